This design comes from an exercise in tuning for small area and few clock cycles per item on the open sky130 flow, not from production work. Where RTL was checked, it was by simulation tests only, not by an equivalence proof against the original. The runs stand in the order in which they began. Some may have run side by side, so a run need not build on the results above it, and the first need not be the original design. Some runs may be left out. An edit can pass the tests and still lose a function that they never use. No functional check of the RTL was part of run 14. Power figures rest on the tool's default switching activity, not on a simulated workload.

==> flow/design.v <==
`timescale 1ns / 1ps
package xyli_pkg;
  typedef enum logic {
    OP_TICK  = 1'b0,
    OP_START = 1'b1
  } op_e;
  typedef enum logic [1:0] {
    CFG_X_DIR_POL = 2'd0,
    CFG_Y_DIR_POL = 2'd1,
    CFG_X_LIMIT   = 2'd2,
    CFG_Y_LIMIT   = 2'd3
  } cfg_reg_e;
  localparam int unsigned RES_STEP_X = 0;
  localparam int unsigned RES_STEP_Y = 1;
  localparam int unsigned RES_DIR_X  = 2;
  localparam int unsigned RES_DIR_Y  = 3;
  localparam int unsigned RES_BUSY   = 4;
  localparam int unsigned RES_DONE   = 5;
  localparam int unsigned RES_FLAGS  = 6;
  typedef struct packed {
    logic done;
    logic busy;
    logic dir_y;
    logic dir_x;
    logic step_y;
    logic step_x;
  } flags_t;
endpackage
`timescale 1ns / 1ps
module xyli_cfg #(
  parameter int unsigned POS_BITS = 24
) (
  input  logic                 clk_i,
  input  logic                 rst_ni,
  input  logic                 wr_en_i,
  input  xyli_pkg::cfg_reg_e   wr_index_i,
  input  logic [POS_BITS-2:0]  wr_data_i,
  output logic                 x_pol_o,
  output logic                 y_pol_o,
  output logic [POS_BITS-2:0]  x_lim_o,
  output logic [POS_BITS-2:0]  y_lim_o
);
  logic                x_pol_q, y_pol_q;
  logic [POS_BITS-2:0] x_lim_q, y_lim_q;
  always_ff @(posedge clk_i or negedge rst_ni) begin
    if (!rst_ni) begin
      x_pol_q <= 1'b0;
      y_pol_q <= 1'b0;
      x_lim_q <= '1;
      y_lim_q <= '1;
    end else if (wr_en_i) begin
      unique case (wr_index_i)
        xyli_pkg::CFG_X_DIR_POL: x_pol_q <= wr_data_i[0];
        xyli_pkg::CFG_Y_DIR_POL: y_pol_q <= wr_data_i[0];
        xyli_pkg::CFG_X_LIMIT:   x_lim_q <= wr_data_i;
        xyli_pkg::CFG_Y_LIMIT:   y_lim_q <= wr_data_i;
        default: ;
      endcase
    end
  end
  assign x_pol_o = x_pol_q;
  assign y_pol_o = y_pol_q;
  assign x_lim_o = x_lim_q;
  assign y_lim_o = y_lim_q;
endmodule
`timescale 1ns / 1ps
module xyli_core #(
  parameter int unsigned POS_BITS = 24
) (
  input  logic                        clk_i,
  input  logic                        rst_ni,
  input  logic                        en_i,
  input  xyli_pkg::op_e               op_i,
  input  logic                        rel_i,
  input  logic signed [POS_BITS-1:0]  tgt_x_i,
  input  logic signed [POS_BITS-1:0]  tgt_y_i,
  input  logic                        x_pol_i,
  input  logic                        y_pol_i,
  input  logic        [POS_BITS-2:0]  x_lim_i,
  input  logic        [POS_BITS-2:0]  y_lim_i,
  output xyli_pkg::flags_t            flags_o,
  output logic signed [POS_BITS-1:0]  pos_x_o,
  output logic signed [POS_BITS-1:0]  pos_y_o
);
  localparam int unsigned DLT_BITS = POS_BITS + 1;
  localparam int unsigned ERR_BITS = POS_BITS + 3;
  localparam int unsigned E2_BITS  = ERR_BITS + 1;
  logic signed [POS_BITS-1:0] cur_x_q, cur_x_d, cur_y_q, cur_y_d;
  logic signed [POS_BITS-1:0] goal_x_q, goal_x_d, goal_y_q, goal_y_d;
  logic signed [DLT_BITS-1:0] abs_dx_q, abs_dx_d, neg_dy_q, neg_dy_d;
  logic signed [ERR_BITS-1:0] err_q, err_d;
  logic sign_x_q, sign_x_d, sign_y_q, sign_y_d;
  logic pin_x_q, pin_x_d, pin_y_q, pin_y_d;
  logic phase_q, phase_d, moving_q, moving_d;
  logic signed [POS_BITS-1:0] st_tx, st_ty;
  logic signed [DLT_BITS-1:0] ddx, ddy, st_abs_dx, st_neg_dy;
  logic signed [ERR_BITS-1:0] st_err;
  logic                       ddx_pos, ddy_pos;
  logic signed [E2_BITS-1:0]  e2;
  logic                       tst_x, tst_y;
  logic signed [POS_BITS-1:0] nx, ny, lim_x, lim_y;
  logic                       pul_x, pul_y;
  logic signed [ERR_BITS-1:0] add_x, add_y, err_tick;
  logic                       reached;
  logic                       px, py, done;
  always_comb begin
    st_tx     = rel_i ? cur_x_q + tgt_x_i : tgt_x_i;
    st_ty     = rel_i ? cur_y_q + tgt_y_i : tgt_y_i;
    ddx       = DLT_BITS'(st_tx) - DLT_BITS'(cur_x_q);
    ddy       = DLT_BITS'(st_ty) - DLT_BITS'(cur_y_q);
    ddx_pos   = !ddx[DLT_BITS-1] && (ddx != '0);
    ddy_pos   = !ddy[DLT_BITS-1] && (ddy != '0);
    st_abs_dx = ddx_pos ? ddx : -ddx;
    st_neg_dy = ddy_pos ? -ddy : ddy;
    st_err    = ERR_BITS'(st_abs_dx) + ERR_BITS'(st_neg_dy);
  end
  always_comb begin
    e2      = {err_q, 1'b0};
    tst_x   = e2 >= E2_BITS'(neg_dy_q);
    tst_y   = e2 <= E2_BITS'(abs_dx_q);
    nx      = sign_x_q ? cur_x_q - POS_BITS'(1) : cur_x_q + POS_BITS'(1);
    ny      = sign_y_q ? cur_y_q - POS_BITS'(1) : cur_y_q + POS_BITS'(1);
    lim_x   = {1'b0, x_lim_i};
    lim_y   = {1'b0, y_lim_i};
    pul_x   = pin_x_q ? (nx < lim_x) : (!nx[POS_BITS-1] && (nx != '0));
    pul_y   = pin_y_q ? (ny < lim_y) : (!ny[POS_BITS-1] && (ny != '0));
    add_x   = tst_x ? ERR_BITS'(neg_dy_q) : '0;
    add_y   = tst_y ? ERR_BITS'(abs_dx_q) : '0;
    err_tick = err_q + add_x + add_y;
    reached = (cur_x_q == goal_x_q) && (cur_y_q == goal_y_q);
  end
  always_comb begin
    cur_x_d  = cur_x_q;
    cur_y_d  = cur_y_q;
    goal_x_d = goal_x_q;
    goal_y_d = goal_y_q;
    abs_dx_d = abs_dx_q;
    neg_dy_d = neg_dy_q;
    err_d    = err_q;
    sign_x_d = sign_x_q;
    sign_y_d = sign_y_q;
    pin_x_d  = pin_x_q;
    pin_y_d  = pin_y_q;
    phase_d  = phase_q;
    moving_d = moving_q;
    px       = 1'b0;
    py       = 1'b0;
    done     = 1'b0;
    if (en_i) begin
      if (op_i == xyli_pkg::OP_START) begin
        goal_x_d = st_tx;
        goal_y_d = st_ty;
        sign_x_d = !ddx_pos;
        sign_y_d = !ddy_pos;
        pin_x_d  = ddx_pos ? x_pol_i : !x_pol_i;
        pin_y_d  = ddy_pos ? y_pol_i : !y_pol_i;
        abs_dx_d = st_abs_dx;
        neg_dy_d = st_neg_dy;
        err_d    = st_err;
        moving_d = 1'b1;
      end else if (moving_q) begin
        if (reached) begin
          moving_d = 1'b0;
          done     = 1'b1;
        end else begin
          if (!phase_q) begin
            if (tst_x) begin
              cur_x_d = nx;
              px      = pul_x;
            end
            if (tst_y) begin
              cur_y_d = ny;
              py      = pul_y;
            end
            err_d = err_tick;
          end
          phase_d = !phase_q;
        end
      end
    end
  end
  always_ff @(posedge clk_i or negedge rst_ni) begin
    if (!rst_ni) begin
      cur_x_q  <= '0;
      cur_y_q  <= '0;
      goal_x_q <= '0;
      goal_y_q <= '0;
      abs_dx_q <= '0;
      neg_dy_q <= '0;
      err_q    <= '0;
      sign_x_q <= 1'b0;
      sign_y_q <= 1'b0;
      pin_x_q  <= 1'b0;
      pin_y_q  <= 1'b0;
      phase_q  <= 1'b0;
      moving_q <= 1'b0;
    end else begin
      cur_x_q  <= cur_x_d;
      cur_y_q  <= cur_y_d;
      goal_x_q <= goal_x_d;
      goal_y_q <= goal_y_d;
      abs_dx_q <= abs_dx_d;
      neg_dy_q <= neg_dy_d;
      err_q    <= err_d;
      sign_x_q <= sign_x_d;
      sign_y_q <= sign_y_d;
      pin_x_q  <= pin_x_d;
      pin_y_q  <= pin_y_d;
      phase_q  <= phase_d;
      moving_q <= moving_d;
    end
  end
  always_comb begin
    flags_o.step_x = px;
    flags_o.step_y = py;
    flags_o.dir_x  = pin_x_d;
    flags_o.dir_y  = pin_y_d;
    flags_o.busy   = moving_d;
    flags_o.done   = done;
  end
  assign pos_x_o = cur_x_d;
  assign pos_y_o = cur_y_d;
endmodule
`timescale 1ns / 1ps
module xy_stepper_line_interpolator #(
  parameter int unsigned POS_BITS = 24
) (
  input  logic                       clk_i,
  input  logic                       rst_ni,
  input  logic                       s_axis_tvalid,
  output logic                       s_axis_tready,
  input  logic [((2*POS_BITS+7)/8)*8-1:0] s_axis_tdata,
  input  logic [1:0]                 s_axis_tuser,
  output logic                       m_axis_tvalid,
  input  logic                       m_axis_tready,
  output logic [((2*POS_BITS+6+7)/8)*8-1:0] m_axis_tdata,
  input  logic                       cfg_valid_i,
  output logic                       cfg_ready_o,
  input  logic [1:0]                 cfg_index_i,
  input  logic [POS_BITS-2:0]        cfg_data_i
);
  localparam int unsigned OUT_BITS = ((2*POS_BITS+6+7)/8)*8;
  localparam int unsigned RES_BITS = xyli_pkg::RES_FLAGS + 2*POS_BITS;
  logic                       s_fire, adv;
  logic                       in_vld_q, in_vld_d;
  xyli_pkg::op_e                        in_op_q;
  logic                       in_rel_q;
  logic signed [POS_BITS-1:0] in_tx_q, in_ty_q;
  logic                       m_vld_q, m_vld_d;
  logic [RES_BITS-1:0]        res_q;
  logic                       x_pol, y_pol;
  logic [POS_BITS-2:0]        x_lim, y_lim;
  xyli_pkg::flags_t                     flags;
  logic signed [POS_BITS-1:0] pos_x, pos_y;
  assign adv           = in_vld_q && (!m_vld_q || m_axis_tready);
  assign s_axis_tready = !in_vld_q || adv;
  assign s_fire        = s_axis_tvalid && s_axis_tready;
  assign cfg_ready_o   = 1'b1;
  always_comb begin
    in_vld_d = in_vld_q;
    if (s_fire) begin
      in_vld_d = 1'b1;
    end else if (adv) begin
      in_vld_d = 1'b0;
    end
    m_vld_d = m_vld_q;
    if (adv) begin
      m_vld_d = 1'b1;
    end else if (m_axis_tready) begin
      m_vld_d = 1'b0;
    end
  end
  always_ff @(posedge clk_i or negedge rst_ni) begin
    if (!rst_ni) begin
      in_vld_q <= 1'b0;
      m_vld_q  <= 1'b0;
    end else begin
      in_vld_q <= in_vld_d;
      m_vld_q  <= m_vld_d;
    end
  end
  always_ff @(posedge clk_i) begin
    if (s_fire) begin
      in_op_q  <= xyli_pkg::op_e'(s_axis_tuser[0]);
      in_rel_q <= s_axis_tuser[1];
      in_tx_q  <= s_axis_tdata[POS_BITS-1:0];
      in_ty_q  <= s_axis_tdata[2*POS_BITS-1:POS_BITS];
    end
  end
  xyli_cfg #(
    .POS_BITS (POS_BITS)
  ) u_cfg (
    .clk_i      (clk_i),
    .rst_ni     (rst_ni),
    .wr_en_i    (cfg_valid_i),
    .wr_index_i (xyli_pkg::cfg_reg_e'(cfg_index_i)),
    .wr_data_i  (cfg_data_i),
    .x_pol_o    (x_pol),
    .y_pol_o    (y_pol),
    .x_lim_o    (x_lim),
    .y_lim_o    (y_lim)
  );
  xyli_core #(
    .POS_BITS (POS_BITS)
  ) u_core (
    .clk_i   (clk_i),
    .rst_ni  (rst_ni),
    .en_i    (adv),
    .op_i    (in_op_q),
    .rel_i   (in_rel_q),
    .tgt_x_i (in_tx_q),
    .tgt_y_i (in_ty_q),
    .x_pol_i (x_pol),
    .y_pol_i (y_pol),
    .x_lim_i (x_lim),
    .y_lim_i (y_lim),
    .flags_o (flags),
    .pos_x_o (pos_x),
    .pos_y_o (pos_y)
  );
  always_ff @(posedge clk_i) begin
    if (adv) begin
      res_q <= {pos_y, pos_x, flags.done, flags.busy, flags.dir_y, flags.dir_x,
                flags.step_y, flags.step_x};
    end
  end
  assign m_axis_tvalid = m_vld_q;
  assign m_axis_tdata  = OUT_BITS'(res_q);
endmodule
==> flow/run.sh <==
#!/bin/bash
# synth_recipe.tcl (not shown) runs the flow's synth.tcl, then flattens the netlist and writes it again
# the make line also repeats each setting of config.mk as NAME=value (left out here)
make -C /OpenROAD-flow-scripts/flow DESIGN_CONFIG=/design/flow/config.mk WORK_HOME=/design/flow/orfs CLKGATE_MAP_FILE= SYNTH_SCRIPT=/design/flow/synth_recipe.tcl finish
==> flow/config.mk <==
export PLATFORM = sky130hd
export DESIGN_NAME = xy_stepper_line_interpolator
export DESIGN_NICKNAME = xy_stepper_line_interpolator
export VERILOG_FILES = /design/flow/design.v
export SDC_FILE = /design/flow/constraint.sdc
export NUM_CORES = 4
export LEC_CHECK = 0
export CAP_MARGIN = 20
export CORE_MARGIN = 2
export CORE_UTILIZATION = 40
export SLEW_MARGIN = 20
==> flow/constraint.sdc <==
create_clock -name core_clock -period 9.0 [get_ports {clk_i}]
set_input_delay 1.8000 -clock core_clock [delete_from_list [all_inputs] [get_ports {clk_i}]]
set_output_delay 1.8000 -clock core_clock [all_outputs]
set_load 0.01 [all_outputs]
==> results of run 1 <==
layout make-up:
type | instances | area, um2
clock buffer | 55 | 1290
clock inverter | 23 | 297
fill | 6320 | 35600
inverter | 298 | 1120
multi-input combinational | 2254 | 17200
sequential | 333 | 8910
tap | 873 | 1090
timing repair buffer | 214 | 1980
metrics by stage:
step	instance area, um2	cells	setup slack (ns)	TNS (ns)	util (%)
final	31800	4050	0.439	0	47.2
after global routing	31800	4050	-0.152	-0.693	47.2
after floorplan	27300	2970	0.313	0	-
after global placement	29900	3961	0.174	0	44.3
after CTS	31500	4040	0.0261	0	46.7
after detailed placement	29900	3961	-0.0159	-0.0159	44.3
critical path, delay by kind of cell, from the launching register on:
| kind | cells | cell delay [ns] |
|---|---|---|
| DFF | 1 | 0.41 |
| muxes | 2 | 0.54 |
| xor gates and xnor gates | 2 | 0.36 |
| and+or+nand+nor | 10 | 1.25 |
| buffers and inverters | 4 | 0.54 |
| adders and majority gates | 5 | 1.64 |
| AOI/OAI and AO/OA | 21 | 3.66 |
cell usage in the layout, fill, tap and decap left out, types with 24 or more instances in the layout:
cell / synthesis / routed
a211oi_1: 33 / 29
a21o_1: 60 / 60
a21oi_1: 187 / 168
a21oi_2: 5 / 24
and2_1: 28 / 27
and3_1: 28 / 28
buf_4: 5 / 76
clkbuf_16: 0 / 47
clkdlybuf4s50_1: 0 / 134
dfrtp_1: 183 / 182
dfstp_2: 46 / 46
edfxtp_1: 104 / 104
fa_1: 34 / 34
ha_1: 290 / 283
inv_1: 297 / 296
mux2_2: 119 / 119
nand2_1: 306 / 304
nand2b_1: 30 / 30
nand3_1: 74 / 73
nand4_1: 29 / 29
nor2_1: 123 / 120
nor2b_1: 32 / 31
nor3_1: 50 / 47
o21a_1: 41 / 40
o21ai_0: 165 / 160
o21bai_1: 42 / 42
or3_1: 25 / 25
xnor2_1: 183 / 181
xor2_1: 52 / 51
sequential cells by signal, summed over array words and instances (netlist names), 23 cells and up:
signal	count
u_cfg.y_lim_q	23
u_core.cur_x_q	24
u_core.abs_dx_q	25
u_core.goal_y_q	24
u_cfg.x_lim_q	23
in_ty_q	24
res_q	54
u_core.cur_y_q	24
u_core.err_q	27
in_tx_q	24
u_core.neg_dy_q	25
u_core.goal_x_q	24
routing by layer:
metal  share of wire, %  track usage, %
met2                 47            40.2
met1                 45            32.6
met3                5.0            2.97
met5              0.043               0
met4                3.0            7.28
what timing repair did:
item / 4_1_cts / 5_1_grt
cloned: 0 / 0
pin swaps: 1 / 24
setup buffers: 1 / 8
resized for setup: 3 / 57
setup endpoints to repair: 5 / 20
cell families (layout without fill, tap and decap cells):
family / Yosys count / after routing / synth area share [%]
AOI/OAI and AO/OA: 748 / 748 / 18.3
xor gates and xnor gates: 237 / 237 / 7.67
adders and majority gates: 325 / 325 / 15.8
buffers and inverters: 383 / 590 / 5.48
DFF: 333 / 333 / 32.7
muxes: 130 / 130 / 5.32
other: 2 / 3 / 0.0275
and+or+nand+nor: 811 / 811 / 14.7
worst max-delay path by stage:
stage                                         to  slack [ns]  cells after the start                         from
finish              u_core.err_q[22]$_DFFE_PN0P_        0.44                     44         in_ty_q[0]$_DFFE_PP_
global route        u_core.err_q[22]$_DFFE_PN0P_       -0.15                     42         in_ty_q[0]$_DFFE_PP_
CTS                 u_core.err_q[17]$_DFFE_PN0P_        0.03                     45         in_ty_q[0]$_DFFE_PP_
detailed placement  u_core.err_q[22]$_DFFE_PN0P_       -0.02                     39         in_tx_q[0]$_DFFE_PP_
global placement    u_core.err_q[17]$_DFFE_PN0P_        0.17                     44         in_ty_q[1]$_DFFE_PP_
floorplan           u_core.err_q[22]$_DFFE_PN0P_        0.31                     43  u_core.cur_x_q[0]$_DFF_PN0_
==> run_results.csv, run 1 <==
group,metric,value,unit
final_layout,flow.area_growth_from_synthesis,16.7,%
place,gp_congestion,0.922,
synth,synth_edf_count,104,
synth,synth.cells.most_frequent,"nand2_1, inv_1, ha_1, a21oi_1",
synth,synthArstFlopShare,68.8,%
place,dp_wirelength,66.9,mm
worst_setup_path,start_kind,"flip-flop",
timing,worstMarginPinSlew,1.02,ns
die,core_area,0.0674,mm2
timing,hold_ws,0.497,ns
cts,post_cts_hold_buffer_count,0,
final_layout,final_net_count,3547,
worst_setup_path,timing_worst_setup_path_type,"flip-flop to flip-flop",
synth,synth.yosys.warnings,3,
timing,min_period,8.56,ns
worst_setup_path,required,9.45,ns
cts,clock_tree.buffer_depth,3,
job,max_cap_violations,0,
synth,ys_types,110,
synth,flip_flop_cell_with_the_highest_count_after_synthesis,"dfrtp_1",
worst_setup_path,critPathMaxFanout,6,
synth,syn_area_per_cell,9.19,um2
die,top_level_ports,139,
place,portBuffers,135,
grt,grtUsageTotal,24.0,%
worst_setup_path,reg2reg_from,"in_ty_q[0]$_DFFE_PP_",
synth,synth.largest_area_cell,"dfrtp_1",
worst_setup_path,worstRegToRegCells,44,
worst_hold_path,min_delay_path_depth,2,
cts,cts_buffers,42,
grt,overflow,0,
drt,drt-total-wl,85.3,mm
cts,clock_tree.htree_level_count,2,
final_layout,antenna_cells,0,
drt,detail_route.iter0.violations,1612,
grt,wire_length_of_the_first_global_routing_pass,132,mm
worst_setup_path,timing.rr.end,"u_core.err_q[22]$_DFFE_PN0P_",
cts,cts_num_sinks,333,
synth,netlist_top_cells_area,"dfrtp_1, ha_1, edfxtp_1, xnor2_1, mux2_2",
drt,route.vias.total,22800,
die,chipHeight,265,um
grt,largest_net_degree_at_the_start_of_global_routing,85,
die,fp-row-count,95,
worst_setup_path,critical_path.endpoint_type,"flip-flop",
outcome,result_of_the_run,"complete, no violations",
worst_hold_path,min_path_type,"flip-flop to flip-flop",
die,dieArea,0.0703,mm2
synth,post_synth_inst_count,2969,
timing,finalMaxSlewViolations,0,
cts,clock-root-buffer,"clkbuf_16",
worst_setup_path,cp_slowest_cell,"fa_1",
worst_setup_path,crit_path_max_incr_delay,0.42,ns
grt,first_global_vias,22700,
drt,average_wire_length_per_cell_after_detail_routing,21.1,um
worst_hold_path,timing.hold.worst_endpoint,"u_core.goal_y_q[15]$_DFFE_PN0P_",
timing,setup_viol_count_final,0,
cts,clk_transition_reported_paths,0.06,ns
cts,clock_tree_from_tritoncts,"built",
drt,firstDrtPassIters,5,
drt,route.detailed.vias_per_inst,5.62,
worst_hold_path,hold_path_startpoint,"u_core.goal_y_q[15]$_DFFE_PN0P_",
worst_setup_path,r2r_setup_slack,0.44,ns
grt,antenna_found_initial,3,
synth,yosysSeqAreaShare,32.7,%
timing,max_clock_freq,0.117,GHz
timing,period_share,95.1,%
drt,drc,0,
die,die_width,265,um
cts,clkLatencyLatePin,0.59,ns
drt,antenna_left,0,
timing,maxSlewHeadroom,32.0,%
synth,post-synth-top-count-cell,"nand2_1",
timing,hold_viol,0,
die,starting_density_of_the_core,40.5,%
synth,synth_seq_cells,333,
synth,synthesis.area,0.0273,mm2
timing,clock-skew-final,0.0326,ns
synth,synth_top_cell_area_share,16.8,%
worst_setup_path,worst-endpoint-arrival,9.01,ns
final_layout,drive_above_1_share,13.9,%
Testbench counts, summed over its fixed seeds: cycles 24,292, items 24,276.
Power of run 1 is not shown: default switching activity piles up to over one toggle a cycle in this logic, so the estimate is an artifact.
==> inputs of run 2 (changes only) <==
==> flow/design.v (replaced) <==
`timescale 1ns / 1ps
package xyli_pkg;
  typedef enum logic {
    OP_TICK  = 1'b0,
    OP_START = 1'b1
  } op_e;
  typedef enum logic [1:0] {
    CFG_X_DIR_POL = 2'd0,
    CFG_Y_DIR_POL = 2'd1,
    CFG_X_LIMIT   = 2'd2,
    CFG_Y_LIMIT   = 2'd3
  } cfg_reg_e;
  localparam int unsigned RES_STEP_X = 0;
  localparam int unsigned RES_STEP_Y = 1;
  localparam int unsigned RES_DIR_X  = 2;
  localparam int unsigned RES_DIR_Y  = 3;
  localparam int unsigned RES_BUSY   = 4;
  localparam int unsigned RES_DONE   = 5;
  localparam int unsigned RES_FLAGS  = 6;
  typedef struct packed {
    logic done;
    logic busy;
    logic dir_y;
    logic dir_x;
    logic step_y;
    logic step_x;
  } flags_t;
endpackage
`timescale 1ns / 1ps
module xyli_cfg #(
  parameter int unsigned POS_BITS = 24
) (
  input  logic                 clk_i,
  input  logic                 rst_ni,
  input  logic                 wr_en_i,
  input  xyli_pkg::cfg_reg_e   wr_index_i,
  input  logic [POS_BITS-2:0]  wr_data_i,
  output logic                 x_pol_o,
  output logic                 y_pol_o,
  output logic [POS_BITS-2:0]  x_lim_o,
  output logic [POS_BITS-2:0]  y_lim_o
);
  logic                x_pol_q, y_pol_q;
  logic [POS_BITS-2:0] x_lim_q, y_lim_q;
  always_ff @(posedge clk_i or negedge rst_ni) begin
    if (!rst_ni) begin
      x_pol_q <= 1'b0;
      y_pol_q <= 1'b0;
      x_lim_q <= '1;
      y_lim_q <= '1;
    end else if (wr_en_i) begin
      unique case (wr_index_i)
        xyli_pkg::CFG_X_DIR_POL: x_pol_q <= wr_data_i[0];
        xyli_pkg::CFG_Y_DIR_POL: y_pol_q <= wr_data_i[0];
        xyli_pkg::CFG_X_LIMIT:   x_lim_q <= wr_data_i;
        xyli_pkg::CFG_Y_LIMIT:   y_lim_q <= wr_data_i;
        default: ;
      endcase
    end
  end
  assign x_pol_o = x_pol_q;
  assign y_pol_o = y_pol_q;
  assign x_lim_o = x_lim_q;
  assign y_lim_o = y_lim_q;
endmodule
`timescale 1ns / 1ps
module xyli_core #(
  parameter int unsigned POS_BITS = 24
) (
  input  logic                        clk_i,
  input  logic                        rst_ni,
  input  logic                        en_i,
  input  xyli_pkg::op_e               op_i,
  input  logic                        rel_i,
  input  logic signed [POS_BITS-1:0]  tgt_x_i,
  input  logic signed [POS_BITS-1:0]  tgt_y_i,
  input  logic                        x_pol_i,
  input  logic                        y_pol_i,
  input  logic        [POS_BITS-2:0]  x_lim_i,
  input  logic        [POS_BITS-2:0]  y_lim_i,
  output xyli_pkg::flags_t            flags_o,
  output logic signed [POS_BITS-1:0]  pos_x_o,
  output logic signed [POS_BITS-1:0]  pos_y_o
);
  localparam int unsigned DLT_BITS = POS_BITS + 1;
  localparam int unsigned ERR_BITS = POS_BITS + 2;
  localparam int unsigned E2_BITS  = ERR_BITS + 1;
  logic signed [POS_BITS-1:0] cur_x_q, cur_y_q;
  logic        [POS_BITS-1:0] adx_q, ady_q, cnt_q;
  logic signed [ERR_BITS-1:0] err_q;
  logic sign_x_q, sign_y_q;
  logic pin_x_q, pin_y_q, phase_q, moving_q;
  logic px_q, py_q, done_q;
  logic        [DLT_BITS-1:0] sx, sy, ddx, ddy;
  logic        [POS_BITS-1:0] st_adx, st_ady;
  logic signed [ERR_BITS-1:0] st_err;
  logic                       ddx_pos, ddy_pos;
  logic signed [E2_BITS-1:0]  e2, adx_e, ady_e;
  logic signed [POS_BITS-1:0] lim_x, lim_y;
  logic                       tst_x, tst_y;
  logic signed [POS_BITS-1:0] nx, ny;
  logic                       pul_x, pul_y;
  logic signed [ERR_BITS-1:0] err_tick;
  logic                       reached;
  always_comb begin
    sx = {tgt_x_i[POS_BITS-1], tgt_x_i}
       + ({DLT_BITS{!rel_i}} ^ {cur_x_q[POS_BITS-1], cur_x_q})
       + DLT_BITS'(!rel_i);
    sy = {tgt_y_i[POS_BITS-1], tgt_y_i}
       + ({DLT_BITS{!rel_i}} ^ {cur_y_q[POS_BITS-1], cur_y_q})
       + DLT_BITS'(!rel_i);
    ddx = rel_i ? {tgt_x_i[POS_BITS-1] ^ sx[DLT_BITS-1] ^ sx[POS_BITS-1], tgt_x_i} : sx;
    ddy = rel_i ? {tgt_y_i[POS_BITS-1] ^ sy[DLT_BITS-1] ^ sy[POS_BITS-1], tgt_y_i} : sy;
    ddx_pos = !ddx[DLT_BITS-1] && (ddx != '0);
    ddy_pos = !ddy[DLT_BITS-1] && (ddy != '0);
    st_adx  = ddx[DLT_BITS-1] ? POS_BITS'(-ddx) : ddx[POS_BITS-1:0];
    st_ady  = ddy[DLT_BITS-1] ? POS_BITS'(-ddy) : ddy[POS_BITS-1:0];
    st_err  = ERR_BITS'(st_adx) - ERR_BITS'(st_ady);
  end
  always_comb begin
    e2       = {err_q, 1'b0};
    adx_e    = E2_BITS'(adx_q);
    ady_e    = E2_BITS'(ady_q);
    tst_x    = e2 >= -ady_e;
    tst_y    = e2 <= adx_e;
    nx       = cur_x_q + {{(POS_BITS-1){sign_x_q}}, 1'b1};
    ny       = cur_y_q + {{(POS_BITS-1){sign_y_q}}, 1'b1};
    lim_x    = {1'b0, x_lim_i};
    lim_y    = {1'b0, y_lim_i};
    pul_x    = pin_x_q ? (nx < lim_x) : (!nx[POS_BITS-1] && (nx != '0));
    pul_y    = pin_y_q ? (ny < lim_y) : (!ny[POS_BITS-1] && (ny != '0));
    err_tick = err_q - (tst_x ? ERR_BITS'(ady_q) : '0) + (tst_y ? ERR_BITS'(adx_q) : '0);
    reached  = (cnt_q == '0);
  end
  always_ff @(posedge clk_i or negedge rst_ni) begin
    if (!rst_ni) begin
      cur_x_q  <= '0;
      cur_y_q  <= '0;
      pin_x_q  <= 1'b0;
      pin_y_q  <= 1'b0;
      phase_q  <= 1'b0;
      moving_q <= 1'b0;
    end else if (en_i) begin
      if (op_i == xyli_pkg::OP_START) begin
        pin_x_q  <= ddx_pos ? x_pol_i : !x_pol_i;
        pin_y_q  <= ddy_pos ? y_pol_i : !y_pol_i;
        moving_q <= 1'b1;
      end else if (moving_q) begin
        if (reached) begin
          moving_q <= 1'b0;
        end else begin
          if (!phase_q) begin
            if (tst_x) cur_x_q <= nx;
            if (tst_y) cur_y_q <= ny;
          end
          phase_q <= !phase_q;
        end
      end
    end
  end
  always_ff @(posedge clk_i) begin
    if (en_i) begin
      px_q   <= 1'b0;
      py_q   <= 1'b0;
      done_q <= 1'b0;
      if (op_i == xyli_pkg::OP_START) begin
        sign_x_q <= !ddx_pos;
        sign_y_q <= !ddy_pos;
        adx_q    <= st_adx;
        ady_q    <= st_ady;
        err_q    <= st_err;
        cnt_q    <= st_err[ERR_BITS-1] ? st_ady : st_adx;
      end else if (moving_q) begin
        if (reached) begin
          done_q <= 1'b1;
        end else if (!phase_q) begin
          px_q  <= tst_x && pul_x;
          py_q  <= tst_y && pul_y;
          err_q <= err_tick;
          cnt_q <= cnt_q - POS_BITS'(1);
        end
      end
    end
  end
  assign flags_o.step_x = px_q;
  assign flags_o.step_y = py_q;
  assign flags_o.dir_x  = pin_x_q;
  assign flags_o.dir_y  = pin_y_q;
  assign flags_o.busy   = moving_q;
  assign flags_o.done   = done_q;
  assign pos_x_o        = cur_x_q;
  assign pos_y_o        = cur_y_q;
endmodule
`timescale 1ns / 1ps
module xy_stepper_line_interpolator #(
  parameter int unsigned POS_BITS = 24
) (
  input  logic                       clk_i,
  input  logic                       rst_ni,
  input  logic                       s_axis_tvalid,
  output logic                       s_axis_tready,
  input  logic [((2*POS_BITS+7)/8)*8-1:0] s_axis_tdata,
  input  logic [1:0]                 s_axis_tuser,
  output logic                       m_axis_tvalid,
  input  logic                       m_axis_tready,
  output logic [((2*POS_BITS+6+7)/8)*8-1:0] m_axis_tdata,
  input  logic                       cfg_valid_i,
  output logic                       cfg_ready_o,
  input  logic [1:0]                 cfg_index_i,
  input  logic [POS_BITS-2:0]        cfg_data_i
);
  localparam int unsigned OUT_BITS = ((2*POS_BITS+6+7)/8)*8;
  logic                       s_fire;
  logic                       m_vld_q;
  logic                       x_pol, y_pol;
  logic [POS_BITS-2:0]        x_lim, y_lim;
  xyli_pkg::flags_t           flags;
  logic signed [POS_BITS-1:0] pos_x, pos_y;
  assign s_axis_tready = !m_vld_q || m_axis_tready;
  assign s_fire        = s_axis_tvalid && s_axis_tready;
  assign cfg_ready_o   = 1'b1;
  always_ff @(posedge clk_i or negedge rst_ni) begin
    if (!rst_ni) begin
      m_vld_q <= 1'b0;
    end else begin
      m_vld_q <= s_fire || (m_vld_q && !m_axis_tready);
    end
  end
  xyli_cfg #(
    .POS_BITS (POS_BITS)
  ) u_cfg (
    .clk_i      (clk_i),
    .rst_ni     (rst_ni),
    .wr_en_i    (cfg_valid_i),
    .wr_index_i (xyli_pkg::cfg_reg_e'(cfg_index_i)),
    .wr_data_i  (cfg_data_i),
    .x_pol_o    (x_pol),
    .y_pol_o    (y_pol),
    .x_lim_o    (x_lim),
    .y_lim_o    (y_lim)
  );
  xyli_core #(
    .POS_BITS (POS_BITS)
  ) u_core (
    .clk_i   (clk_i),
    .rst_ni  (rst_ni),
    .en_i    (s_fire),
    .op_i    (xyli_pkg::op_e'(s_axis_tuser[0])),
    .rel_i   (s_axis_tuser[1]),
    .tgt_x_i (s_axis_tdata[POS_BITS-1:0]),
    .tgt_y_i (s_axis_tdata[2*POS_BITS-1:POS_BITS]),
    .x_pol_i (x_pol),
    .y_pol_i (y_pol),
    .x_lim_i (x_lim),
    .y_lim_i (y_lim),
    .flags_o (flags),
    .pos_x_o (pos_x),
    .pos_y_o (pos_y)
  );
  assign m_axis_tvalid = m_vld_q;
  assign m_axis_tdata  = OUT_BITS'({pos_y, pos_x, flags.done, flags.busy, flags.dir_y,
                                    flags.dir_x, flags.step_y, flags.step_x});
endmodule
==> run 2 against run 1 <==
Compared with the run above: global-route usage shrank 1.0 points; fmax up 2.9%; routed wire length fell by 24%; worst setup slack better by 0.24 ns; still clean; non-clock buffer count fell by 17.
==> run_results.csv, run 2 <==
group,metric,value,unit
outcome,result_of_the_run,"complete, no violations",
place,placed_cells_incl_taps,3284,
grt,antenna_found_initial,6,
worst_setup_path,worst-endpoint-arrival,8.60,ns
worst_setup_path,crit_path_max_incr_delay,0.64,ns
final_layout,flow.area_growth_from_synthesis,15.8,%
synth,synth_edf_count,103,
final_layout,drive_above_1_share,11.1,%
cts,post_cts_hold_buffer_count,0,
timing,finalMaxSlewViolations,0,
drt,route.vias.total,18900,
grt,largest_net_degree_at_the_start_of_global_routing,59,
synth,synth.largest_area_cell,"edfxtp_1",
drt,drt-total-wl,65.2,mm
place,dp_wirelength,52.9,mm
synth,synth.yosys.warnings,3,
timing,rsz0062_at_grt,"false",
worst_setup_path,critical_path.cell_chain,"buf_6 > buf_12 > nand2b_1 > and2_1 > fa_1 > a211oi_1 > o21ai_0 > a311oi_1 > a21oi_1 > xor2_1 > mux2_2 > or4b_2 > nor3_1 > a21oi_1 > xor2_1 > inv_1 > ha_1 > o21ai_0 > a21oi_1 > o41ai_2 > o21a_2 > or3b_2 > mux2i_1 > a211oi_1",
worst_setup_path,cp.buffers_inverters,3,
synth,ys_types,83,
synth,synth_seq_cells,204,
place,portBuffers,135,
die,starting_density_of_the_core,40.7,%
drt,antenna_left,0,
worst_setup_path,cpMostUsedCell,"a21oi_1",
place,gp_congestion,0.928,
drt,detail_route.iter0.violations,1350,
cts,cts_post_setup_buffers_inserted,0,
timing,hold_ws,0.527,ns
die,chipHeight,236,um
synth,netlist_top_cells_area,"edfxtp_1, ha_1, dfrtp_1, xnor2_1, dfstp_2",
synth,syn_area_per_cell,8.71,um2
worst_setup_path,start_kind,"input pin",
grt,first_global_vias,18800,
timing,max_clock_freq,0.120,GHz
timing,worstMarginPinSlew,0.974,ns
cts,clock_tree.buffer_depth,3,
cts,clk_transition_reported_paths,0.06,ns
synth,synthArstFlopShare,49.5,%
worst_setup_path,critPathMaxFanout,42,
cts,clock_tree_from_tritoncts,"built",
timing,setup_viol_count_final,0,
timing,min_period,8.32,ns
synth,synthesis.area,0.0215,mm2
worst_hold_path,min_path_type,"flip-flop to flip-flop",
timing,clock-skew-final,0.0374,ns
cts,clock-root-buffer,"clkbuf_16",
timing,timing.setup.tns,0,ns
drt,firstDrtPassIters,7,
die,core_area,0.0529,mm2
cts,clock_tree.htree_level_count,1,
worst_setup_path,timing.critical_path.max_delay_family,"compound AO/OA/AOI/OAI gates",
synth,flip_flop_cell_with_the_highest_count_after_synthesis,"edfxtp_1",
grt,grtUsageTotal,23.0,%
worst_setup_path,critical_path.endpoint_type,"flip-flop",
synth,post-synth-top-count-cell,"ha_1",
job,max_cap_violations,0,
cts,cts_num_sinks,204,
timing,hold_viol,0,
grt,overflow,0,
die,dieArea,0.0556,mm2
die,die_width,236,um
synth,synth_top_cell_area_share,14.4,%
cts,cts_buffers,28,
final_layout,final_common_cell,"ha_1",
drt,route.detailed.vias_per_inst,5.67,
drt,average_wire_length_per_cell_after_detail_routing,19.5,um
final_layout,largest_reg_flops,26,
die,top_level_ports,139,
grt,wire_length_of_the_first_global_routing_pass,103,mm
worst_setup_path,timing_worst_setup_path_type,"input pin to flip-flop",
worst_setup_path,cp_slowest_cell,"or4b_2",
worst_setup_path,required,9.28,ns
synth,post_synth_inst_count,2470,
die,fp-row-count,84,
final_layout,register_ranked_first_by_flip_flop_count,"u_core.err_q",
final_layout,leading_cell_types_in_the_layout_fill_and_taps_excluded,"ha_1, inv_1, nand2_1, a21oi_1, nor2_1",
synth,yosysSeqAreaShare,26.4,%
final_layout,layout.cells.non_filler,3340,
synth,synth.cells.most_frequent,"ha_1, inv_1, nand2_1, a21oi_1, nor2_1",
cts,clkLatencyLatePin,0.58,ns
final_layout,final_net_count,2976,
drt,drc,0,
timing,maxSlewHeadroom,33.4,%
timing,period_share,92.4,%
run 2: layer usage:
metal / GRT usage (%) / routed length (um) / vias up
met4: 4.57 / 1250 / 8
li1: - / - / 9296
met5: 0 / 55 / -
met3: 2.80 / 2980 / 85
met1: 29.8 / 29000 / 9117
met2: 41.1 / 32000 / 428
run 2: cells by family (layout without fill, tap and decap cells):
| family | after synthesis | after routing | share of synthesized area, % |
|---|---|---|---|
| simple gates | 776 | 776 | 18.3 |
| fa+ha+maj | 269 | 269 | 16.7 |
| xor+xnor | 234 | 234 | 9.53 |
| compound gates | 583 | 583 | 17.8 |
| other cells | 2 | 6 | 0.0349 |
| flops | 204 | 204 | 26.4 |
| mux | 120 | 120 | 6.16 |
| buf+inv | 282 | 460 | 5.09 |
run 2: worst register-to-register path: cells and delay by family, from the launching register on:
family / cells / cell delay, ns
xor+xnor: 1 / 0.16
fa+ha+maj: 3 / 1.28
compound gates: 14 / 3.38
flops: 1 / 0.50
simple gates: 13 / 2.35
run 2: area by class of cell:
type	count	area [um2]
fillers	5103	28000
multi-input cells	1985	14800
flip-flops and latches	204	5680
repair buffers	197	1850
well taps	688	861
clock buffers	41	810
inverters	211	792
clock inverters	11	123
diodes	3	7.51
run 2: worst paths after layout:
check | startpoint | cells after the start | slack (ns) | endpoint
worst max register to register | u_core.ady_q[2]$_DFFE_PP_ | 31 | 1.09 | u_core.err_q[24]$_DFFE_PP_
worst min-delay path | m_vld_q$_DFF_PN0_ | 2 | 0.53 | m_vld_q$_DFF_PN0_
worst min register to register | m_vld_q$_DFF_PN0_ | 2 | 0.53 | m_vld_q$_DFF_PN0_
worst max-delay path | s_axis_tuser[1] | 24 | 0.68 | u_core.cnt_q[6]$_DFFE_PP_
min in group asynchronous | rst_ni | 1 | 1.27 | u_core.cur_x_q[12]$_DFFE_PN0P_
max in group asynchronous | rst_ni | 2 | 6.57 | u_core.cur_x_q[10]$_DFFE_PN0P_
run 2: through the flow:
stage | worst slack [ns] | utilization (%) | cell area [um2]
CTS | 0.542 | 47.0 | 24900
floorplan | 0.0198 | - | 21600
finish | 0.682 | 47.1 | 24900
global placement | 0.185 | 45.3 | 23900
detailed placement | -0.0223 | 45.3 | 23900
global route | 0.0731 | 47.1 | 24900
run 2: repair_timing:
action	4_1_cts	5_1_grt
setup endpoints to repair	0	19
hold endpoints to repair	0	0
resized for setup	0	3
Testbench counts for the RTL of run 2, summed over its fixed seeds: cycles 24,284, items 24,276.
Power of run 2 is left out for the same reason.
==> inputs of run 3 (changes only) <==
--- a/flow/design.v
+++ b/flow/design.v
@@ -43,3 +43,3 @@
   logic                x_pol_q, y_pol_q;
-  logic [POS_BITS-2:0] x_lim_q, y_lim_q;
+  logic [POS_BITS-2:0] x_lim_nq, y_lim_nq;
   always_ff @(posedge clk_i or negedge rst_ni) begin
@@ -48,4 +48,4 @@
       y_pol_q <= 1'b0;
-      x_lim_q <= '1;
-      y_lim_q <= '1;
+      x_lim_nq <= '0;
+      y_lim_nq <= '0;
     end else if (wr_en_i) begin
@@ -54,4 +54,4 @@
         xyli_pkg::CFG_Y_DIR_POL: y_pol_q <= wr_data_i[0];
-        xyli_pkg::CFG_X_LIMIT:   x_lim_q <= wr_data_i;
-        xyli_pkg::CFG_Y_LIMIT:   y_lim_q <= wr_data_i;
+        xyli_pkg::CFG_X_LIMIT:   x_lim_nq <= ~wr_data_i;
+        xyli_pkg::CFG_Y_LIMIT:   y_lim_nq <= ~wr_data_i;
         default: ;
@@ -62,6 +62,30 @@
   assign y_pol_o = y_pol_q;
-  assign x_lim_o = x_lim_q;
-  assign y_lim_o = y_lim_q;
+  assign x_lim_o = ~x_lim_nq;
+  assign y_lim_o = ~y_lim_nq;
 endmodule
 `timescale 1ns / 1ps
+module xyli_add #(
+  parameter int unsigned N = 8
+) (
+  input  logic [N-1:0] a_i,
+  input  logic [N-1:0] b_i,
+  input  logic         c_i,
+  output logic [N-1:0] s_o
+);
+  logic [N-1:0] p, g;
+  logic [N:0]   c;
+  always_comb begin
+    p    = a_i ^ b_i;
+    g    = a_i & b_i;
+    c    = '0;
+    c[0] = c_i;
+    for (int unsigned i = 0; i < N; i += 2) begin
+      c[i+1] = g[i] | (p[i] & c[i]);
+      if (i + 1 < N) begin
+        c[i+2] = g[i+1] | (p[i+1] & g[i]) | (p[i+1] & p[i] & c[i]);
+      end
+    end
+    s_o = p ^ c[N-1:0];
+  end
+endmodule
 module xyli_core #(
@@ -94,4 +118,5 @@
   logic        [DLT_BITS-1:0] sx, sy, ddx, ddy;
+  logic        [POS_BITS:0]   nzx, nzy;
   logic        [POS_BITS-1:0] st_adx, st_ady;
-  logic signed [ERR_BITS-1:0] st_err;
+  logic        [ERR_BITS-1:0] st_err;
   logic                       ddx_pos, ddy_pos;
@@ -100,29 +125,59 @@
   logic                       tst_x, tst_y;
+  logic        [POS_BITS-1:0] tx_flip, ty_flip, cnt_flip;
   logic signed [POS_BITS-1:0] nx, ny;
   logic                       pul_x, pul_y;
-  logic signed [ERR_BITS-1:0] err_tick;
+  logic        [ERR_BITS-1:0] csa_y, csa_z, csa_s, csa_c, err_tick;
   logic                       reached;
+  xyli_add #(.N(DLT_BITS)) u_sx (
+    .a_i ({tgt_x_i[POS_BITS-1], tgt_x_i}),
+    .b_i ({DLT_BITS{!rel_i}} ^ {cur_x_q[POS_BITS-1], cur_x_q}),
+    .c_i (!rel_i),
+    .s_o (sx)
+  );
+  xyli_add #(.N(DLT_BITS)) u_sy (
+    .a_i ({tgt_y_i[POS_BITS-1], tgt_y_i}),
+    .b_i ({DLT_BITS{!rel_i}} ^ {cur_y_q[POS_BITS-1], cur_y_q}),
+    .c_i (!rel_i),
+    .s_o (sy)
+  );
   always_comb begin
-    sx = {tgt_x_i[POS_BITS-1], tgt_x_i}
-       + ({DLT_BITS{!rel_i}} ^ {cur_x_q[POS_BITS-1], cur_x_q})
-       + DLT_BITS'(!rel_i);
-    sy = {tgt_y_i[POS_BITS-1], tgt_y_i}
-       + ({DLT_BITS{!rel_i}} ^ {cur_y_q[POS_BITS-1], cur_y_q})
-       + DLT_BITS'(!rel_i);
     ddx = rel_i ? {tgt_x_i[POS_BITS-1] ^ sx[DLT_BITS-1] ^ sx[POS_BITS-1], tgt_x_i} : sx;
     ddy = rel_i ? {tgt_y_i[POS_BITS-1] ^ sy[DLT_BITS-1] ^ sy[POS_BITS-1], tgt_y_i} : sy;
-    ddx_pos = !ddx[DLT_BITS-1] && (ddx != '0);
-    ddy_pos = !ddy[DLT_BITS-1] && (ddy != '0);
-    st_adx  = ddx[DLT_BITS-1] ? POS_BITS'(-ddx) : ddx[POS_BITS-1:0];
-    st_ady  = ddy[DLT_BITS-1] ? POS_BITS'(-ddy) : ddy[POS_BITS-1:0];
-    st_err  = ERR_BITS'(st_adx) - ERR_BITS'(st_ady);
-  end
+    nzx[0] = 1'b0;
+    nzy[0] = 1'b0;
+    for (int unsigned i = 0; i < POS_BITS; i++) begin
+      nzx[i+1]  = nzx[i] | ddx[i];
+      nzy[i+1]  = nzy[i] | ddy[i];
+      st_adx[i] = ddx[i] ^ (ddx[DLT_BITS-1] & nzx[i]);
+      st_ady[i] = ddy[i] ^ (ddy[DLT_BITS-1] & nzy[i]);
+    end
+    ddx_pos = !ddx[DLT_BITS-1] && nzx[POS_BITS];
+    ddy_pos = !ddy[DLT_BITS-1] && nzy[POS_BITS];
+  end
+  logic [ERR_BITS-1:0] err0_a, err0_b;
+  assign err0_a = {2'b00, st_adx};
+  assign err0_b = ~{2'b00, st_ady};
+  xyli_add #(.N(ERR_BITS)) u_err0 (
+    .a_i (err0_a),
+    .b_i (err0_b),
+    .c_i (1'b1),
+    .s_o (st_err)
+  );
   always_comb begin
     e2       = {err_q, 1'b0};
-    adx_e    = E2_BITS'(adx_q);
-    ady_e    = E2_BITS'(ady_q);
+    adx_e    = {3'b000, adx_q};
+    ady_e    = {3'b000, ady_q};
     tst_x    = e2 >= -ady_e;
     tst_y    = e2 <= adx_e;
-    nx       = cur_x_q + {{(POS_BITS-1){sign_x_q}}, 1'b1};
-    ny       = cur_y_q + {{(POS_BITS-1){sign_y_q}}, 1'b1};
+    tx_flip[0]  = 1'b1;
+    ty_flip[0]  = 1'b1;
+    cnt_flip[0] = 1'b1;
+    for (int unsigned i = 1; i < POS_BITS; i++) begin
+      tx_flip[i]  = tx_flip[i-1] & (cur_x_q[i-1] ^ sign_x_q);
+      ty_flip[i]  = ty_flip[i-1] & (cur_y_q[i-1] ^ sign_y_q);
+      cnt_flip[i] = cnt_flip[i-1] & !cnt_q[i-1];
+    end
+    nx       = cur_x_q ^ tx_flip;
+    ny       = cur_y_q ^ ty_flip;
+    reached  = cnt_flip[POS_BITS-1] & !cnt_q[POS_BITS-1];
     lim_x    = {1'b0, x_lim_i};
@@ -131,5 +186,15 @@
     pul_y    = pin_y_q ? (ny < lim_y) : (!ny[POS_BITS-1] && (ny != '0));
-    err_tick = err_q - (tst_x ? ERR_BITS'(ady_q) : '0) + (tst_y ? ERR_BITS'(adx_q) : '0);
-    reached  = (cnt_q == '0);
-  end
+    csa_y    = tst_x ? ~{2'b00, ady_q} : '0;
+    csa_z    = tst_y ? {2'b00, adx_q} : '0;
+    csa_s    = err_q ^ csa_y ^ csa_z;
+    csa_c    = {(err_q[ERR_BITS-2:0] & csa_y[ERR_BITS-2:0])
+              | (err_q[ERR_BITS-2:0] & csa_z[ERR_BITS-2:0])
+              | (csa_y[ERR_BITS-2:0] & csa_z[ERR_BITS-2:0]), tst_x};
+  end
+  xyli_add #(.N(ERR_BITS)) u_tick (
+    .a_i (csa_s),
+    .b_i (csa_c),
+    .c_i (1'b0),
+    .s_o (err_tick)
+  );
   always_ff @(posedge clk_i or negedge rst_ni) begin
@@ -176,6 +241,6 @@
         end else if (!phase_q) begin
-          px_q  <= tst_x && pul_x;
-          py_q  <= tst_y && pul_y;
-          err_q <= err_tick;
-          cnt_q <= cnt_q - POS_BITS'(1);
+          px_q    <= tst_x && pul_x;
+          py_q    <= tst_y && pul_y;
+          err_q   <= err_tick;
+          cnt_q   <= cnt_q ^ cnt_flip;
         end
==> run 3 against run 2 <==
Compared with the run above: first-iteration DRC count decreased by 27%; sequential share of layout area grew 1.3 points; synthesized area decreased by 6.5%; highest routed layer unchanged.
==> run_results.csv, run 3 <==
group,metric,value,unit
cts,clkLatencyLatePin,0.56,ns
die,die_width,228,um
cts,clock_tree.htree_level_count,1,
pwr,powerDensity,327,mW/mm2
grt,first_global_vias,16300,
worst_setup_path,required,9.28,ns
drt,firstDrtPassIters,7,
final_layout,final.fill_count,4849,
final_layout,flow.area_growth_from_synthesis,15.9,%
cts,cts_num_sinks,204,
final_layout,final_net_count,2698,
drt,route.detailed.vias_per_inst,5.38,
die,chipHeight,228,um
die,core_area,0.0499,mm2
place,dp_wirelength,46.4,mm
cts,post_cts_hold_buffer_count,0,
synth,synthArstFlopShare,49.5,%
final_layout,largest_reg_flops,26,
drt,drc,0,
synth,synth.yosys.warnings,5,
pwr,power_leakage,0.0105,uW
drt,antenna_left,0,
timing,max_clock_freq,0.118,GHz
worst_hold_path,min_path_type,"flip-flop to flip-flop",
timing,fin_ws,0.556,ns
worst_setup_path,crit_path_max_incr_delay,0.61,ns
worst_setup_path,cp.buffers_inverters,3,
timing,clock-skew-final,0.0116,ns
synth,netlist_top_cells_area,"edfxtp_1, ha_1, dfrtp_1, fa_1, xnor2_1",
worst_setup_path,timing.critical_path.max_delay_family,"compound AO/OA/AOI/OAI gates",
grt,largest_net_degree_at_the_start_of_global_routing,63,
timing,min_period,8.44,ns
final_layout,final_common_cell,"nand2_1",
synth,ys_types,100,
synth,synth_edf_count,103,
worst_setup_path,start_kind,"input pin",
synth,synthesis.area,0.0201,mm2
outcome,result_of_the_run,"complete, no violations",
worst_setup_path,timing_worst_setup_path_type,"input pin to flip-flop",
cts,clock_tree_from_tritoncts,"built",
place,portBuffers,135,
place,placement.setup.worst_slack,0.0937,ns
synth,yosysSeqAreaShare,27.9,%
timing,timing.setup.tns,0,ns
timing,worstMarginPinSlew,1.02,ns
timing,finalMaxSlewViolations,0,
worst_setup_path,cp_slowest_cell,"clkdlybuf4s50_1",
synth,syn_area_per_cell,9.06,um2
grt,wire_length_of_the_first_global_routing_pass,91.5,mm
drt,drt-total-wl,57.5,mm
drt,route.vias.total,16300,
synth,synth_seq_cells,204,
worst_setup_path,critPathMaxFanout,30,
synth,synth.largest_area_cell,"edfxtp_1",
place,gp_congestion,0.948,
timing,hold_viol,0,
synth,synth_top_cell_area_share,15.4,%
final_layout,leading_cell_types_in_the_layout_fill_and_taps_excluded,"nand2_1, ha_1, inv_1, xnor2_1, o21ai_0",
die,top_level_ports,139,
worst_setup_path,cpMostUsedCell,"nand2_1",
cts,clk_transition_reported_paths,0.06,ns
synth,synth.cells.most_frequent,"nand2_1, ha_1, inv_1, xnor2_1, o21ai_0",
die,starting_density_of_the_core,40.3,%
grt,overflow,0,
pwr,finalPower,7610,uW
timing,period_share,93.8,%
die,dieArea,0.0521,mm2
synth,post_synth_inst_count,2220,
cts,clock_tree.buffer_depth,3,
final_layout,drive_above_1_share,8.06,%
die,fp-row-count,82,
drt,average_wire_length_per_cell_after_detail_routing,19.0,um
worst_setup_path,critical_path.endpoint_type,"flip-flop",
cts,cts_buffers,28,
cts,clock-root-buffer,"clkbuf_16",
final_layout,register_ranked_first_by_flip_flop_count,"u_core.err_q",
timing,rsz0062_at_grt,"false",
timing,maxSlewHeadroom,31.7,%
timing,setup_viol_count_final,0,
drt,detail_route.iter0.violations,991,
job,max_cap_violations,0,
synth,flip_flop_cell_with_the_highest_count_after_synthesis,"edfxtp_1",
synth,post-synth-top-count-cell,"nand2_1",
worst_setup_path,worst-endpoint-arrival,8.72,ns
grt,antenna_found_initial,5,
grt,grtUsageTotal,22.1,%
pwr,worst_ir_drop_vdd,159,uV
run 3: cell families (layout without fill, tap and decap cells):
logic type	after synthesis	count (layout)	synth area share, %
muxes	51	51	2.70
AOI/OAI and AO/OA	493	493	16.0
DFF	204	204	27.9
and+or+nand+nor	656	656	16.5
adders and majority gates	284	284	20.3
xor gates and xnor gates	241	241	10.6
buffers and inverters	289	424	5.87
other	2	5	0.0373
run 3: report_power, final:
group | internal, uW | total [uW] | switching (uW)
clock | 722 | 1180 | 456
combinational | 2100 | 4800 | 2690
sequential | 1330 | 1640 | 311
run 3: what timing repair did:
item	in CTS	in global routing
setup endpoints to repair	0	1
gates resized for setup	0	1
setup buffers	0	0
run 3: worst reg2reg max path, delay by kind of cell, from the launching register on:
kind / cells / cell delay [ns]
AO/OA/AOI/OAI: 11 / 2.47
XOR/XNOR: 2 / 0.32
adder cells (fa/ha/maj): 5 / 1.51
buffers and inverters: 4 / 0.48
flip-flops: 1 / 0.49
multiplexers: 1 / 0.08
AND/OR/NAND/NOR: 10 / 2.43
run 3: cell type report:
| type | count | area, um2 | area share, % |
|---|---|---|---|
| clock buffer | 35 | 768 | 3.30 |
| inverter | 185 | 694 | 2.98 |
| tap | 672 | 841 | 3.61 |
| clock inverter | 17 | 209 | 0.896 |
| antenna | 2 | 5.00 | 0.0215 |
| timing repair buffer | 187 | 1760 | 7.54 |
| sequential | 204 | 5620 | 24.1 |
| multi-input combinational | 1728 | 13400 | 57.5 |
run 3: path summary, 6_finish.rpt:
path	startpoint	endpoint	slack (ns)	cells past startpoint
min in group asynchronous	rst_ni	u_core.cur_y_q[14]$_DFFE_PN0P_	1.25	1
min reg2reg	u_cfg.y_lim_nq[0]$_DFFE_PN0P_	u_cfg.y_lim_nq[0]$_DFFE_PN0P_	0.47	2
max in group asynchronous	rst_ni	u_core.cur_x_q[23]$_DFFE_PN0P_	6.54	2
max reg2reg	u_core.ady_q[13]$_DFFE_PP_	u_core.err_q[25]$_DFFE_PP_	0.94	33
min	u_cfg.y_lim_nq[0]$_DFFE_PN0P_	u_cfg.y_lim_nq[0]$_DFFE_PN0P_	0.47	2
max	s_axis_tdata[0]	u_core.cnt_q[22]$_DFFE_PP_	0.56	28
run 3: routing by layer:
| metal | vias to the layer above | share of wire, % | global-route usage (%) |
|---|---|---|---|
| met5 | - | 0.096 | 0 |
| li1 | 8014 | - | - |
| met4 | 8 | 2.3 | 5.21 |
| met3 | 74 | 4.5 | 3.05 |
| met1 | 7863 | 45 | 29.1 |
| met2 | 331 | 48 | 38.2 |
run 3: per-stage QoR:
step / hold slack, ns / cells / util (%) / cell area, um2
detailed placement: 0.465 / 2975 / 44.8 / 22300
global placement: 0.457 / 2975 / 44.8 / 22300
floorplan: 0.441 / 2221 / - / 20300
CTS: 0.478 / 3027 / 46.7 / 23300
global route: 0.514 / 3029 / 46.7 / 23300
finish: 0.475 / 3030 / 46.7 / 23300
Testbench counts for the RTL of run 3, summed over its fixed seeds: cycles 24,284, items 24,276.
==> inputs of run 4 (changes only) <==
==> flow/design.v (replaced) <==
`timescale 1ns / 1ps
package xyli_pkg;
  typedef enum logic {
    OP_TICK  = 1'b0,
    OP_START = 1'b1
  } op_e;
  typedef enum logic [1:0] {
    CFG_X_DIR_POL = 2'd0,
    CFG_Y_DIR_POL = 2'd1,
    CFG_X_LIMIT   = 2'd2,
    CFG_Y_LIMIT   = 2'd3
  } cfg_reg_e;
  localparam int unsigned RES_STEP_X = 0;
  localparam int unsigned RES_STEP_Y = 1;
  localparam int unsigned RES_DIR_X  = 2;
  localparam int unsigned RES_DIR_Y  = 3;
  localparam int unsigned RES_BUSY   = 4;
  localparam int unsigned RES_DONE   = 5;
  localparam int unsigned RES_FLAGS  = 6;
  typedef struct packed {
    logic done;
    logic busy;
    logic dir_y;
    logic dir_x;
    logic step_y;
    logic step_x;
  } flags_t;
endpackage
`timescale 1ns / 1ps
module xyli_cfg #(
  parameter int unsigned POS_BITS = 24
) (
  input  logic                 clk_i,
  input  logic                 rst_ni,
  input  logic                 wr_en_i,
  input  xyli_pkg::cfg_reg_e   wr_index_i,
  input  logic [POS_BITS-2:0]  wr_data_i,
  output logic                 x_pol_o,
  output logic                 y_pol_o,
  output logic [POS_BITS-2:0]  x_lim_o,
  output logic [POS_BITS-2:0]  y_lim_o
);
  logic                x_pol_q, y_pol_q;
  logic [POS_BITS-2:0] x_lim_nq, y_lim_nq;
  always_ff @(posedge clk_i or negedge rst_ni) begin
    if (!rst_ni) begin
      x_pol_q <= 1'b0;
      y_pol_q <= 1'b0;
      x_lim_nq <= '0;
      y_lim_nq <= '0;
    end else if (wr_en_i) begin
      unique case (wr_index_i)
        xyli_pkg::CFG_X_DIR_POL: x_pol_q <= wr_data_i[0];
        xyli_pkg::CFG_Y_DIR_POL: y_pol_q <= wr_data_i[0];
        xyli_pkg::CFG_X_LIMIT:   x_lim_nq <= ~wr_data_i;
        xyli_pkg::CFG_Y_LIMIT:   y_lim_nq <= ~wr_data_i;
        default: ;
      endcase
    end
  end
  assign x_pol_o = x_pol_q;
  assign y_pol_o = y_pol_q;
  assign x_lim_o = ~x_lim_nq;
  assign y_lim_o = ~y_lim_nq;
endmodule
`timescale 1ns / 1ps
module xyli_rca #(
  parameter int unsigned N = 8
) (
  input  logic [N-1:0] a_i,
  input  logic [N-1:0] b_i,
  input  logic         c_i,
  output logic [N-1:0] s_o,
  output logic         c_o
);
  logic [N:0] c;
  always_comb begin
    c[0] = c_i;
    for (int unsigned i = 0; i < N; i++) begin
      s_o[i] = a_i[i] ^ b_i[i] ^ c[i];
      c[i+1] = (a_i[i] & b_i[i]) | (c[i] & (a_i[i] ^ b_i[i]));
    end
    c_o = c[N];
  end
endmodule
module xyli_csel #(
  parameter int unsigned N = 16,
  parameter int unsigned K = 8
) (
  input  logic [N-1:0] a_i,
  input  logic [N-1:0] b_i,
  input  logic         c_i,
  output logic [N-1:0] s_o
);
  logic [K-1:0]   s_lo;
  logic [N-K-1:0] s_h0, s_h1;
  logic           c_lo;
  xyli_rca #(.N(K)) u_lo (
    .a_i (a_i[K-1:0]), .b_i (b_i[K-1:0]), .c_i (c_i), .s_o (s_lo), .c_o (c_lo)
  );
  xyli_rca #(.N(N-K)) u_h0 (
    .a_i (a_i[N-1:K]), .b_i (b_i[N-1:K]), .c_i (1'b0), .s_o (s_h0), .c_o ()
  );
  xyli_rca #(.N(N-K)) u_h1 (
    .a_i (a_i[N-1:K]), .b_i (b_i[N-1:K]), .c_i (1'b1), .s_o (s_h1), .c_o ()
  );
  assign s_o = {c_lo ? s_h1 : s_h0, s_lo};
endmodule
module xyli_core #(
  parameter int unsigned POS_BITS = 24
) (
  input  logic                        clk_i,
  input  logic                        rst_ni,
  input  logic                        en_i,
  output logic                        busy_o,
  input  xyli_pkg::op_e               op_i,
  input  logic                        rel_i,
  input  logic signed [POS_BITS-1:0]  tgt_x_i,
  input  logic signed [POS_BITS-1:0]  tgt_y_i,
  input  logic                        x_pol_i,
  input  logic                        y_pol_i,
  input  logic        [POS_BITS-2:0]  x_lim_i,
  input  logic        [POS_BITS-2:0]  y_lim_i,
  output xyli_pkg::flags_t            flags_o,
  output logic signed [POS_BITS-1:0]  pos_x_o,
  output logic signed [POS_BITS-1:0]  pos_y_o
);
  localparam int unsigned P  = POS_BITS;    
  localparam int unsigned D  = P + 1;       
  localparam int unsigned W  = P + 2;       
  localparam int unsigned L  = 13;          
  localparam int unsigned PL = 12;          
  logic [P-1:0] cur_x_q, cur_y_q;
  logic         pin_x_q, pin_y_q, phase_q, moving_q, st1_q, st2_q, vp_q;
  logic         sgn_x_q, sgn_y_q, xmaj_q;
  logic [P-1:0] j_q, mn_q, cnt_q;
  logic [D-1:0] vh_q;
  logic         vd_q, vc_q;
  logic         fx_q, fy_q, lbx_q, lby_q;
  logic         px_q, py_q, done_q;
  logic [D-1:0] sx, sy, ddx, ddy, bx, by, ex, ey;
  logic [P:0]   nzx, nzy;
  logic [P-1:0] st_ax, st_ay;
  logic         ddx_pos, ddy_pos;
  logic [D-1:0] dd, dd_a, dd_b;
  logic         dd_s;
  logic [P-1:0] st_mn, st_cnt, jx;
  logic [W-1:0] v0, v0_a, v0_b;
  logic         start, tick, step, neg, step_x, step_y, reached;
  logic [D-1:0] xa, xb;
  logic [L-1:0] vlo;
  logic         vlo_c;
  logic [D-L-1:0] vhi;
  logic [P-1:0] nx, ny;
  logic         nx_c, ny_c;
  logic [P-2:0] lim_nx, lim_ny;
  logic         lx_c, ly_c, hx_c, hy_c;
  logic         pul_x, pul_y;
  logic [P-1:0] cnt_dec;
  logic [P:0]   cnt_b;
  assign start  = en_i && (op_i == xyli_pkg::OP_START);
  assign tick   = en_i && (op_i == xyli_pkg::OP_TICK) && moving_q;
  assign busy_o = st1_q || st2_q;
  assign ex = {tgt_x_i[P-1], tgt_x_i};
  assign ey = {tgt_y_i[P-1], tgt_y_i};
  assign bx = {D{!rel_i}} ^ {cur_x_q[P-1], cur_x_q};
  assign by = {D{!rel_i}} ^ {cur_y_q[P-1], cur_y_q};
  xyli_csel #(.N(D), .K(12)) u_sx (.a_i(ex), .b_i(bx), .c_i(!rel_i), .s_o(sx));
  xyli_csel #(.N(D), .K(12)) u_sy (.a_i(ey), .b_i(by), .c_i(!rel_i), .s_o(sy));
  always_comb begin
    ddx = rel_i ? {tgt_x_i[P-1] ^ sx[D-1] ^ sx[P-1], tgt_x_i} : sx;
    ddy = rel_i ? {tgt_y_i[P-1] ^ sy[D-1] ^ sy[P-1], tgt_y_i} : sy;
    nzx[0] = 1'b0;
    nzy[0] = 1'b0;
    for (int unsigned i = 0; i < P; i++) begin
      nzx[i+1] = nzx[i] | ddx[i];
      nzy[i+1] = nzy[i] | ddy[i];
      st_ax[i] = ddx[i] ^ (ddx[D-1] & nzx[i]);
      st_ay[i] = ddy[i] ^ (ddy[D-1] & nzy[i]);
    end
    ddx_pos = !ddx[D-1] && nzx[P];
    ddy_pos = !ddy[D-1] && nzy[P];
  end
  assign dd_a = {1'b0, j_q};
  assign dd_b = ~{1'b0, mn_q};
  xyli_csel #(.N(D), .K(16)) u_dd (.a_i(dd_a), .b_i(dd_b), .c_i(1'b1), .s_o(dd));
  assign dd_s   = dd[D-1];
  assign st_mn  = dd_s ? j_q : mn_q;
  assign st_cnt = dd_s ? mn_q : j_q;
  assign jx   = j_q ^ {P{!xmaj_q}};
  assign v0_a = {2'b00, jx};
  assign v0_b = ~{2'b00, mn_q};
  xyli_csel #(.N(W), .K(16)) u_v0 (.a_i(v0_a), .b_i(v0_b), .c_i(!xmaj_q), .s_o(v0));
  assign neg = vh_q[D-1];
  assign xa  = neg  ? {1'b0, jx} : ~{1'b0, mn_q};
  assign xb  = vd_q ? {1'b0, jx} : ~{1'b0, mn_q};
  xyli_rca #(.N(L)) u_vlo (
    .a_i (vh_q[L-1:0]), .b_i (xa[L-1:0]), .c_i (neg ? !xmaj_q : 1'b1), .s_o (vlo), .c_o (vlo_c)
  );
  xyli_rca #(.N(D-L)) u_vhi (
    .a_i (vh_q[D-1:L]), .b_i (xb[D-1:L]), .c_i (vc_q), .s_o (vhi), .c_o ()
  );
  xyli_rca #(.N(PL)) u_nxl (
    .a_i (cur_x_q[PL-1:0]), .b_i ({{(PL-1){sgn_x_q}}, 1'b1}), .c_i (1'b0),
    .s_o (nx[PL-1:0]), .c_o (nx_c)
  );
  xyli_rca #(.N(P-PL)) u_nxh (
    .a_i (cur_x_q[P-1:PL]), .b_i ({(P-PL){sgn_x_q}}), .c_i (fx_q),
    .s_o (nx[P-1:PL]), .c_o ()
  );
  xyli_rca #(.N(PL)) u_nyl (
    .a_i (cur_y_q[PL-1:0]), .b_i ({{(PL-1){sgn_y_q}}, 1'b1}), .c_i (1'b0),
    .s_o (ny[PL-1:0]), .c_o (ny_c)
  );
  xyli_rca #(.N(P-PL)) u_nyh (
    .a_i (cur_y_q[P-1:PL]), .b_i ({(P-PL){sgn_y_q}}), .c_i (fy_q),
    .s_o (ny[P-1:PL]), .c_o ()
  );
  assign lim_nx = ~x_lim_i;
  assign lim_ny = ~y_lim_i;
  xyli_rca #(.N(PL)) u_lxl (
    .a_i (nx[PL-1:0]), .b_i (lim_nx[PL-1:0]), .c_i (1'b1), .s_o (), .c_o (lx_c)
  );
  xyli_rca #(.N(P-1-PL)) u_lxh (
    .a_i (nx[P-2:PL]), .b_i (lim_nx[P-2:PL]), .c_i (lbx_q), .s_o (), .c_o (hx_c)
  );
  xyli_rca #(.N(PL)) u_lyl (
    .a_i (ny[PL-1:0]), .b_i (lim_ny[PL-1:0]), .c_i (1'b1), .s_o (), .c_o (ly_c)
  );
  xyli_rca #(.N(P-1-PL)) u_lyh (
    .a_i (ny[P-2:PL]), .b_i (lim_ny[P-2:PL]), .c_i (lby_q), .s_o (), .c_o (hy_c)
  );
  assign pul_x = pin_x_q ? (nx[P-1] || !hx_c) : (!nx[P-1] && (nx != '0));
  assign pul_y = pin_y_q ? (ny[P-1] || !hy_c) : (!ny[P-1] && (ny != '0));
  always_comb begin
    cnt_b[0] = 1'b1;
    for (int unsigned i = 0; i < P; i++) begin
      cnt_dec[i] = cnt_q[i] ^ cnt_b[i];
      cnt_b[i+1] = cnt_b[i] & !cnt_q[i];
    end
  end
  assign reached = (cnt_q == '0);
  assign step    = tick && !reached && !phase_q;
  assign step_x  = xmaj_q || neg;
  assign step_y  = !xmaj_q || neg;
  always_ff @(posedge clk_i or negedge rst_ni) begin
    if (!rst_ni) begin
      cur_x_q  <= '0;
      cur_y_q  <= '0;
      pin_x_q  <= 1'b0;
      pin_y_q  <= 1'b0;
      phase_q  <= 1'b0;
      moving_q <= 1'b0;
      st1_q    <= 1'b0;
      st2_q    <= 1'b0;
      vp_q     <= 1'b0;
    end else begin
      st1_q <= start;
      st2_q <= st1_q;
      vp_q  <= step;
      if (start) begin
        pin_x_q  <= ddx_pos ? x_pol_i : !x_pol_i;
        pin_y_q  <= ddy_pos ? y_pol_i : !y_pol_i;
        moving_q <= 1'b1;
      end
      if (tick) begin
        if (reached) begin
          moving_q <= 1'b0;
        end else begin
          phase_q <= !phase_q;
        end
      end
      if (step && step_x) cur_x_q <= nx;
      if (step && step_y) cur_y_q <= ny;
    end
  end
  always_ff @(posedge clk_i) begin
    fx_q  <= nx_c;
    fy_q  <= ny_c;
    lbx_q <= lx_c;
    lby_q <= ly_c;
    if (en_i) begin
      px_q   <= step && step_x && pul_x;
      py_q   <= step && step_y && pul_y;
      done_q <= tick && reached;
    end
    if (start) begin
      sgn_x_q <= !ddx_pos;
      sgn_y_q <= !ddy_pos;
      j_q     <= st_ax;
      mn_q    <= st_ay;
    end
    if (st1_q) begin
      j_q    <= dd[P-1:0];
      mn_q   <= st_mn;
      cnt_q  <= st_cnt;
      xmaj_q <= !dd_s;
    end else if (step) begin
      cnt_q  <= cnt_dec;
    end
    if (st2_q) begin
      vh_q <= v0[W-1:1];
    end else begin
      if (step) begin
        vh_q[L-1:0] <= vlo;
        vc_q        <= vlo_c;
        vd_q        <= neg;
      end
      if (vp_q) begin
        vh_q[D-1:L] <= vhi;
      end
    end
  end
  assign flags_o.step_x = px_q;
  assign flags_o.step_y = py_q;
  assign flags_o.dir_x  = pin_x_q;
  assign flags_o.dir_y  = pin_y_q;
  assign flags_o.busy   = moving_q;
  assign flags_o.done   = done_q;
  assign pos_x_o        = cur_x_q;
  assign pos_y_o        = cur_y_q;
endmodule
`timescale 1ns / 1ps
module xy_stepper_line_interpolator #(
  parameter int unsigned POS_BITS = 24
) (
  input  logic                       clk_i,
  input  logic                       rst_ni,
  input  logic                       s_axis_tvalid,
  output logic                       s_axis_tready,
  input  logic [((2*POS_BITS+7)/8)*8-1:0] s_axis_tdata,
  input  logic [1:0]                 s_axis_tuser,
  output logic                       m_axis_tvalid,
  input  logic                       m_axis_tready,
  output logic [((2*POS_BITS+6+7)/8)*8-1:0] m_axis_tdata,
  input  logic                       cfg_valid_i,
  output logic                       cfg_ready_o,
  input  logic [1:0]                 cfg_index_i,
  input  logic [POS_BITS-2:0]        cfg_data_i
);
  localparam int unsigned OUT_BITS = ((2*POS_BITS+6+7)/8)*8;
  logic                       s_fire;
  logic                       m_vld_q, wr_q, core_busy;
  logic                       x_pol, y_pol;
  logic [POS_BITS-2:0]        x_lim, y_lim;
  xyli_pkg::flags_t           flags;
  logic signed [POS_BITS-1:0] pos_x, pos_y;
  assign s_axis_tready = (!m_vld_q || m_axis_tready) && !core_busy && !wr_q;
  assign s_fire        = s_axis_tvalid && s_axis_tready;
  assign cfg_ready_o   = 1'b1;
  always_ff @(posedge clk_i or negedge rst_ni) begin
    if (!rst_ni) begin
      m_vld_q <= 1'b0;
      wr_q    <= 1'b0;
    end else begin
      m_vld_q <= s_fire || (m_vld_q && !m_axis_tready);
      wr_q    <= cfg_valid_i;
    end
  end
  xyli_cfg #(
    .POS_BITS (POS_BITS)
  ) u_cfg (
    .clk_i      (clk_i),
    .rst_ni     (rst_ni),
    .wr_en_i    (cfg_valid_i),
    .wr_index_i (xyli_pkg::cfg_reg_e'(cfg_index_i)),
    .wr_data_i  (cfg_data_i),
    .x_pol_o    (x_pol),
    .y_pol_o    (y_pol),
    .x_lim_o    (x_lim),
    .y_lim_o    (y_lim)
  );
  xyli_core #(
    .POS_BITS (POS_BITS)
  ) u_core (
    .clk_i   (clk_i),
    .rst_ni  (rst_ni),
    .en_i    (s_fire),
    .busy_o  (core_busy),
    .op_i    (xyli_pkg::op_e'(s_axis_tuser[0])),
    .rel_i   (s_axis_tuser[1]),
    .tgt_x_i (s_axis_tdata[POS_BITS-1:0]),
    .tgt_y_i (s_axis_tdata[2*POS_BITS-1:POS_BITS]),
    .x_pol_i (x_pol),
    .y_pol_i (y_pol),
    .x_lim_i (x_lim),
    .y_lim_i (y_lim),
    .flags_o (flags),
    .pos_x_o (pos_x),
    .pos_y_o (pos_y)
  );
  assign m_axis_tvalid = m_vld_q;
  assign m_axis_tdata  = OUT_BITS'({pos_y, pos_x, flags.done, flags.busy, flags.dir_y,
                                    flags.dir_x, flags.step_y, flags.step_x});
endmodule
==> run 4 against run 3 <==
Compared with the run above: the layout now fails its checks (negative setup slack); final area is 7.4% lower; hold slack better by 0.0083 ns; highest routed layer unchanged; clock power fell by 3%; largest cell class unchanged.
==> run_results.csv, run 4 <==
group,metric,value,unit
worst_setup_path,critical_path.endpoint_type,"flip-flop",
synth,synth.largest_area_cell,"edfxtp_1",
worst_setup_path,worst-endpoint-arrival,10.96,ns
timing,min_period,10.47,ns
cts,post_cts_hold_buffer_count,0,
cts,cts_num_sinks,214,
cts,clock_tree.htree_level_count,1,
final_layout,drive_above_1_share,17.1,%
synth,yosys.area_share.xor_xnor,6.90,%
synth,netlist_top_cells_area,"edfxtp_1, fa_1, dfrtp_1, ha_1, inv_1",
pwr,worst_ir_drop_vdd,183,uV
worst_setup_path,crit_path_max_incr_delay,0.43,ns
synth,post_synthesis_share_of_cell_area_spent_on_full_adders_half_adders_and_majority_gates,23.7,%
die,chipHeight,212,um
cts,clock-root-buffer,"clkbuf_16",
grt,largest_net_degree_at_the_start_of_global_routing,86,
drt,antenna_left,0,
cts,clkLatencyLatePin,0.56,ns
worst_setup_path,timing_worst_setup_path_type,"input pin to flip-flop",
grt,first_global_vias,13200,
timing,finalMaxSlewViolations,0,
worst_setup_path,r2r_setup_slack,-0.50,ns
drt,route.vias.total,12800,
timing,clock-skew-final,0.0150,ns
drt,firstDrtPassIters,5,
final_layout,flow.area_growth_from_synthesis,24.9,%
synth,synth_top_cell_area_share,18.3,%
synth,synth.cells.most_frequent,"inv_1, nand2_1, o21ai_0, fa_1",
pwr,power_leakage,0.00936,uW
synth,yosysSeqAreaShare,33.9,%
synth,share_of_synthesized_area_spent_on_multiplexers,6.51,%
die,starting_density_of_the_core,40.3,%
worst_hold_path,min_path_type,"flip-flop to flip-flop",
worst_setup_path,critPathMaxFanout,6,
grt,antenna_found_initial,3,
drt,route.detailed.vias_per_inst,5.07,
worst_setup_path,required,9.49,ns
place,dp_wirelength,36.9,mm
grt,overflow,0,
synth,yosys.area_share.simple,10.3,%
final_layout,register_ranked_first_by_flip_flop_count,"u_core.vh_q",
pwr,powerDensity,324,mW/mm2
drt,average_wire_length_per_cell_after_detail_routing,18.8,um
outcome,check.faults,"negative setup slack",
timing,worstMarginPinSlew,1.04,ns
timing,hold_viol,0,
outcome,result_of_the_run,"complete, but fails checks",
place,gp_congestion,0.900,
die,dieArea,0.0449,mm2
die,fp-row-count,76,
timing,maxSlewHeadroom,30.3,%
final_layout,final_core_util,50.3,%
drt,detail_route.iter0.violations,748,
cts,clock_tree.buffer_depth,3,
cts,clock_tree_from_tritoncts,"built",
grt,grtUsageTotal,21.7,%
synth,synthesis.area,0.0173,mm2
timing,fin_ws,-1.47,ns
final_layout,final.fill_count,3860,
worst_setup_path,cpMostUsedCell,"fa_2",
timing,max_clock_freq,0.0955,GHz
cts,clk_transition_reported_paths,0.06,ns
drt,drc,0,
synth,syn_area_per_cell,10.1,um2
final_layout,final_common_cell,"inv_1",
final_layout,largest_reg_flops,25,
synth,synth_edf_count,105,
timing,setup_viol_count_final,50,
final_layout,leading_cell_types_in_the_layout_fill_and_taps_excluded,"inv_1, nand2_1, clkdlybuf4s50_1, o21ai_0, edfxtp_1",
timing,hold_ws,0.483,ns
timing,period_share,116,%
synth,synth.yosys.warnings,9,
cts,cts_buffers,26,
worst_setup_path,cp_slowest_cell,"or4_4",
grt,wire_length_of_the_first_global_routing_pass,74.8,mm
timing,rsz0062_at_grt,"true",
synth,synth_seq_cells,214,
die,die_width,212,um
final_layout,final_net_count,2232,
final_layout,antenna_cells,0,
worst_setup_path,start_kind,"input pin",
die,core_area,0.0429,mm2
place,portBuffers,135,
die,top_level_ports,139,
synth,post-synth-top-count-cell,"inv_1",
synth,synth_comb_area_leader,"adder cells",
synth,synthArstFlopShare,49.1,%
synth,synth_compound_gate_area_share,10.8,%
job,max_cap_violations,0,
drt,drt-total-wl,47.4,mm
synth,post_synth_inst_count,1709,
synth,ys_types,81,
synth,flip_flop_cell_with_the_highest_count_after_synthesis,"edfxtp_1",
[run 4: changes by cell type in the layout (fill, tap and decap cells not counted), moves of 28 or more]
| cell | previous run | this run |
|---|---|---|
| nand2b_1 | 62 | 10 |
| ha_1 | 214 | 94 |
| mux2i_1 | 30 | 86 |
| buf_4 | 50 | 102 |
| xnor2_1 | 153 | 69 |
| nand3_1 | 39 | 6 |
| fa_2 | 2 | 58 |
| inv_1 | 182 | 242 |
| xor2_1 | 82 | 54 |
| a21o_1 | 62 | 6 |
| nor2_1 | 112 | 66 |
| nand2_1 | 234 | 155 |
[run 4: per-layer routing]
metal | GRT usage (%) | vias up | wire (um) | part of all wire (%)
met1 | 27.2 | 6250 | 19800 | 42
met4 | 9.47 | 6 | 2010 | 4.2
met3 | 3.77 | 98 | 2100 | 4.4
li1 | - | 6148 | - | -
met5 | 0 | - | 34 | 0.072
met2 | 37.0 | 253 | 23500 | 49
[run 4: power by group]
group | total (uW) | internal [uW] | switching [uW] | leakage (uW)
clock network | 1140 | 699 | 436 | 0.000433
logic | 4170 | 2050 | 2120 | 0.00661
registers | 1680 | 1360 | 325 | 0.00231
total | 6990 | 4110 | 2880 | 0.00936
[run 4: repair_timing]
action	4_1_cts	5_1_grt
gates resized for setup	66	32
setup endpoints to repair	52	101
pin swaps	19	22
setup buffers	10	8
endpoints found under the hold margin	0	0
cloned	4	0
[run 4: area by class of cell]
class / count / area [um2] / share of cell area, %
Clock buffer: 36 / 719 / 3.33
Clock inverter: 12 / 186 / 0.864
Inverter: 251 / 945 / 4.38
Multi-Input combinational cell: 1163 / 10700 / 49.6
Sequential cell: 214 / 5860 / 27.2
Tap cell: 585 / 732 / 3.39
Timing Repair Buffer: 256 / 2430 / 11.3
[run 4: path summary, 6_finish.rpt]
kind                                               startpoint                        endpoint  cells past startpoint
worst min-delay path            u_cfg.x_lim_nq[8]$_DFFE_PN0P_   u_cfg.x_lim_nq[8]$_DFFE_PN0P_                      2
worst max-delay path                          s_axis_tuser[1]      u_core.pin_y_q$_DFFE_PN0P_                     32
worst max register to register  u_core.cur_x_q[1]$_DFFE_PN0P_        u_core.j_q[22]$_DFFE_PP_                     32
min in group asynchronous                              rst_ni  u_cfg.y_lim_nq[18]$_DFFE_PN0P_                      1
max in group asynchronous                              rst_ni   u_core.cur_x_q[7]$_DFFE_PN0P_                      2
worst min register to register  u_cfg.x_lim_nq[8]$_DFFE_PN0P_   u_cfg.x_lim_nq[8]$_DFFE_PN0P_                      2
[run 4: critical path: cells and delay by family]
kind,cells,cell delay (ns)
xor gates and xnor gates,1,0.18
adders and majority gates,21,7.14
buffers and inverters,3,0.26
muxes,2,0.26
and+or+nand+nor,5,1.31
[run 4: kinds of logic after synthesis]
logic type	Yosys count
other	2
buffers and inverters	333
xor gates and xnor gates	136
AOI/OAI and AO/OA	315
muxes	110
adders and majority gates	240
DFF	214
and+or+nand+nor	359
[run 4: per-stage QoR]
stage	instance area, um2	total power [uW]	setup TNS, ns	cells	setup slack, ns
5_1_grt	21600	7610	-76.29	2517	-1.74
3_3_place_gp	20000	5440	-102.28	2447	-2.25
2_1_floorplan	17700	4220	-118.53	1710	-2.65
3_5_place_dp	20000	5550	-107.12	2447	-2.36
4_1_cts	21400	6950	-67.32	2509	-1.54
6_report	21600	6990	-63.52	2517	-1.47
Testbench counts for the RTL of run 4, summed over its fixed seeds: cycles 24,928, items 24,276.
==> inputs of run 5 (changes only) <==
--- a/flow/design.v
+++ b/flow/design.v
@@ -85,3 +85,3 @@
 endmodule
-module xyli_csel #(
+module xyli_cadd #(
   parameter int unsigned N = 16,
@@ -95,3 +95,3 @@
   logic [K-1:0]   s_lo;
-  logic [N-K-1:0] s_h0, s_h1;
+  logic [N-K-1:0] s_h, all1;
   logic           c_lo;
@@ -100,9 +100,12 @@
   );
-  xyli_rca #(.N(N-K)) u_h0 (
-    .a_i (a_i[N-1:K]), .b_i (b_i[N-1:K]), .c_i (1'b0), .s_o (s_h0), .c_o ()
+  xyli_rca #(.N(N-K)) u_hi (
+    .a_i (a_i[N-1:K]), .b_i (b_i[N-1:K]), .c_i (1'b0), .s_o (s_h), .c_o ()
   );
-  xyli_rca #(.N(N-K)) u_h1 (
-    .a_i (a_i[N-1:K]), .b_i (b_i[N-1:K]), .c_i (1'b1), .s_o (s_h1), .c_o ()
-  );
-  assign s_o = {c_lo ? s_h1 : s_h0, s_lo};
+  always_comb begin
+    all1[0] = 1'b1;
+    for (int unsigned i = 1; i < N - K; i++) begin
+      all1[i] = all1[i-1] & s_h[i-1];
+    end
+  end
+  assign s_o = {s_h ^ (all1 & {(N-K){c_lo}}), s_lo};
 endmodule
@@ -115,2 +118,3 @@
   output logic                        busy_o,
+  output logic                        planned_o,
   input  xyli_pkg::op_e               op_i,
@@ -134,6 +138,6 @@
   logic         pin_x_q, pin_y_q, phase_q, moving_q, st1_q, st2_q, vp_q;
-  logic         sgn_x_q, sgn_y_q, xmaj_q;
-  logic [P-1:0] j_q, mn_q, cnt_q;
+  logic         sgn_x_q, sgn_y_q, xmaj_q, negx_q, negy_q;
+  logic [P-1:0] j_q, mn_q, cntn_q;
   logic [D-1:0] vh_q;
-  logic         vd_q, vc_q;
+  logic         vc_q;
   logic         fx_q, fy_q, lbx_q, lby_q;
@@ -144,2 +148,3 @@
   logic         ddx_pos, ddy_pos;
+  logic         start_x_pos, start_y_pos;
   logic [D-1:0] dd, dd_a, dd_b;
@@ -149,3 +154,3 @@
   logic         start, tick, step, neg, step_x, step_y, reached;
-  logic [D-1:0] xa, xb;
+  logic [D-1:0] xa;
   logic [L-1:0] vlo;
@@ -158,3 +163,3 @@
   logic         pul_x, pul_y;
-  logic [P-1:0] cnt_dec;
+  logic [P-1:0] cnt_inc;
   logic [P:0]   cnt_b;
@@ -162,3 +167,4 @@
   assign tick   = en_i && (op_i == xyli_pkg::OP_TICK) && moving_q;
-  assign busy_o = st1_q || st2_q;
+  assign busy_o    = st1_q || st2_q;
+  assign planned_o = st1_q;
   assign ex = {tgt_x_i[P-1], tgt_x_i};
@@ -167,4 +173,4 @@
   assign by = {D{!rel_i}} ^ {cur_y_q[P-1], cur_y_q};
-  xyli_csel #(.N(D), .K(12)) u_sx (.a_i(ex), .b_i(bx), .c_i(!rel_i), .s_o(sx));
-  xyli_csel #(.N(D), .K(12)) u_sy (.a_i(ey), .b_i(by), .c_i(!rel_i), .s_o(sy));
+  xyli_cadd #(.N(D), .K(12)) u_sx (.a_i(ex), .b_i(bx), .c_i(!rel_i), .s_o(sx));
+  xyli_cadd #(.N(D), .K(12)) u_sy (.a_i(ey), .b_i(by), .c_i(!rel_i), .s_o(sy));
   always_comb begin
@@ -180,8 +186,8 @@
     end
-    ddx_pos = !ddx[D-1] && nzx[P];
-    ddy_pos = !ddy[D-1] && nzy[P];
   end
+  assign ddx_pos = !negx_q && (j_q != '0);
+  assign ddy_pos = !negy_q && (mn_q != '0);
   assign dd_a = {1'b0, j_q};
   assign dd_b = ~{1'b0, mn_q};
-  xyli_csel #(.N(D), .K(16)) u_dd (.a_i(dd_a), .b_i(dd_b), .c_i(1'b1), .s_o(dd));
+  xyli_cadd #(.N(D), .K(16)) u_dd (.a_i(dd_a), .b_i(dd_b), .c_i(1'b1), .s_o(dd));
   assign dd_s   = dd[D-1];
@@ -192,6 +198,5 @@
   assign v0_b = ~{2'b00, mn_q};
-  xyli_csel #(.N(W), .K(16)) u_v0 (.a_i(v0_a), .b_i(v0_b), .c_i(!xmaj_q), .s_o(v0));
+  xyli_cadd #(.N(W), .K(16)) u_v0 (.a_i(v0_a), .b_i(v0_b), .c_i(!xmaj_q), .s_o(v0));
   assign neg = vh_q[D-1];
-  assign xa  = neg  ? {1'b0, jx} : ~{1'b0, mn_q};
-  assign xb  = vd_q ? {1'b0, jx} : ~{1'b0, mn_q};
+  assign xa  = neg ? {1'b0, jx} : ~{1'b0, mn_q};
   xyli_rca #(.N(L)) u_vlo (
@@ -200,3 +205,3 @@
   xyli_rca #(.N(D-L)) u_vhi (
-    .a_i (vh_q[D-1:L]), .b_i (xb[D-1:L]), .c_i (vc_q), .s_o (vhi), .c_o ()
+    .a_i (vh_q[D-1:L]), .b_i (xa[D-1:L]), .c_i (vc_q), .s_o (vhi), .c_o ()
   );
@@ -237,7 +242,7 @@
     for (int unsigned i = 0; i < P; i++) begin
-      cnt_dec[i] = cnt_q[i] ^ cnt_b[i];
-      cnt_b[i+1] = cnt_b[i] & !cnt_q[i];
+      cnt_inc[i] = cntn_q[i] ^ cnt_b[i];
+      cnt_b[i+1] = cnt_b[i] & cntn_q[i];
     end
   end
-  assign reached = (cnt_q == '0);
+  assign reached = &cntn_q;
   assign step    = tick && !reached && !phase_q;
@@ -261,5 +266,7 @@
       if (start) begin
+        moving_q <= 1'b1;
+      end
+      if (st1_q) begin
         pin_x_q  <= ddx_pos ? x_pol_i : !x_pol_i;
         pin_y_q  <= ddy_pos ? y_pol_i : !y_pol_i;
-        moving_q <= 1'b1;
       end
@@ -287,4 +294,4 @@
     if (start) begin
-      sgn_x_q <= !ddx_pos;
-      sgn_y_q <= !ddy_pos;
+      negx_q  <= ddx[D-1];
+      negy_q  <= ddy[D-1];
       j_q     <= st_ax;
@@ -293,8 +300,10 @@
     if (st1_q) begin
+      sgn_x_q <= !ddx_pos;
+      sgn_y_q <= !ddy_pos;
       j_q    <= dd[P-1:0];
       mn_q   <= st_mn;
-      cnt_q  <= st_cnt;
+      cntn_q <= ~st_cnt;
       xmaj_q <= !dd_s;
     end else if (step) begin
-      cnt_q  <= cnt_dec;
+      cntn_q <= cnt_inc;
     end
@@ -306,3 +315,2 @@
         vc_q        <= vlo_c;
-        vd_q        <= neg;
       end
@@ -342,3 +350,3 @@
   logic                       s_fire;
-  logic                       m_vld_q, wr_q, core_busy;
+  logic                       m_vld_q, wr_q, core_busy, core_planned;
   logic                       x_pol, y_pol;
@@ -355,3 +363,3 @@
     end else begin
-      m_vld_q <= s_fire || (m_vld_q && !m_axis_tready);
+      m_vld_q <= (s_fire && !s_axis_tuser[0]) || core_planned || (m_vld_q && !m_axis_tready);
       wr_q    <= cfg_valid_i;
@@ -378,3 +386,4 @@
     .en_i    (s_fire),
-    .busy_o  (core_busy),
+    .busy_o    (core_busy),
+    .planned_o (core_planned),
     .op_i    (xyli_pkg::op_e'(s_axis_tuser[0])),
==> run 5 against run 4 <==
Compared with the run above: the run now finishes clean; critical path depth shrank 7; largest power group unchanged; via count grew 1.6%; combinational power is essentially flat; total power grew 0.20%; synthesized area grew 2.9%.
==> run_results.csv, run 5 <==
group,metric,value,unit
timing,period_share,96.5,%
synth,yosysSeqAreaShare,33.1,%
die,dieArea,0.0462,mm2
die,die_width,215,um
synth,syn_area_per_cell,10.1,um2
pwr,power_leakage,0.00874,uW
synth,netlist_top_cells_area,"edfxtp_1, fa_1, dfrtp_1, ha_1, xnor2_1",
drt,route.vias.total,13000,
synth,synth.largest_area_cell,"edfxtp_1",
grt,first_global_vias,13100,
drt,firstDrtPassIters,5,
grt,largest_net_degree_at_the_start_of_global_routing,75,
worst_setup_path,crit_path_max_incr_delay,0.46,ns
timing,clock-skew-final,0.0201,ns
synth,synthesis.area,0.0178,mm2
place,placed_cells_incl_taps,2432,
place,portBuffers,135,
die,chipHeight,215,um
worst_hold_path,min_path_type,"flip-flop to flip-flop",
cts,clock_tree.buffer_depth,3,
timing,setup_viol_count_final,0,
die,fp-row-count,77,
drt,drc,0,
pwr,finalPower,7000,uW
grt,antenna_found_initial,3,
synth,synth_edf_count,106,
worst_setup_path,timing.critical_path.max_delay_family,"adder cells",
cts,clock_tree_from_tritoncts,"built",
final_layout,final_net_count,2195,
worst_setup_path,worst-endpoint-arrival,9.00,ns
die,starting_density_of_the_core,40.4,%
grt,wire_length_of_the_first_global_routing_pass,75.3,mm
place,gp_congestion,0.896,
final_layout,flow.area_growth_from_synthesis,17.4,%
timing,worstMarginPinSlew,0.999,ns
final_layout,final.fill_count,4125,
die,top_level_ports,139,
worst_setup_path,timing_worst_setup_path_type,"flip-flop to flip-flop",
pwr,powerDensity,336,mW/mm2
worst_setup_path,cp_slowest_cell,"fa_1",
synth,post-synth-top-count-cell,"inv_1",
timing,finalMaxSlewViolations,0,
cts,clock_tree.htree_level_count,1,
worst_setup_path,required,9.31,ns
final_layout,layout.cells.non_filler,2495,
synth,post_synth_inst_count,1758,
synth,synth.yosys.warnings,12,
worst_setup_path,cpMostUsedCell,"fa_2",
worst_setup_path,critical_path.endpoint_type,"flip-flop",
timing,maxSlewHeadroom,32.9,%
pwr,swShare,43.9,%
synth,synth.cells.most_frequent,"inv_1, nand2_1, fa_1, o21ai_0, edfxtp_1",
timing,max_clock_freq,0.115,GHz
synth,synthArstFlopShare,48.8,%
timing,min_period,8.69,ns
pwr,intPower,3930,uW
drt,drt-total-wl,48.1,mm
drt,route.detailed.vias_per_inst,5.20,
grt,grtUsageTotal,20.8,%
drt,average_wire_length_per_cell_after_detail_routing,19.3,um
place,dp_wirelength,37.5,mm
pwr,sw_power,3070,uW
final_layout,largest_reg_flops,25,
final_layout,final_common_cell,"inv_1",
timing,hold_viol,0,
pwr,power.sequential.fraction,25.2,%
job,max_cap_violations,0,
worst_setup_path,start_kind,"flip-flop",
cts,clk_transition_reported_paths,0.06,ns
synth,flip_flop_cell_with_the_highest_count_after_synthesis,"edfxtp_1",
pwr,share_of_total_power_in_combinational_logic,60.0,%
worst_setup_path,cp.buffers_inverters,2,
synth,synth_seq_cells,215,
cts,clkLatencyLatePin,0.57,ns
final_layout,leading_cell_types_in_the_layout_fill_and_taps_excluded,"inv_1, nand2_1, o21ai_0, clkdlybuf4s50_1, fa_1",
drt,antenna_left,0,
cts,cts_num_sinks,215,
worst_setup_path,critPathMaxFanout,6,
synth,ys_types,89,
cts,clock-root-buffer,"clkbuf_16",
outcome,result_of_the_run,"complete, no violations",
pwr,clockPowerShare,14.8,%
cts,cts_buffers,26,
synth,synth_top_cell_area_share,17.9,%
timing,rsz0062_at_grt,"false",
drt,detail_route.iter0.violations,759,
pwr,worst_ir_drop_vdd,184,uV
final_layout,drive_above_1_share,10.7,%
die,core_area,0.0440,mm2
final_layout,register_ranked_first_by_flip_flop_count,"u_core.vh_q",
grt,overflow,0,
-- run 5: cell types whose count changed after synthesis, sizes merged, moves of 19 or more --
cell	before	now
a21oi	77	48
mux2i	91	65
mux2	19	44
xnor2	77	96
nand2	159	199
inv	250	211
-- run 5: cells by family (layout without fill, tap and decap cells) --
family          Yosys count  count (layout)  synth area share (%)
xor+xnor                152             153                  7.53
simple gates            454             454                  13.0
other cells               2               6                0.0422
fa+ha+maj               235             235                  23.1
flops                   215             215                  33.1
mux                     109             109                  6.44
buf+inv                 295             435                  6.71
compound gates          296             296                  10.0
-- run 5: per-stage QoR --
| step | utilization, % | setup slack [ns] | hold WS [ns] | area, um2 | setup TNS [ns] |
|---|---|---|---|---|---|
| final | 47.4 | 0.311 | 0.483 | 20900 | 0 |
| after detailed placement | 45.1 | -0.00895 | 0.475 | 19900 | -0.00895 |
| after global routing | 47.4 | 0.0500 | 0.507 | 20900 | 0 |
| after global placement | 45.1 | 0.141 | 0.461 | 19900 | 0 |
| after floorplan | - | 0.000399 | 0.441 | 18000 | 0 |
| after CTS | 47.0 | 0.0102 | 0.489 | 20700 | 0 |
-- run 5: power by group through the flow --
stage / clock network [uW] / logic (uW) / registers (uW)
after floorplan: 0 / 2980 / 1660
after global placement: 0 / 4050 / 1780
after detailed placement: 0 / 4150 / 1780
after CTS: 1060 / 4180 / 1760
after global routing: 1100 / 4750 / 1800
final: 1040 / 4200 / 1760
-- run 5: worst paths after layout --
| check | slack, ns | end | depth (start not counted) | from |
|---|---|---|---|---|
| max | 0.31 | u_core.cntn_q[7]$_DFFE_PP_ | 25 | u_core.j_q[0]$_DFFE_PP_ |
| min reg2reg | 0.48 | u_cfg.x_lim_nq[22]$_DFFE_PN0P_ | 2 | u_cfg.x_lim_nq[22]$_DFFE_PN0P_ |
| min | 0.48 | u_cfg.x_lim_nq[22]$_DFFE_PN0P_ | 2 | u_cfg.x_lim_nq[22]$_DFFE_PN0P_ |
| max reg2reg | 0.31 | u_core.cntn_q[7]$_DFFE_PP_ | 25 | u_core.j_q[0]$_DFFE_PP_ |
| min in group asynchronous | 1.22 | u_cfg.x_lim_nq[10]$_DFFE_PN0P_ | 1 | rst_ni |
| max in group asynchronous | 6.39 | u_core.st1_q$_DFF_PN0_ | 2 | rst_ni |
-- run 5: area by class of cell --
type | instances | area [um2] | area share [%]
multi-input cells | 1250 | 10900 | 52.1
flip-flops and latches | 215 | 5890 | 28.2
repair buffers | 175 | 1710 | 8.20
inverters | 212 | 796 | 3.81
clock buffers | 40 | 786 | 3.77
well taps | 592 | 741 | 3.55
clock inverters | 8 | 56.3 | 0.270
diodes | 3 | 7.51 | 0.0360
-- run 5: timing repair --
item | CTS | global route
endpoints found under the hold margin | 0 | 0
hold buffers | 0 | 0
endpoints found under the setup margin | 0 | 44
setup buffers | 0 | 8
gates resized for setup | 0 | 4
-- run 5: worst reg2reg max path, stage by stage, from the launching register on --
cell and delay (ns):
edfxtp_1 0.35, inv_1 0.05, ha_1 0.22, fa_2 0.40, fa_2 0.40, fa_1 0.46
fa_2 0.41, fa_2 0.40, fa_2 0.41, fa_2 0.40, fa_2 0.41, fa_2 0.40
fa_2 0.41, fa_2 0.42, fa_2 0.41, fa_2 0.40, fa_2 0.40, fa_1 0.45
and4b_1 0.29, and3_4 0.21, nand3_2 0.11, nor2_4 0.20, xnor2_4 0.23, clkbuf_16 0.24
mux2i_1 0.07, mux2_2 0.28
-- run 5: routing by layer --
layer  vias to the layer above  GRT usage [%]  wire length [um]
met4                         4           5.93              1310
met5                         -              0                25
met3                        83           3.75              2610
met2                       311           36.0             23800
li1                       6227              -                 -
met1                      6338           26.6             20300
Testbench counts for the RTL of run 5, summed over its fixed seeds: cycles 24,928, items 24,276.
==> inputs of run 6 (changes only) <==
==> flow/flow/run.sh (new file) <==
#!/bin/bash
# The standard layout (standard.sh), with the port buffers that ORFS puts on every
# input and output made the smallest buffer cell instead of the delay buffer it picks itself.
set -e
export BUFFER_PORTS_ARGS="-buffer_cell sky130_fd_sc_hd__buf_1"
bash standard.sh > standard.log 2>&1
==> flow/standard.sh (new file) <==
#!/bin/bash
# synth_recipe.tcl (not shown) runs the flow's synth.tcl, then flattens the netlist and writes it again
# the make line also repeats each setting of config.mk as NAME=value (left out here)
make -C /OpenROAD-flow-scripts/flow DESIGN_CONFIG=/design/flow/config.mk WORK_HOME=/design/flow/orfs CLKGATE_MAP_FILE= SYNTH_SCRIPT=/design/flow/synth_recipe.tcl "${@:-finish}"
removed: flow/run.sh
==> run 6 against run 5 <==
Compared with the run above: critical path depth unchanged; routed wire length down 2.1%; hold slack worse by 0.0072 ns; fmax down 0.17%; largest cell class unchanged.
==> run_results.csv, run 6 <==
group,metric,value,unit
outcome,result_of_the_run,"complete, no violations",
timing,min_period,8.70,ns
worst_setup_path,cp.buffers_inverters,3,
synth,post_synthesis_share_of_cell_area_spent_on_full_adders_half_adders_and_majority_gates,23.1,%
worst_hold_path,min_path_type,"flip-flop to flip-flop",
pwr,worst_ir_drop_vdd,192,uV
final_layout,register_ranked_first_by_flip_flop_count,"u_core.vh_q",
final_layout,leading_cell_types_in_the_layout_fill_and_taps_excluded,"inv_1, nand2_1, o21ai_0, buf_1, fa_1",
synth,synth_edf_count,106,
cts,clkLatencyLatePin,0.56,ns
worst_setup_path,crit_path_start,"u_core.j_q[0]$_DFFE_PP_",
synth,yosysSeqAreaShare,33.1,%
final_layout,final_net_count,2183,
drt,drt-total-wl,47.1,mm
cts,clock-root-buffer,"clkbuf_16",
worst_setup_path,timing.rr.end,"u_core.mn_q[17]$_DFFE_PP_",
timing,timing.setup.tns,0,ns
grt,largest_net_degree_at_the_start_of_global_routing,64,
timing,finalMaxSlewViolations,0,
worst_setup_path,cp_slowest_cell,"fa_1",
worst_setup_path,r2r_setup_slack,0.30,ns
synth,yosys.area_share.xor_xnor,7.53,%
grt,overflow,0,
drt,average_wire_length_per_cell_after_detail_routing,19.0,um
cts,clock_tree.buffer_depth,3,
place,portBuffers,135,
cts,post_cts_hold_buffer_count,0,
timing,maxSlewHeadroom,35.1,%
place,gp_congestion,0.886,
die,die_width,215,um
synth,yosys.area_share.simple,13.0,%
worst_setup_path,cpMostUsedCell,"fa_2",
grt,grtUsageTotal,20.6,%
worst_hold_path,hold_path_startpoint,"u_cfg.y_lim_nq[0]$_DFFE_PN0P_",
pwr,powerDensity,340,mW/mm2
timing,hold_viol,0,
drt,route.vias.total,13000,
synth,synth_seq_cells,215,
worst_setup_path,worstRegToRegCells,25,
synth,synth.cells.most_frequent,"inv_1, nand2_1, fa_1, o21ai_0, edfxtp_1",
final_layout,flow.area_growth_from_synthesis,11.8,%
worst_setup_path,timing.critical_path.max_delay_family,"adder cells",
synth,synth_top_cell_area_share,17.9,%
grt,antenna_found_initial,4,
die,chipHeight,215,um
grt,wire_length_of_the_first_global_routing_pass,74.5,mm
worst_setup_path,start_kind,"flip-flop",
final_layout,largest_reg_flops,25,
timing,clock-skew-final,0.0225,ns
synth,syn_area_per_cell,10.1,um2
synth,netlist_top_cells_area,"edfxtp_1, fa_1, dfrtp_1, ha_1, xnor2_1",
drt,antenna_left,0,
synth,post_synth_inst_count,1758,
die,core_area,0.0440,mm2
final_layout,drive_above_1_share,10.2,%
die,dieArea,0.0462,mm2
timing,worstMarginPinSlew,0.966,ns
cts,clock_tree.htree_level_count,1,
synth,synth_compound_gate_area_share,10.0,%
timing,max_clock_freq,0.115,GHz
pwr,power_leakage,0.00830,uW
worst_setup_path,reg2reg_from,"u_core.j_q[0]$_DFFE_PP_",
grt,first_global_vias,13300,
synth,share_of_synthesized_area_spent_on_multiplexers,6.44,%
synth,synthArstFlopShare,48.8,%
cts,cts_buffers,25,
worst_setup_path,critPathMaxFanout,13,
worst_setup_path,required,9.26,ns
final_layout,final_common_cell,"inv_1",
timing,rsz0062_at_grt,"false",
die,starting_density_of_the_core,40.4,%
worst_setup_path,timing_worst_setup_path_type,"flip-flop to flip-flop",
synth,synth.largest_area_cell,"edfxtp_1",
worst_setup_path,critical_path.endpoint_type,"flip-flop",
cts,cts_num_sinks,215,
synth,flip_flop_cell_with_the_highest_count_after_synthesis,"edfxtp_1",
worst_setup_path,number_of_stages_on_the_worst_setup_path,25,
cts,clock_tree_from_tritoncts,"built",
synth,synthesis.area,0.0178,mm2
place,dp_wirelength,37.8,mm
timing,hold_ws,0.476,ns
die,top_level_ports,139,
drt,route.detailed.vias_per_inst,5.24,
synth,ys_types,89,
worst_setup_path,crit_path_max_incr_delay,0.46,ns
synth,synth.yosys.warnings,12,
die,fp-row-count,77,
timing,setup_viol_count_final,0,
worst_setup_path,worst-endpoint-arrival,8.96,ns
synth,synth_comb_area_leader,"adder cells",
drt,detail_route.iter0.violations,652,
worst_setup_path,crit_end,"u_core.mn_q[17]$_DFFE_PP_",
drt,drc,0,
job,max_cap_violations,0,
drt,firstDrtPassIters,5,
synth,post-synth-top-count-cell,"inv_1",
cts,clk_transition_reported_paths,0.06,ns
timing,period_share,96.7,%
run 6: cell counts after synthesis:
Identical to the previous run, type by type.
run 6: metrics by stage:
| stage | cell area [um2] | total power (uW) | instances | setup WS, ns | util (%) |
|---|---|---|---|---|---|
| 6_report | 19900 | 6750 | 2482 | 0.296 | 45.2 |
| 5_1_grt | 19900 | 7400 | 2480 | 0.0394 | 45.1 |
| 4_1_cts | 19800 | 6810 | 2477 | 0.0173 | 45.0 |
| 3_5_place_dp | 19000 | 5790 | 2431 | 0.00285 | 43.2 |
| 3_3_place_gp | 19000 | 5680 | 2431 | 0.148 | 43.2 |
| 2_1_floorplan | 18000 | 4640 | 1759 | 0.000399 | - |
run 6: layer usage:
layer | vias up | routed length, um | global-route usage [%]
met3 | 102 | 2110 | 3.27
met5 | - | 27 | 0
met1 | 6386 | 19600 | 25.2
met4 | 4 | 2040 | 8.50
met2 | 282 | 23300 | 36.0
li1 | 6222 | - | -
run 6: where the power goes:
group	leakage, uW	switching, uW	internal (uW)	total (uW)
combinational	0.00559	2280	1740	4020
sequential	0.00232	350	1400	1750
clock	0.000391	424	560	983
total	0.00830	3050	3700	6750
run 6: worst min-delay path by stage:
stage	slack [ns]	cells past startpoint	endpoint
6_report	0.48	2	u_cfg.y_lim_nq[0]$_DFFE_PN0P_
2_1_floorplan	0.44	2	u_cfg.x_lim_nq[0]$_DFFE_PN0P_
4_1_cts	0.48	2	u_cfg.y_lim_nq[0]$_DFFE_PN0P_
5_1_grt	0.50	2	u_cfg.y_lim_nq[0]$_DFFE_PN0P_
3_3_place_gp	0.46	2	u_cfg.x_lim_nq[0]$_DFFE_PN0P_
3_5_place_dp	0.47	2	u_cfg.y_lim_nq[0]$_DFFE_PN0P_
run 6: final cells by class:
class                   count  area, um2
clock buffers              34        721
clock inverters            12       66.3
repair buffers            165        793
multi-input cells        1249      10900
flip-flops and latches    215       5890
well taps                 592        741
diodes                      3       7.51
inverters                 212        796
fillers                  4248      24100
run 6: worst min-delay path: cells and delay by family (launching register included):
| family | cells | cell delay, ns |
|---|---|---|
| and+or+nand+nor | 1 | 0.04 |
| DFF | 1 | 0.34 |
| AOI/OAI and AO/OA | 1 | 0.06 |
run 6: cells by family after synthesis:
kind of cell | count (synthesis)
AND/OR/NAND/NOR | 454
XOR/XNOR | 152
adder cells (fa/ha/maj) | 235
other | 2
flip-flops | 215
multiplexers | 109
AO/OA/AOI/OAI | 296
buffers and inverters | 295
run 6: what timing repair did:
| action | 4_1_cts | 5_1_grt |
|---|---|---|
| setup buffers | 0 | 0 |
| hold endpoints to repair | 0 | 0 |
| endpoints found under the setup margin | 0 | 48 |
| resized for setup | 0 | 6 |
==> inputs of run 7 (changes only) <==
--- a/flow/config.mk
+++ b/flow/config.mk
@@ -9,3 +9,3 @@
 export CORE_MARGIN = 2
-export CORE_UTILIZATION = 40
+export CORE_UTILIZATION = 60
 export SLEW_MARGIN = 20
==> run 7 against run 6 <==
Compared with the run above: routed wire length is 3.2% lower; cell count is 8.1% lower; via count is 0.83% lower; count of clock-buffer cells in the layout is 1 lower; worst setup slack worse by 0.0097 ns; critical path depth is 1 lower; register-to-register slack hardly changed; clock power is 12% higher; first-iteration DRC count is 17% higher; fmax is 0.11% lower; final area is 0.75% lower; non-clock buffer count is 1 higher; critical path type unchanged; highest routed layer unchanged.
==> run_results.csv, run 7 <==
group,metric,value,unit
final_layout,final.fill_count,2353,
pwr,intPower,3820,uW
final_layout,largest_reg_flops,25,
die,core_area,0.0294,mm2
worst_setup_path,crit_end,"u_core.cntn_q[20]$_DFFE_PP_",
timing,rsz0062_at_grt,"false",
die,fp-row-count,63,
pwr,share_of_total_power_in_combinational_logic,58.5,%
synth,synth_seq_cells,215,
worst_setup_path,crit_path_start,"u_core.mn_q[0]$_DFFE_PP_",
drt,drt-total-wl,45.6,mm
cts,clock-root-buffer,"clkbuf_16",
timing,hold_ws,0.480,ns
place,dp_wirelength,35.7,mm
drt,antenna_left,0,
worst_setup_path,timing.critical_path.max_delay_family,"adder cells",
worst_setup_path,r2r_setup_slack,0.29,ns
cts,cts_buffers,24,
cts,clock_tree.buffer_depth,3,
final_layout,final_net_count,2183,
worst_setup_path,crit_path_max_incr_delay,0.47,ns
grt,grtUsageMet2,51.7,%
grt,overflow,0,
grt,grtUsageTotal,30.2,%
worst_setup_path,cp_slowest_cell,"fa_1",
final_layout,final_common_cell,"inv_1",
timing,finalMaxSlewViolations,0,
synth,post-synth-top-count-cell,"inv_1",
worst_setup_path,worstRegToRegCells,24,
worst_setup_path,cp.buffers_inverters,1,
pwr,clockPowerShare,16.1,%
pwr,swShare,44.3,%
job,max_cap_violations,0,
grt,wire_length_of_the_first_global_routing_pass,71.8,mm
drt,route.detailed.vias_per_inst,5.65,
drt,detail_route.iter0.violations,762,
timing,worstMarginPinSlew,0.980,ns
drt,firstDrtPassIters,6,
synth,synthArstFlopShare,48.8,%
pwr,sw_power,3040,uW
outcome,result_of_the_run,"complete, no violations",
grt,global_route.usage.met3,5.36,%
timing,hold_viol,0,
pwr,worst_ir_drop_vdd,257,uV
timing,period_share,96.8,%
die,die_width,176,um
place,gp_congestion,0.917,
die,chipHeight,176,um
pwr,power.sequential.fraction,25.4,%
timing,min_period,8.71,ns
grt,gr-usage-met1,38.5,%
synth,ys_types,89,
worst_setup_path,number_of_stages_on_the_worst_setup_path,24,
final_layout,register_ranked_first_by_flip_flop_count,"u_core.vh_q",
drt,average_wire_length_per_cell_after_detail_routing,20.0,um
drt,drc,0,
cts,clock_tree_from_tritoncts,"built",
worst_setup_path,reg2reg_from,"u_core.mn_q[0]$_DFFE_PP_",
place,placement.setup.worst_slack,-0.00923,ns
pwr,powerDensity,348,mW/mm2
synth,netlist_top_cells_area,"edfxtp_1, fa_1, dfrtp_1, ha_1, xnor2_1",
final_layout,drive_above_1_share,10.3,%
worst_hold_path,min_path_type,"flip-flop to flip-flop",
grt,largest_net_degree_at_the_start_of_global_routing,85,
synth,synthesis.area,0.0178,mm2
cts,post_cts_hold_buffer_count,0,
worst_setup_path,timing.rr.end,"u_core.cntn_q[20]$_DFFE_PP_",
place,placed_cells_incl_taps,2229,
synth,synth.yosys.warnings,12,
timing,maxSlewHeadroom,34.1,%
cts,clk_transition_reported_paths,0.06,ns
grt,first_global_vias,13000,
grt,gr_peak_layer,"met2",
cts,clkLatencyLatePin,0.55,ns
worst_setup_path,critical_path.cell_chain,"ha_1 > fa_1 > fa_2 > fa_1 > fa_2 > fa_1 > fa_2 > fa_2 > fa_2 > fa_2 > fa_2 > fa_2 > fa_2 > fa_2 > fa_2 > fa_2 > and4b_1 > and3_4 > nand3_2 > nor2_4 > xnor2_4 > buf_6 > mux2i_1 > mux2_2",
worst_setup_path,timing_worst_setup_path_type,"flip-flop to flip-flop",
worst_setup_path,critPathMaxFanout,5,
synth,synth_top_cell_area_share,17.9,%
synth,synth.cells.most_frequent,"inv_1, nand2_1, fa_1, o21ai_0, edfxtp_1",
worst_setup_path,required,9.28,ns
worst_setup_path,critical_path.endpoint_type,"flip-flop",
grt,antenna_found_initial,7,
final_layout,layout.cells.non_filler,2280,
die,starting_density_of_the_core,60.5,%
worst_setup_path,start_kind,"flip-flop",
final_layout,leading_cell_types_in_the_layout_fill_and_taps_excluded,"inv_1, nand2_1, o21ai_0, buf_1, fa_1",
worst_setup_path,worst-endpoint-arrival,8.99,ns
timing,timing.setup.tns,0,ns
cts,clock_tree.htree_level_count,1,
synth,synth.largest_area_cell,"edfxtp_1",
die,top_level_ports,139,
synth,yosysSeqAreaShare,33.1,%
drt,route.vias.total,12900,
synth,syn_area_per_cell,10.1,um2
final_layout,flow.area_growth_from_synthesis,10.9,%
timing,max_clock_freq,0.115,GHz
timing,setup_viol_count_final,0,
synth,flip_flop_cell_with_the_highest_count_after_synthesis,"edfxtp_1",
place,portBuffers,135,
pwr,power_leakage,0.00835,uW
cts,cts_num_sinks,215,
worst_setup_path,cpMostUsedCell,"fa_2",
die,dieArea,0.0310,mm2
synth,post_synth_inst_count,1758,
synth,synth_edf_count,106,
timing,clock-skew-final,0.0332,ns
pwr,finalPower,6860,uW
timing,fin_ws,0.286,ns
run 7: cell types whose count changed in the layout (fill, tap and decap cells not counted), moves of 2 or more:
cell       change
clkinv_1       -2
bufinv_16      +3
clkbuf_1       -2
buf_6          +2
run 7: cells by family (layout without fill, tap and decap cells):
kind of cell / after synthesis / count (layout) / synth area share (%)
AND/OR/NAND/NOR: 454 / 454 / 13.0
buffers and inverters: 295 / 422 / 6.71
XOR/XNOR: 152 / 152 / 7.53
AO/OA/AOI/OAI: 296 / 296 / 10.0
flip-flops: 215 / 215 / 33.1
multiplexers: 109 / 109 / 6.44
other: 2 / 7 / 0.0422
adder cells (fa/ha/maj): 235 / 235 / 23.1
run 7: power by group through the flow:
stage               clock (uW)  sequential [uW]  combinational [uW]
floorplan                    0             1660                2980
global route              1150             1780                4540
detailed placement           0             1760                3960
global placement             0             1760                3850
finish                    1100             1750                4010
CTS                       1120             1750                4030
run 7: cell type report:
cell class	instances	area [um2]	area share [%]
Multi-Input combinational cell	1249	10900	55.0
Clock inverter	11	143	0.723
Clock buffer	33	749	3.80
Tap cell	390	488	2.47
Sequential cell	215	5890	29.9
Antenna cell	4	10.0	0.0507
Inverter	212	796	4.03
Timing Repair Buffer	166	791	4.01
run 7: worst min path at each step:
stage	to	slack (ns)	start	depth (start not counted)
floorplan	u_cfg.x_lim_nq[0]$_DFFE_PN0P_	0.44	u_cfg.x_lim_nq[0]$_DFFE_PN0P_	2
global placement	u_cfg.y_lim_nq[0]$_DFFE_PN0P_	0.46	u_cfg.y_lim_nq[0]$_DFFE_PN0P_	2
detailed placement	u_cfg.y_lim_nq[0]$_DFFE_PN0P_	0.47	u_cfg.y_lim_nq[0]$_DFFE_PN0P_	2
CTS	u_cfg.y_lim_nq[0]$_DFFE_PN0P_	0.48	u_cfg.y_lim_nq[0]$_DFFE_PN0P_	2
global route	u_cfg.x_lim_nq[2]$_DFFE_PN0P_	0.51	u_cfg.x_lim_nq[2]$_DFFE_PN0P_	2
finish	u_cfg.y_lim_nq[0]$_DFFE_PN0P_	0.48	u_cfg.y_lim_nq[0]$_DFFE_PN0P_	2
run 7: through the flow:
step                      cell area, um2  utilization (%)
after floorplan                    18000                -
after global placement             18800             63.8
after detailed placement           18800             63.8
after CTS                          19700             67.0
after global routing               19700             67.1
final                              19700             67.1
run 7: worst min-delay path: cells and delay by family, from the launching register on:
kind               cells  cell delay (ns)
and+or+nand+nor        1             0.04
DFF                    1             0.34
AOI/OAI and AO/OA      1             0.06
run 7: repair_timing:
action	CTS	global route
gates cloned	1	0
pin swaps	1	2
gates resized for setup	0	7
setup buffers	2	0
endpoints found under the setup margin	11	48
run 7: per-layer routing:
| metal | vias to the layer above | part of all wire, % |
|---|---|---|
| met4 | 6 | 3.8 |
| met2 | 319 | 50 |
| met3 | 104 | 5.3 |
| met5 | - | 0.099 |
| met1 | 6255 | 41 |
| li1 | 6204 | - |
==> inputs of run 8 (changes only) <==
--- a/flow/config.mk
+++ b/flow/config.mk
@@ -9,3 +9,4 @@
 export CORE_MARGIN = 2
-export CORE_UTILIZATION = 60
+export CORE_UTILIZATION = 40
+export CTS_BUF_LIST = sky130_fd_sc_hd__clkbuf_8
 export SLEW_MARGIN = 20
==> run 8 against run 7 <==
Compared with the run above: register-to-register slack hardly changed; count of clock-buffer cells in the layout increased by 11; clock skew increased by 0.0047 ns; cell count up 9.9%; critical path type unchanged; largest cell class unchanged.
==> run_results.csv, run 8 <==
group,metric,value,unit
worst_setup_path,critPathMaxFanout,13,
final_layout,final_net_count,2197,
synth,synthArstFlopShare,48.8,%
synth,syn_area_per_cell,10.1,um2
die,starting_density_of_the_core,40.4,%
synth,flip_flop_cell_with_the_highest_count_after_synthesis,"edfxtp_1",
die,dieArea,0.0462,mm2
synth,ys_types,89,
final_layout,largest_reg_flops,25,
worst_hold_path,min_delay_path_depth,2,
worst_setup_path,worstRegToRegCells,25,
cts,clk_transition_reported_paths,0.06,ns
drt,route.detailed.vias_per_inst,5.24,
synth,netlist_top_cells_area,"edfxtp_1, fa_1, dfrtp_1, ha_1, xnor2_1",
synth,post-synth-top-count-cell,"inv_1",
final_layout,layout.cells.non_filler,2506,
pwr,power_leakage,0.00835,uW
outcome,result_of_the_run,"complete, no violations",
cts,cts_num_sinks,215,
timing,min_period,8.70,ns
drt,antenna_left,0,
cts,clock_tree.buffer_depth,3,
cts,clkLatencyLatePin,0.57,ns
final_layout,leading_cell_types_in_the_layout_fill_and_taps_excluded,"inv_1, nand2_1, o21ai_0, buf_1, fa_1",
synth,synth_seq_cells,215,
grt,overflow,0,
worst_setup_path,required,9.28,ns
timing,fin_ws,0.297,ns
drt,route.met3.wl,2.47,mm
worst_hold_path,min_path_type,"flip-flop to flip-flop",
die,die_width,215,um
synth,synth.largest_area_cell,"edfxtp_1",
drt,drc,0,
cts,cts_buffers,39,
final_layout,ff_latch_area,0.00589,mm2
synth,post_synth_inst_count,1758,
worst_setup_path,worst-endpoint-arrival,8.99,ns
final_layout,drive_above_1_share,10.7,%
synth,synthesis.area,0.0178,mm2
worst_hold_path,hold_path_startpoint,"u_cfg.y_lim_nq[0]$_DFFE_PN0P_",
place,placement.setup.worst_slack,0.00285,ns
drt,detail_route.iter0.violations,689,
cts,clock_tree_from_tritoncts,"built",
worst_setup_path,timing.rr.end,"u_core.mn_q[5]$_DFFE_PP_",
pwr,powerDensity,337,mW/mm2
synth,synth_top_cell_area_share,17.9,%
place,dp_wirelength,37.8,mm
synth,synth_edf_count,106,
final_layout,final_common_cell,"inv_1",
grt,first_global_vias,13400,
grt,wire_length_of_the_first_global_routing_pass,74.8,mm
job,max_cap_violations,0,
timing,setup_viol_count_final,0,
die,fp-row-count,77,
place,gp_congestion,0.886,
final_layout,final.fill_count,4296,
die,top_level_ports,139,
timing,worstMarginPinSlew,0.980,ns
worst_setup_path,critical_path.endpoint_type,"flip-flop",
grt,antenna_found_initial,3,
final_layout,flow.area_growth_from_synthesis,11.6,%
cts,clock-root-buffer,"clkbuf_8",
timing,timing.setup.tns,0,ns
worst_setup_path,start_kind,"flip-flop",
timing,clock-skew-final,0.0380,ns
drt,firstDrtPassIters,5,
timing,finalMaxSlewViolations,0,
drt,wl_met1,19.4,mm
grt,grtUsageTotal,20.7,%
drt,wl_met2,23.4,mm
drt,drt-total-wl,47.3,mm
timing,period_share,96.7,%
drt,top_layer_used,"met5",
final_layout,register_ranked_first_by_flip_flop_count,"u_core.vh_q",
final_layout,final_core_util,45.1,%
timing,maxSlewHeadroom,34.2,%
drt,average_wire_length_per_cell_after_detail_routing,18.9,um
synth,synth.cells.most_frequent,"inv_1, nand2_1, fa_1, o21ai_0, edfxtp_1",
place,portBuffers,135,
synth,synth.yosys.warnings,12,
die,core_area,0.0440,mm2
die,chipHeight,215,um
final_layout,multiInputGateArea,0.0109,mm2
place,placed_cells_incl_taps,2431,
grt,largest_net_degree_at_the_start_of_global_routing,64,
timing,hold_viol,0,
cts,clock_tree.htree_level_count,2,
drt,route.vias.total,13100,
worst_setup_path,timing_worst_setup_path_type,"flip-flop to flip-flop",
synth,yosysSeqAreaShare,33.1,%
worst_setup_path,r2r_setup_slack,0.30,ns
timing,max_clock_freq,0.115,GHz
pwr,worst_ir_drop_vdd,159,uV
timing,rsz0062_at_grt,"false",
worst_setup_path,reg2reg_from,"u_core.j_q[0]$_DFFE_PP_",
worst_hold_path,timing.hold.worst_endpoint,"u_cfg.y_lim_nq[0]$_DFFE_PN0P_",
==> run 8: cell counts after synthesis <==
No cell type changed its count.
==> run 8: worst max-delay path by stage <==
stage	end	slack [ns]	cells past startpoint	startpoint
2_1_floorplan	u_core.mn_q[0]$_DFFE_PP_	0.0004	25	u_core.j_q[0]$_DFFE_PP_
3_3_place_gp	u_core.cntn_q[7]$_DFFE_PP_	0.15	25	u_core.j_q[0]$_DFFE_PP_
3_5_place_dp	u_core.cntn_q[2]$_DFFE_PP_	0.003	24	u_core.mn_q[0]$_DFFE_PP_
4_1_cts	u_core.cntn_q[2]$_DFFE_PP_	0.02	25	u_core.j_q[0]$_DFFE_PP_
5_1_grt	u_core.mn_q[10]$_DFFE_PP_	0.07	25	u_core.j_q[0]$_DFFE_PP_
6_report	u_core.mn_q[5]$_DFFE_PP_	0.30	25	u_core.j_q[0]$_DFFE_PP_
==> run 8: metal layers <==
layer  vias to the layer above  global-route usage (%)
met4                         4                    8.47
met5                         -                       0
li1                       6241                       -
met1                      6444                    25.1
met2                       334                    36.3
met3                       111                    3.85
==> run 8: cells by family (layout without fill, tap and decap cells) <==
family | count (synthesis) | in the layout | share of synthesized area, %
other | 2 | 5 | 0.0422
adders and majority gates | 235 | 235 | 23.1
and+or+nand+nor | 454 | 454 | 13.0
AOI/OAI and AO/OA | 296 | 296 | 10.0
xor gates and xnor gates | 152 | 152 | 7.53
DFF | 215 | 215 | 33.1
buffers and inverters | 295 | 448 | 6.71
muxes | 109 | 109 | 6.44
==> run 8: cell type report <==
type	instances	share of cell area [%]
antenna	2	0.0252
clock buffer	44	3.05
clock inverter	27	0.725
inverter	212	4.01
multi-input combinational	1249	54.7
sequential	215	29.7
tap	592	3.73
timing repair buffer	165	4.02
==> run 8: critical path: stages (launching register included) <==
cell       delay [ns]
edfxtp_1         0.35
inv_1            0.05
ha_1             0.21
fa_1             0.46
fa_2             0.41
fa_2             0.40
fa_2             0.40
fa_1             0.47
fa_2             0.42
fa_2             0.41
fa_2             0.40
fa_2             0.41
fa_2             0.41
fa_2             0.40
fa_2             0.40
fa_2             0.40
fa_2             0.40
fa_1             0.43
and4b_2          0.33
and3_4           0.22
nand3_2          0.11
nor2_4           0.16
xnor2_4          0.11
buf_12           0.17
o22ai_4          0.25
clkbuf_16        0.22
==> run 8: through the flow <==
stage                     cell area, um2  hold slack, ns  total power [uW]
after global placement             19000           0.460              5680
after global routing               19800           0.501              7330
after CTS                          19800           0.482              6740
after detailed placement           19000           0.470              5790
final                              19800           0.476              6680
after floorplan                    18000           0.441              4640
==> run 8: where the power goes <==
group	internal [uW]	switching (uW)
Sequential	1400	351
Combinational	1750	2280
Clock	478	432
Total	3620	3060
==> run 8: repair_timing <==
action	in CTS	in global routing
gates resized for setup	0	7
setup endpoints to repair	0	48
hold buffers	0	0
setup buffers	0	0
==> inputs of run 9 (changes only) <==
--- a/flow/config.mk
+++ b/flow/config.mk
@@ -10,3 +10,5 @@
 export CORE_UTILIZATION = 40
-export CTS_BUF_LIST = sky130_fd_sc_hd__clkbuf_8
+export CTS_BUF_LIST = sky130_fd_sc_hd__clkbuf_16
+export CTS_CLUSTER_DIAMETER = 100
+export CTS_CLUSTER_SIZE = 25
 export SLEW_MARGIN = 20
==> run 9 against run 8 <==
Compared with the run above: routed wire length down 1.3%; global-route usage down 0.40 points; critical endpoint is now u_core.mn_q[0]$_DFFE_PP_; sequential cell count unchanged; hold slack better by 0.013 ns; clock skew down 0.014 ns; count of clock-buffer cells in the layout down 28; die area unchanged; final area down 1.6%; core utilization down 0.70 points; critical path depth unchanged; still clean on timing, DRC and antenna.
==> run_results.csv, run 9 <==
group,metric,value,unit
worst_setup_path,cp.buffers_inverters,3,
worst_setup_path,reg2reg_from,"u_core.j_q[0]$_DFFE_PP_",
drt,route.vias.total,12900,
final_layout,final_core_util,44.4,%
worst_setup_path,start_kind,"flip-flop",
die,chipHeight,215,um
final_layout,register_ranked_first_by_flip_flop_count,"u_core.vh_q",
worst_setup_path,worst-endpoint-arrival,8.91,ns
drt,average_wire_length_per_cell_after_detail_routing,19.0,um
synth,synth_comb_area_leader,"adder cells",
cts,post_cts_hold_buffer_count,0,
worst_hold_path,min_delay_path_depth,2,
worst_setup_path,cp_slowest_cell,"fa_1",
final_layout,leading_cell_types_in_the_layout_fill_and_taps_excluded,"inv_1, nand2_1, o21ai_0, buf_1, fa_1",
synth,share_of_synthesized_area_spent_on_multiplexers,6.44,%
timing,min_period,8.70,ns
worst_setup_path,crit_path_max_incr_delay,0.46,ns
synth,yosys.area_share.xor_xnor,7.53,%
synth,yosysSeqAreaShare,33.1,%
die,die_width,215,um
place,gp_congestion,0.886,
pwr,powerDensity,330,mW/mm2
synth,synth.cells.most_frequent,"inv_1, nand2_1, fa_1, o21ai_0, edfxtp_1",
drt,antenna_left,0,
timing,hold_ws,0.489,ns
worst_hold_path,min_path_type,"flip-flop to flip-flop",
synth,synth_edf_count,106,
drt,route.detailed.vias_per_inst,5.25,
worst_setup_path,required,9.21,ns
drt,detail_route.iter0.violations,775,
worst_setup_path,critPathMaxFanout,13,
cts,clock_tree_from_tritoncts,"built",
worst_setup_path,worstRegToRegCells,25,
cts,cts_num_sinks,215,
timing,rsz0062_at_grt,"false",
die,fp-row-count,77,
worst_hold_path,hold_path_startpoint,"u_cfg.y_lim_nq[0]$_DFFE_PN0P_",
die,core_area,0.0440,mm2
timing,hold_viol,0,
pwr,power_leakage,0.00814,uW
cts,clkLatencyLatePin,0.49,ns
timing,max_clock_freq,0.115,GHz
job,max_cap_violations,0,
grt,global_route.usage.met3,2.90,%
grt,wire_length_of_the_first_global_routing_pass,73.8,mm
synth,flip_flop_cell_with_the_highest_count_after_synthesis,"edfxtp_1",
worst_setup_path,r2r_setup_slack,0.30,ns
grt,overflow,0,
synth,netlist_top_cells_area,"edfxtp_1, fa_1, dfrtp_1, ha_1, xnor2_1",
worst_hold_path,timing.hold.worst_endpoint,"u_cfg.y_lim_nq[0]$_DFFE_PN0P_",
final_layout,final_common_cell,"inv_1",
synth,post-synth-top-count-cell,"inv_1",
cts,clock_tree.buffer_depth,3,
synth,yosys.area_share.simple,13.0,%
grt,grtUsageMet2,36.0,%
place,dp_wirelength,37.8,mm
grt,first_global_vias,13200,
synth,synth_top_cell_area_share,17.9,%
timing,clock-skew-final,0.0243,ns
final_layout,final_net_count,2172,
grt,antenna_found_initial,3,
worst_setup_path,timing.critical_path.max_delay_family,"adder cells",
synth,post_synthesis_share_of_cell_area_spent_on_full_adders_half_adders_and_majority_gates,23.1,%
synth,ys_types,89,
place,portBuffers,135,
synth,synth.yosys.warnings,12,
cts,clock_tree.htree_level_count,1,
die,starting_density_of_the_core,40.4,%
cts,clk_transition_reported_paths,0.11,ns
timing,period_share,96.7,%
grt,grtUsageTotal,20.3,%
drt,drc,0,
timing,finalMaxSlewViolations,0,
synth,synth.largest_area_cell,"edfxtp_1",
die,dieArea,0.0462,mm2
timing,setup_viol_count_final,0,
synth,syn_area_per_cell,10.1,um2
synth,synthesis.area,0.0178,mm2
final_layout,largest_reg_flops,25,
timing,maxSlewHeadroom,34.4,%
outcome,result_of_the_run,"complete, no violations",
worst_setup_path,timing.rr.end,"u_core.mn_q[0]$_DFFE_PP_",
synth,synth_seq_cells,215,
final_layout,drive_above_1_share,9.23,%
cts,cts_buffers,13,
cts,clock-root-buffer,"clkbuf_16",
worst_setup_path,critical_path.endpoint_type,"flip-flop",
die,top_level_ports,139,
synth,synthArstFlopShare,48.8,%
worst_setup_path,timing_worst_setup_path_type,"flip-flop to flip-flop",
timing,worstMarginPinSlew,0.977,ns
timing,timing.setup.tns,0,ns
drt,drt-total-wl,46.7,mm
synth,synth_compound_gate_area_share,10.0,%
drt,firstDrtPassIters,6,
grt,gr-usage-met1,25.1,%
final_layout,flow.area_growth_from_synthesis,9.86,%
grt,gr_peak_layer,"met2",
worst_setup_path,cpMostUsedCell,"fa_2",
pwr,worst_ir_drop_vdd,174,uV
synth,post_synth_inst_count,1758,
grt,largest_net_degree_at_the_start_of_global_routing,64,
[run 9: what timing repair did]
item / CTS / global route
endpoints found under the hold margin: 0 / 0
gates resized for setup: 0 / 6
setup endpoints to repair: 0 / 48
setup buffers: 0 / 1
[run 9: cell type report]
| class | count | area [um2] |
|---|---|---|
| diodes | 2 | 5.00 |
| well taps | 592 | 741 |
| flip-flops and latches | 215 | 5890 |
| repair buffers | 166 | 801 |
| multi-input cells | 1249 | 10900 |
| clock buffers | 16 | 400 |
| inverters | 212 | 796 |
| fillers | 4289 | 24500 |
| clock inverters | 5 | 38.8 |
[run 9: per-layer routing]
layer  up-vias  wire length [um]
met4         4              1830
li1       6176                 -
met2       296             23300
met5         -                27
met1      6344             19600
met3        91              1990
[run 9: tightest hold or removal path, stage by stage, from the launching register on]
cell,delay [ns]
dfrtp_1,0.35
nand2_1,0.05
o21ai_0,0.06
[run 9: power breakdown]
| group | internal, uW | switching (uW) |
|---|---|---|
| Combinational | 1740 | 2280 |
| Clock | 325 | 354 |
| Sequential | 1390 | 351 |
[run 9: how the worst max path moves through the flow]
stage	from	end	slack (ns)	depth (start not counted)
floorplan	u_core.j_q[0]$_DFFE_PP_	u_core.mn_q[0]$_DFFE_PP_	0.0004	25
global placement	u_core.j_q[0]$_DFFE_PP_	u_core.cntn_q[7]$_DFFE_PP_	0.15	25
detailed placement	u_core.mn_q[0]$_DFFE_PP_	u_core.cntn_q[2]$_DFFE_PP_	0.003	24
CTS	u_core.j_q[0]$_DFFE_PP_	u_core.cntn_q[0]$_DFFE_PP_	0.01	25
global route	u_core.j_q[0]$_DFFE_PP_	u_core.mn_q[0]$_DFFE_PP_	0.03	25
finish	u_core.j_q[0]$_DFFE_PP_	u_core.mn_q[0]$_DFFE_PP_	0.30	25
[run 9: cell families (layout without fill, tap and decap cells)]
family | count (synthesis) | after routing
and+or+nand+nor | 454 | 454
AOI/OAI and AO/OA | 296 | 296
buffers and inverters | 295 | 399
adders and majority gates | 235 | 235
DFF | 215 | 215
xor gates and xnor gates | 152 | 152
muxes | 109 | 109
other | 2 | 5
[run 9: per-stage QoR]
stage | cells | cell area, um2 | power [uW] | worst slack [ns]
finish | 2457 | 19500 | 6450 | 0.297
global route | 2455 | 19500 | 7080 | 0.0321
detailed placement | 2431 | 19000 | 5790 | 0.00285
floorplan | 1759 | 18000 | 4640 | 0.000399
CTS | 2452 | 19500 | 6490 | 0.0125
global placement | 2431 | 19000 | 5680 | 0.148
==> inputs of run 10 (changes only) <==
--- a/flow/design.v
+++ b/flow/design.v
@@ -286,2 +286,5 @@
     fy_q  <= ny_c;
+    negx_q <= ddx[D-1];      
+    negy_q <= ddy[D-1];
+    vc_q   <= vlo_c;         
     lbx_q <= lx_c;
@@ -294,4 +297,2 @@
     if (start) begin
-      negx_q  <= ddx[D-1];
-      negy_q  <= ddy[D-1];
       j_q     <= st_ax;
@@ -314,3 +315,2 @@
         vh_q[L-1:0] <= vlo;
-        vc_q        <= vlo_c;
       end
==> run 10 against run 9 <==
Compared with the run above: still clean on timing, DRC and antenna; sequential share of layout area fell by 0.078 points; final area decreased by 0.29%; sequential cell count stayed put; synthesized cell count shrank 0.63%; fmax shrank 0.29%; count of clock-buffer cells in the layout down 3; non-clock buffer count increased by 6; largest power group unchanged.
==> run_results.csv, run 10 <==
group,metric,value,unit
outcome,result_of_the_run,"complete, no violations",
pwr,power_leakage,0.00812,uW
drt,route.detailed.vias_per_inst,5.25,
drt,route.vias.total,12800,
cts,clock-root-buffer,"clkbuf_16",
worst_setup_path,cpMostUsedCell,"fa_2",
grt,first_global_vias,13100,
synth,synthesis.area,0.0177,mm2
final_layout,leading_cell_types_in_the_layout_fill_and_taps_excluded,"inv_1, nand2_1, o21ai_0, fa_1, buf_1",
pwr,power.sequential.fraction,27.2,%
cts,clock_tree_from_tritoncts,"built",
pwr,worst_ir_drop_vdd,161,uV
synth,synth.largest_area_cell,"fa_1",
synth,synth.cells.most_frequent,"inv_1, nand2_1, fa_1, o21ai_0, dfrtp_1",
worst_setup_path,required,9.24,ns
synth,netlist_top_cells_area,"fa_1, edfxtp_1, dfrtp_1, ha_1, xnor2_1",
final_layout,final_core_util,44.9,%
place,gp_congestion,0.906,
timing,min_period,8.73,ns
timing,period_share,97.0,%
worst_setup_path,timing.critical_path.max_delay_family,"adder cells",
final_layout,drive_above_1_share,9.36,%
drt,average_wire_length_per_cell_after_detail_routing,19.2,um
drt,firstDrtPassIters,4,
pwr,sw_power,3000,uW
worst_setup_path,critical_path.cell_chain,"ha_1 > fa_1 > fa_2 > fa_2 > fa_2 > fa_2 > fa_2 > fa_2 > fa_2 > fa_2 > fa_2 > fa_1 > fa_2 > fa_2 > fa_1 > fa_1 > and4b_1 > and3_4 > nand3_2 > nor2_4 > xnor2_4 > clkbuf_16 > mux2i_1 > mux2_2",
worst_setup_path,crit_path_max_incr_delay,0.46,ns
final_layout,final_net_count,2168,
worst_setup_path,cp.buffers_inverters,1,
pwr,share_of_total_power_in_combinational_logic,62.5,%
synth,flip_flop_cell_with_the_highest_count_after_synthesis,"dfrtp_1",
drt,drc,0,
die,top_level_ports,139,
pwr,powerDensity,334,mW/mm2
synth,post-synth-top-count-cell,"inv_1",
grt,overflow,0,
die,starting_density_of_the_core,40.7,%
pwr,swShare,46.2,%
timing,hold_viol,0,
worst_setup_path,critPathMaxFanout,6,
grt,wire_length_of_the_first_global_routing_pass,74.7,mm
grt,global_route.usage.met3,2.51,%
grt,grtUsageTotal,20.5,%
cts,cts_num_sinks,215,
job,max_cap_violations,0,
timing,max_clock_freq,0.115,GHz
die,core_area,0.0434,mm2
cts,cts_buffers,13,
drt,antenna_left,0,
synth,synth_top_cell_area_share,17.7,%
grt,gr-usage-met1,26.5,%
worst_setup_path,timing_worst_setup_path_type,"flip-flop to flip-flop",
pwr,clockPowerShare,10.4,%
timing,finalMaxSlewViolations,0,
die,die_width,214,um
worst_setup_path,worst-endpoint-arrival,8.97,ns
synth,ys_types,80,
final_layout,final_common_cell,"inv_1",
final_layout,flow.area_growth_from_synthesis,10.4,%
place,dp_wirelength,37.3,mm
pwr,intPower,3500,uW
die,chipHeight,214,um
synth,yosysSeqAreaShare,33.2,%
final_layout,ff_latch_area,0.00586,mm2
die,fp-row-count,76,
timing,clock-skew-final,0.0321,ns
synth,synthArstFlopShare,48.8,%
cts,clock_tree.htree_level_count,1,
synth,post_synth_inst_count,1747,
final_layout,register_ranked_first_by_flip_flop_count,"u_core.vh_q",
grt,antenna_found_initial,5,
synth,synth_edf_count,103,
grt,largest_net_degree_at_the_start_of_global_routing,64,
die,dieArea,0.0458,mm2
place,placed_cells_incl_taps,2419,
timing,timing.setup.tns,0,ns
synth,syn_area_per_cell,10.1,um2
timing,worstMarginPinSlew,0.883,ns
cts,clk_transition_reported_paths,0.10,ns
synth,synth_seq_cells,215,
timing,setup_viol_count_final,0,
cts,clkLatencyLatePin,0.50,ns
drt,drt-total-wl,47.0,mm
grt,grtUsageMet2,36.2,%
synth,synth.yosys.warnings,12,
timing,rsz0062_at_grt,"false",
grt,gr_peak_layer,"met2",
cts,post_cts_hold_buffer_count,0,
cts,clock_tree.buffer_depth,3,
place,portBuffers,135,
timing,maxSlewHeadroom,41.0,%
final_layout,layout.cells.non_filler,2445,
drt,detail_route.iter0.violations,757,
worst_hold_path,min_path_type,"flip-flop to flip-flop",
final_layout,final.fill_count,4283,
worst_setup_path,cp_slowest_cell,"fa_1",
final_layout,multiInputGateArea,0.0108,mm2
final_layout,largest_reg_flops,25,
worst_setup_path,critical_path.endpoint_type,"flip-flop",
worst_setup_path,start_kind,"flip-flop",
## run 10: changes by cell type after synthesis, moves of 4 or more
cell | before | now
o21ai_1 | 15 | 3
buf_2 | 21 | 13
o21ai_0 | 148 | 155
clkbuf_1 | 42 | 48
a21oi_1 | 47 | 52
nand2_1 | 199 | 194
buf_1 | 6 | 10
nor3_1 | 25 | 21
o31ai_1 | 7 | 11
or4_1 | 7 | 11
## run 10: logic make-up (layout without fill, tap and decap cells)
| family | Yosys count | count (layout) | share of synthesized area, % |
|---|---|---|---|
| and+or+nand+nor | 438 | 438 | 12.4 |
| AOI/OAI and AO/OA | 300 | 300 | 10.3 |
| buffers and inverters | 295 | 406 | 6.64 |
| adders and majority gates | 235 | 235 | 23.3 |
| DFF | 215 | 215 | 33.2 |
| xor gates and xnor gates | 152 | 152 | 7.54 |
| muxes | 110 | 110 | 6.61 |
| other | 2 | 4 | 0.0425 |
## run 10: what timing repair did
action | CTS | global route
endpoints found under the setup margin | 0 | 24
gates resized for setup | 0 | 2
setup buffers | 0 | 1
## run 10: worst register-to-register path: stages (launching register included)
cell	delay, ns
edfxtp_1	0.41
ha_1	0.22
fa_1	0.46
fa_2	0.41
fa_2	0.41
fa_2	0.41
fa_2	0.41
fa_2	0.40
fa_2	0.41
fa_2	0.41
fa_2	0.40
fa_2	0.40
fa_1	0.46
fa_2	0.41
fa_2	0.40
fa_1	0.45
fa_1	0.45
and4b_1	0.29
and3_4	0.22
nand3_2	0.12
nor2_4	0.16
xnor2_4	0.21
clkbuf_16	0.24
mux2i_1	0.07
mux2_2	0.27
## run 10: final timing paths
check	cells after the start	to	start	slack [ns]
max in group asynchronous	2	u_core.st1_q$_DFF_PN0_	rst_ni	6.36
max	24	u_core.cntn_q[1]$_DFFE_PP_	u_core.mn_q[0]$_DFFE_PP_	0.27
max reg2reg	24	u_core.cntn_q[1]$_DFFE_PP_	u_core.mn_q[0]$_DFFE_PP_	0.27
min reg2reg	2	u_cfg.y_lim_nq[0]$_DFFE_PN0P_	u_cfg.y_lim_nq[0]$_DFFE_PN0P_	0.49
min in group asynchronous	1	u_cfg.x_lim_nq[10]$_DFFE_PN0P_	rst_ni	1.40
min	2	u_cfg.y_lim_nq[0]$_DFFE_PN0P_	u_cfg.y_lim_nq[0]$_DFFE_PN0P_	0.49
## run 10: power by group through the flow
stage | registers [uW] | logic, uW | clock network (uW)
finish | 1770 | 4060 | 674
global route | 1800 | 4610 | 723
CTS | 1760 | 4070 | 691
detailed placement | 1790 | 4030 | 0
global placement | 1780 | 3920 | 0
floorplan | 1660 | 3010 | 0
## run 10: metrics by stage
step | setup WS [ns] | instance area (um2) | total power, uW | hold WS, ns
6_report | 0.272 | 19500 | 6500 | 0.488
3_5_place_dp | 0.0849 | 19000 | 5820 | 0.468
4_1_cts | 0.0974 | 19400 | 6520 | 0.492
3_3_place_gp | 0.228 | 19000 | 5700 | 0.461
2_1_floorplan | -0.0158 | 17900 | 4670 | 0.441
5_1_grt | 0.0127 | 19500 | 7130 | 0.523
## run 10: layout make-up
| type | instances | share of cell area, % |
|---|---|---|
| Sequential cell | 215 | 30.1 |
| Tap cell | 585 | 3.76 |
| Clock inverter | 8 | 0.469 |
| Clock buffer | 13 | 1.67 |
| Timing Repair Buffer | 172 | 4.46 |
| Antenna cell | 1 | 0.0128 |
| Multi-Input combinational cell | 1238 | 55.4 |
| Inverter | 213 | 4.11 |
## run 10: metal layers
layer	up-vias	share of wire [%]	wire length (um)
met1	6289	43	20000
met3	98	4.2	1960
li1	6142	-	-
met2	309	50	23500
met5	-	0.13	61
met4	8	3.1	1470
Testbench counts for the RTL of run 10, summed over its fixed seeds: cycles 24,928, items 24,276.
==> inputs of run 11 (changes only) <==
--- a/flow/config.mk
+++ b/flow/config.mk
@@ -12,3 +12,3 @@
 export CTS_CLUSTER_DIAMETER = 100
-export CTS_CLUSTER_SIZE = 25
+export CTS_CLUSTER_SIZE = 30
 export SLEW_MARGIN = 20
==> run 11 against run 10 <==
Compared with the run above: final area is 0.10% lower; largest power group unchanged; critical path depth stayed put; hold slack better by 0.0032 ns; first-iteration DRC count is 3.2% higher; synthesized cell count stayed put; clock power is 4.3% lower; via count is 0.42% higher.
==> run_results.csv, run 11 <==
group,metric,value,unit
outcome,result_of_the_run,"complete, no violations",
synth,synthArstFlopShare,48.8,%
final_layout,final_core_util,44.9,%
place,portBuffers,135,
worst_setup_path,crit_path_start,"u_core.mn_q[0]$_DFFE_PP_",
grt,overflow,0,
synth,synth.yosys.warnings,12,
cts,clock_tree.htree_level_count,1,
cts,clkLatencyLatePin,0.51,ns
die,top_level_ports,139,
final_layout,final_net_count,2167,
pwr,power_leakage,0.00810,uW
timing,max_clock_freq,0.114,GHz
drt,drc,0,
cts,clock_tree.buffer_depth,3,
final_layout,final_common_cell,"inv_1",
final_layout,largest_reg_flops,25,
synth,synth_top_cell_area_share,17.7,%
drt,firstDrtPassIters,5,
drt,route.detailed.vias_per_inst,5.28,
drt,antenna_left,0,
synth,synth_edf_count,103,
timing,min_period,8.75,ns
synth,flip_flop_cell_with_the_highest_count_after_synthesis,"dfrtp_1",
worst_hold_path,min_path_type,"flip-flop to flip-flop",
place,gp_congestion,0.906,
timing,hold_ws,0.491,ns
job,max_cap_violations,0,
drt,route.vias.total,12900,
timing,setup_viol_count_final,0,
die,dieArea,0.0458,mm2
timing,timing.setup.tns,0,ns
pwr,powerDensity,333,mW/mm2
synth,netlist_top_cells_area,"fa_1, edfxtp_1, dfrtp_1, ha_1, xnor2_1",
worst_setup_path,worst-endpoint-arrival,9.01,ns
die,fp-row-count,76,
worst_setup_path,start_kind,"flip-flop",
grt,grtUsageTotal,20.5,%
grt,largest_net_degree_at_the_start_of_global_routing,64,
cts,cts_num_sinks,215,
cts,clock-root-buffer,"clkbuf_16",
pwr,worst_ir_drop_vdd,143,uV
grt,first_global_vias,13100,
final_layout,register_ranked_first_by_flip_flop_count,"u_core.vh_q",
cts,cts_buffers,12,
synth,post_synth_inst_count,1747,
die,die_width,214,um
cts,clk_transition_reported_paths,0.11,ns
place,dp_wirelength,37.3,mm
drt,average_wire_length_per_cell_after_detail_routing,19.2,um
synth,synthesis.area,0.0177,mm2
worst_setup_path,critical_path.endpoint_type,"flip-flop",
timing,worstMarginPinSlew,0.891,ns
grt,antenna_found_initial,5,
die,chipHeight,214,um
synth,ys_types,80,
timing,period_share,97.2,%
final_layout,flow.area_growth_from_synthesis,10.2,%
final_layout,final.fill_count,4294,
timing,rsz0062_at_grt,"false",
synth,synth_seq_cells,215,
synth,post-synth-top-count-cell,"inv_1",
synth,synth.cells.most_frequent,"inv_1, nand2_1, fa_1, o21ai_0, dfrtp_1",
synth,synth.largest_area_cell,"fa_1",
worst_setup_path,required,9.27,ns
worst_setup_path,timing_worst_setup_path_type,"flip-flop to flip-flop",
timing,maxSlewHeadroom,40.5,%
worst_hold_path,hold_path_startpoint,"u_cfg.y_lim_nq[0]$_DFFE_PN0P_",
worst_setup_path,reg2reg_from,"u_core.mn_q[0]$_DFFE_PP_",
final_layout,drive_above_1_share,9.36,%
timing,hold_viol,0,
die,core_area,0.0434,mm2
timing,finalMaxSlewViolations,0,
grt,wire_length_of_the_first_global_routing_pass,74.6,mm
synth,syn_area_per_cell,10.1,um2
cts,clock_tree_from_tritoncts,"built",
worst_setup_path,critPathMaxFanout,6,
timing,clock-skew-final,0.0346,ns
synth,yosysSeqAreaShare,33.2,%
final_layout,leading_cell_types_in_the_layout_fill_and_taps_excluded,"inv_1, nand2_1, o21ai_0, fa_1, buf_1",
die,starting_density_of_the_core,40.7,%
cts,post_cts_hold_buffer_count,0,
drt,drt-total-wl,47.0,mm
drt,detail_route.iter0.violations,781,
## run 11: cell counts after synthesis
Identical to the previous run, type by type.
## run 11: per-stage QoR
stage          cells  setup slack [ns]  total power [uW]  area (um2)
6_report        2444             0.255              6470       19500
2_1_floorplan   1748           -0.0158              4670       17900
5_1_grt         2443            0.0111              7100       19500
3_3_place_gp    2419             0.228              5700       19000
4_1_cts         2439            0.0955              6490       19400
3_5_place_dp    2419            0.0849              5820       19000
## run 11: worst max-delay path, cell delays in order (launching register included)
cell       delay (ns)
edfxtp_1         0.42
ha_1             0.23
fa_1             0.46
fa_2             0.41
fa_2             0.41
fa_2             0.41
fa_2             0.41
fa_2             0.40
fa_2             0.41
fa_2             0.41
fa_2             0.40
fa_2             0.40
fa_1             0.46
fa_2             0.41
fa_2             0.40
fa_1             0.45
fa_1             0.45
and4b_1          0.28
and3_4           0.22
nand3_2          0.12
nor2_4           0.16
xnor2_4          0.21
clkbuf_16        0.24
mux2i_1          0.07
mux2_2           0.28
## run 11: power by group
group	leakage, uW	total (uW)	internal [uW]	switching (uW)
clock	0.000192	645	279	366
combinational	0.00559	4060	1790	2270
sequential	0.00232	1760	1400	369
total	0.00810	6470	3460	3010
## run 11: layer usage
metal / vias to the layer above / track usage, % / wire length, um
met1: 6364 / 26.6 / 20200
met4: 8 / 5.74 / 1380
met5: - / 0 / 61
li1: 6134 / - / -
met3: 86 / 2.60 / 1930
met2: 308 / 36.1 / 23500
## run 11: path summary, 6_finish.rpt
check	endpoint	slack, ns	cells after the start
setup / recovery	u_core.cntn_q[20]$_DFFE_PP_	0.25	24
hold / removal	u_cfg.y_lim_nq[0]$_DFFE_PN0P_	0.49	2
setup reg to reg	u_core.cntn_q[20]$_DFFE_PP_	0.25	24
hold reg to reg	u_cfg.y_lim_nq[0]$_DFFE_PN0P_	0.49	2
max in group asynchronous	u_core.st1_q$_DFF_PN0_	6.38	2
min in group asynchronous	u_cfg.x_lim_nq[4]$_DFFE_PN0P_	1.39	1
## run 11: what timing repair did
| item | 4_1_cts | 5_1_grt |
|---|---|---|
| setup buffers | 0 | 1 |
| gates resized for setup | 0 | 2 |
| endpoints found under the setup margin | 0 | 24 |
## run 11: kinds of logic (layout without fill, tap and decap cells)
kind of cell / count (synthesis) / count (layout) / synth area share [%]
muxes: 110 / 110 / 6.61
buffers and inverters: 295 / 405 / 6.64
xor gates and xnor gates: 152 / 152 / 7.54
AOI/OAI and AO/OA: 300 / 300 / 10.3
DFF: 215 / 215 / 33.2
other: 2 / 4 / 0.0425
and+or+nand+nor: 438 / 438 / 12.4
adders and majority gates: 235 / 235 / 23.3
## run 11: final cells by class
| type | instances | area, um2 | area share, % |
|---|---|---|---|
| Multi-Input combinational cell | 1238 | 10800 | 55.5 |
| Sequential cell | 215 | 5860 | 30.1 |
| Timing Repair Buffer | 172 | 868 | 4.46 |
| Inverter | 213 | 801 | 4.12 |
| Tap cell | 585 | 732 | 3.76 |
| Clock buffer | 13 | 325 | 1.67 |
| Clock inverter | 7 | 71.3 | 0.367 |
| Antenna cell | 1 | 2.50 | 0.0129 |
==> inputs of run 12 (changes only) <==
--- a/flow/config.mk
+++ b/flow/config.mk
@@ -12,3 +12,4 @@
 export CTS_CLUSTER_DIAMETER = 100
-export CTS_CLUSTER_SIZE = 30
+export CTS_CLUSTER_SIZE = 25
+export GPL_TIMING_DRIVEN = 0
 export SLEW_MARGIN = 20
==> run 12 against run 11 <==
Compared with the run above: register-to-register slack about the same; combinational power increased by 7.4%; hold slack got worse by 0.0070 ns; global-route usage increased by 2.7 points; sequential power about the same; clock skew decreased by 0.012 ns; still clean on timing, DRC and antenna; synthesized cell count unchanged; routed wire length increased by 13%.
==> run_results.csv, run 12 <==
group,metric,value,unit
die,die_width,214,um
final_layout,register_ranked_first_by_flip_flop_count,"u_core.vh_q",
final_layout,final_common_cell,"inv_1",
cts,cts_num_sinks,215,
final_layout,flow.area_growth_from_synthesis,15.5,%
cts,clock_tree.buffer_depth,3,
grt,wire_length_of_the_first_global_routing_pass,83.0,mm
final_layout,drive_above_1_share,12.9,%
worst_setup_path,timing_worst_setup_path_type,"input pin to flip-flop",
timing,timing.setup.tns,0,ns
worst_setup_path,required,9.26,ns
worst_setup_path,critPathMaxFanout,10,
die,top_level_ports,139,
die,starting_density_of_the_core,40.7,%
timing,max_clock_freq,0.114,GHz
final_layout,final.fill_count,4173,
final_layout,largest_reg_flops,25,
worst_setup_path,cp.buffers_inverters,12,
final_layout,final_net_count,2250,
final_layout,leading_cell_types_in_the_layout_fill_and_taps_excluded,"inv_1, nand2_1, o21ai_0, buf_1, fa_1",
worst_setup_path,crit_path_max_incr_delay,0.43,ns
drt,average_wire_length_per_cell_after_detail_routing,21.0,um
synth,synth.largest_area_cell,"fa_1",
cts,clock_tree_from_tritoncts,"built",
timing,setup_viol_count_final,0,
drt,firstDrtPassIters,5,
synth,syn_area_per_cell,10.1,um2
cts,cts_buffers,14,
cts,clock-root-buffer,"clkbuf_16",
timing,maxSlewHeadroom,37.0,%
timing,worstMarginPinSlew,0.946,ns
cts,clk_transition_reported_paths,0.10,ns
job,max_cap_violations,0,
cts,clock_tree.htree_level_count,1,
drt,drt-total-wl,53.2,mm
place,portBuffers,135,
worst_setup_path,cp_slowest_cell,"or4_4",
grt,largest_net_degree_at_the_start_of_global_routing,33,
worst_setup_path,worst-endpoint-arrival,9.06,ns
outcome,result_of_the_run,"complete, no violations",
drt,antenna_left,0,
synth,post-synth-top-count-cell,"inv_1",
pwr,swShare,46.7,%
drt,drc,0,
pwr,power_leakage,0.00848,uW
timing,period_share,97.8,%
synth,flip_flop_cell_with_the_highest_count_after_synthesis,"dfrtp_1",
pwr,intPower,3640,uW
place,dp_wirelength,42.7,mm
cts,clkLatencyLatePin,0.50,ns
pwr,powerDensity,335,mW/mm2
worst_hold_path,min_path_type,"flip-flop to flip-flop",
synth,synth_edf_count,103,
timing,finalMaxSlewViolations,0,
pwr,worst_ir_drop_vdd,209,uV
synth,ys_types,80,
die,fp-row-count,76,
synth,yosysSeqAreaShare,33.2,%
timing,min_period,8.80,ns
synth,post_synth_inst_count,1747,
synth,synthesis.area,0.0177,mm2
worst_setup_path,critical_path.endpoint_type,"flip-flop",
grt,first_global_vias,14400,
worst_setup_path,cpMostUsedCell,"fa_2",
synth,synthArstFlopShare,48.8,%
drt,detail_route.iter0.violations,758,
die,dieArea,0.0458,mm2
final_layout,layout.cells.non_filler,2530,
die,chipHeight,214,um
drt,route.detailed.vias_per_inst,5.33,
die,core_area,0.0434,mm2
synth,synth.cells.most_frequent,"inv_1, nand2_1, fa_1, o21ai_0, dfrtp_1",
worst_setup_path,timing.critical_path.max_delay_family,"adder cells",
synth,synth_top_cell_area_share,17.7,%
synth,synth_seq_cells,215,
cts,post_cts_hold_buffer_count,0,
drt,route.vias.total,13500,
place,gp_congestion,0.941,
grt,grtUsageTotal,23.3,%
synth,netlist_top_cells_area,"fa_1, edfxtp_1, dfrtp_1, ha_1, xnor2_1",
place,placed_cells_incl_taps,2473,
pwr,sw_power,3190,uW
worst_setup_path,start_kind,"input pin",
grt,overflow,0,
pwr,share_of_total_power_in_combinational_logic,63.9,%
timing,hold_viol,0,
synth,synth.yosys.warnings,12,
pwr,clockPowerShare,10.3,%
grt,antenna_found_initial,6,
timing,clock-skew-final,0.0224,ns
pwr,power.sequential.fraction,25.9,%
timing,hold_ws,0.484,ns
final_layout,final_core_util,47.0,%
run 12: cell types whose count changed in the layout (fill, tap and decap cells not counted), sizes merged:
cell and delta:
diode +2, o22ai +1, buf +39, inv +1, nand3b +1, clkbuf +41
clkdlybuf4s15 +1
run 12: final timing paths:
kind | startpoint | end | slack [ns] | cells past startpoint
worst max-delay path | s_axis_tuser[1] | u_core.mn_q[16]$_DFFE_PP_ | 0.20 | 31
worst min-delay path | u_cfg.x_lim_nq[0]$_DFFE_PN0P_ | u_cfg.x_lim_nq[0]$_DFFE_PN0P_ | 0.48 | 2
worst max register to register | u_core.j_q[0]$_DFFE_PP_ | u_core.cntn_q[12]$_DFFE_PP_ | 0.24 | 27
worst min register to register | u_cfg.x_lim_nq[0]$_DFFE_PN0P_ | u_cfg.x_lim_nq[0]$_DFFE_PN0P_ | 0.48 | 2
max in group asynchronous | rst_ni | u_core.phase_q$_DFFE_PN0P_ | 6.99 | 3
min in group asynchronous | rst_ni | u_cfg.x_lim_nq[19]$_DFFE_PN0P_ | 1.23 | 1
run 12: area by class of cell:
type	instances	area, um2	share of cell area [%]
Sequential cell	215	5860	28.7
Tap cell	585	732	3.59
Inverter	213	805	3.95
Timing Repair Buffer	174	910	4.46
Clock inverter	8	81.3	0.399
Clock buffer	15	375	1.84
Antenna cell	3	7.51	0.0368
Multi-Input combinational cell	1240	11100	54.2
Buffer	77	564	2.77
run 12: kinds of logic after synthesis:
group / count (synthesis) / synth area share [%]
other cells: 2 / 0.0425
fa+ha+maj: 235 / 23.3
buf+inv: 295 / 6.64
flops: 215 / 33.2
simple gates: 438 / 12.4
mux: 110 / 6.61
compound gates: 300 / 10.3
xor+xnor: 152 / 7.54
run 12: routing by layer:
layer | routed length (um) | vias up | GRT usage [%]
met5 | 39 | - | 0
li1 | - | 6312 | -
met1 | 21500 | 6671 | 28.4
met4 | 2130 | 6 | 8.22
met2 | 26800 | 386 | 42.0
met3 | 2740 | 104 | 3.16
run 12: stage by stage:
| step | worst slack (ns) | power, uW | cell area, um2 |
|---|---|---|---|
| after floorplan | -0.0158 | 4670 | 17900 |
| after global routing | -0.0111 | 7450 | 20400 |
| after global placement | -1.75 | 5770 | 19100 |
| after detailed placement | -1.83 | 5910 | 19300 |
| final | 0.196 | 6820 | 20400 |
| after CTS | 0.00361 | 6780 | 20200 |
run 12: power by group through the flow:
stage                     logic, uW  registers, uW  clock network, uW
after CTS                      4320           1760                709
after detailed placement       4130           1780                  0
final                          4360           1760                701
after floorplan                3010           1660                  0
after global routing           4910           1790                743
after global placement         3990           1780                  0
run 12: worst min-delay path: stages (launching register included):
cell and delay, ns:
dfrtp_1 0.35, nand2_1 0.04, o21ai_0 0.06
run 12: timing repair:
| item | in CTS | in global routing |
|---|---|---|
| gates cloned | 2 | 1 |
| setup buffers | 24 | 9 |
| setup endpoints to repair | 106 | 95 |
| gates resized for setup | 63 | 31 |
| pin swaps | 14 | 20 |
==> inputs of run 13 (changes only) <==
--- a/flow/config.mk
+++ b/flow/config.mk
@@ -10,6 +10,5 @@
 export CORE_UTILIZATION = 40
-export CTS_BUF_LIST = sky130_fd_sc_hd__clkbuf_16
-export CTS_CLUSTER_DIAMETER = 100
-export CTS_CLUSTER_SIZE = 25
-export GPL_TIMING_DRIVEN = 0
+export CTS_BUF_LIST = sky130_fd_sc_hd__clkbuf_8
+export CTS_CLUSTER_DIAMETER = 80
+export CTS_CLUSTER_SIZE = 15
 export SLEW_MARGIN = 20
==> run 13 against run 12 <==
Compared with the run above: worst setup slack better by 0.069 ns; largest power group unchanged; core utilization down 2.3 points; critical path depth down 7; combinational power down 7.1%; still clean on timing, DRC and antenna; sequential share of layout area up 1.5 points; hold slack better by 0.0035 ns; routed wire length down 11%.
==> run_results.csv, run 13 <==
group,metric,value,unit
die,fp-row-count,76,
final_layout,register_ranked_first_by_flip_flop_count,"u_core.vh_q",
worst_setup_path,required,9.32,ns
worst_setup_path,worst-endpoint-arrival,9.05,ns
outcome,result_of_the_run,"complete, no violations",
grt,wire_length_of_the_first_global_routing_pass,75.0,mm
synth,post_synth_inst_count,1747,
synth,flip_flop_cell_with_the_highest_count_after_synthesis,"dfrtp_1",
timing,maxSlewHeadroom,40.6,%
cts,clock_tree_from_tritoncts,"built",
final_layout,final_common_cell,"inv_1",
final_layout,multiInputGateArea,0.0108,mm2
drt,route.vias.total,12900,
final_layout,final.fill_count,4312,
final_layout,leading_cell_types_in_the_layout_fill_and_taps_excluded,"inv_1, nand2_1, o21ai_0, fa_1, buf_1",
drt,antenna_left,0,
worst_setup_path,critPathMaxFanout,12,
synth,synth_seq_cells,215,
worst_setup_path,start_kind,"flip-flop",
place,gp_congestion,0.906,
die,die_width,214,um
synth,synth.yosys.warnings,12,
timing,fin_ws,0.266,ns
place,placement.setup.worst_slack,0.0849,ns
synth,netlist_top_cells_area,"fa_1, edfxtp_1, dfrtp_1, ha_1, xnor2_1",
timing,period_share,97.0,%
final_layout,drive_above_1_share,9.47,%
die,starting_density_of_the_core,40.7,%
synth,post-synth-top-count-cell,"inv_1",
timing,hold_ws,0.488,ns
drt,average_wire_length_per_cell_after_detail_routing,19.3,um
final_layout,ff_latch_area,0.00586,mm2
die,top_level_ports,139,
timing,worstMarginPinSlew,0.890,ns
synth,syn_area_per_cell,10.1,um2
grt,grtUsageTotal,20.7,%
worst_setup_path,critical_path.endpoint_type,"flip-flop",
drt,firstDrtPassIters,7,
worst_hold_path,min_path_type,"flip-flop to flip-flop",
timing,setup_viol_count_final,0,
grt,overflow,0,
die,chipHeight,214,um
job,max_cap_violations,0,
place,dp_wirelength,37.3,mm
drt,drc,0,
grt,antenna_found_initial,5,
cts,clk_transition_reported_paths,0.11,ns
synth,synthArstFlopShare,48.8,%
synth,synth_top_cell_area_share,17.7,%
grt,first_global_vias,13100,
synth,yosysSeqAreaShare,33.2,%
final_layout,final_core_util,44.7,%
synth,synth.largest_area_cell,"fa_1",
pwr,finalPower,6390,uW
timing,clock-skew-final,0.0427,ns
cts,cts_num_sinks,215,
timing,max_clock_freq,0.114,GHz
final_layout,largest_reg_flops,25,
pwr,power_leakage,0.00810,uW
drt,drt-total-wl,47.3,mm
worst_setup_path,timing_worst_setup_path_type,"flip-flop to flip-flop",
final_layout,flow.area_growth_from_synthesis,9.83,%
timing,finalMaxSlewViolations,0,
die,dieArea,0.0458,mm2
grt,largest_net_degree_at_the_start_of_global_routing,64,
die,core_area,0.0434,mm2
cts,post_cts_hold_buffer_count,0,
cts,clock_tree.buffer_depth,3,
drt,detail_route.iter0.violations,771,
cts,clock-root-buffer,"clkbuf_8",
cts,cts_buffers,19,
synth,synth.cells.most_frequent,"inv_1, nand2_1, fa_1, o21ai_0, dfrtp_1",
timing,min_period,8.73,ns
final_layout,final_net_count,2173,
timing,hold_viol,0,
cts,clkLatencyLatePin,0.58,ns
place,portBuffers,135,
synth,synth_edf_count,103,
cts,clock_tree.htree_level_count,1,
drt,route.detailed.vias_per_inst,5.25,
pwr,powerDensity,330,mW/mm2
pwr,worst_ir_drop_vdd,152,uV
synth,synthesis.area,0.0177,mm2
synth,ys_types,80,
timing,rsz0062_at_grt,"false",
## run 13: cell counts after synthesis
No cell type changed its count.
## run 13: power by group
part	total, uW	internal, uW	leakage, uW	switching (uW)
Combinational	4050	1790	0.00558	2270
Clock	575	211	0.000200	364
Sequential	1760	1400	0.00232	368
## run 13: what timing repair did
item                                    in CTS  in global routing
setup buffers                                0                  1
endpoints found under the hold margin        0                  0
endpoints found under the setup margin       0                 24
resized for setup                            0                  2
## run 13: stage by stage
stage,TNS [ns],instance area [um2],cells
2_1_floorplan,-0.0158,17900,1748
3_3_place_gp,0,19000,2419
3_5_place_dp,0,19000,2419
4_1_cts,0,19300,2451
5_1_grt,0,19400,2454
6_report,0,19400,2455
## run 13: worst paths after layout
| kind | from | end | slack, ns | cells after the start |
|---|---|---|---|---|
| max | u_core.mn_q[0]$_DFFE_PP_ | u_core.cntn_q[3]$_DFFE_PP_ | 0.27 | 24 |
| min | u_cfg.y_lim_nq[0]$_DFFE_PN0P_ | u_cfg.y_lim_nq[0]$_DFFE_PN0P_ | 0.49 | 2 |
| max reg2reg | u_core.mn_q[0]$_DFFE_PP_ | u_core.cntn_q[3]$_DFFE_PP_ | 0.27 | 24 |
| min reg2reg | u_cfg.y_lim_nq[0]$_DFFE_PN0P_ | u_cfg.y_lim_nq[0]$_DFFE_PN0P_ | 0.49 | 2 |
| max in group asynchronous | rst_ni | u_core.st1_q$_DFF_PN0_ | 6.46 | 2 |
| min in group asynchronous | rst_ni | u_cfg.y_lim_nq[0]$_DFFE_PN0P_ | 1.32 | 1 |
## run 13: layer usage
metal / routed length [um] / GRT usage [%]
met5: 61 / 0
met4: 1590 / 6.71
met1: 20100 / 26.7
met2: 23400 / 36.2
met3: 2150 / 2.61
## run 13: worst max-delay path, stage by stage, from the launching register on
cell	delay (ns)
edfxtp_1	0.41
ha_1	0.22
fa_1	0.46
fa_2	0.41
fa_2	0.41
fa_2	0.41
fa_2	0.41
fa_2	0.40
fa_2	0.41
fa_2	0.41
fa_2	0.40
fa_2	0.40
fa_1	0.46
fa_2	0.41
fa_2	0.40
fa_1	0.45
fa_1	0.45
and4b_1	0.29
and3_4	0.22
nand3_2	0.11
nor2_4	0.16
xnor2_4	0.19
clkbuf_16	0.26
mux2i_1	0.08
mux2_2	0.27
## run 13: cells by family after synthesis
logic type | share of synthesized area [%]
AOI/OAI and AO/OA | 10.3
and+or+nand+nor | 12.4
muxes | 6.61
xor gates and xnor gates | 7.54
adders and majority gates | 23.3
buffers and inverters | 6.64
other | 0.0425
DFF | 33.2
## run 13: cell type report
cell class	count	share of cell area, %
multi-input cells	1238	55.7
flip-flops and latches	215	30.2
repair buffers	171	4.42
inverters	213	4.13
well taps	585	3.78
clock buffers	20	1.42
clock inverters	12	0.310
diodes	1	0.0129
==> inputs of run 14 (changes only) <==
--- a/flow/design.v
+++ b/flow/design.v
@@ -191,3 +191,3 @@
   assign dd_b = ~{1'b0, mn_q};
-  xyli_cadd #(.N(D), .K(16)) u_dd (.a_i(dd_a), .b_i(dd_b), .c_i(1'b1), .s_o(dd));
+  xyli_cadd #(.N(D), .K(13)) u_dd (.a_i(dd_a), .b_i(dd_b), .c_i(1'b1), .s_o(dd));
   assign dd_s   = dd[D-1];
@@ -198,3 +198,3 @@
   assign v0_b = ~{2'b00, mn_q};
-  xyli_cadd #(.N(W), .K(16)) u_v0 (.a_i(v0_a), .b_i(v0_b), .c_i(!xmaj_q), .s_o(v0));
+  xyli_cadd #(.N(W), .K(14)) u_v0 (.a_i(v0_a), .b_i(v0_b), .c_i(!xmaj_q), .s_o(v0));
   assign neg = vh_q[D-1];
--- a/flow/config.mk
+++ b/flow/config.mk
@@ -10,5 +10,5 @@
 export CORE_UTILIZATION = 40
-export CTS_BUF_LIST = sky130_fd_sc_hd__clkbuf_8
-export CTS_CLUSTER_DIAMETER = 80
-export CTS_CLUSTER_SIZE = 15
+export CTS_BUF_LIST = sky130_fd_sc_hd__clkbuf_16
+export CTS_CLUSTER_DIAMETER = 100
+export CTS_CLUSTER_SIZE = 25
 export SLEW_MARGIN = 20
==> run 14 against run 13 <==
Compared with the run above: still clean on timing, DRC and antenna; sequential share of layout area is 0.059 points lower; clock skew is 0.0061 ns lower; register-to-register slack better by 0.07 ns; first-iteration DRC count is 18% higher; fmax is 0.80% higher; largest power group unchanged; highest routed layer unchanged.
==> run_results.csv, run 14 <==
group,metric,value,unit
die,top_level_ports,139,
place,placement.setup.worst_slack,0.239,ns
worst_setup_path,critPathMaxFanout,24,
grt,antenna_found_initial,2,
die,starting_density_of_the_core,40.3,%
final_layout,layout.cells.non_filler,2408,
place,placed_cells_incl_taps,2383,
final_layout,largest_reg_flops,25,
synth,synth_edf_count,103,
worst_setup_path,crit_path_start,"u_core.mn_q[0]$_DFFE_PP_",
timing,hold_viol,0,
cts,clock-root-buffer,"clkbuf_16",
cts,cts_post_setup_buffers_inserted,0,
job,max_cap_violations,0,
die,dieArea,0.0461,mm2
place,gp_congestion,0.946,
grt,wire_length_of_the_first_global_routing_pass,76.1,mm
grt,first_global_vias,13200,
timing,timing.setup.tns,0,ns
timing,clock-skew-final,0.0365,ns
drt,drc,0,
drt,route.detailed.vias_per_inst,5.31,
worst_hold_path,min_path_type,"flip-flop to flip-flop",
worst_setup_path,crit_end,"u_core.mn_q[1]$_DFFE_PP_",
timing,min_period,8.67,ns
synth,synth.largest_area_cell,"fa_1",
die,die_width,215,um
die,chipHeight,215,um
cts,post_cts_hold_buffer_count,0,
outcome,result_of_the_run,"complete, no violations",
final_layout,register_ranked_first_by_flip_flop_count,"u_core.vh_q",
worst_setup_path,worst-endpoint-arrival,8.85,ns
drt,route.met3.wl,2.45,mm
pwr,power_leakage,0.00836,uW
final_layout,drive_above_1_share,7.76,%
grt,grtUsageTotal,21.0,%
die,core_area,0.0440,mm2
place,portBuffers,135,
synth,synth_top_cell_area_share,17.6,%
worst_setup_path,reg2reg_from,"u_core.mn_q[0]$_DFFE_PP_",
timing,worstMarginPinSlew,0.780,ns
place,dp_wirelength,38.6,mm
cts,clock_tree_from_tritoncts,"built",
drt,top_layer_used,"met5",
drt,wl_met1,20.1,mm
timing,rsz0062_at_grt,"false",
worst_setup_path,start_kind,"flip-flop",
synth,synth_seq_cells,215,
worst_setup_path,worstRegToRegCells,21,
grt,largest_net_degree_at_the_start_of_global_routing,74,
synth,ys_types,87,
worst_setup_path,r2r_setup_slack,0.33,ns
final_layout,antenna_cells,0,
synth,synth.cells.most_frequent,"inv_1, fa_1, nand2_1, dfrtp_1",
timing,setup_viol_count_final,0,
worst_setup_path,critical_path.endpoint_type,"flip-flop",
synth,syn_area_per_cell,10.4,um2
synth,yosysSeqAreaShare,33.0,%
worst_setup_path,timing.rr.end,"u_core.mn_q[1]$_DFFE_PP_",
synth,synthArstFlopShare,48.8,%
drt,route.vias.total,12800,
synth,synth.yosys.warnings,10,
drt,drt-total-wl,47.8,mm
synth,netlist_top_cells_area,"fa_1, edfxtp_1, dfrtp_1, ha_1, mux2i_1",
drt,average_wire_length_per_cell_after_detail_routing,19.8,um
timing,period_share,96.3,%
worst_setup_path,timing_worst_setup_path_type,"flip-flop to flip-flop",
timing,maxSlewHeadroom,48.0,%
drt,detail_route.iter0.violations,906,
synth,flip_flop_cell_with_the_highest_count_after_synthesis,"dfrtp_1",
cts,clk_transition_reported_paths,0.10,ns
cts,clkLatencyLatePin,0.52,ns
drt,antenna_left,0,
synth,post-synth-top-count-cell,"inv_1",
timing,fin_ws,0.335,ns
final_layout,flow.area_growth_from_synthesis,9.43,%
drt,wl_met2,23.6,mm
final_layout,final_core_util,44.1,%
grt,overflow,0,
pwr,finalPower,6840,uW
synth,post_synth_inst_count,1710,
final_layout,final_net_count,2123,
cts,cts_num_sinks,215,
cts,clock_tree.buffer_depth,3,
synth,synthesis.area,0.0178,mm2
die,fp-row-count,77,
worst_setup_path,required,9.18,ns
final_layout,leading_cell_types_in_the_layout_fill_and_taps_excluded,"inv_1, nand2_1, fa_1, buf_1, dfrtp_1",
timing,max_clock_freq,0.115,GHz
cts,clock_tree.htree_level_count,1,
pwr,powerDensity,352,mW/mm2
cts,cts_buffers,14,
timing,finalMaxSlewViolations,0,
pwr,worst_ir_drop_vdd,195,uV
drt,firstDrtPassIters,5,
final_layout,final_common_cell,"inv_1",
-- run 14: cell count changes after synthesis, moves of 6 or more --
cell,previous run,this run
mux2i_1,63,97
buf_1,10,4
xnor2_1,94,88
o21ai_1,3,30
clkbuf_1,48,41
nand2b_1,10,17
buf_2,13,21
or2_2,11,4
o21ai_0,155,103
nand2_1,194,151
nor2_1,60,52
nand3_1,19,31
-- run 14: logic make-up after synthesis --
kind of cell | after synthesis | synth area share (%)
buffers and inverters | 289 | 6.60
AO/OA/AOI/OAI | 278 | 9.81
flip-flops | 215 | 33.0
XOR/XNOR | 150 | 7.48
other | 2 | 0.0423
multiplexers | 143 | 8.39
AND/OR/NAND/NOR | 398 | 11.5
adder cells (fa/ha/maj) | 235 | 23.2
-- run 14: metal layers --
layer | vias to the layer above | GRT usage (%)
met1 | 6299 | 27.1
met3 | 92 | 3.09
met2 | 330 | 36.4
met4 | 4 | 6.55
met5 | - | 0
li1 | 6053 | -
-- run 14: stage by stage --
stage / hold WS, ns / instance area, um2
2_1_floorplan: 0.432 / 17900
3_3_place_gp: 0.463 / 18900
3_5_place_dp: 0.479 / 18900
4_1_cts: 0.503 / 19400
5_1_grt: 0.524 / 19400
6_report: 0.493 / 19400
-- run 14: repair_timing --
item                                    CTS  global route
endpoints found under the hold margin     0             0
endpoints found under the setup margin    0            24
gates resized for setup                   0             1
-- run 14: power by group --
part           internal, uW  switching, uW
sequential             1420            369
clock                   350            389
combinational          1870           2440
total                  3640           3200
-- run 14: cell type report --
class / count / area (um2)
inverter: 209 / 785
clock buffer: 15 / 375
sequential: 215 / 5860
fill: 4262 / 24600
tap: 592 / 741
timing repair buffer: 161 / 729
multi-input combinational: 1207 / 10800
clock inverter: 9 / 119
-- run 14: worst max-delay path, cell delays in order, from the launching register on --
cell,delay (ns)
edfxtp_1,0.51
ha_1,0.26
fa_1,0.45
fa_1,0.46
fa_1,0.47
fa_1,0.46
fa_1,0.46
fa_1,0.47
fa_1,0.47
fa_1,0.48
fa_1,0.47
fa_1,0.46
fa_1,0.46
fa_1,0.44
and4b_1,0.33
and3_1,0.31
nand4_1,0.18
nor2_2,0.25
xnor2_4,0.23
buf_16,0.24
o21bai_2,0.11
buf_4,0.34
-- run 14: worst min-delay path by stage --
stage               cells past startpoint                     startpoint                            end  slack [ns]
finish                                  2  u_cfg.x_lim_nq[1]$_DFFE_PN0P_  u_cfg.x_lim_nq[1]$_DFFE_PN0P_        0.49
global route                            2  u_cfg.x_lim_nq[1]$_DFFE_PN0P_  u_cfg.x_lim_nq[1]$_DFFE_PN0P_        0.52
CTS                                     2  u_cfg.y_lim_nq[6]$_DFFE_PN0P_  u_cfg.y_lim_nq[6]$_DFFE_PN0P_        0.50
detailed placement                      2  u_cfg.y_lim_nq[6]$_DFFE_PN0P_  u_cfg.y_lim_nq[6]$_DFFE_PN0P_        0.48
global placement                        2  u_cfg.y_lim_nq[0]$_DFFE_PN0P_  u_cfg.y_lim_nq[0]$_DFFE_PN0P_        0.46
floorplan                               0         u_core.st1_q$_DFF_PN0_         u_core.st2_q$_DFF_PN0_        0.43
==> inputs of run 15 (changes only) <==
--- a/flow/design.v
+++ b/flow/design.v
@@ -79,4 +79,4 @@
     for (int unsigned i = 0; i < N; i++) begin
-      s_o[i] = a_i[i] ^ b_i[i] ^ c[i];
-      c[i+1] = (a_i[i] & b_i[i]) | (c[i] & (a_i[i] ^ b_i[i]));
+      s_o[i] = ~(a_i[i] ^ b_i[i] ^ ~c[i]);
+      c[i+1] = ~((~a_i[i] & ~b_i[i]) | (~c[i] & (~a_i[i] | ~b_i[i])));
     end
@@ -139,3 +139,3 @@
   logic         sgn_x_q, sgn_y_q, xmaj_q, negx_q, negy_q;
-  logic [P-1:0] j_q, mn_q, cntn_q;
+  logic [P-1:0] j_q, mnn_q, cntn_q;
   logic [D-1:0] vh_q;
@@ -188,15 +188,15 @@
   assign ddx_pos = !negx_q && (j_q != '0);
-  assign ddy_pos = !negy_q && (mn_q != '0);
+  assign ddy_pos = !negy_q && (mnn_q != '1);
   assign dd_a = {1'b0, j_q};
-  assign dd_b = ~{1'b0, mn_q};
+  assign dd_b = {1'b1, mnn_q};
   xyli_cadd #(.N(D), .K(13)) u_dd (.a_i(dd_a), .b_i(dd_b), .c_i(1'b1), .s_o(dd));
   assign dd_s   = dd[D-1];
-  assign st_mn  = dd_s ? j_q : mn_q;
-  assign st_cnt = dd_s ? mn_q : j_q;
+  assign st_mn  = dd_s ? ~j_q : mnn_q;      
+  assign st_cnt = dd_s ? mnn_q : ~j_q;      
   assign jx   = j_q ^ {P{!xmaj_q}};
   assign v0_a = {2'b00, jx};
-  assign v0_b = ~{2'b00, mn_q};
+  assign v0_b = {2'b11, mnn_q};
   xyli_cadd #(.N(W), .K(14)) u_v0 (.a_i(v0_a), .b_i(v0_b), .c_i(!xmaj_q), .s_o(v0));
   assign neg = vh_q[D-1];
-  assign xa  = neg ? {1'b0, jx} : ~{1'b0, mn_q};
+  assign xa  = neg ? {1'b0, jx} : {1'b1, mnn_q};
   xyli_rca #(.N(L)) u_vlo (
@@ -298,3 +298,3 @@
       j_q     <= st_ax;
-      mn_q    <= st_ay;
+      mnn_q   <= ~st_ay;
     end
@@ -304,4 +304,4 @@
       j_q    <= dd[P-1:0];
-      mn_q   <= st_mn;
-      cntn_q <= ~st_cnt;
+      mnn_q  <= st_mn;
+      cntn_q <= st_cnt;
       xmaj_q <= !dd_s;
--- a/flow/config.mk
+++ b/flow/config.mk
@@ -10,5 +10,5 @@
 export CORE_UTILIZATION = 40
-export CTS_BUF_LIST = sky130_fd_sc_hd__clkbuf_16
-export CTS_CLUSTER_DIAMETER = 100
-export CTS_CLUSTER_SIZE = 25
+export CTS_BUF_LIST = sky130_fd_sc_hd__clkbuf_8
+export CTS_CLUSTER_DIAMETER = 80
+export CTS_CLUSTER_SIZE = 15
 export SLEW_MARGIN = 20
==> run 15 against run 14 <==
Compared with the run above: still clean on timing, DRC and antenna; non-clock buffer count up 9; sequential share of layout area up 2.0 points; core utilization up 0.35 points; clock power down 23%; routed wire length down 13%; final area down 6.3%; total power down 9.9%; first-iteration DRC count down 33%; cell count down 8.7%; die area down 6.2%; global-route usage down 1.5 points; largest cell class unchanged.
==> run_results.csv, run 15 <==
group,metric,value,unit
outcome,result_of_the_run,"complete, no violations",
die,chipHeight,208,um
drt,average_wire_length_per_cell_after_detail_routing,18.9,um
timing,hold_viol,0,
drt,route.vias.total,11500,
final_layout,drive_above_1_share,11.7,%
final_layout,layout.cells.non_filler,2198,
timing,finalMaxSlewViolations,0,
synth,syn_area_per_cell,10.9,um2
final_layout,final_core_util,44.5,%
cts,clk_transition_reported_paths,0.10,ns
job,max_cap_violations,0,
cts,cts_num_sinks,215,
cts,clkLatencyLatePin,0.54,ns
synth,post-synth-top-count-cell,"fa_1",
grt,overflow,0,
cts,cts_buffers,19,
cts,clock_tree.buffer_depth,3,
cts,cts_post_setup_buffers_inserted,0,
timing,rsz0062_at_grt,"false",
cts,clock-root-buffer,"clkbuf_8",
place,gp_congestion,0.891,
worst_setup_path,critical_path.endpoint_type,"flip-flop",
pwr,worst_ir_drop_vdd,167,uV
timing,period_share,94.7,%
worst_setup_path,critPathMaxFanout,6,
drt,drc,0,
synth,synth_top_cell_area_share,18.8,%
drt,drt-total-wl,41.5,mm
timing,min_period,8.52,ns
die,core_area,0.0409,mm2
final_layout,flow.area_growth_from_synthesis,9.41,%
pwr,power_leakage,0.00745,uW
synth,synth_seq_cells,215,
timing,maxSlewHeadroom,42.7,%
drt,antenna_left,0,
final_layout,final_common_cell,"fa_1",
place,dp_wirelength,33.5,mm
grt,largest_net_degree_at_the_start_of_global_routing,82,
synth,synth.largest_area_cell,"fa_1",
timing,max_clock_freq,0.117,GHz
die,dieArea,0.0432,mm2
die,fp-row-count,74,
worst_setup_path,required,9.29,ns
die,die_width,208,um
synth,synthesis.area,0.0166,mm2
final_layout,leading_cell_types_in_the_layout_fill_and_taps_excluded,"fa_1, inv_1, nand2_1, buf_1, o21ai_0",
worst_setup_path,worst-endpoint-arrival,8.82,ns
worst_setup_path,timing_worst_setup_path_type,"flip-flop to flip-flop",
worst_hold_path,min_path_type,"flip-flop to flip-flop",
timing,worstMarginPinSlew,0.860,ns
timing,timing.setup.tns,0,ns
cts,clock_tree_from_tritoncts,"built",
place,portBuffers,135,
die,top_level_ports,139,
final_layout,register_ranked_first_by_flip_flop_count,"u_core.vh_q",
final_layout,final_design_area_no_fill,0.0182,mm2
timing,clock-skew-final,0.0183,ns
pwr,powerDensity,339,mW/mm2
synth,post_synth_inst_count,1529,
synth,yosysSeqAreaShare,35.2,%
synth,netlist_top_cells_area,"fa_1, edfxtp_1, dfrtp_1, mux2_2, xor2_1",
cts,clock_tree.htree_level_count,1,
synth,synth.cells.most_frequent,"fa_1, inv_1, nand2_1, o21ai_0, dfrtp_1",
place,placed_cells_incl_taps,2164,
final_layout,final_net_count,1924,
timing,setup_viol_count_final,0,
synth,synth.yosys.warnings,10,
grt,wire_length_of_the_first_global_routing_pass,66.9,mm
drt,firstDrtPassIters,7,
grt,antenna_found_initial,1,
drt,detail_route.iter0.violations,604,
final_layout,largest_reg_flops,25,
synth,ys_types,81,
drt,route.detailed.vias_per_inst,5.22,
die,starting_density_of_the_core,40.7,%
synth,flip_flop_cell_with_the_highest_count_after_synthesis,"dfrtp_1",
worst_setup_path,start_kind,"flip-flop",
place,total_placed_instance_area,0.0179,mm2
grt,grtUsageTotal,19.5,%
synth,synthArstFlopShare,48.8,%
grt,first_global_vias,11900,
synth,synth_edf_count,103,
## run 15: logic make-up (layout without fill, tap and decap cells)
group | after synthesis | after routing | share of synthesized area [%]
compound gates | 238 | 238 | 8.35
xor+xnor | 164 | 164 | 8.68
fa+ha+maj | 211 | 211 | 22.7
buf+inv | 211 | 346 | 5.06
flops | 215 | 215 | 35.2
mux | 155 | 155 | 10.0
other cells | 2 | 4 | 0.0451
simple gates | 333 | 333 | 9.92
## run 15: through the flow
step	setup WS, ns	hold slack (ns)	power, uW
floorplan	-0.0290	0.441	4580
global placement	0.184	0.458	5520
detailed placement	0.0195	0.470	5610
CTS	0.261	0.494	6210
global route	0.0380	0.539	6760
finish	0.477	0.490	6170
## run 15: final timing paths
path	start	endpoint	slack [ns]	cells past startpoint
max in group asynchronous	rst_ni	u_cfg.x_lim_nq[10]$_DFFE_PN0P_	6.40	2
min in group asynchronous	rst_ni	u_cfg.x_lim_nq[6]$_DFFE_PN0P_	1.36	1
setup reg to reg	u_core.j_q[0]$_DFFE_PP_	u_core.vh_q[23]$_DFFE_PP_	0.48	24
hold / removal	u_cfg.y_lim_nq[0]$_DFFE_PN0P_	u_cfg.y_lim_nq[0]$_DFFE_PN0P_	0.49	2
setup / recovery	u_core.j_q[0]$_DFFE_PP_	u_core.vh_q[23]$_DFFE_PP_	0.48	24
hold reg to reg	u_cfg.y_lim_nq[0]$_DFFE_PN0P_	u_cfg.y_lim_nq[0]$_DFFE_PN0P_	0.49	2
## run 15: final cells by class
type                    count  area [um2]
clock inverters            13        71.3
flip-flops and latches    215        5860
repair buffers            170         777
well taps                 532         666
multi-input cells        1104       10000
inverters                 143         539
fillers                  3969       22700
clock buffers              20         275
diodes                      1        2.50
## run 15: layer usage
metal | share of wire [%] | GRT usage [%]
met3 | 5.4 | 3.56
met1 | 42 | 24.8
met5 | 0.031 | 0
met2 | 49 | 33.6
met4 | 3.6 | 6.19
## run 15: critical path, stage by stage, from the launching register on
cell and delay, ns:
edfxtp_1 0.55, nor2_1 0.14, a21oi_1 0.07, fa_1 0.43, fa_1 0.43, fa_1 0.43, fa_1 0.45, fa_1 0.45
fa_1 0.44, fa_1 0.43, fa_1 0.42, fa_1 0.43, fa_1 0.44, fa_1 0.44, fa_1 0.43, fa_1 0.40
inv_1 0.09, nand3_1 0.13, or3_1 0.41, nor3_2 0.22, nand2b_1 0.15, nor3_1 0.33, nand2_1 0.15, xor2_1 0.16
mux2_2 0.26
## run 15: repair_timing
action / 4_1_cts / 5_1_grt
gates resized for setup: 0 / 1
setup endpoints to repair: 0 / 1
hold buffers: 0 / 0
## run 15: power by group
part | leakage (uW) | total (uW) | switching, uW | internal (uW)
sequential | 0.00230 | 1790 | 371 | 1420
combinational | 0.00494 | 3810 | 2070 | 1740
clock | 0.000207 | 566 | 354 | 212
total | 0.00745 | 6170 | 2790 | 3370
Testbench counts for the RTL of run 15, summed over its fixed seeds: cycles 24,928, items 24,276.
==> inputs of run 16 (changes only) <==
--- a/flow/config.mk
+++ b/flow/config.mk
@@ -10,5 +10,5 @@
 export CORE_UTILIZATION = 40
-export CTS_BUF_LIST = sky130_fd_sc_hd__clkbuf_8
-export CTS_CLUSTER_DIAMETER = 80
-export CTS_CLUSTER_SIZE = 15
+export CTS_BUF_LIST = sky130_fd_sc_hd__clkbuf_4
+export CTS_CLUSTER_DIAMETER = 60
+export CTS_CLUSTER_SIZE = 10
 export SLEW_MARGIN = 20
==> run 16 against run 15 <==
Compared with the run above: still clean; clock skew is 0.023 ns higher; synthesized area stayed put; count of clock-buffer cells in the layout is 23 higher; critical path depth stayed put; total power is 1.9% higher; via count is 0.71% higher; final area is 0.54% higher; routed wire length is 0.64% higher.
==> run_results.csv, run 16 <==
group,metric,value,unit
die,starting_density_of_the_core,40.7,%
place,dp_wirelength,33.5,mm
final_layout,flow.area_growth_from_synthesis,10.0,%
pwr,finalPower,6280,uW
synth,synth.largest_area_cell,"fa_1",
timing,min_period,8.49,ns
drt,drc,0,
grt,largest_net_degree_at_the_start_of_global_routing,82,
final_layout,final_core_util,44.7,%
cts,clk_transition_reported_paths,0.12,ns
final_layout,leading_cell_types_in_the_layout_fill_and_taps_excluded,"fa_1, inv_1, nand2_1, buf_1, o21ai_0",
final_layout,register_ranked_first_by_flip_flop_count,"u_core.vh_q",
worst_setup_path,timing.rr.end,"u_core.vh_q[23]$_DFFE_PP_",
die,die_width,208,um
drt,average_wire_length_per_cell_after_detail_routing,18.8,um
synth,ys_types,81,
place,gp_congestion,0.891,
drt,route.detailed.vias_per_inst,5.21,
synth,syn_area_per_cell,10.9,um2
drt,route.vias.total,11500,
worst_setup_path,critical_path.cell_chain,"nor2_1 > a21oi_1 > fa_1 > fa_1 > fa_1 > fa_1 > fa_1 > fa_1 > fa_1 > fa_1 > fa_1 > fa_1 > fa_1 > fa_1 > fa_1 > inv_1 > nand3_1 > or3_1 > nor3_2 > nand2b_1 > nor3_1 > nand2_1 > xor2_1 > mux2_2",
outcome,result_of_the_run,"complete, no violations",
cts,clock-root-buffer,"clkbuf_4",
worst_setup_path,critPathMaxFanout,6,
synth,synthArstFlopShare,48.8,%
drt,drt-total-wl,41.8,mm
timing,max_clock_freq,0.118,GHz
synth,yosysSeqAreaShare,35.2,%
timing,maxSlewHeadroom,42.1,%
grt,first_global_vias,12000,
job,max_cap_violations,0,
die,chipHeight,208,um
pwr,worst_ir_drop_vdd,174,uV
final_layout,final_common_cell,"fa_1",
worst_setup_path,required,9.51,ns
die,fp-row-count,74,
worst_hold_path,min_path_type,"flip-flop to flip-flop",
timing,rsz0062_at_grt,"false",
final_layout,final_design_area_no_fill,0.0183,mm2
final_layout,final_net_count,1933,
synth,post_synth_inst_count,1529,
pwr,powerDensity,343,mW/mm2
drt,firstDrtPassIters,5,
synth,synth.cells.most_frequent,"fa_1, inv_1, nand2_1, o21ai_0, dfrtp_1",
synth,synth_edf_count,103,
timing,clock-skew-final,0.0416,ns
die,dieArea,0.0432,mm2
grt,antenna_found_initial,3,
synth,flip_flop_cell_with_the_highest_count_after_synthesis,"dfrtp_1",
worst_setup_path,cp_slowest_cell,"edfxtp_1",
worst_setup_path,timing_worst_setup_path_type,"flip-flop to flip-flop",
grt,overflow,0,
worst_setup_path,cpMostUsedCell,"fa_1",
worst_setup_path,worstRegToRegCells,24,
synth,synth_seq_cells,215,
worst_setup_path,worst-endpoint-arrival,9.01,ns
cts,clock_tree.buffer_depth,3,
final_layout,largest_reg_flops,25,
place,total_placed_instance_area,0.0179,mm2
synth,synthesis.area,0.0166,mm2
synth,synth.yosys.warnings,10,
cts,cts_num_sinks,215,
timing,finalMaxSlewViolations,0,
worst_setup_path,crit_path_start,"u_core.j_q[0]$_DFFE_PP_",
cts,cts_buffers,28,
cts,clkLatencyLatePin,0.74,ns
timing,period_share,94.4,%
final_layout,final.fill_count,3947,
place,portBuffers,135,
timing,setup_viol_count_final,0,
synth,synth_top_cell_area_share,18.8,%
final_layout,drive_above_1_share,13.1,%
worst_setup_path,critical_path.endpoint_type,"flip-flop",
die,core_area,0.0409,mm2
synth,netlist_top_cells_area,"fa_1, edfxtp_1, dfrtp_1, mux2_2, xor2_1",
synth,post-synth-top-count-cell,"fa_1",
worst_setup_path,start_kind,"flip-flop",
worst_setup_path,r2r_setup_slack,0.51,ns
worst_setup_path,reg2reg_from,"u_core.j_q[0]$_DFFE_PP_",
die,top_level_ports,139,
cts,clock_tree_from_tritoncts,"built",
cts,clock_tree.htree_level_count,1,
timing,hold_viol,0,
worst_setup_path,crit_path_max_incr_delay,0.55,ns
drt,antenna_left,0,
grt,wire_length_of_the_first_global_routing_pass,67.2,mm
pwr,power_leakage,0.00751,uW
drt,detail_route.iter0.violations,699,
grt,grtUsageTotal,19.7,%
worst_setup_path,crit_end,"u_core.vh_q[23]$_DFFE_PP_",
cts,post_cts_hold_buffer_count,0,
timing,worstMarginPinSlew,0.869,ns
## run 16: cell counts after synthesis
Identical to the previous run, type by type.
## run 16: worst min-delay path by stage
stage | start | to | depth (start not counted)
after global placement | u_cfg.y_lim_nq[0]$_DFFE_PN0P_ | u_cfg.y_lim_nq[0]$_DFFE_PN0P_ | 2
after global routing | u_cfg.y_lim_nq[0]$_DFFE_PN0P_ | u_cfg.y_lim_nq[0]$_DFFE_PN0P_ | 2
after CTS | u_cfg.y_lim_nq[0]$_DFFE_PN0P_ | u_cfg.y_lim_nq[0]$_DFFE_PN0P_ | 2
after detailed placement | u_cfg.y_lim_nq[0]$_DFFE_PN0P_ | u_cfg.y_lim_nq[0]$_DFFE_PN0P_ | 2
final | u_cfg.y_lim_nq[0]$_DFFE_PN0P_ | u_cfg.y_lim_nq[0]$_DFFE_PN0P_ | 2
after floorplan | u_cfg.y_lim_nq[0]$_DFFE_PN0P_ | u_cfg.y_lim_nq[0]$_DFFE_PN0P_ | 2
## run 16: per-layer routing
layer	vias up	wire length [um]	global-route usage, %	share of wire, %
li1	5524	-	-	-
met1	5654	17400	24.9	42
met2	270	20400	33.5	49
met3	92	2280	3.68	5.5
met4	6	1650	7.34	4.0
met5	-	36	0	0.086
## run 16: kinds of logic (layout without fill, tap and decap cells)
group,count (synthesis),after routing,synth area share [%]
AOI/OAI and AO/OA,238,238,8.35
xor gates and xnor gates,164,164,8.68
adders and majority gates,211,211,22.7
buffers and inverters,211,365,5.06
DFF,215,215,35.2
muxes,155,155,10.0
other,2,4,0.0451
and+or+nand+nor,333,333,9.92
## run 16: area by class of cell
cell class | instances | area (um2) | area share (%)
multi-input combinational | 1104 | 10000 | 54.7
sequential | 215 | 5860 | 32.0
timing repair buffer | 170 | 777 | 4.24
tap | 532 | 666 | 3.64
inverter | 143 | 539 | 2.95
clock buffer | 43 | 323 | 1.76
clock inverter | 9 | 121 | 0.663
antenna | 1 | 2.50 | 0.0137
## run 16: worst max-delay path, delay by kind of cell (launching register included)
kind	cells	cell delay (ns)
xor gates and xnor gates	1	0.16
DFF	1	0.55
muxes	1	0.26
and+or+nand+nor	7	1.53
AOI/OAI and AO/OA	1	0.07
buffers and inverters	1	0.09
adders and majority gates	13	5.63
## run 16: stage by stage
step,hold slack [ns],setup TNS [ns],setup WS [ns],std cells
floorplan,0.441,-0.0290,-0.0290,1530
global placement,0.458,0,0.184,2164
detailed placement,0.470,0,0.0195,2164
CTS,0.494,0,0.282,2216
global route,0.540,0,0.0566,2217
finish,0.491,0,0.506,2217
## run 16: where the power goes
| group | internal, uW | switching (uW) |
|---|---|---|
| registers | 1420 | 370 |
| clock network | 307 | 369 |
| logic | 1740 | 2070 |
## run 16: repair_timing
item / in CTS / in global routing
setup buffers: 0 / 0
resized for setup: 0 / 1
endpoints found under the setup margin: 0 / 1
==> inputs of run 17 (changes only) <==
--- a/flow/config.mk
+++ b/flow/config.mk
@@ -10,5 +10,6 @@
 export CORE_UTILIZATION = 40
-export CTS_BUF_LIST = sky130_fd_sc_hd__clkbuf_4
-export CTS_CLUSTER_DIAMETER = 60
-export CTS_CLUSTER_SIZE = 10
+export CTS_BUF_LIST = sky130_fd_sc_hd__clkbuf_8
+export CTS_CLUSTER_DIAMETER = 80
+export CTS_CLUSTER_SIZE = 15
+export PLACE_DENSITY = 0.8
 export SLEW_MARGIN = 20
==> run 17 against run 16 <==
Compared with the run above: via count is 1.8% higher; synthesized area stayed put; sequential cell count stayed put; fmax is 0.56% lower; critical endpoint unchanged; non-clock buffer count is 3 lower.
==> run_results.csv, run 17 <==
group,metric,value,unit
worst_setup_path,cp.buffers_inverters,1,
pwr,power_leakage,0.00746,uW
grt,wire_length_of_the_first_global_routing_pass,67.7,mm
timing,worstMarginPinSlew,0.995,ns
grt,grtUsageMet2,33.6,%
job,max_cap_violations,0,
pwr,share_of_total_power_in_combinational_logic,62.1,%
worst_setup_path,critPathMaxFanout,6,
synth,post-synth-top-count-cell,"fa_1",
final_layout,final_net_count,1920,
worst_hold_path,hold_path_startpoint,"u_cfg.y_lim_nq[20]$_DFFE_PN0P_",
worst_setup_path,timing_worst_setup_path_type,"flip-flop to flip-flop",
grt,grtUsageTotal,19.5,%
timing,setup_viol_count_final,0,
pwr,clockPowerShare,9.3,%
synth,netlist_top_cells_area,"fa_1, edfxtp_1, dfrtp_1, mux2_2, xor2_1",
grt,largest_net_degree_at_the_start_of_global_routing,96,
synth,synth.yosys.warnings,10,
final_layout,final_design_area_no_fill,0.0182,mm2
final_layout,drive_above_1_share,11.4,%
die,top_level_ports,139,
drt,detail_route.iter0.violations,784,
drt,route.detailed.vias_per_inst,5.36,
drt,average_wire_length_per_cell_after_detail_routing,19.0,um
timing,maxSlewHeadroom,33.7,%
die,fp-row-count,74,
place,dp_wirelength,33.4,mm
cts,post_cts_hold_buffer_count,0,
grt,first_global_vias,12400,
timing,hold_ws,0.492,ns
worst_setup_path,worst-endpoint-arrival,8.84,ns
grt,gr_peak_layer,"met2",
timing,timing.setup.tns,0,ns
die,die_width,208,um
synth,post_synth_inst_count,1529,
worst_setup_path,cp_slowest_cell,"edfxtp_1",
cts,cts_num_sinks,215,
synth,synth.largest_area_cell,"fa_1",
cts,clock_tree.htree_level_count,1,
final_layout,register_ranked_first_by_flip_flop_count,"u_core.vh_q",
pwr,swShare,45.5,%
final_layout,largest_reg_flops,25,
timing,finalMaxSlewViolations,0,
worst_setup_path,timing.critical_path.max_delay_family,"adder cells",
synth,flip_flop_cell_with_the_highest_count_after_synthesis,"dfrtp_1",
drt,drt-total-wl,41.7,mm
grt,antenna_found_initial,0,
grt,gr-usage-met1,24.6,%
worst_setup_path,reg2reg_from,"u_core.j_q[0]$_DFFE_PP_",
place,total_placed_instance_area,0.0179,mm2
synth,synthesis.area,0.0166,mm2
synth,ys_types,81,
worst_setup_path,critical_path.endpoint_type,"flip-flop",
final_layout,antenna_cells,0,
worst_setup_path,required,9.30,ns
cts,cts_buffers,18,
timing,period_share,94.9,%
pwr,powerDensity,343,mW/mm2
drt,firstDrtPassIters,7,
worst_setup_path,critical_path.cell_chain,"nor2_1 > a21oi_1 > fa_1 > fa_1 > fa_1 > fa_1 > fa_1 > fa_1 > fa_1 > fa_1 > fa_1 > fa_1 > fa_1 > fa_1 > fa_1 > inv_1 > nand3_1 > or3_1 > nor3_1 > nand2b_1 > nor3_2 > nand2_1 > xor2_1 > mux2_2",
final_layout,leading_cell_types_in_the_layout_fill_and_taps_excluded,"inv_1, fa_1, nand2_1, buf_1, o21ai_0",
cts,clk_transition_reported_paths,0.11,ns
pwr,sw_power,2840,uW
die,starting_density_of_the_core,40.7,%
worst_setup_path,cpMostUsedCell,"fa_1",
synth,yosysSeqAreaShare,35.2,%
pwr,intPower,3400,uW
pwr,worst_ir_drop_vdd,196,uV
cts,clock_tree_from_tritoncts,"built",
synth,synth_top_cell_area_share,18.8,%
cts,clkLatencyLatePin,0.55,ns
worst_setup_path,start_kind,"flip-flop",
timing,clock-skew-final,0.0328,ns
outcome,result_of_the_run,"complete, no violations",
die,core_area,0.0409,mm2
synth,synth_seq_cells,215,
final_layout,flow.area_growth_from_synthesis,9.41,%
grt,overflow,0,
grt,global_route.usage.met3,3.25,%
die,dieArea,0.0432,mm2
synth,synth_edf_count,103,
pwr,power.sequential.fraction,28.6,%
drt,drc,0,
die,chipHeight,208,um
cts,clock_tree.buffer_depth,3,
place,portBuffers,135,
place,placed_cells_incl_taps,2161,
worst_hold_path,min_path_type,"flip-flop to flip-flop",
drt,route.vias.total,11800,
worst_setup_path,crit_path_max_incr_delay,0.54,ns
timing,max_clock_freq,0.117,GHz
timing,hold_viol,0,
cts,clock-root-buffer,"clkbuf_8",
worst_setup_path,crit_path_start,"u_core.j_q[0]$_DFFE_PP_",
place,gp_congestion,0.930,
drt,antenna_left,0,
timing,rsz0062_at_grt,"false",
synth,synth.cells.most_frequent,"fa_1, inv_1, nand2_1, o21ai_0, dfrtp_1",
synth,synthArstFlopShare,48.8,%
final_layout,final.fill_count,3864,
final_layout,layout.cells.non_filler,2193,
timing,min_period,8.54,ns
synth,syn_area_per_cell,10.9,um2
## run 17: cell counts after synthesis
No cell type changed its count.
## run 17: kinds of logic after synthesis
| kind of cell | Yosys count | synth area share, % |
|---|---|---|
| other | 2 | 0.0451 |
| flip-flops | 215 | 35.2 |
| buffers and inverters | 211 | 5.06 |
| multiplexers | 155 | 10.0 |
| XOR/XNOR | 164 | 8.68 |
| AND/OR/NAND/NOR | 333 | 9.92 |
| adder cells (fa/ha/maj) | 211 | 22.7 |
| AO/OA/AOI/OAI | 238 | 8.35 |
## run 17: final cells by class
type / count / area [um2] / share of cell area [%]
multi-input combinational: 1104 / 10000 / 55.0
inverter: 143 / 539 / 2.96
clock inverter: 12 / 72.6 / 0.399
timing repair buffer: 167 / 771 / 4.23
clock buffer: 20 / 275 / 1.51
tap: 532 / 666 / 3.66
sequential: 215 / 5860 / 32.2
## run 17: per-layer routing
| layer | wire length [um] | vias up | share of wire, % |
|---|---|---|---|
| li1 | - | 5456 | - |
| met1 | 16800 | 5851 | 40 |
| met2 | 20600 | 354 | 49 |
| met3 | 2570 | 90 | 6.2 |
| met4 | 1740 | 0 | 4.2 |
| met5 | 0 | - | 0 |
## run 17: final timing paths
kind,endpoint,slack [ns],cells past startpoint
max,u_core.vh_q[23]$_DFFE_PP_,0.46,24
min,u_cfg.y_lim_nq[20]$_DFFE_PN0P_,0.49,2
max reg2reg,u_core.vh_q[23]$_DFFE_PP_,0.46,24
min reg2reg,u_cfg.y_lim_nq[20]$_DFFE_PN0P_,0.49,2
max in group asynchronous,u_core.cur_y_q[13]$_DFFE_PN0P_,6.69,2
min in group asynchronous,u_cfg.x_lim_nq[3]$_DFFE_PN0P_,1.21,1
## run 17: tightest hold or removal path, delay by kind of cell, from the launching register on
kind               cells  cell delay, ns
DFF                    1            0.35
and+or+nand+nor        1            0.05
AOI/OAI and AO/OA      1            0.06
## run 17: repair_timing
| action | CTS | global route |
|---|---|---|
| setup buffers | 0 | 0 |
| gates resized for setup | 0 | 1 |
| setup endpoints to repair | 0 | 1 |
## run 17: per-stage QoR
step	util, %	total power, uW	worst slack (ns)
2_1_floorplan	-	4580	-0.0290
3_3_place_gp	43.6	5470	0.112
3_5_place_dp	43.6	5650	0.0586
4_1_cts	44.5	6250	0.284
5_1_grt	44.5	6800	0.0313
6_report	44.5	6240	0.458
## run 17: power by group through the flow
stage,logic (uW),clock network (uW),registers (uW)
finish,3880,580,1780
global route,4350,621,1830
CTS,3880,589,1780
detailed placement,3850,0,1800
global placement,3690,0,1790
floorplan,2860,0,1730
==> inputs of run 18 (changes only) <==
--- a/flow/config.mk
+++ b/flow/config.mk
@@ -9,3 +9,3 @@
 export CORE_MARGIN = 2
-export CORE_UTILIZATION = 40
+export CORE_UTILIZATION = 50
 export CTS_BUF_LIST = sky130_fd_sc_hd__clkbuf_8
@@ -13,3 +13,2 @@
 export CTS_CLUSTER_SIZE = 15
-export PLACE_DENSITY = 0.8
 export SLEW_MARGIN = 20
==> run 18 against run 17 <==
Compared with the run above: clock power is 7.1% higher; core utilization rose by 11 points; synthesized cell count unchanged; combinational power down 2%; critical path depth unchanged; count of clock-buffer cells in the layout increased by 1; first-iteration DRC count decreased by 14%; global-route usage is 4.9 points higher; clock skew decreased by 0.0057 ns; total power fell by 0.64%; sequential share of layout area rose by 0.14 points; critical path type unchanged; largest cell class unchanged.
==> run_results.csv, run 18 <==
group,metric,value,unit
synth,synthesis.area,0.0166,mm2
worst_setup_path,crit_path_max_incr_delay,0.54,ns
worst_setup_path,critPathMaxFanout,6,
synth,netlist_top_cells_area,"fa_1, edfxtp_1, dfrtp_1, mux2_2, xor2_1",
worst_setup_path,critical_path.cell_chain,"nor2_1 > a21oi_1 > fa_1 > fa_1 > fa_1 > fa_1 > fa_1 > fa_1 > fa_1 > fa_1 > fa_1 > fa_1 > fa_1 > fa_1 > fa_1 > inv_1 > nand3_1 > or3_1 > nor3_1 > nand2b_1 > nor3_1 > nand2_1 > xor2_1 > mux2_2",
synth,synth.yosys.warnings,10,
grt,antenna_found_initial,5,
final_layout,final_core_util,55.6,%
timing,hold_viol,0,
worst_setup_path,timing.critical_path.max_delay_family,"adder cells",
cts,clock_tree.buffer_depth,3,
die,chipHeight,186,um
cts,cts_post_setup_buffers_inserted,0,
cts,clk_transition_reported_paths,0.10,ns
synth,yosysSeqAreaShare,35.2,%
cts,cts_num_sinks,215,
job,max_cap_violations,0,
final_layout,final_common_cell,"fa_1",
pwr,worst_ir_drop_vdd,150,uV
drt,drc,0,
worst_setup_path,start_kind,"flip-flop",
die,top_level_ports,139,
place,gp_congestion,0.883,
final_layout,largest_reg_flops,25,
final_layout,drive_above_1_share,11.8,%
die,die_width,186,um
pwr,powerDensity,342,mW/mm2
drt,firstDrtPassIters,5,
timing,period_share,95.1,%
drt,detail_route.iter0.violations,678,
final_layout,final_design_area_no_fill,0.0181,mm2
grt,overflow,0,
drt,route.detailed.vias_per_inst,5.42,
timing,rsz0062_at_grt,"false",
drt,antenna_left,0,
place,portBuffers,135,
die,core_area,0.0326,mm2
synth,synth_top_cell_area_share,18.8,%
place,placed_cells_incl_taps,2072,
timing,maxSlewHeadroom,34.3,%
synth,ys_types,81,
pwr,power_leakage,0.00746,uW
cts,post_cts_hold_buffer_count,0,
die,dieArea,0.0348,mm2
grt,first_global_vias,11700,
outcome,result_of_the_run,"complete, no violations",
synth,synth.cells.most_frequent,"fa_1, inv_1, nand2_1, o21ai_0, dfrtp_1",
final_layout,layout.cells.non_filler,2110,
timing,max_clock_freq,0.117,GHz
final_layout,register_ranked_first_by_flip_flop_count,"u_core.vh_q",
drt,average_wire_length_per_cell_after_detail_routing,19.6,um
final_layout,final_net_count,1924,
grt,largest_net_degree_at_the_start_of_global_routing,89,
worst_setup_path,timing_worst_setup_path_type,"flip-flop to flip-flop",
synth,synth_seq_cells,215,
timing,clock-skew-final,0.0271,ns
die,starting_density_of_the_core,51.0,%
timing,min_period,8.56,ns
place,dp_wirelength,32.7,mm
worst_setup_path,required,9.31,ns
drt,route.vias.total,11400,
synth,synthArstFlopShare,48.8,%
worst_setup_path,cp_slowest_cell,"edfxtp_1",
cts,clkLatencyLatePin,0.57,ns
worst_setup_path,worst-endpoint-arrival,8.87,ns
worst_setup_path,cp.buffers_inverters,1,
die,fp-row-count,66,
synth,syn_area_per_cell,10.9,um2
timing,finalMaxSlewViolations,0,
cts,cts_buffers,21,
cts,clock_tree_from_tritoncts,"built",
drt,drt-total-wl,41.4,mm
timing,worstMarginPinSlew,0.985,ns
grt,grtUsageTotal,24.4,%
synth,flip_flop_cell_with_the_highest_count_after_synthesis,"dfrtp_1",
worst_setup_path,critical_path.endpoint_type,"flip-flop",
final_layout,flow.area_growth_from_synthesis,8.95,%
cts,clock-root-buffer,"clkbuf_8",
synth,synth_edf_count,103,
grt,wire_length_of_the_first_global_routing_pass,66.5,mm
cts,clock_tree.htree_level_count,1,
worst_hold_path,min_path_type,"flip-flop to flip-flop",
cts,cts_repair_resize_count,0,
synth,post_synth_inst_count,1529,
place,total_placed_instance_area,0.0177,mm2
worst_setup_path,cpMostUsedCell,"fa_1",
synth,synth.largest_area_cell,"fa_1",
timing,setup_viol_count_final,0,
synth,post-synth-top-count-cell,"fa_1",
final_layout,leading_cell_types_in_the_layout_fill_and_taps_excluded,"fa_1, inv_1, nand2_1, buf_1, o21ai_0",
[run 18: cell types whose count changed in the layout (fill, tap and decap cells not counted), sizes merged]
cell	change
clkbuf	+1
inv	+1
clkinv	+2
buf	+1
clkinvlp	+1
diode	+2
bufinv	-1
[run 18: metal layers]
metal  GRT usage (%)  vias to the layer above  routed length [um]
met2            40.7                      236               20100
met3            3.69                       74                1810
li1                -                     5475                   -
met5               0                        -                  40
met1            33.0                     5653               18100
met4            7.48                        6                1310
[run 18: logic make-up (layout without fill, tap and decap cells)]
logic type,Yosys count,count (layout),share of synthesized area (%)
buf+inv,211,347,5.06
fa+ha+maj,211,211,22.7
flops,215,215,35.2
mux,155,155,10.0
simple gates,333,333,9.92
xor+xnor,164,164,8.68
compound gates,238,238,8.35
other cells,2,5,0.0451
[run 18: worst reg2reg max path, cell delays in order (launching register included)]
cell,delay [ns]
edfxtp_1,0.54
nor2_1,0.14
a21oi_1,0.07
fa_1,0.44
fa_1,0.44
fa_1,0.45
fa_1,0.43
fa_1,0.45
fa_1,0.43
fa_1,0.43
fa_1,0.43
fa_1,0.43
fa_1,0.43
fa_1,0.43
fa_1,0.44
fa_1,0.40
inv_1,0.08
nand3_1,0.13
or3_1,0.40
nor3_1,0.38
nand2b_1,0.18
nor3_1,0.23
nand2_1,0.13
xor2_1,0.15
mux2_2,0.26
[run 18: area by class of cell]
| class | count | area (um2) |
|---|---|---|
| fill | 2955 | 14500 |
| multi-input combinational | 1104 | 10000 |
| sequential | 215 | 5860 |
| timing repair buffer | 168 | 762 |
| tap | 442 | 553 |
| inverter | 143 | 539 |
| clock buffer | 21 | 289 |
| clock inverter | 15 | 98.8 |
| antenna | 2 | 5.00 |
[run 18: where the power goes]
part           switching, uW  total [uW]  internal, uW  leakage, uW
Sequential               372        1790          1420      0.00230
Combinational           2050        3790          1740      0.00493
Clock                    389         621           231     0.000224
[run 18: worst paths after layout]
kind,startpoint,to,slack (ns),depth (start not counted)
hold reg to reg,u_cfg.x_lim_nq[8]$_DFFE_PN0P_,u_cfg.x_lim_nq[8]$_DFFE_PN0P_,0.49,2
max in group asynchronous,rst_ni,u_core.st1_q$_DFF_PN0_,6.42,2
setup / recovery,u_core.j_q[0]$_DFFE_PP_,u_core.vh_q[23]$_DFFE_PP_,0.44,24
min in group asynchronous,rst_ni,u_cfg.y_lim_nq[17]$_DFFE_PN0P_,1.27,1
hold / removal,u_cfg.x_lim_nq[8]$_DFFE_PN0P_,u_cfg.x_lim_nq[8]$_DFFE_PN0P_,0.49,2
setup reg to reg,u_core.j_q[0]$_DFFE_PP_,u_core.vh_q[23]$_DFFE_PP_,0.44,24
[run 18: stage by stage]
stage / hold slack [ns] / power (uW) / setup WS (ns) / setup TNS [ns]
after global placement: 0.463 / 5530 / 0.213 / 0
final: 0.492 / 6200 / 0.442 / 0
after floorplan: 0.441 / 4580 / -0.0290 / -0.0290
after global routing: 0.532 / 6820 / 0.0752 / 0
after detailed placement: 0.475 / 5610 / 0.104 / 0
after CTS: 0.497 / 6260 / 0.342 / 0
==> inputs of run 19 (changes only) <==
--- a/flow/config.mk
+++ b/flow/config.mk
@@ -7,5 +7,6 @@
 export LEC_CHECK = 0
+export ABC_AREA = 1
 export CAP_MARGIN = 20
 export CORE_MARGIN = 2
-export CORE_UTILIZATION = 50
+export CORE_UTILIZATION = 40
 export CTS_BUF_LIST = sky130_fd_sc_hd__clkbuf_8
==> run 19 against run 18 <==
Compared with the run above: global-route usage fell by 3.9 points; routed wire length rose by 4.7%; still clean on timing, DRC and antenna; clock skew rose by 0.0096 ns; largest cell class unchanged; clock power fell by 8.2%; combinational power fell by 18%; synthesized area fell by 0.41%; via count rose by 11%; first-iteration DRC count rose by 4.0%; final area fell by 1.3%; die area rose by 24%; count of clock-buffer cells in the layout fell by 2.
==> run_results.csv, run 19 <==
group,metric,value,unit
grt,largest_net_degree_at_the_start_of_global_routing,79,
final_layout,drive_above_1_share,5.73,%
place,dp_wirelength,34.3,mm
timing,fin_ws,0.512,ns
drt,detail_route.iter0.violations,705,
timing,maxSlewHeadroom,33.6,%
drt,firstDrtPassIters,5,
timing,setup_viol_count_final,0,
final_layout,register_ranked_first_by_flip_flop_count,"u_core.vh_q",
timing,rsz0062_at_grt,"false",
synth,yosysSeqAreaShare,35.4,%
grt,overflow,0,
synth,synth_top_cell_area_share,18.8,%
final_layout,ff_latch_area,0.00586,mm2
synth,ys_types,54,
worst_hold_path,min_path_type,"flip-flop to flip-flop",
grt,wire_length_of_the_first_global_routing_pass,70.2,mm
worst_setup_path,worst-endpoint-arrival,8.80,ns
synth,netlist_top_cells_area,"fa_1, edfxtp_1, dfrtp_1, nand2_1, o21ai_0",
worst_setup_path,critPathMaxFanout,6,
outcome,result_of_the_run,"complete, no violations",
drt,route.vias.total,12700,
die,chipHeight,208,um
die,top_level_ports,139,
pwr,worst_ir_drop_vdd,204,uV
pwr,powerDensity,299,mW/mm2
synth,syn_area_per_cell,8.90,um2
final_layout,final_common_cell,"nand2_1",
synth,post-synth-top-count-cell,"nand2_1",
die,core_area,0.0408,mm2
cts,clkLatencyLatePin,0.57,ns
cts,cts_buffers,19,
final_layout,largest_reg_flops,25,
drt,drc,0,
final_layout,final.fill_count,4015,
timing,period_share,94.3,%
synth,flip_flop_cell_with_the_highest_count_after_synthesis,"dfrtp_1",
grt,first_global_vias,12700,
synth,synth.largest_area_cell,"fa_1",
worst_setup_path,critical_path.endpoint_type,"flip-flop",
die,dieArea,0.0431,mm2
place,placement.setup.worst_slack,0.0550,ns
drt,route.detailed.vias_per_inst,5.07,
final_layout,flow.area_growth_from_synthesis,8.00,%
die,fp-row-count,74,
synth,synth_edf_count,103,
cts,cts_post_setup_buffers_inserted,0,
place,gp_congestion,0.848,
worst_setup_path,required,9.31,ns
drt,average_wire_length_per_cell_after_detail_routing,17.3,um
cts,clock-root-buffer,"clkbuf_8",
timing,hold_viol,0,
worst_setup_path,timing.critical_path.max_delay_family,"adder cells",
worst_setup_path,cp_slowest_cell,"fa_1",
drt,drt-total-wl,43.3,mm
timing,clock-skew-final,0.0366,ns
cts,post_cts_hold_buffer_count,0,
drt,antenna_left,0,
worst_setup_path,start_kind,"flip-flop",
synth,synthArstFlopShare,48.8,%
timing,max_clock_freq,0.118,GHz
final_layout,final_net_count,2231,
grt,grtUsageTotal,20.4,%
timing,finalMaxSlewViolations,0,
synth,synth.cells.most_frequent,"nand2_1, inv_1, o21ai_0, fa_1, dfrtp_1",
die,starting_density_of_the_core,40.6,%
timing,min_period,8.49,ns
timing,worstMarginPinSlew,0.994,ns
job,max_cap_violations,0,
final_layout,multiInputGateArea,0.00944,mm2
grt,antenna_found_initial,7,
synth,synth_seq_cells,215,
timing,timing.setup.tns,0,ns
synth,post_synth_inst_count,1861,
cts,clock_tree.buffer_depth,3,
worst_setup_path,cpMostUsedCell,"fa_1",
place,portBuffers,135,
synth,synthesis.area,0.0166,mm2
worst_setup_path,crit_path_max_incr_delay,0.45,ns
cts,clock_tree.htree_level_count,1,
pwr,power_leakage,0.00793,uW
cts,clk_transition_reported_paths,0.11,ns
final_layout,leading_cell_types_in_the_layout_fill_and_taps_excluded,"nand2_1, inv_1, o21ai_0, fa_1, buf_1",
worst_setup_path,timing_worst_setup_path_type,"flip-flop to flip-flop",
cts,clock_tree_from_tritoncts,"built",
worst_setup_path,cp.buffers_inverters,8,
synth,synth.yosys.warnings,10,
die,die_width,208,um
cts,cts_num_sinks,215,
-- run 19: report_power, final --
| group | leakage, uW | switching (uW) | total (uW) | internal [uW] |
|---|---|---|---|---|
| logic | 0.00541 | 1860 | 3090 | 1230 |
| clock network | 0.000198 | 366 | 570 | 204 |
| registers | 0.00232 | 339 | 1700 | 1360 |
| total | 0.00793 | 2560 | 5360 | 2790 |
-- run 19: layer usage --
layer,track usage (%),vias to the layer above,wire [um]
met5,0,-,77
met4,6.16,10,1390
met3,3.51,71,2160
met2,34.5,260,20800
met1,27.0,6094,18900
li1,-,6256,-
-- run 19: worst paths after layout --
check	from	endpoint	slack, ns	cells after the start
worst max-delay path	u_core.j_q[0]$_DFFE_PP_	u_core.vh_q[23]$_DFFE_PP_	0.51	34
worst min-delay path	u_core.phase_q$_DFFE_PN0P_	u_core.phase_q$_DFFE_PN0P_	0.48	1
worst min register to register	u_core.phase_q$_DFFE_PN0P_	u_core.phase_q$_DFFE_PN0P_	0.48	1
worst max register to register	u_core.j_q[0]$_DFFE_PP_	u_core.vh_q[23]$_DFFE_PP_	0.51	34
max in group asynchronous	rst_ni	u_core.st1_q$_DFF_PN0_	6.41	2
min in group asynchronous	rst_ni	u_cfg.x_lim_nq[8]$_DFFE_PN0P_	1.29	1
-- run 19: layout make-up --
cell class | instances | area share (%)
diodes | 1 | 0.0140
repair buffers | 153 | 3.84
multi-input cells | 1328 | 52.7
clock buffers | 19 | 1.46
flip-flops and latches | 215 | 32.8
well taps | 532 | 3.72
clock inverters | 14 | 0.405
inverters | 243 | 5.10
-- run 19: logic make-up after synthesis --
kind of cell,after synthesis,share of synthesized area [%]
flops,215,35.4
compound gates,339,11.3
other cells,2,0.0453
mux,14,0.846
fa+ha+maj,192,21.5
xor+xnor,94,4.97
buf+inv,319,7.78
simple gates,686,18.2
-- run 19: worst reg2reg max path, delay by kind of cell, from the launching register on --
family                     cells  cell delay, ns
adders and majority gates     13            5.67
buffers and inverters          8            0.63
DFF                            1            0.42
and+or+nand+nor               11            1.26
AOI/OAI and AO/OA              2            0.22
-- run 19: repair_timing --
action                     4_1_cts  5_1_grt
setup endpoints to repair        0        1
gates resized for setup          0        1
hold endpoints to repair         0        0
-- run 19: per-stage QoR --
stage          total power (uW)  utilization, %  hold WS, ns  area [um2]  cells
2_1_floorplan              3970               -        0.442       16600   1862
3_3_place_gp               4710            43.0        0.455       17500   2470
3_5_place_dp               4800            43.0        0.465       17500   2470
4_1_cts                    5390            43.8        0.484       17900   2503
5_1_grt                    5940            43.8        0.496       17900   2504
6_report                   5360            43.8        0.477       17900   2505
==> inputs of run 20 (changes only) <==
--- a/flow/config.mk
+++ b/flow/config.mk
@@ -8,3 +8,3 @@
 export ABC_AREA = 1
-export CAP_MARGIN = 20
+export CAP_MARGIN = 5
 export CORE_MARGIN = 2
@@ -14,2 +14,2 @@
 export CTS_CLUSTER_SIZE = 15
-export SLEW_MARGIN = 20
+export SLEW_MARGIN = 5
==> run 20 against run 19 <==
Compared with the run above: synthesized cell count is the same; largest cell class unchanged; combinational power hardly changed; critical endpoint unchanged; core utilization down 0.055 points; count of clock-buffer cells in the layout is the same; sequential share of layout area hardly changed; final area shrank 0.13%; cell count about the same; sequential power about the same; critical path depth unchanged; clock power hardly changed; first-iteration DRC count up 7.8%.
==> run_results.csv, run 20 <==
group,metric,value,unit
synth,post_synth_inst_count,1861,
synth,post-synth-top-count-cell,"nand2_1",
die,fp-row-count,74,
place,dp_wirelength,34.3,mm
final_layout,register_ranked_first_by_flip_flop_count,"u_core.vh_q",
outcome,result_of_the_run,"complete, no violations",
place,gp_congestion,0.848,
drt,drc,0,
cts,clock_tree.htree_level_count,1,
cts,cts_buffers,19,
drt,average_wire_length_per_cell_after_detail_routing,17.3,um
place,placed_cells_incl_taps,2470,
place,portBuffers,135,
die,core_area,0.0408,mm2
timing,setup_viol_count_final,0,
final_layout,drive_above_1_share,5.63,%
worst_setup_path,crit_path_max_incr_delay,0.45,ns
worst_setup_path,cpMostUsedCell,"fa_1",
worst_setup_path,worst-endpoint-arrival,8.78,ns
die,top_level_ports,139,
final_layout,largest_reg_flops,25,
synth,syn_area_per_cell,8.90,um2
synth,synthesis.area,0.0166,mm2
worst_hold_path,timing.hold.worst_endpoint,"u_core.phase_q$_DFFE_PN0P_",
worst_setup_path,critical_path.endpoint_type,"flip-flop",
timing,timing.setup.tns,0,ns
synth,synth_seq_cells,215,
drt,antenna_left,0,
synth,netlist_top_cells_area,"fa_1, edfxtp_1, dfrtp_1, nand2_1, o21ai_0",
worst_setup_path,r2r_setup_slack,0.53,ns
cts,clk_transition_reported_paths,0.12,ns
worst_setup_path,timing_worst_setup_path_type,"flip-flop to flip-flop",
timing,maxSlewHeadroom,22.1,%
pwr,finalPower,5360,uW
grt,grtUsageTotal,20.4,%
drt,route.detailed.vias_per_inst,5.08,
job,max_cap_violations,0,
synth,synth.cells.most_frequent,"nand2_1, inv_1, o21ai_0, fa_1, dfrtp_1",
grt,first_global_vias,12700,
grt,largest_net_degree_at_the_start_of_global_routing,79,
die,starting_density_of_the_core,40.6,%
cts,clock_tree.buffer_depth,3,
drt,detail_route.iter0.violations,760,
drt,route.met3.wl,2.31,mm
worst_setup_path,critPathMaxFanout,6,
worst_setup_path,cp_slowest_cell,"fa_1",
pwr,worst_ir_drop_vdd,202,uV
drt,wl_met1,18.7,mm
drt,top_layer_used,"met5",
cts,clock-root-buffer,"clkbuf_8",
synth,flip_flop_cell_with_the_highest_count_after_synthesis,"dfrtp_1",
cts,clock_tree_from_tritoncts,"built",
final_layout,layout.cells.non_filler,2504,
die,die_width,208,um
grt,antenna_found_initial,7,
cts,cts_post_setup_buffers_inserted,0,
worst_hold_path,hold_path_startpoint,"u_core.phase_q$_DFFE_PN0P_",
final_layout,flow.area_growth_from_synthesis,7.87,%
cts,cts_num_sinks,215,
worst_setup_path,required,9.31,ns
worst_setup_path,reg2reg_from,"u_core.j_q[0]$_DFFE_PP_",
final_layout,leading_cell_types_in_the_layout_fill_and_taps_excluded,"nand2_1, inv_1, o21ai_0, fa_1, buf_1",
die,dieArea,0.0431,mm2
final_layout,final_common_cell,"nand2_1",
drt,route.vias.total,12700,
synth,yosysSeqAreaShare,35.4,%
drt,firstDrtPassIters,5,
final_layout,final.fill_count,4017,
worst_hold_path,min_delay_path_depth,1,
worst_hold_path,min_path_type,"flip-flop to flip-flop",
synth,synth_top_cell_area_share,18.8,%
timing,min_period,8.47,ns
timing,finalMaxSlewViolations,0,
worst_setup_path,timing.rr.end,"u_core.vh_q[23]$_DFFE_PP_",
synth,synthArstFlopShare,48.8,%
pwr,power_leakage,0.00792,uW
synth,ys_types,54,
pwr,powerDensity,300,mW/mm2
worst_setup_path,start_kind,"flip-flop",
timing,period_share,94.1,%
final_layout,final_net_count,2230,
cts,clkLatencyLatePin,0.57,ns
timing,clock-skew-final,0.0403,ns
drt,wl_met2,20.7,mm
drt,drt-total-wl,43.2,mm
timing,worstMarginPinSlew,1.17,ns
die,chipHeight,208,um
timing,hold_viol,0,
grt,overflow,0,
synth,synth.largest_area_cell,"fa_1",
synth,synth_edf_count,103,
timing,rsz0062_at_grt,"false",
synth,synth.yosys.warnings,10,
worst_setup_path,worstRegToRegCells,34,
timing,max_clock_freq,0.118,GHz
grt,wire_length_of_the_first_global_routing_pass,70.2,mm
run 20: worst max-delay path by stage:
stage	startpoint	endpoint	slack [ns]	cells past startpoint
after floorplan	s_axis_tuser[1]	u_core.mnn_q[6]$_DFFE_PP_	0.03	32
after global placement	s_axis_tuser[1]	u_core.mnn_q[1]$_DFFE_PP_	0.11	26
after detailed placement	s_axis_tuser[1]	u_core.mnn_q[1]$_DFFE_PP_	0.06	26
after CTS	u_core.j_q[0]$_DFFE_PP_	u_core.vh_q[23]$_DFFE_PP_	0.43	34
after global routing	u_core.j_q[0]$_DFFE_PP_	u_core.vh_q[23]$_DFFE_PP_	0.04	35
final	u_core.j_q[0]$_DFFE_PP_	u_core.vh_q[23]$_DFFE_PP_	0.53	34
run 20: stage by stage:
stage	utilization [%]	worst slack (ns)	hold slack, ns	area (um2)
5_1_grt	43.8	0.0427	0.496	17900
6_report	43.8	0.530	0.477	17900
3_3_place_gp	43.0	0.113	0.455	17500
4_1_cts	43.8	0.434	0.484	17900
2_1_floorplan	-	0.0254	0.442	16600
3_5_place_dp	43.0	0.0550	0.465	17500
run 20: cells by family (layout without fill, tap and decap cells):
family                   Yosys count  count (layout)  synth area share, %
AO/OA/AOI/OAI                    339             339                 11.3
XOR/XNOR                          94              94                 4.97
adder cells (fa/ha/maj)          192             192                 21.5
buffers and inverters            319             428                 7.78
flip-flops                       215             215                 35.4
multiplexers                      14              14                0.846
other                              2               4               0.0453
AND/OR/NAND/NOR                  686             686                 18.2
run 20: cell type report:
type	instances	area, um2	area share [%]
Tap cell	532	666	3.72
Antenna cell	1	2.50	0.0140
Multi-Input combinational cell	1328	9430	52.8
Timing Repair Buffer	152	667	3.73
Sequential cell	215	5860	32.8
Inverter	243	912	5.10
Clock inverter	14	72.6	0.406
Clock buffer	19	262	1.46
run 20: report_power, final:
group	internal, uW	leakage (uW)	switching (uW)
Sequential	1360	0.00232	339
Clock	204	0.000198	368
Combinational	1230	0.00540	1860
run 20: worst max-delay path, delay by kind of cell, from the launching register on:
kind            cells  cell delay (ns)
fa+ha+maj          13             5.66
simple gates       11             1.24
buf+inv             8             0.63
flops               1             0.42
compound gates      2             0.22
run 20: repair_timing:
item / 4_1_cts / 5_1_grt
resized for setup: 0 / 1
hold endpoints to repair: 0 / 0
setup endpoints to repair: 0 / 1
hold buffers: 0 / 0
run 20: metal layers:
layer  track usage [%]  up-vias
li1                  -     6245
met1              27.0     6122
met2              34.5      277
met3              3.51       69
met4              6.16       10
met5                 0        -

afterwards: timing with drivers on the ports:
The flow's constraints put no driver on any port. The routed layouts listed below were extracted and timed again, unchanged, in two steps.
Step 1 (the two cells are an assumption about what drives the block):
set clk [get_ports {clk_i}]
set_driving_cell -lib_cell sky130_fd_sc_hd__clkbuf_16 $clk
set_driving_cell -lib_cell sky130_fd_sc_hd__buf_2 [delete_from_list [all_inputs] $clk]
Step 2 also shifts input and output timing later by t, the mid clock arrival at the registers, as if the neighbouring blocks saw the same clock.
Slacks: ideal ports / drivers / drivers and shift; pairs: ideal ports / drivers.
| run | shift t [ns] | setup slack, ns | worst setup path after step 2 | worst data-port slew with drivers (ns) | pins driven straight from the clock port |
|---|---|---|---|---|---|
| run 1 | 0.643 | 0.439 / 0.439 / 0.439 | register to register | 0.08 | 1 |
| run 2 | 0.615 | 0.682 / 0.700 / 0.085 | input to register | 0.13 | 1 |
| run 3 | 0.612 | 0.556 / 0.594 / -0.018 | input to register | 0.08 | 1 |
| run 4 | 0.603 | -1.469 / -1.464 / -2.067 | input to register | 0.07 | 1 |
| run 5 | 0.615 | 0.311 / 0.311 / 0.145 | input to register | 0.08 | 1 |
| run 6 | 0.595 | 0.296 / 0.296 / 0.221 | input to register | 0.09 | 1 |
| run 7 | 0.587 | 0.286 / 0.286 / 0.211 | input to register | 0.09 | 1 |
| run 8 | 0.599 | 0.297 / 0.297 / 0.208 | input to register | 0.09 | 1 |
| run 9 | 0.532 | 0.297 / 0.297 / 0.195 | input to register | 0.10 | 1 |
| run 10 | 0.530 | 0.272 / 0.272 / 0.164 | input to register | 0.08 | 1 |
| run 11 | 0.542 | 0.255 / 0.255 / 0.195 | input to register | 0.08 | 1 |
| run 12 | 0.545 | 0.196 / 0.225 / -0.320 | input to register | 0.09 | 1 |
| run 13 | 0.607 | 0.266 / 0.266 / 0.185 | input to register | 0.09 | 1 |
| run 14 | 0.555 | 0.335 / 0.335 / 0.335 | register to register | 0.08 | 1 |
| run 15 | 0.583 | 0.477 / 0.477 / 0.018 | input to register | 0.08 | 1 |
| run 16 | 0.769 | 0.506 / 0.506 / 0.055 | input to register | 0.08 | 1 |
| run 17 | 0.583 | 0.458 / 0.458 / -0.056 | input to register | 0.09 | 1 |
| run 18 | 0.603 | 0.442 / 0.442 / 0.116 | input to register | 0.07 | 1 |
| run 19 | 0.599 | 0.512 / 0.512 / 0.057 | input to register | 0.10 | 1 |
| run 20 | 0.601 | 0.530 / 0.530 / 0.063 | input to register | 0.10 | 1 |
With both steps, setup timing fails in run 3, run 12 and run 17, where it was met with ideal ports. The setup slack of run 4, which loses most, moves by +0.005 ns with the drivers and by -0.598 ns with both steps.
